What follows belongs to an exercise in optimizing a design on an open flow for small area, a short achievable clock period and few clock cycles per item; a production flow would make more cautious choices.
Function was checked by simulation only, so behaviour that the tests miss may differ from the original.
Order is by start time. A run may have started before the one above it ended, and the first run may already hold edits.
Not every run is shown, and edits may drop behaviour that the tests do not exercise.
Power figures rest on the tool's default switching activity, not on a simulated workload.

==> design.v <==
  localparam int unsigned XLEN    = 32;
  localparam int unsigned SHAMT_W = 5;
  localparam int unsigned CNT_W   = 6;
  localparam logic [4:0] ALU_ADD  = 5'd0;
  localparam logic [4:0] ALU_SUB  = 5'd1;
  localparam logic [4:0] ALU_XOR  = 5'd2;
  localparam logic [4:0] ALU_OR   = 5'd3;
  localparam logic [4:0] ALU_AND  = 5'd4;
  localparam logic [4:0] ALU_XNOR = 5'd5;
  localparam logic [4:0] ALU_ORN  = 5'd6;
  localparam logic [4:0] ALU_ANDN = 5'd7;
  localparam logic [4:0] ALU_SRA  = 5'd8;
  localparam logic [4:0] ALU_SRL  = 5'd9;
  localparam logic [4:0] ALU_SLL  = 5'd10;
  localparam logic [4:0] ALU_LT   = 5'd11;
  localparam logic [4:0] ALU_LTU  = 5'd12;
  localparam logic [4:0] ALU_GE   = 5'd13;
  localparam logic [4:0] ALU_GEU  = 5'd14;
  localparam logic [4:0] ALU_EQ   = 5'd15;
  localparam logic [4:0] ALU_NE   = 5'd16;
  localparam logic [4:0] ALU_SLT  = 5'd17;
  localparam logic [4:0] ALU_SLTU = 5'd18;
  localparam logic [4:0] ALU_MIN  = 5'd19;
  localparam logic [4:0] ALU_MINU = 5'd20;
  localparam logic [4:0] ALU_MAX  = 5'd21;
  localparam logic [4:0] ALU_MAXU = 5'd22;
  localparam logic [4:0] ALU_CLZ  = 5'd23;
  localparam logic [4:0] ALU_CTZ  = 5'd24;
  localparam logic [4:0] ALU_PCNT = 5'd25;
`timescale 1ns/1ps
`default_nettype none
module alu_adder
(
  input  logic [4:0] op_i,
  input  logic [31:0] operand_a_i,
  input  logic [31:0] operand_b_i,
  output logic [31:0] adder_sum_o
);
  localparam int unsigned XLEN    = 32;
  localparam int unsigned SHAMT_W = 5;
  localparam int unsigned CNT_W   = 6;
  localparam logic [4:0] ALU_ADD  = 5'd0;
  localparam logic [4:0] ALU_SUB  = 5'd1;
  localparam logic [4:0] ALU_XOR  = 5'd2;
  localparam logic [4:0] ALU_OR   = 5'd3;
  localparam logic [4:0] ALU_AND  = 5'd4;
  localparam logic [4:0] ALU_XNOR = 5'd5;
  localparam logic [4:0] ALU_ORN  = 5'd6;
  localparam logic [4:0] ALU_ANDN = 5'd7;
  localparam logic [4:0] ALU_SRA  = 5'd8;
  localparam logic [4:0] ALU_SRL  = 5'd9;
  localparam logic [4:0] ALU_SLL  = 5'd10;
  localparam logic [4:0] ALU_LT   = 5'd11;
  localparam logic [4:0] ALU_LTU  = 5'd12;
  localparam logic [4:0] ALU_GE   = 5'd13;
  localparam logic [4:0] ALU_GEU  = 5'd14;
  localparam logic [4:0] ALU_EQ   = 5'd15;
  localparam logic [4:0] ALU_NE   = 5'd16;
  localparam logic [4:0] ALU_SLT  = 5'd17;
  localparam logic [4:0] ALU_SLTU = 5'd18;
  localparam logic [4:0] ALU_MIN  = 5'd19;
  localparam logic [4:0] ALU_MINU = 5'd20;
  localparam logic [4:0] ALU_MAX  = 5'd21;
  localparam logic [4:0] ALU_MAXU = 5'd22;
  localparam logic [4:0] ALU_CLZ  = 5'd23;
  localparam logic [4:0] ALU_CTZ  = 5'd24;
  localparam logic [4:0] ALU_PCNT = 5'd25;
  logic          negate_b;
  logic [XLEN:0] adder_in_a;
  logic [XLEN:0] adder_in_b;
  logic [XLEN:0] adder_out;
  always_comb begin
    case (op_i)
      ALU_SUB,
      ALU_EQ, ALU_NE, ALU_LT, ALU_LTU, ALU_GE, ALU_GEU,
      ALU_SLT, ALU_SLTU, ALU_MIN, ALU_MAX, ALU_MINU, ALU_MAXU: negate_b = 1'b1;
      default: negate_b = 1'b0;
    endcase
  end
  assign adder_in_a = {operand_a_i, 1'b1};
  always_comb begin
    if (negate_b) begin
      adder_in_b = ~{operand_b_i, 1'b0};
    end else begin
      adder_in_b = {operand_b_i, 1'b0};
    end
  end
  assign adder_out = adder_in_a + adder_in_b;
  assign adder_sum_o = adder_out[XLEN:1];
endmodule
`default_nettype wire
`timescale 1ns/1ps
`default_nettype none
module alu_shifter
(
  input  logic [4:0] op_i,
  input  logic [31:0] operand_a_i,
  input  logic [31:0] operand_b_i,
  output logic [31:0] shift_result_o
);
  localparam int unsigned XLEN    = 32;
  localparam int unsigned SHAMT_W = 5;
  localparam int unsigned CNT_W   = 6;
  localparam logic [4:0] ALU_ADD  = 5'd0;
  localparam logic [4:0] ALU_SUB  = 5'd1;
  localparam logic [4:0] ALU_XOR  = 5'd2;
  localparam logic [4:0] ALU_OR   = 5'd3;
  localparam logic [4:0] ALU_AND  = 5'd4;
  localparam logic [4:0] ALU_XNOR = 5'd5;
  localparam logic [4:0] ALU_ORN  = 5'd6;
  localparam logic [4:0] ALU_ANDN = 5'd7;
  localparam logic [4:0] ALU_SRA  = 5'd8;
  localparam logic [4:0] ALU_SRL  = 5'd9;
  localparam logic [4:0] ALU_SLL  = 5'd10;
  localparam logic [4:0] ALU_LT   = 5'd11;
  localparam logic [4:0] ALU_LTU  = 5'd12;
  localparam logic [4:0] ALU_GE   = 5'd13;
  localparam logic [4:0] ALU_GEU  = 5'd14;
  localparam logic [4:0] ALU_EQ   = 5'd15;
  localparam logic [4:0] ALU_NE   = 5'd16;
  localparam logic [4:0] ALU_SLT  = 5'd17;
  localparam logic [4:0] ALU_SLTU = 5'd18;
  localparam logic [4:0] ALU_MIN  = 5'd19;
  localparam logic [4:0] ALU_MINU = 5'd20;
  localparam logic [4:0] ALU_MAX  = 5'd21;
  localparam logic [4:0] ALU_MAXU = 5'd22;
  localparam logic [4:0] ALU_CLZ  = 5'd23;
  localparam logic [4:0] ALU_CTZ  = 5'd24;
  localparam logic [4:0] ALU_PCNT = 5'd25;
  logic               shift_left;
  logic               shift_arith;
  logic [SHAMT_W-1:0] shift_amt;
  logic [31:0]          operand_a_rev;
  logic [31:0]          shift_in;
  logic [XLEN:0]      shift_ext;
  logic [31:0]          shift_raw;
  logic [31:0]          shift_raw_rev;
  assign shift_left  = (op_i == ALU_SLL);
  assign shift_arith = (op_i == ALU_SRA);
  assign shift_amt = operand_b_i[SHAMT_W-1:0];
  for (genvar k = 0; k < XLEN; k++) begin : gen_rev_in
    assign operand_a_rev[k] = operand_a_i[XLEN-1-k];
  end
  assign shift_in = shift_left ? operand_a_rev : operand_a_i;
  assign shift_ext = $signed({shift_arith & shift_in[XLEN-1], shift_in}) >>> shift_amt;
  assign shift_raw = shift_ext[XLEN-1:0];
  for (genvar k = 0; k < XLEN; k++) begin : gen_rev_out
    assign shift_raw_rev[k] = shift_raw[XLEN-1-k];
  end
  always_comb begin
    if (shift_left) begin
      shift_result_o = shift_raw_rev;
    end else begin
      shift_result_o = shift_raw;
    end
  end
endmodule
`default_nettype wire
`timescale 1ns/1ps
`default_nettype none
module alu_compare
(
  input  logic [4:0]    op_i,
  input  logic [31:0]    operand_a_i,
  input  logic [31:0]    operand_b_i,
  input  logic [31:0]    adder_sum_i,
  output logic         cmp_result_o,
  output logic [31:0]    minmax_result_o
);
  localparam int unsigned XLEN    = 32;
  localparam int unsigned SHAMT_W = 5;
  localparam int unsigned CNT_W   = 6;
  localparam logic [4:0] ALU_ADD  = 5'd0;
  localparam logic [4:0] ALU_SUB  = 5'd1;
  localparam logic [4:0] ALU_XOR  = 5'd2;
  localparam logic [4:0] ALU_OR   = 5'd3;
  localparam logic [4:0] ALU_AND  = 5'd4;
  localparam logic [4:0] ALU_XNOR = 5'd5;
  localparam logic [4:0] ALU_ORN  = 5'd6;
  localparam logic [4:0] ALU_ANDN = 5'd7;
  localparam logic [4:0] ALU_SRA  = 5'd8;
  localparam logic [4:0] ALU_SRL  = 5'd9;
  localparam logic [4:0] ALU_SLL  = 5'd10;
  localparam logic [4:0] ALU_LT   = 5'd11;
  localparam logic [4:0] ALU_LTU  = 5'd12;
  localparam logic [4:0] ALU_GE   = 5'd13;
  localparam logic [4:0] ALU_GEU  = 5'd14;
  localparam logic [4:0] ALU_EQ   = 5'd15;
  localparam logic [4:0] ALU_NE   = 5'd16;
  localparam logic [4:0] ALU_SLT  = 5'd17;
  localparam logic [4:0] ALU_SLTU = 5'd18;
  localparam logic [4:0] ALU_MIN  = 5'd19;
  localparam logic [4:0] ALU_MINU = 5'd20;
  localparam logic [4:0] ALU_MAX  = 5'd21;
  localparam logic [4:0] ALU_MAXU = 5'd22;
  localparam logic [4:0] ALU_CLZ  = 5'd23;
  localparam logic [4:0] ALU_CTZ  = 5'd24;
  localparam logic [4:0] ALU_PCNT = 5'd25;
  logic is_equal;
  logic is_greater_equal;
  logic cmp_signed;
  logic sign_a;
  logic sign_b;
  always_comb begin
    case (op_i)
      ALU_LT, ALU_GE, ALU_SLT, ALU_MIN, ALU_MAX: cmp_signed = 1'b1;
      default: cmp_signed = 1'b0;
    endcase
  end
  assign sign_a     = operand_a_i[XLEN-1];
  assign sign_b     = operand_b_i[XLEN-1];
  assign is_equal = (adder_sum_i == '0);
  always_comb begin
    if (sign_a == sign_b) begin
      is_greater_equal = ~adder_sum_i[XLEN-1];
    end else begin
      is_greater_equal = sign_a ^ cmp_signed;
    end
  end
  always_comb begin
    case (op_i)
      ALU_EQ:   cmp_result_o = is_equal;
      ALU_NE:   cmp_result_o = ~is_equal;
      ALU_GE, ALU_GEU,
      ALU_MAX, ALU_MAXU: cmp_result_o = is_greater_equal;
      ALU_LT, ALU_LTU,
      ALU_SLT, ALU_SLTU,
      ALU_MIN, ALU_MINU: cmp_result_o = ~is_greater_equal;
      default:  cmp_result_o = 1'b0;
    endcase
  end
  always_comb begin
    if (cmp_result_o) begin
      minmax_result_o = operand_a_i;
    end else begin
      minmax_result_o = operand_b_i;
    end
  end
endmodule
`default_nettype wire
`timescale 1ns/1ps
`default_nettype none
module alu_bitcount
(
  input  logic [4:0]        op_i,
  input  logic [31:0]        operand_a_i,
  output logic [5:0]       count_o
);
  localparam int unsigned XLEN    = 32;
  localparam int unsigned SHAMT_W = 5;
  localparam int unsigned CNT_W   = 6;
  localparam logic [4:0] ALU_ADD  = 5'd0;
  localparam logic [4:0] ALU_SUB  = 5'd1;
  localparam logic [4:0] ALU_XOR  = 5'd2;
  localparam logic [4:0] ALU_OR   = 5'd3;
  localparam logic [4:0] ALU_AND  = 5'd4;
  localparam logic [4:0] ALU_XNOR = 5'd5;
  localparam logic [4:0] ALU_ORN  = 5'd6;
  localparam logic [4:0] ALU_ANDN = 5'd7;
  localparam logic [4:0] ALU_SRA  = 5'd8;
  localparam logic [4:0] ALU_SRL  = 5'd9;
  localparam logic [4:0] ALU_SLL  = 5'd10;
  localparam logic [4:0] ALU_LT   = 5'd11;
  localparam logic [4:0] ALU_LTU  = 5'd12;
  localparam logic [4:0] ALU_GE   = 5'd13;
  localparam logic [4:0] ALU_GEU  = 5'd14;
  localparam logic [4:0] ALU_EQ   = 5'd15;
  localparam logic [4:0] ALU_NE   = 5'd16;
  localparam logic [4:0] ALU_SLT  = 5'd17;
  localparam logic [4:0] ALU_SLTU = 5'd18;
  localparam logic [4:0] ALU_MIN  = 5'd19;
  localparam logic [4:0] ALU_MINU = 5'd20;
  localparam logic [4:0] ALU_MAX  = 5'd21;
  localparam logic [4:0] ALU_MAXU = 5'd22;
  localparam logic [4:0] ALU_CLZ  = 5'd23;
  localparam logic [4:0] ALU_CTZ  = 5'd24;
  localparam logic [4:0] ALU_PCNT = 5'd25;
  logic      bitcnt_ctz;
  logic      bitcnt_pcnt;
  logic [31:0] operand_a_rev;
  logic [31:0] bitcnt_bits;
  assign bitcnt_ctz  = (op_i == ALU_CTZ);
  assign bitcnt_pcnt = (op_i == ALU_PCNT);
  for (genvar k = 0; k < XLEN; k++) begin : gen_rev
    assign operand_a_rev[k] = operand_a_i[XLEN-1-k];
  end
  always_comb begin
    if (bitcnt_pcnt) begin
      bitcnt_bits = operand_a_i;
    end else if (bitcnt_ctz) begin
      bitcnt_bits = ~operand_a_i;
    end else begin
      bitcnt_bits = ~operand_a_rev;
    end
  end
  always_comb begin
    logic enable;
    enable  = 1'b1;
    count_o = '0;
    for (int unsigned i = 0; i < XLEN; i++) begin
      if (enable) begin
        count_o = count_o + CNT_W'(bitcnt_bits[i]);
      end
      enable = bitcnt_pcnt || (enable && bitcnt_bits[i]);
    end
  end
endmodule
`default_nettype wire
`timescale 1ns/1ps
`default_nettype none
module alu_core
(
  input  logic [4:0] op_i,
  input  logic [31:0] operand_a_i,
  input  logic [31:0] operand_b_i,
  output logic [31:0] result_o,
  output logic      cmp_result_o
);
  localparam int unsigned XLEN    = 32;
  localparam int unsigned SHAMT_W = 5;
  localparam int unsigned CNT_W   = 6;
  localparam logic [4:0] ALU_ADD  = 5'd0;
  localparam logic [4:0] ALU_SUB  = 5'd1;
  localparam logic [4:0] ALU_XOR  = 5'd2;
  localparam logic [4:0] ALU_OR   = 5'd3;
  localparam logic [4:0] ALU_AND  = 5'd4;
  localparam logic [4:0] ALU_XNOR = 5'd5;
  localparam logic [4:0] ALU_ORN  = 5'd6;
  localparam logic [4:0] ALU_ANDN = 5'd7;
  localparam logic [4:0] ALU_SRA  = 5'd8;
  localparam logic [4:0] ALU_SRL  = 5'd9;
  localparam logic [4:0] ALU_SLL  = 5'd10;
  localparam logic [4:0] ALU_LT   = 5'd11;
  localparam logic [4:0] ALU_LTU  = 5'd12;
  localparam logic [4:0] ALU_GE   = 5'd13;
  localparam logic [4:0] ALU_GEU  = 5'd14;
  localparam logic [4:0] ALU_EQ   = 5'd15;
  localparam logic [4:0] ALU_NE   = 5'd16;
  localparam logic [4:0] ALU_SLT  = 5'd17;
  localparam logic [4:0] ALU_SLTU = 5'd18;
  localparam logic [4:0] ALU_MIN  = 5'd19;
  localparam logic [4:0] ALU_MINU = 5'd20;
  localparam logic [4:0] ALU_MAX  = 5'd21;
  localparam logic [4:0] ALU_MAXU = 5'd22;
  localparam logic [4:0] ALU_CLZ  = 5'd23;
  localparam logic [4:0] ALU_CTZ  = 5'd24;
  localparam logic [4:0] ALU_PCNT = 5'd25;
  logic [31:0]        shift_result;
  logic [31:0]        minmax_result;
  logic [CNT_W-1:0] bitcnt_result;
  logic             bwlogic_negate;
  logic [31:0]        bwlogic_operand_b;
  logic [31:0]        bwlogic_result;
  logic [31:0]        adder_sum;
  alu_adder u_adder (
    .op_i        (op_i),
    .operand_a_i (operand_a_i),
    .operand_b_i (operand_b_i),
    .adder_sum_o (adder_sum)
  );
  alu_shifter u_shifter (
    .op_i           (op_i),
    .operand_a_i    (operand_a_i),
    .operand_b_i    (operand_b_i),
    .shift_result_o (shift_result)
  );
  alu_compare u_compare (
    .op_i            (op_i),
    .operand_a_i     (operand_a_i),
    .operand_b_i     (operand_b_i),
    .adder_sum_i     (adder_sum),
    .cmp_result_o    (cmp_result_o),
    .minmax_result_o (minmax_result)
  );
  alu_bitcount u_bitcount (
    .op_i        (op_i),
    .operand_a_i (operand_a_i),
    .count_o     (bitcnt_result)
  );
  assign bwlogic_negate    = (op_i == ALU_XNOR) || (op_i == ALU_ORN) || (op_i == ALU_ANDN);
  assign bwlogic_operand_b = bwlogic_negate ? ~operand_b_i : operand_b_i;
  always_comb begin
    case (op_i)
      ALU_OR, ALU_ORN:   bwlogic_result = operand_a_i | bwlogic_operand_b;
      ALU_AND, ALU_ANDN: bwlogic_result = operand_a_i & bwlogic_operand_b;
      default:           bwlogic_result = operand_a_i ^ bwlogic_operand_b;
    endcase
  end
  always_comb begin
    case (op_i)
      ALU_XOR, ALU_OR, ALU_AND,
      ALU_XNOR, ALU_ORN, ALU_ANDN: result_o = bwlogic_result;
      ALU_ADD, ALU_SUB:            result_o = adder_sum;
      ALU_SLL, ALU_SRL, ALU_SRA:   result_o = shift_result;
      ALU_EQ, ALU_NE, ALU_LT, ALU_LTU, ALU_GE, ALU_GEU,
      ALU_SLT, ALU_SLTU: result_o = {{(XLEN-1){1'b0}}, cmp_result_o};
      ALU_MIN, ALU_MINU,
      ALU_MAX, ALU_MAXU:           result_o = minmax_result;
      ALU_CLZ, ALU_CTZ, ALU_PCNT:  result_o = {{(XLEN-CNT_W){1'b0}}, bitcnt_result};
      default:                     result_o = '0;
    endcase
  end
endmodule
`default_nettype wire
`timescale 1ns/1ps
`default_nettype none
module alu_top
(
  input  logic      clk_i,
  input  logic      rst_n_i,
  input  logic      req_i,
  input  logic [4:0] op_i,
  input  logic [31:0] operand_a_i,
  input  logic [31:0] operand_b_i,
  output logic      ack_o,
  output logic [31:0] result_o,
  output logic      cmp_result_o
);
  localparam int unsigned XLEN    = 32;
  localparam int unsigned SHAMT_W = 5;
  localparam int unsigned CNT_W   = 6;
  localparam logic [4:0] ALU_ADD  = 5'd0;
  localparam logic [4:0] ALU_SUB  = 5'd1;
  localparam logic [4:0] ALU_XOR  = 5'd2;
  localparam logic [4:0] ALU_OR   = 5'd3;
  localparam logic [4:0] ALU_AND  = 5'd4;
  localparam logic [4:0] ALU_XNOR = 5'd5;
  localparam logic [4:0] ALU_ORN  = 5'd6;
  localparam logic [4:0] ALU_ANDN = 5'd7;
  localparam logic [4:0] ALU_SRA  = 5'd8;
  localparam logic [4:0] ALU_SRL  = 5'd9;
  localparam logic [4:0] ALU_SLL  = 5'd10;
  localparam logic [4:0] ALU_LT   = 5'd11;
  localparam logic [4:0] ALU_LTU  = 5'd12;
  localparam logic [4:0] ALU_GE   = 5'd13;
  localparam logic [4:0] ALU_GEU  = 5'd14;
  localparam logic [4:0] ALU_EQ   = 5'd15;
  localparam logic [4:0] ALU_NE   = 5'd16;
  localparam logic [4:0] ALU_SLT  = 5'd17;
  localparam logic [4:0] ALU_SLTU = 5'd18;
  localparam logic [4:0] ALU_MIN  = 5'd19;
  localparam logic [4:0] ALU_MINU = 5'd20;
  localparam logic [4:0] ALU_MAX  = 5'd21;
  localparam logic [4:0] ALU_MAXU = 5'd22;
  localparam logic [4:0] ALU_CLZ  = 5'd23;
  localparam logic [4:0] ALU_CTZ  = 5'd24;
  localparam logic [4:0] ALU_PCNT = 5'd25;
  typedef enum logic [1:0] {
    ST_IDLE,
    ST_COMPUTE,
    ST_ACK
  } hs_state_e;
  hs_state_e state_q;
  logic      ack_q;
  logic      capture;
  logic [4:0] op_q;
  logic [31:0] operand_a_q;
  logic [31:0] operand_b_q;
  logic [31:0] result_q;
  logic      cmp_result_q;
  logic [31:0] core_result;
  logic      core_cmp_result;
  logic      op_is_cmp;
  always_comb begin
    case (op_q)
      ALU_EQ, ALU_NE, ALU_LT, ALU_LTU, ALU_GE, ALU_GEU,
      ALU_SLT, ALU_SLTU, ALU_MIN, ALU_MAX, ALU_MINU, ALU_MAXU: op_is_cmp = 1'b1;
      default: op_is_cmp = 1'b0;
    endcase
  end
  assign capture = req_i && !ack_q && (state_q == ST_IDLE);
  always_ff @(posedge clk_i) begin
    if (!rst_n_i) begin
      state_q      <= ST_IDLE;
      ack_q        <= 1'b0;
      result_q     <= '0;
      cmp_result_q <= 1'b0;
    end else begin
      case (state_q)
        ST_IDLE: begin
          if (capture) begin
            state_q <= ST_COMPUTE;
          end
        end
        ST_COMPUTE: begin
          state_q      <= ST_ACK;
          ack_q        <= 1'b1;
          result_q     <= core_result;
          cmp_result_q <= op_is_cmp & core_cmp_result;
        end
        ST_ACK: begin
          if (!req_i) begin
            state_q <= ST_IDLE;
            ack_q   <= 1'b0;
          end
        end
        default: state_q <= ST_IDLE;
      endcase
    end
  end
  always_ff @(posedge clk_i) begin
    if (capture) begin
      op_q        <= op_i;
      operand_a_q <= operand_a_i;
      operand_b_q <= operand_b_i;
    end
  end
  alu_core u_core (
    .op_i         (op_q),
    .operand_a_i  (operand_a_q),
    .operand_b_i  (operand_b_q),
    .result_o     (core_result),
    .cmp_result_o (core_cmp_result)
  );
  assign ack_o        = ack_q;
  assign result_o     = result_q;
  assign cmp_result_o = cmp_result_q;
endmodule
`default_nettype wire
==> run.sh <==
#!/bin/bash
# synth_recipe.tcl (not shown) runs the flow's synth.tcl, then flattens the netlist and writes it again
# the make line also repeats each setting of config.mk as NAME=value (left out here)
make -C /OpenROAD-flow-scripts/flow DESIGN_CONFIG=/design/flow/config.mk WORK_HOME=/design/flow/orfs CLKGATE_MAP_FILE= SYNTH_SCRIPT=/design/flow/synth_recipe.tcl finish
==> config.mk <==
export PLATFORM = sky130hd
export DESIGN_NAME = alu_top
export DESIGN_NICKNAME = alu_top
export VERILOG_FILES = /design/flow/design.v
export SDC_FILE = /design/flow/constraint.sdc
export NUM_CORES = 4
export LEC_CHECK = 0
export CAP_MARGIN = 20
export CORE_MARGIN = 2
export CORE_UTILIZATION = 40
export SLEW_MARGIN = 20
==> constraint.sdc <==
create_clock -name core_clock -period 22.0 [get_ports {clk_i}]
set_input_delay 4.4000 -clock core_clock [delete_from_list [all_inputs] [get_ports {clk_i}]]
set_output_delay 4.4000 -clock core_clock [all_outputs]
set_load 0.01 [all_outputs]
==> impl_metrics.yaml, run 1 <==
place:
  gp_congestion: 1.000
  numPlacedInstances: 2835
  dp_worst_setup_slack_ps: 846.7
  placement.cell_area_sq_um: 19070
  port_buffers: 105
  detail_placement_hpwl_um: 45940
global_routing:
  grt_max_degree: 55
  grt_overflow: 0
  first_global_vias: 16450
  global_route.usage.total_pct: 26.97
  grt_first_pass_wirelength_um: 94440
  grt_antenna_before_repair: 0
setup_path:
  required_ps: 22270
  worstPathArrival_ps: 20910
  worstReg2RegStart: "op_q[2]"
  r2r.worst_path.cells: 99
  crit_path_max_fanout: 21
  cpMostUsedCell: "sky130_fd_sc_hd__ha_1"
  worstSetupStartpointType: "flop"
  r2r_slack_ps: 1360
  critical_path.endpoint_type: "flop"
  critPathKind: "flop to flop"
  regToRegEndpoint: "result_q[2]"
  worst_setup_path_startpoint: "op_q[2]"
  crit_buf_inv: 4
  timing.critical_path.slowest_cell_delay_ps: 370
  crit_family: "adder cells"
  slowest_stage: "sky130_fd_sc_hd__or3_1"
yosys:
  ys.flop_type: "sky130_fd_sc_hd__edfxtp_1"
  ys.warnings.count: 6
  synth_enable_flop_cells: 69
  synthesis.instances: 2229
  synth.lib_cells_used.distinct: 109
  synth-async-reset-ratio_pct: 0
  ys_ff_latch: 107
  synth.net_count: 2456
  syn_area_sq_um: 17350
  post_synth.cell_area_avg_sq_um: 7.783
  synth_seq_area_share_pct: 16.33
clock_network:
  cts-root-to-sink-buffers: 2
  clk_pin_slew_ps: 80
  clock_sinks: 107
  tritoncts: "done"
  numCtsBuffers: 9
  cts_hold_buffers: 0
  clock_insertion_delay_worst_skew_ps: 380
  clock_tree.root_cell: "sky130_fd_sc_hd__clkbuf_16"
  h-tree-depth: 3
layout:
  diodes_inserted: 0
  instances_no_fill: 2862
  most_used_cells_in_the_layout_excluding_fill_and_tap_cells: "sky130_fd_sc_hd__nor2_1 (202), sky130_fd_sc_hd__nand2_1 (188), sky130_fd_sc_hd__a21oi_1 (177), sky130_fd_sc_hd__ha_1 (155), sky130_fd_sc_hd__mux2i_1 (132)"
  post_layout_net_count: 2499
  mostFrequentLayoutCell: "sky130_fd_sc_hd__nor2_1"
  fin_area_sq_um: 19480
  synthToLayoutAreaGrowth_pct: 12.31
  final_util_pct: 45.33
  layout-drive-gt1-share_pct: 8.871
job:
  max_cap_violations: 0
timing:
  timing.final.ws_setup_ps: 1359
  timing.slew.headroom_pct: 23.33
  final.min_clock_period_ps: 20640
  timing.hold.ws_ps: 468.7
  period_share_pct: 93.82
  final.setup.tns_ps: 0
  setup_viol: 0
  skew_ps: 10.72
  hold_viol_final: 0
  timing_max_transition_violations_final: 0
  actual_slew_at_the_worst_max_slew_pin_ps: 1146
  max_freq_mhz: 48.45
floorplanning:
  chipWidth_um: 212.3
  fp.coreArea_sq_um: 42980
  start_util_pct: 40.36
  num_rows: 76
  die-area_sq_um: 45050
  die_span_in_y_um: 212.3
  top_level_ports: 106
detailed_routing:
  num_vias: 17350
  wl_met2_um: 28650
  route.final.wire_length_um: 61980
  viasPerCell: 6.061
  drtAntennaViolNets: 0
  first_pass_drt_iterations: 5
  dr.first_iter.drc_count: 1289
  top_signal_layer_used: "met4"
  post_drt_wl_per_cell_um: 21.65
  met3_wirelength_um: 3462
  drc: 0
  route.layer.met1.wl_um: 26560
power:
  power.density_cell_area_nw_per_um2: 59.04
  vdd.ir_drop.worst_uv: 39.18
  leakage_nw: 7.976
  total_power_mw: 1.150
min_path:
  hold_path_depth: 2
  min-delay-start: "cmp_result_q"
  holdPathEnd: "cmp_result_q"
  min-delay-path-class: "flop to flop"
status:
  run_status: "no timing/DRC/antenna violations"
## cell families after synthesis
family          count (synthesis)  share of synthesized area, %
simple gates                  682                         18.87
compound gates                651                         25.29
buf+inv                       252                         5.632
xor+xnor                      217                         12.74
mux                           161                         9.736
fa+ha+maj                     159                         11.41
flops                         107                         16.33
## synthesized netlist by cell type, types with 14 or more instances
| library cell | number | area [sq um] |
|---|---|---|
| sky130_fd_sc_hd__nor2_1 | 205 | 769.5 |
| sky130_fd_sc_hd__nand2_1 | 191 | 716.9 |
| sky130_fd_sc_hd__a21oi_1 | 180 | 900.9 |
| sky130_fd_sc_hd__ha_1 | 155 | 1939 |
| sky130_fd_sc_hd__mux2i_1 | 132 | 1321 |
| sky130_fd_sc_hd__o21ai_0 | 128 | 640.6 |
| sky130_fd_sc_hd__xnor2_1 | 122 | 1069 |
| sky130_fd_sc_hd__inv_1 | 109 | 409.1 |
| sky130_fd_sc_hd__clkbuf_1 | 107 | 401.6 |
| sky130_fd_sc_hd__nand3_1 | 82 | 410.4 |
| sky130_fd_sc_hd__xor2_1 | 71 | 621.9 |
| sky130_fd_sc_hd__edfxtp_1 | 69 | 2072 |
| sky130_fd_sc_hd__a221oi_1 | 49 | 429.2 |
| sky130_fd_sc_hd__and2_1 | 43 | 269.0 |
| sky130_fd_sc_hd__a211oi_1 | 40 | 300.3 |
| sky130_fd_sc_hd__a21o_1 | 39 | 292.8 |
| sky130_fd_sc_hd__dfxtp_1 | 38 | 760.7 |
| sky130_fd_sc_hd__mux2_2 | 24 | 270.3 |
| sky130_fd_sc_hd__nor3_1 | 22 | 110.1 |
| sky130_fd_sc_hd__nor2b_1 | 21 | 131.4 |
| sky130_fd_sc_hd__a311oi_1 | 19 | 166.4 |
| sky130_fd_sc_hd__buf_1 | 19 | 71.32 |
| sky130_fd_sc_hd__a31oi_1 | 18 | 112.6 |
| sky130_fd_sc_hd__nand2b_1 | 17 | 106.4 |
| sky130_fd_sc_hd__and3_1 | 15 | 93.84 |
| sky130_fd_sc_hd__o21a_1 | 14 | 105.1 |
## where the power goes
| group | internal (mW) | total, mW | switching [mW] |
|---|---|---|---|
| clock | 0.0899 | 0.178 | 0.0880 |
| combinational | 0.286 | 0.725 | 0.439 |
| sequential | 0.231 | 0.248 | 0.0170 |
| total | 0.607 | 1.15 | 0.544 |
## worst register-to-register path, delay by kind of cell (launching register included)
| kind | cells | cell delay [ps] |
|---|---|---|
| muxes | 6 | 1670 |
| and+or+nand+nor | 27 | 3620 |
| xor gates and xnor gates | 3 | 540 |
| buffers and inverters | 4 | 500 |
| AOI/OAI and AO/OA | 28 | 4220 |
| DFF | 1 | 360 |
| adders and majority gates | 31 | 9590 |
## state kept, by name, indices dropped and copies added (netlist names)
name and flops:
ack_q 1, cmp_result_q 1, op_is_cmp 1, op_q 5, operand_a_q 32, operand_b_q 32
result_q 32, state_q 2, u_core.u_adder.negate_b 1
## worst max path at each step
stage	end	slack, ps	cells past startpoint
6_report	result_q[2]	1360	99
5_1_grt	result_q[2]	-60	99
4_1_cts	result_q[2]	780	98
3_5_place_dp	result_q[2]	850	98
3_3_place_gp	result_q[2]	1490	98
2_1_floorplan	result_q[2]	1060	104
## what timing repair did
| action | in CTS | in global routing |
|---|---|---|
| gates resized for setup | 0 | 10 |
| setup endpoints to repair | 0 | 5 |
| setup buffers | 0 | 11 |
## cell type report
cell class,count,area [sq um]
repair buffers,169,1531
clock buffers,10,229.0
multi-input cells,1870,13660
fillers,4399,23500
well taps,585,732.0
inverters,115,431.7
clock inverters,6,71.32
flip-flops and latches,107,2834
## per-layer routing
metal  vias up  GRT usage, %
met5         -             0
met1      8315         34.62
met3       146         2.733
met4         0         13.67
li1       8251             -
met2       634         45.03
Testbench counts, summed over its fixed seeds: cycles 14,400, items 4,800.
==> run 2: changes to the inputs <==
==> design.v (replaced) <==
  localparam int unsigned XLEN    = 32;
  localparam int unsigned SHAMT_W = 5;
  localparam int unsigned CNT_W   = 6;
  localparam logic [4:0] ALU_ADD  = 5'd0;
  localparam logic [4:0] ALU_SUB  = 5'd1;
  localparam logic [4:0] ALU_XOR  = 5'd2;
  localparam logic [4:0] ALU_OR   = 5'd3;
  localparam logic [4:0] ALU_AND  = 5'd4;
  localparam logic [4:0] ALU_XNOR = 5'd5;
  localparam logic [4:0] ALU_ORN  = 5'd6;
  localparam logic [4:0] ALU_ANDN = 5'd7;
  localparam logic [4:0] ALU_SRA  = 5'd8;
  localparam logic [4:0] ALU_SRL  = 5'd9;
  localparam logic [4:0] ALU_SLL  = 5'd10;
  localparam logic [4:0] ALU_LT   = 5'd11;
  localparam logic [4:0] ALU_LTU  = 5'd12;
  localparam logic [4:0] ALU_GE   = 5'd13;
  localparam logic [4:0] ALU_GEU  = 5'd14;
  localparam logic [4:0] ALU_EQ   = 5'd15;
  localparam logic [4:0] ALU_NE   = 5'd16;
  localparam logic [4:0] ALU_SLT  = 5'd17;
  localparam logic [4:0] ALU_SLTU = 5'd18;
  localparam logic [4:0] ALU_MIN  = 5'd19;
  localparam logic [4:0] ALU_MINU = 5'd20;
  localparam logic [4:0] ALU_MAX  = 5'd21;
  localparam logic [4:0] ALU_MAXU = 5'd22;
  localparam logic [4:0] ALU_CLZ  = 5'd23;
  localparam logic [4:0] ALU_CTZ  = 5'd24;
  localparam logic [4:0] ALU_PCNT = 5'd25;
`timescale 1ns/1ps
`default_nettype none
module alu_core
(
  input  logic [4:0]  op_i,
  input  logic [31:0] operand_a_i,
  input  logic [31:0] operand_b_i,
  output logic [31:0] result_o,
  output logic        cmp_result_o
);
  localparam int unsigned XLEN    = 32;
  localparam int unsigned SHAMT_W = 5;
  localparam int unsigned CNT_W   = 6;
  localparam logic [4:0] ALU_ADD  = 5'd0;
  localparam logic [4:0] ALU_SUB  = 5'd1;
  localparam logic [4:0] ALU_XOR  = 5'd2;
  localparam logic [4:0] ALU_OR   = 5'd3;
  localparam logic [4:0] ALU_AND  = 5'd4;
  localparam logic [4:0] ALU_XNOR = 5'd5;
  localparam logic [4:0] ALU_ORN  = 5'd6;
  localparam logic [4:0] ALU_ANDN = 5'd7;
  localparam logic [4:0] ALU_SRA  = 5'd8;
  localparam logic [4:0] ALU_SRL  = 5'd9;
  localparam logic [4:0] ALU_SLL  = 5'd10;
  localparam logic [4:0] ALU_LT   = 5'd11;
  localparam logic [4:0] ALU_LTU  = 5'd12;
  localparam logic [4:0] ALU_GE   = 5'd13;
  localparam logic [4:0] ALU_GEU  = 5'd14;
  localparam logic [4:0] ALU_EQ   = 5'd15;
  localparam logic [4:0] ALU_NE   = 5'd16;
  localparam logic [4:0] ALU_SLT  = 5'd17;
  localparam logic [4:0] ALU_SLTU = 5'd18;
  localparam logic [4:0] ALU_MIN  = 5'd19;
  localparam logic [4:0] ALU_MINU = 5'd20;
  localparam logic [4:0] ALU_MAX  = 5'd21;
  localparam logic [4:0] ALU_MAXU = 5'd22;
  localparam logic [4:0] ALU_CLZ  = 5'd23;
  localparam logic [4:0] ALU_CTZ  = 5'd24;
  localparam logic [4:0] ALU_PCNT = 5'd25;
  logic        op_sub;       
  logic        op_invb;      
  logic        op_rev;       
  logic [31:0] a, b, bx, p, g;
  logic [31:0] sum;
  logic [32:0] c;
  logic        ltu, lt, eq, cmp;
  assign a = operand_a_i;
  assign b = operand_b_i;
  always_comb begin
    op_sub = 1'b0;
    case (op_i)
      ALU_SUB, ALU_EQ, ALU_NE, ALU_LT, ALU_LTU, ALU_GE, ALU_GEU,
      ALU_SLT, ALU_SLTU, ALU_MIN, ALU_MAX, ALU_MINU, ALU_MAXU: op_sub = 1'b1;
      default: ;
    endcase
  end
  assign op_invb = op_sub | (op_i == ALU_XNOR) | (op_i == ALU_ORN) | (op_i == ALU_ANDN);
  assign op_rev  = (op_i == ALU_SLL) | (op_i == ALU_CLZ);
  assign bx = b ^ {32{op_invb}};
  assign p  = a ^ bx;
  assign g  = a & bx;
  logic [31:0] gg, pp;
  always_comb begin
    gg = g;
    pp = p;
    gg[0] = g[0] | (p[0] & op_sub);
    for (int l = 1; l <= 5; l++) begin
      for (int i = 0; i < 32; i++) begin
        if ((i + 1) % (1 << l) == 0) begin
          gg[i] = gg[i] | (pp[i] & gg[i - (1 << (l-1))]);
          pp[i] = pp[i] & pp[i - (1 << (l-1))];
        end
      end
    end
    for (int l = 4; l >= 1; l--) begin
      for (int i = 0; i < 32; i++) begin
        if ((i + 1) % (1 << l) == (1 << (l-1)) && i >= (1 << l)) begin
          gg[i] = gg[i] | (pp[i] & gg[i - (1 << (l-1))]);
        end
      end
    end
  end
  assign c   = {gg, op_sub};
  assign sum = p ^ c[31:0];
  assign ltu = ~c[32];
  assign lt  = (a[31] ^ b[31]) ? a[31] : ltu;
  assign eq  = &p;
  always_comb begin
    case (op_i)
      ALU_LT, ALU_SLT, ALU_MIN:    cmp = lt;
      ALU_LTU, ALU_SLTU, ALU_MINU: cmp = ltu;
      ALU_GE, ALU_MAX:             cmp = ~lt;
      ALU_GEU, ALU_MAXU:           cmp = ~ltu;
      ALU_EQ:                      cmp = eq;
      ALU_NE:                      cmp = ~eq;
      default:                     cmp = 1'b0;
    endcase
  end
  logic [31:0] a_rev, x, sh, sh_rev;
  logic [32:0] sh_ext;
  for (genvar k = 0; k < 32; k++) begin : gen_rev
    assign a_rev[k] = a[31-k];
  end
  assign x = op_rev ? a_rev : a;
  assign sh_ext = $signed({(op_i == ALU_SRA) & x[31], x}) >>> b[4:0];
  assign sh = sh_ext[31:0];
  for (genvar k = 0; k < 32; k++) begin : gen_rev_out
    assign sh_rev[k] = sh[31-k];
  end
  logic [15:0] v1;
  logic [15:0] z1;
  logic [7:0]  v2;
  logic [1:0]  z2 [8];
  logic [3:0]  v3;
  logic [2:0]  z3 [4];
  logic [1:0]  v4;
  logic [3:0]  z4 [2];
  logic        v5;
  logic [4:0]  z5;
  always_comb begin
    for (int i = 0; i < 16; i++) begin
      v1[i] = x[2*i] | x[2*i+1];
      z1[i] = ~x[2*i];
    end
    for (int i = 0; i < 8; i++) begin
      v2[i] = v1[2*i] | v1[2*i+1];
      z2[i] = v1[2*i] ? {1'b0, z1[2*i]} : {1'b1, z1[2*i+1]};
    end
    for (int i = 0; i < 4; i++) begin
      v3[i] = v2[2*i] | v2[2*i+1];
      z3[i] = v2[2*i] ? {1'b0, z2[2*i]} : {1'b1, z2[2*i+1]};
    end
    for (int i = 0; i < 2; i++) begin
      v4[i] = v3[2*i] | v3[2*i+1];
      z4[i] = v3[2*i] ? {1'b0, z3[2*i]} : {1'b1, z3[2*i+1]};
    end
    v5 = v4[0] | v4[1];
    z5 = v4[0] ? {1'b0, z4[0]} : {1'b1, z4[1]};
  end
  logic [5:0] pc;
  always_comb begin
    pc = '0;
    for (int i = 0; i < 32; i++) pc = pc + 6'(a[i]);
  end
  logic [5:0] cnt;
  assign cnt = (op_i == ALU_PCNT) ? pc : (v5 ? {1'b0, z5} : 6'd32);
  always_comb begin
    case (op_i)
      ALU_ADD, ALU_SUB:            result_o = sum;
      ALU_XOR, ALU_XNOR:           result_o = p;
      ALU_OR, ALU_ORN:             result_o = a | bx;
      ALU_AND, ALU_ANDN:           result_o = g;
      ALU_SRA, ALU_SRL:            result_o = sh;
      ALU_SLL:                     result_o = sh_rev;
      ALU_LT, ALU_LTU, ALU_GE, ALU_GEU,
      ALU_EQ, ALU_NE, ALU_SLT, ALU_SLTU: result_o = {31'b0, cmp};
      ALU_MIN, ALU_MINU,
      ALU_MAX, ALU_MAXU:           result_o = cmp ? a : b;
      ALU_CLZ, ALU_CTZ, ALU_PCNT:  result_o = {26'b0, cnt};
      default:                     result_o = '0;
    endcase
  end
  assign cmp_result_o = cmp;
endmodule
`default_nettype wire
`timescale 1ns/1ps
`default_nettype none
module alu_top
(
  input  logic        clk_i,
  input  logic        rst_n_i,
  input  logic        req_i,
  input  logic [4:0]  op_i,
  input  logic [31:0] operand_a_i,
  input  logic [31:0] operand_b_i,
  output logic        ack_o,
  output logic [31:0] result_o,
  output logic        cmp_result_o
);
  localparam int unsigned XLEN    = 32;
  localparam int unsigned SHAMT_W = 5;
  localparam int unsigned CNT_W   = 6;
  localparam logic [4:0] ALU_ADD  = 5'd0;
  localparam logic [4:0] ALU_SUB  = 5'd1;
  localparam logic [4:0] ALU_XOR  = 5'd2;
  localparam logic [4:0] ALU_OR   = 5'd3;
  localparam logic [4:0] ALU_AND  = 5'd4;
  localparam logic [4:0] ALU_XNOR = 5'd5;
  localparam logic [4:0] ALU_ORN  = 5'd6;
  localparam logic [4:0] ALU_ANDN = 5'd7;
  localparam logic [4:0] ALU_SRA  = 5'd8;
  localparam logic [4:0] ALU_SRL  = 5'd9;
  localparam logic [4:0] ALU_SLL  = 5'd10;
  localparam logic [4:0] ALU_LT   = 5'd11;
  localparam logic [4:0] ALU_LTU  = 5'd12;
  localparam logic [4:0] ALU_GE   = 5'd13;
  localparam logic [4:0] ALU_GEU  = 5'd14;
  localparam logic [4:0] ALU_EQ   = 5'd15;
  localparam logic [4:0] ALU_NE   = 5'd16;
  localparam logic [4:0] ALU_SLT  = 5'd17;
  localparam logic [4:0] ALU_SLTU = 5'd18;
  localparam logic [4:0] ALU_MIN  = 5'd19;
  localparam logic [4:0] ALU_MINU = 5'd20;
  localparam logic [4:0] ALU_MAX  = 5'd21;
  localparam logic [4:0] ALU_MAXU = 5'd22;
  localparam logic [4:0] ALU_CLZ  = 5'd23;
  localparam logic [4:0] ALU_CTZ  = 5'd24;
  localparam logic [4:0] ALU_PCNT = 5'd25;
  logic        ack_q;
  logic [31:0] result_q;
  logic        cmp_result_q;
  logic [31:0] core_result;
  logic        core_cmp_result;
  always_ff @(posedge clk_i) begin
    if (!rst_n_i) begin
      ack_q <= 1'b0;
    end else begin
      ack_q <= req_i;
    end
  end
  always_ff @(posedge clk_i) begin
    if (!ack_q) begin
      result_q     <= core_result;
      cmp_result_q <= core_cmp_result;
    end
  end
  alu_core u_core (
    .op_i         (op_i),
    .operand_a_i  (operand_a_i),
    .operand_b_i  (operand_b_i),
    .result_o     (core_result),
    .cmp_result_o (core_cmp_result)
  );
  assign ack_o        = ack_q;
  assign result_o     = result_q;
  assign cmp_result_o = cmp_result_q;
endmodule
`default_nettype wire
--- a/config.mk
+++ b/config.mk
@@ -5,6 +5,7 @@
 export SDC_FILE = /design/flow/constraint.sdc
 export NUM_CORES = 4
 export LEC_CHECK = 0
+export ABC_AREA = 1
 export CAP_MARGIN = 20
 export CORE_MARGIN = 2
 export CORE_UTILIZATION = 40
==> impl_metrics.yaml, run 2 <==
clock_network:
  clk_pin_slew_ps: 60
  cts-root-to-sink-buffers: 2
  clock_tree.root_cell: "sky130_fd_sc_hd__clkbuf_16"
  cts_hold_buffers: 0
  postCtsSetupRepairBufs: 0
  cts-resized-gates: 0
  clock_insertion_delay_worst_skew_ps: 290
  h-tree-depth: 2
  tritoncts: "done"
  numCtsBuffers: 5
  clock_sinks: 34
layout:
  final_util_pct: 46.35
  layout-drive-gt1-share_pct: 5.456
  nFillCells: 2414
  ff_latch_area_sq_um: 1011
  mostFrequentLayoutCell: "sky130_fd_sc_hd__nand2_1"
  most_used_cells_in_the_layout_excluding_fill_and_tap_cells: "sky130_fd_sc_hd__nand2_1 (360), sky130_fd_sc_hd__nand3_1 (328), sky130_fd_sc_hd__inv_1 (180), sky130_fd_sc_hd__clkdlybuf4s50_1 (105), sky130_fd_sc_hd__ha_1 (72)"
  synthToLayoutAreaGrowth_pct: 14.57
  post_layout_net_count: 1687
  fin_area_sq_um: 10400
  number_of_flip_flops_under_the_largest_register_name: 32
  max_flop_register: "result_q"
  multi_input_area_sq_um: 7007
  reg_top3: "result_q (32), ack_q (1), cmp_result_q (1)"
global_routing:
  grt_first_pass_wirelength_um: 62500
  grt_antenna_before_repair: 0
  first_global_vias: 9891
  global_route.usage.total_pct: 35.08
  grt_overflow: 0
  grt_max_degree: 45
yosys:
  ys.flop_type: "sky130_fd_sc_hd__edfxtp_1"
  synth.lib_cells_used.distinct: 51
  post-synth-top-count-cell: "sky130_fd_sc_hd__nand2_1"
  synth-async-reset-ratio_pct: 0
  synth_largest_type_area_fraction_pct: 18.09
  synth.net_count: 1638
  ys_top_cells_by_area: "sky130_fd_sc_hd__nand3_1 (18%), sky130_fd_sc_hd__nand2_1 (15%), sky130_fd_sc_hd__edfxtp_1 (11%), sky130_fd_sc_hd__ha_1 (9.9%), sky130_fd_sc_hd__fa_1 (9.0%)"
  syn_area_sq_um: 9075
  post_synth.cell_area_avg_sq_um: 6.246
  ys.warnings.count: 5
  synth_seq_area_share_pct: 11.14
  ys_ff_latch: 34
  synthesis.instances: 1453
  synth.top_cells.by_count: "sky130_fd_sc_hd__nand2_1 (361), sky130_fd_sc_hd__nand3_1 (328), sky130_fd_sc_hd__inv_1 (180), sky130_fd_sc_hd__ha_1 (72), sky130_fd_sc_hd__nor2_1 (52)"
  yosys.area.top_type: "sky130_fd_sc_hd__nand3_1"
  synth_enable_flop_cells: 33
setup_path:
  worstReg2RegStart: "ack_q"
  worstSetupStartpointType: "input pin"
  critPathKind: "input pin to flop"
  crit_path_max_fanout: 44
  crit_family: "simple AND/OR/NAND/NOR gates"
  cpMostUsedCell: "sky130_fd_sc_hd__nand2_1"
  worst_setup_path_startpoint: "op_i[4]"
  crit_buf_inv: 3
  slowest_stage: "sky130_fd_sc_hd__nand3_2"
  critical_path.endpoint_type: "flop"
  r2r.worst_path.cells: 2
  timing.critical_path.depth: 22
  timing.critical_path.slowest_cell_delay_ps: 930
  r2r_slack_ps: 20880
  required_ps: 22010
  endpoint: "result_q[19]"
  regToRegEndpoint: "result_q[19]"
  worstPathArrival_ps: 11060
  crit_chain: "clkdlybuf4s50_1 -> o21ai_0 -> o21ai_0 -> nand2_2 -> xor2_1 -> inv_1 -> fa_1 -> inv_1 -> fa_1 -> nand3_1 -> nand2_1 -> nand2_1 -> nand3_1 -> nand2_1 -> nand2_1 -> nand2_1 -> nand3_1 -> nand2_1 -> nor2_2 -> nand3_2 -> o211ai_1 -> nand3_1"
detailed_routing:
  num_vias: 10790
  dr.first_iter.drc_count: 1380
  post_drt_wl_per_cell_um: 23.76
  drc: 0
  drtAntennaViolNets: 0
  first_pass_drt_iterations: 7
  viasPerCell: 6.031
  route.final.wire_length_um: 42500
job:
  max_cap_violations: 0
floorplanning:
  top_level_ports: 106
  die_span_in_y_um: 154.6
  num_rows: 55
  start_util_pct: 40.45
  die-area_sq_um: 23910
  chipWidth_um: 154.6
  fp.coreArea_sq_um: 22430
place:
  detail_placement_hpwl_um: 33070
  placement.cell_area_sq_um: 10230
  port_buffers: 105
  gp_congestion: 1.030
timing:
  period_share_pct: 50.23
  timing.slew.headroom_pct: 30.04
  final.setup.tns_ps: 0
  final.min_clock_period_ps: 11050
  max_freq_mhz: 90.50
  hold_viol_final: 0
  actual_slew_at_the_worst_max_slew_pin_ps: 1046
  setup_viol: 0
  skew_ps: 7.398
  timing_max_transition_violations_final: 0
  rsz_0062_raised_after_global_routing: "no"
min_path:
  min-delay-path-class: "flop to flop"
power:
  vdd.ir_drop.worst_uv: 138.3
  power.density_cell_area_nw_per_um2: 55.40
  leakage_nw: 5.037
  total_power_mw: 0.5760
status:
  run_status: "no timing/DRC/antenna violations"
-- run 2: changes by cell type after synthesis, sizes merged, moves of 40 or more --
cell / change
nand3: +252
nand2: +192
a21oi: -143
nor2: -141
mux2i: -132
xnor2: -126
o21ai: -91
ha: -83
inv: +75
clkbuf: -67
a221oi: -44
and2: -41
fa: +41
a21o: -40
-- run 2: through the flow --
step | instances | setup WS (ps) | hold WS (ps)
CTS | 1787 | 11050 | 879.8
finish | 1789 | 10950 | 865.2
global placement | 1779 | 10970 | 852.5
floorplan | 1453 | 12840 | 1074
global route | 1788 | 10360 | 910.3
detailed placement | 1779 | 10770 | 862.9
-- run 2: area by class of cell --
class	instances	share of cell area, %
inverter	188	6.787
timing repair buffer	119	11.19
multi-input combinational	1154	67.39
sequential	34	9.723
clock buffer	6	1.336
tap	285	3.430
clock inverter	2	0.1203
antenna	1	0.02407
-- run 2: worst min-delay path, cell delays in order, from the launching register on --
cell and delay [ps]:
sky130_fd_sc_hd__dfxtp_1 330, sky130_fd_sc_hd__inv_1 40, sky130_fd_sc_hd__buf_4 270
-- run 2: logic make-up after synthesis --
kind of cell	count (synthesis)	synth area share, %
buf+inv	265	11.68
flops	34	11.14
fa+ha+maj	113	18.97
xor+xnor	48	4.633
simple gates	843	42.96
compound gates	150	10.62
-- run 2: where the power goes --
part           internal [mW]  total, mW  switching, mW
clock network         0.0449     0.0738         0.0289
logic                  0.165      0.417          0.252
registers             0.0819     0.0852        0.00323
-- run 2: per-layer routing --
layer  GRT usage (%)  vias to the layer above  wire [um]
met1           50.69                     5100      18530
li1                -                     4971          -
met4           13.76                        0       1866
met5               0                        -          0
met2           51.11                      620      17850
met3           7.061                       99       4255
-- run 2: worst min path at each step --
| stage | endpoint | from | depth (start not counted) |
|---|---|---|---|
| final | result_q[7] | ack_q | 2 |
| after global routing | result_q[10] | ack_q | 2 |
| after floorplan | cmp_result_q | ack_q | 1 |
| after CTS | result_q[26] | ack_q | 2 |
| after global placement | result_q[26] | ack_q | 2 |
| after detailed placement | result_q[26] | ack_q | 2 |
Testbench counts for the RTL of run 2, summed over its fixed seeds: cycles 9,600, items 4,800.
==> run 3: changes to the inputs <==
--- a/design.v
+++ b/design.v
@@ -34,8 +34,12 @@
   input  logic [4:0]  op_i,
   input  logic [31:0] operand_a_i,
   input  logic [31:0] operand_b_i,
-  output logic [31:0] result_o,
-  output logic        cmp_result_o
+  output logic [31:0] res_o,
+  output logic        cmp_result_o,
+  output logic [1:0]  shamt_o,
+  output logic        fill_o,
+  output logic        rev_o,
+  output logic        cnt_o
 );
   localparam int unsigned XLEN    = 32;
   localparam int unsigned SHAMT_W = 5;
@@ -69,22 +73,19 @@
   logic        op_sub;       
   logic        op_invb;      
   logic        op_rev;       
+  logic        op_shift;
   logic [31:0] a, b, bx, p, g;
   logic [31:0] sum;
   logic [32:0] c;
   logic        ltu, lt, eq, cmp;
   assign a = operand_a_i;
   assign b = operand_b_i;
-  always_comb begin
-    op_sub = 1'b0;
-    case (op_i)
-      ALU_SUB, ALU_EQ, ALU_NE, ALU_LT, ALU_LTU, ALU_GE, ALU_GEU,
-      ALU_SLT, ALU_SLTU, ALU_MIN, ALU_MAX, ALU_MINU, ALU_MAXU: op_sub = 1'b1;
-      default: ;
-    endcase
-  end
-  assign op_invb = op_sub | (op_i == ALU_XNOR) | (op_i == ALU_ORN) | (op_i == ALU_ANDN);
-  assign op_rev  = (op_i == ALU_SLL) | (op_i == ALU_CLZ);
+  logic o0, o1, o2, o3, o4;
+  assign {o4, o3, o2, o1, o0} = op_i;
+  assign op_sub   = o4 | o3 | o2 | o1 | o0;
+  assign op_invb  = o4 | o3 | (o0 & ~o1) | (o2 & (o1 | o0));
+  assign op_rev   = (op_i == ALU_SLL) | (op_i == ALU_CLZ);
+  assign op_shift = (op_i == ALU_SLL) | (op_i == ALU_SRL) | (op_i == ALU_SRA);
   assign bx = b ^ {32{op_invb}};
   assign p  = a ^ bx;
   assign g  = a & bx;
@@ -114,28 +115,23 @@
   assign ltu = ~c[32];
   assign lt  = (a[31] ^ b[31]) ? a[31] : ltu;
   assign eq  = &p;
-  always_comb begin
-    case (op_i)
-      ALU_LT, ALU_SLT, ALU_MIN:    cmp = lt;
-      ALU_LTU, ALU_SLTU, ALU_MINU: cmp = ltu;
-      ALU_GE, ALU_MAX:             cmp = ~lt;
-      ALU_GEU, ALU_MAXU:           cmp = ~ltu;
-      ALU_EQ:                      cmp = eq;
-      ALU_NE:                      cmp = ~eq;
-      default:                     cmp = 1'b0;
-    endcase
-  end
-  logic [31:0] a_rev, x, sh, sh_rev;
+  logic is_cmp, is_eq, is_ne, flip, lt_sel;
+  assign is_cmp = (op_i >= ALU_LT) & (op_i <= ALU_MAXU);
+  assign is_eq  = (op_i == ALU_EQ);
+  assign is_ne  = (op_i == ALU_NE);
+  assign flip   = o2 & (o1 ^ o0) & (o3 ^ o4);
+  assign lt_sel = o0 ? lt : ltu;
+  assign cmp    = is_cmp & ((is_eq | is_ne) ? (eq ^ is_ne) : (lt_sel ^ flip));
+  logic [31:0] a_rev, x, sh;
   logic [32:0] sh_ext;
+  logic        fill;
   for (genvar k = 0; k < 32; k++) begin : gen_rev
     assign a_rev[k] = a[31-k];
   end
-  assign x = op_rev ? a_rev : a;
-  assign sh_ext = $signed({(op_i == ALU_SRA) & x[31], x}) >>> b[4:0];
-  assign sh = sh_ext[31:0];
-  for (genvar k = 0; k < 32; k++) begin : gen_rev_out
-    assign sh_rev[k] = sh[31-k];
-  end
+  assign x      = op_rev ? a_rev : a;
+  assign fill   = (op_i == ALU_SRA) & a[31];
+  assign sh_ext = $signed({fill, x}) >>> b[2:0];
+  assign sh     = sh_ext[31:0];
   logic [15:0] v1;
   logic [15:0] z1;
   logic [7:0]  v2;
@@ -166,30 +162,34 @@
     v5 = v4[0] | v4[1];
     z5 = v4[0] ? {1'b0, z4[0]} : {1'b1, z4[1]};
   end
-  logic [5:0] pc;
-  always_comb begin
-    pc = '0;
-    for (int i = 0; i < 32; i++) pc = pc + 6'(a[i]);
-  end
-  logic [5:0] cnt;
-  assign cnt = (op_i == ALU_PCNT) ? pc : (v5 ? {1'b0, z5} : 6'd32);
+  logic [3:0] pc [4];
+  always_comb begin
+    for (int k = 0; k < 4; k++) begin
+      pc[k] = '0;
+      for (int i = 0; i < 8; i++) pc[k] = pc[k] + 4'(a[8*k+i]);
+    end
+  end
   always_comb begin
     case (op_i)
-      ALU_ADD, ALU_SUB:            result_o = sum;
-      ALU_XOR, ALU_XNOR:           result_o = p;
-      ALU_OR, ALU_ORN:             result_o = a | bx;
-      ALU_AND, ALU_ANDN:           result_o = g;
-      ALU_SRA, ALU_SRL:            result_o = sh;
-      ALU_SLL:                     result_o = sh_rev;
+      ALU_ADD, ALU_SUB:            res_o = sum;
+      ALU_XOR, ALU_XNOR:           res_o = p;
+      ALU_OR, ALU_ORN:             res_o = a | bx;
+      ALU_AND, ALU_ANDN:           res_o = g;
+      ALU_SRA, ALU_SRL, ALU_SLL:   res_o = sh;
       ALU_LT, ALU_LTU, ALU_GE, ALU_GEU,
-      ALU_EQ, ALU_NE, ALU_SLT, ALU_SLTU: result_o = {31'b0, cmp};
+      ALU_EQ, ALU_NE, ALU_SLT, ALU_SLTU: res_o = {31'b0, cmp};
       ALU_MIN, ALU_MINU,
-      ALU_MAX, ALU_MAXU:           result_o = cmp ? a : b;
-      ALU_CLZ, ALU_CTZ, ALU_PCNT:  result_o = {26'b0, cnt};
-      default:                     result_o = '0;
+      ALU_MAX, ALU_MAXU:           res_o = cmp ? a : b;
+      ALU_CLZ, ALU_CTZ:            res_o = {26'b0, v5 ? {1'b0, z5} : 6'd32};
+      ALU_PCNT:                    res_o = {14'b0, pc[3], pc[2], pc[1], 2'b0, pc[0]};
+      default:                     res_o = '0;
     endcase
   end
   assign cmp_result_o = cmp;
+  assign shamt_o      = op_shift ? b[4:3] : 2'b00;
+  assign fill_o       = fill;
+  assign rev_o        = (op_i == ALU_SLL);
+  assign cnt_o        = (op_i == ALU_CLZ) | (op_i == ALU_CTZ) | (op_i == ALU_PCNT);
 endmodule
 `default_nettype wire
 `timescale 1ns/1ps
@@ -236,10 +236,12 @@
   localparam logic [4:0] ALU_CTZ  = 5'd24;
   localparam logic [4:0] ALU_PCNT = 5'd25;
   logic        ack_q;
-  logic [31:0] result_q;
-  logic        cmp_result_q;
-  logic [31:0] core_result;
-  logic        core_cmp_result;
+  logic [31:0] res_d, res_q;
+  logic        cmp_d, cmp_q;
+  logic [1:0]  shamt_d, shamt_q;    
+  logic        fill_d, fill_q;      
+  logic        rev_d, rev_q;        
+  logic        cnt_d, cnt_q;        
   always_ff @(posedge clk_i) begin
     if (!rst_n_i) begin
       ack_q <= 1'b0;
@@ -249,19 +251,35 @@
   end
   always_ff @(posedge clk_i) begin
     if (!ack_q) begin
-      result_q     <= core_result;
-      cmp_result_q <= core_cmp_result;
+      res_q   <= res_d;
+      cmp_q   <= cmp_d;
+      shamt_q <= shamt_d;
+      fill_q  <= fill_d;
+      rev_q   <= rev_d;
+      cnt_q   <= cnt_d;
     end
   end
   alu_core u_core (
     .op_i         (op_i),
     .operand_a_i  (operand_a_i),
     .operand_b_i  (operand_b_i),
-    .result_o     (core_result),
-    .cmp_result_o (core_cmp_result)
+    .res_o        (res_d),
+    .cmp_result_o (cmp_d),
+    .shamt_o      (shamt_d),
+    .fill_o       (fill_d),
+    .rev_o        (rev_d),
+    .cnt_o        (cnt_d)
   );
+  logic [31:0] sh8, sh16, shr;
+  logic [5:0]  cnt_sum;
+  for (genvar k = 0; k < 32; k++) begin : gen_sh
+    assign sh8[k]  = shamt_q[0] ? ((k + 8  < 32) ? res_q[(k + 8)  % 32] : fill_q) : res_q[k];
+    assign sh16[k] = shamt_q[1] ? ((k + 16 < 32) ? sh8[(k + 16) % 32]   : fill_q) : sh8[k];
+    assign shr[k]  = rev_q ? sh16[31-k] : sh16[k];
+  end
+  assign cnt_sum = res_q[5:0] + {2'b0, res_q[9:6]} + {2'b0, res_q[13:10]} + {2'b0, res_q[17:14]};
   assign ack_o        = ack_q;
-  assign result_o     = result_q;
-  assign cmp_result_o = cmp_result_q;
+  assign result_o     = cnt_q ? {26'b0, cnt_sum} : shr;
+  assign cmp_result_o = cmp_q;
 endmodule
 `default_nettype wire
==> flow/run.sh (new file) <==
#!/bin/bash
# Layout: the standard flow (standard synthesis unchanged), except that the
# port buffers are the smallest buffer cell instead of the resizer's default
# pick (a delay buffer). Every input and output port still gets its buffer.
# ORFS's per-step logs stay under orfs/logs; make's own output goes to
# standard_flow.log in this folder.
set -euo pipefail
bash standard.sh 'BUFFER_PORTS_ARGS=-buffer_cell sky130_fd_sc_hd__buf_1' finish > standard_flow.log 2>&1
test -f out/final.def
==> standard.sh (new file) <==
#!/bin/bash
# synth_recipe.tcl (not shown) runs the flow's synth.tcl, then flattens the netlist and writes it again
# the make line also repeats each setting of config.mk as NAME=value (left out here)
make -C /OpenROAD-flow-scripts/flow DESIGN_CONFIG=/design/flow/config.mk WORK_HOME=/design/flow/orfs CLKGATE_MAP_FILE= SYNTH_SCRIPT=/design/flow/synth_recipe.tcl "${@:-finish}"
--- a/config.mk
+++ b/config.mk
@@ -6,7 +6,7 @@
 export NUM_CORES = 4
 export LEC_CHECK = 0
 export ABC_AREA = 1
-export CAP_MARGIN = 20
+export CAP_MARGIN = 60
 export CORE_MARGIN = 2
 export CORE_UTILIZATION = 40
-export SLEW_MARGIN = 20
+export SLEW_MARGIN = 60
removed: run.sh
==> impl_metrics.yaml, run 3 <==
status:
  run_status: "no timing/DRC/antenna violations"
detailed_routing:
  drtAntennaViolNets: 0
  drc: 0
  post_drt_wl_per_cell_um: 18.88
  num_vias: 10430
  route.final.wire_length_um: 35450
  first_pass_drt_iterations: 6
  viasPerCell: 5.555
  dr.first_iter.drc_count: 1098
yosys:
  post_synth.cell_area_avg_sq_um: 6.353
  synth_largest_type_area_fraction_pct: 14.52
  synthesized_area_fraction_occupied_by_ao_oa_aoi_and_oai_cells_pct: 19.86
  syn_area_sq_um: 9568
  synthAdderAreaFrac_pct: 20.35
  ys.warnings.count: 6
  post-synth-top-count-cell: "sky130_fd_sc_hd__nand2_1"
  yosys.area.top_type: "sky130_fd_sc_hd__nand2_1"
  synth.lib_cells_used.distinct: 49
  synth.mux.area_fraction_pct: 0.9415
  ys.flop_type: "sky130_fd_sc_hd__edfxtp_1"
  yosys.area_share.simple_pct: 30.09
  synth_xor_xnor_area_share_pct: 4.760
  synth.top_cells.by_count: "sky130_fd_sc_hd__nand2_1 (370), sky130_fd_sc_hd__inv_1 (191), sky130_fd_sc_hd__nand3_1 (152), sky130_fd_sc_hd__o21ai_0 (131), sky130_fd_sc_hd__nor2_1 (109)"
  synthesis.instances: 1506
  synth_comb_area_leader: "simple AND/OR/NAND/NOR gates"
  ys_top_cells_by_area: "sky130_fd_sc_hd__nand2_1 (15%), sky130_fd_sc_hd__edfxtp_1 (12%), sky130_fd_sc_hd__ha_1 (12%), sky130_fd_sc_hd__fa_1 (8.6%), sky130_fd_sc_hd__nand3_1 (8.0%)"
  synth.net_count: 1709
  synth_enable_flop_cells: 38
  synth_seq_area_share_pct: 12.14
  ys_ff_latch: 39
  synth-async-reset-ratio_pct: 0
layout:
  max_flop_register: "res_q"
  post_layout_net_count: 1761
  fin_area_sq_um: 10310
  mostFrequentLayoutCell: "sky130_fd_sc_hd__nand2_1"
  layout-drive-gt1-share_pct: 5.131
  diodes_inserted: 0
  synthToLayoutAreaGrowth_pct: 7.793
  number_of_flip_flops_under_the_largest_register_name: 32
  most_used_cells_in_the_layout_excluding_fill_and_tap_cells: "sky130_fd_sc_hd__nand2_1 (370), sky130_fd_sc_hd__inv_1 (186), sky130_fd_sc_hd__nand3_1 (152), sky130_fd_sc_hd__o21ai_0 (131), sky130_fd_sc_hd__nor2_1 (109)"
  reg_top3: "res_q (32), shamt_q (2)"
timing:
  final.min_clock_period_ps: 9409
  period_share_pct: 42.77
  rsz_0062_raised_after_global_routing: "no"
  hold_viol_final: 0
  setup_viol: 0
  timing.slew.headroom_pct: 63.84
  timing_max_transition_violations_final: 0
  skew_ps: 4.982
  final.setup.tns_ps: 0
  max_freq_mhz: 106.3
  actual_slew_at_the_worst_max_slew_pin_ps: 541.1
floorplanning:
  die-area_sq_um: 25170
  start_util_pct: 40.76
  num_rows: 56
  fp.coreArea_sq_um: 23470
  die_span_in_y_um: 158.7
  chipWidth_um: 158.7
  top_level_ports: 106
place:
  port_buffers: 105
  detail_placement_hpwl_um: 27920
  placement.cell_area_sq_um: 10170
  gp_congestion: 0.9577
global_routing:
  grt_antenna_before_repair: 0
  global_route.usage.total_pct: 28.23
  grt_overflow: 0
  first_global_vias: 9566
  grt_max_degree: 49
  grt_first_pass_wirelength_um: 53560
setup_path:
  crit_path_max_fanout: 34
  regToRegEndpoint: "res_q[9]"
  critPathKind: "input pin to flop"
  cpMostUsedCell: "sky130_fd_sc_hd__nand2_1"
  crit_chain: "buf_1 -> inv_1 -> ha_1 -> o211ai_1 -> buf_6 -> xor2_1 -> inv_1 -> fa_1 -> fa_1 -> nand3_1 -> nand3_1 -> nand2_1 -> nand2_1 -> nand2_1 -> nand2_1 -> nand2_1 -> nand2_1 -> nand3_1 -> nand3_4 -> nand2_4 -> nand2_1 -> nand3_1 -> nand3_1"
  slowest_stage: "sky130_fd_sc_hd__nand2_4"
  worst_setup_path_startpoint: "op_i[0]"
  endpoint: "res_q[5]"
  required_ps: 22040
  worstSetupStartpointType: "input pin"
  r2r.worst_path.cells: 2
  worstReg2RegStart: "ack_q"
  r2r_slack_ps: 20920
  timing.critical_path.slowest_cell_delay_ps: 540
  critical_path.endpoint_type: "flop"
  worstPathArrival_ps: 9450
clock_network:
  h-tree-depth: 2
  cts_hold_buffers: 0
  clock_insertion_delay_worst_skew_ps: 300
  clock_tree.root_cell: "sky130_fd_sc_hd__clkbuf_16"
  cts-resized-gates: 0
  postCtsSetupRepairBufs: 0
  cts-root-to-sink-buffers: 2
  tritoncts: "done"
  numCtsBuffers: 5
  clk_pin_slew_ps: 60
  clock_sinks: 39
power:
  total_power_mw: 0.4420
  leakage_nw: 4.944
  power.density_cell_area_nw_per_um2: 42.86
  vdd.ir_drop.worst_uv: 27.33
job:
  max_cap_violations: 0
min_path:
  min-delay-path-class: "flop to flop"
[run 3: changes by cell type after synthesis, sizes merged, moves of 10 or more]
cell	delta
nand3	-180
o22ai	+12
or2	+13
ha	+18
a21oi	+30
nor2	+50
clkbuf	+10
o21ai	+93
nand4	-43
o211ai	+34
[run 3: worst min path at each step]
stage           from   endpoint  slack (ps)  depth (start not counted)
5_1_grt        ack_q  res_q[30]         850                          2
3_5_place_dp   ack_q      cmp_q         900                          2
3_3_place_gp   ack_q      cmp_q         900                          2
6_report       ack_q      cmp_q         810                          2
4_1_cts        ack_q      cmp_q         920                          2
2_1_floorplan  ack_q      cmp_q        1140                          1
[run 3: routing by layer]
| metal | track usage [%] | vias to the layer above | wire length [um] |
|---|---|---|---|
| met2 | 45.76 | 439 | 16090 |
| met5 | 0 | - | 0 |
| met3 | 4.110 | 86 | 2369 |
| li1 | - | 5089 | - |
| met4 | 11.67 | 0 | 1547 |
| met1 | 37.62 | 4819 | 15440 |
[run 3: kinds of logic (layout without fill, tap and decap cells)]
family	count (synthesis)	count (layout)
xor gates and xnor gates	52	52
adders and majority gates	131	131
AOI/OAI and AO/OA	321	321
and+or+nand+nor	676	676
buffers and inverters	278	331
muxes	9	9
DFF	39	39
[run 3: worst max-delay path: cells and delay by family]
kind	cells	cell delay (ps)
simple gates	14	2340
xor+xnor	1	250
buf+inv	4	1040
compound gates	1	220
fa+ha+maj	3	1130
[run 3: per-stage QoR]
| step | utilization, % | cells | hold slack, ps | setup WS, ps |
|---|---|---|---|---|
| finish | 43.94 | 1878 | 812.7 | 12590 |
| global route | 43.94 | 1878 | 854.8 | 12210 |
| CTS | 43.91 | 1878 | 916.7 | 12510 |
| detailed placement | 43.33 | 1870 | 899.2 | 12210 |
| global placement | 42.99 | 1866 | 899.0 | 11720 |
| floorplan | - | 1506 | 1145 | 13680 |
[run 3: layout make-up]
class / instances / area, sq um
fillers: 2554 / 13160
flip-flops and latches: 39 / 1161
multi-input cells: 1189 / 7311
well taps: 319 / 399.1
repair buffers: 124 / 553.0
inverters: 199 / 752.0
clock inverters: 1 / 5.005
clock buffers: 7 / 132.6
[run 3: where the power goes]
part / internal [mW] / switching (mW) / total, mW
sequential: 0.0921 / 0.0117 / 0.104
clock: 0.0420 / 0.0321 / 0.0741
combinational: 0.0940 / 0.170 / 0.264
total: 0.228 / 0.214 / 0.442
Testbench counts for the RTL of run 3, summed over its fixed seeds: cycles 9,600, items 4,800.
==> run 4: changes to the inputs <==
--- a/design.v
+++ b/design.v
@@ -74,6 +74,7 @@
   logic        op_invb;      
   logic        op_rev;       
   logic        op_shift;
+  logic        op_add;
   logic [31:0] a, b, bx, p, g;
   logic [31:0] sum;
   logic [32:0] c;
@@ -85,6 +86,7 @@
   assign op_sub   = o4 | o3 | o2 | o1 | o0;
   assign op_invb  = o4 | o3 | (o0 & ~o1) | (o2 & (o1 | o0));
   assign op_rev   = (op_i == ALU_SLL) | (op_i == ALU_CLZ);
+  assign op_add   = (op_i == ALU_ADD) | (op_i == ALU_SUB);
   assign op_shift = (op_i == ALU_SLL) | (op_i == ALU_SRL) | (op_i == ALU_SRA);
   assign bx = b ^ {32{op_invb}};
   assign p  = a ^ bx;
@@ -111,7 +113,7 @@
     end
   end
   assign c   = {gg, op_sub};
-  assign sum = p ^ c[31:0];
+  assign sum = p ^ (c[31:0] & {32{op_add}});
   assign ltu = ~c[32];
   assign lt  = (a[31] ^ b[31]) ? a[31] : ltu;
   assign eq  = &p;
@@ -169,22 +171,24 @@
       for (int i = 0; i < 8; i++) pc[k] = pc[k] + 4'(a[8*k+i]);
     end
   end
-  always_comb begin
-    case (op_i)
-      ALU_ADD, ALU_SUB:            res_o = sum;
-      ALU_XOR, ALU_XNOR:           res_o = p;
-      ALU_OR, ALU_ORN:             res_o = a | bx;
-      ALU_AND, ALU_ANDN:           res_o = g;
-      ALU_SRA, ALU_SRL, ALU_SLL:   res_o = sh;
-      ALU_LT, ALU_LTU, ALU_GE, ALU_GEU,
-      ALU_EQ, ALU_NE, ALU_SLT, ALU_SLTU: res_o = {31'b0, cmp};
-      ALU_MIN, ALU_MINU,
-      ALU_MAX, ALU_MAXU:           res_o = cmp ? a : b;
-      ALU_CLZ, ALU_CTZ:            res_o = {26'b0, v5 ? {1'b0, z5} : 6'd32};
-      ALU_PCNT:                    res_o = {14'b0, pc[3], pc[2], pc[1], 2'b0, pc[0]};
-      default:                     res_o = '0;
-    endcase
-  end
+  logic sel_t, sel_g, sel_mm, sel_sh, sel_cz, sel_pc, sel_cmp;
+  assign sel_t   = (op_i <= ALU_OR) | (op_i == ALU_XNOR) | (op_i == ALU_ORN);
+  assign sel_g   = (op_i == ALU_OR) | (op_i == ALU_AND) | (op_i == ALU_ORN) | (op_i == ALU_ANDN);
+  assign sel_mm  = (op_i >= ALU_MIN) & (op_i <= ALU_MAXU);
+  assign sel_sh  = op_shift;
+  assign sel_cz  = (op_i == ALU_CLZ) | (op_i == ALU_CTZ);
+  assign sel_pc  = (op_i == ALU_PCNT);
+  assign sel_cmp = (op_i >= ALU_LT) & (op_i <= ALU_SLTU);
+  logic [5:0] cz;
+  assign cz = v5 ? {1'b0, z5} : 6'd32;
+  assign res_o = ({32{sel_t}} & sum)
+               | ({32{sel_g}} & g)
+               | ({32{sel_mm & cmp}} & a)
+               | ({32{sel_mm & ~cmp}} & b)
+               | ({32{sel_sh}} & sh)
+               | ({32{sel_cz}} & {26'b0, cz})
+               | ({32{sel_pc}} & {14'b0, pc[3], pc[2], pc[1], 2'b0, pc[0]})
+               | {31'b0, sel_cmp & cmp};
   assign cmp_result_o = cmp;
   assign shamt_o      = op_shift ? b[4:3] : 2'b00;
   assign fill_o       = fill;
==> impl_metrics.yaml, run 4 <==
status:
  run_status: "no timing/DRC/antenna violations"
layout:
  nFillCells: 2254
  mostFrequentLayoutCell: "sky130_fd_sc_hd__nand2_1"
  ff_latch_area_sq_um: 1161
  reg_top3: "res_q (32), shamt_q (2)"
  synthToLayoutAreaGrowth_pct: 8.883
  diodes_inserted: 0
  max_flop_register: "res_q"
  multi_input_area_sq_um: 6277
  layout-drive-gt1-share_pct: 7.308
  number_of_flip_flops_under_the_largest_register_name: 32
  fin_area_sq_um: 9049
  post_layout_net_count: 1536
  most_used_cells_in_the_layout_excluding_fill_and_tap_cells: "sky130_fd_sc_hd__nand2_1 (302), sky130_fd_sc_hd__o21ai_0 (167), sky130_fd_sc_hd__inv_1 (140), sky130_fd_sc_hd__nor2_1 (125), sky130_fd_sc_hd__buf_1 (104)"
detailed_routing:
  drc: 0
  first_pass_drt_iterations: 5
  dr.first_iter.drc_count: 736
  route.final.wire_length_um: 30920
  post_drt_wl_per_cell_um: 18.72
  drtAntennaViolNets: 0
  num_vias: 9228
  viasPerCell: 5.586
yosys:
  synth_largest_type_area_fraction_pct: 13.73
  synth.lib_cells_used.distinct: 58
  synthesis.instances: 1312
  syn_area_sq_um: 8310
  yosys.area.top_type: "sky130_fd_sc_hd__edfxtp_1"
  synth-async-reset-ratio_pct: 0
  ys_ff_latch: 39
  synth.net_count: 1467
  post-synth-top-count-cell: "sky130_fd_sc_hd__nand2_1"
  ys_top_cells_by_area: "sky130_fd_sc_hd__edfxtp_1 (14%), sky130_fd_sc_hd__nand2_1 (14%), sky130_fd_sc_hd__o21ai_0 (10%), sky130_fd_sc_hd__ha_1 (8.9%), sky130_fd_sc_hd__inv_1 (6.5%)"
  synth_seq_area_share_pct: 13.97
  post_synth.cell_area_avg_sq_um: 6.334
  synth_enable_flop_cells: 38
  ys.flop_type: "sky130_fd_sc_hd__edfxtp_1"
  synth.top_cells.by_count: "sky130_fd_sc_hd__nand2_1 (302), sky130_fd_sc_hd__o21ai_0 (169), sky130_fd_sc_hd__inv_1 (144), sky130_fd_sc_hd__nor2_1 (126), sky130_fd_sc_hd__a21oi_1 (76)"
  ys.warnings.count: 6
place:
  gp_congestion: 0.9858
  port_buffers: 105
  detail_placement_hpwl_um: 24610
  placement.cell_area_sq_um: 8885
floorplanning:
  die_span_in_y_um: 148.1
  num_rows: 52
  die-area_sq_um: 21950
  fp.coreArea_sq_um: 20300
  chipWidth_um: 148.1
  start_util_pct: 40.94
  top_level_ports: 106
timing:
  setup_viol: 0
  hold_viol_final: 0
  timing_max_transition_violations_final: 0
  timing.hold.ws_ps: 814.8
  max_freq_mhz: 117.3
  actual_slew_at_the_worst_max_slew_pin_ps: 551.5
  final.setup.tns_ps: 0
  skew_ps: 8.497
  period_share_pct: 38.75
  final.min_clock_period_ps: 8525
  timing.slew.headroom_pct: 62.95
  rsz_0062_raised_after_global_routing: "no"
global_routing:
  global_route.usage.total_pct: 27.84
  grt_first_pass_wirelength_um: 47000
  grt_max_degree: 65
  first_global_vias: 8318
  grt_antenna_before_repair: 0
  grt_overflow: 0
setup_path:
  worstPathArrival_ps: 8670
  timing.critical_path.slowest_cell_delay_ps: 470
  critPathKind: "input pin to flop"
  crit_path_max_fanout: 32
  r2r_slack_ps: 20910
  worstReg2RegStart: "ack_q"
  required_ps: 22150
  cpMostUsedCell: "sky130_fd_sc_hd__nand2_1"
  worstSetupStartpointType: "input pin"
  worst_setup_path_startpoint: "op_i[0]"
  regToRegEndpoint: "res_q[18]"
  crit_chain: "buf_1 -> inv_1 -> ha_1 -> o211ai_1 -> buf_6 -> xor2_1 -> ha_1 -> nand2_1 -> nor2_1 -> nand2_1 -> nor2_2 -> nand4_1 -> a2111oi_4 -> buf_2 -> nand2_8 -> nor2_8 -> nand2_1 -> nand3b_1"
  slowest_stage: "sky130_fd_sc_hd__a2111oi_4"
  critical_path.endpoint_type: "flop"
  endpoint: "res_q[24]"
  r2r.worst_path.cells: 2
clock_network:
  numCtsBuffers: 5
  cts-root-to-sink-buffers: 2
  clk_pin_slew_ps: 60
  clock_tree.root_cell: "sky130_fd_sc_hd__clkbuf_16"
  postCtsSetupRepairBufs: 0
  cts_hold_buffers: 0
  cts-resized-gates: 0
  clock_insertion_delay_worst_skew_ps: 290
  clock_sinks: 39
  tritoncts: "done"
  h-tree-depth: 2
power:
  leakage_nw: 3.998
  vdd.ir_drop.worst_uv: 32.87
  power.density_cell_area_nw_per_um2: 48.35
min_path:
  hold_path_depth: 2
  min-delay-path-class: "flop to flop"
job:
  max_cap_violations: 0
run 4: changes by cell type in the layout (fill, tap and decap cells not counted), sizes merged, moves of 19 or more:
cell	previous run	this run
nor3	6	25
nand3	154	67
o21ai	135	180
inv	194	150
ha	90	59
nand2	379	326
o211ai	43	15
run 4: cell type report:
type	instances	area share [%]
clock buffers	7	1.576
clock inverters	1	0.05531
inverters	155	6.513
multi-input cells	1058	69.37
flip-flops and latches	39	12.83
well taps	270	3.733
repair buffers	122	5.918
run 4: logic make-up after synthesis:
group | share of synthesized area (%)
and+or+nand+nor | 31.89
xor gates and xnor gates | 4.110
AOI/OAI and AO/OA | 23.11
muxes | 1.325
buffers and inverters | 10.93
adders and majority gates | 14.66
DFF | 13.97
run 4: worst min-delay path by stage:
stage / to / startpoint / slack, ps
floorplan: cmp_q / ack_q / 1140
global placement: cmp_q / ack_q / 890
detailed placement: cmp_q / ack_q / 900
CTS: cmp_q / ack_q / 910
global route: cmp_q / ack_q / 870
finish: cmp_q / ack_q / 810
run 4: stage by stage:
step / util, % / worst slack [ps] / instances / power, mW
5_1_grt: 44.58 / 13210 / 1652 / 0.4719
3_3_place_gp: 43.31 / 13030 / 1636 / 0.3529
4_1_cts: 44.50 / 13260 / 1651 / 0.4344
3_5_place_dp: 43.77 / 12990 / 1643 / 0.3578
2_1_floorplan: - / 14110 / 1312 / 0.2798
6_report: 44.58 / 13470 / 1652 / 0.4375
run 4: per-layer routing:
metal	global-route usage [%]	wire, um	vias up
li1	-	-	4551
met1	37.96	13440	4215
met2	44.07	13780	410
met3	4.847	2618	52
met4	10.62	1082	0
met5	0	0	-
run 4: critical path, delay by kind of cell:
family | cells | cell delay [ps]
AO/OA/AOI/OAI | 2 | 690
adder cells (fa/ha/maj) | 2 | 640
XOR/XNOR | 1 | 130
buffers and inverters | 4 | 1060
AND/OR/NAND/NOR | 9 | 1730
run 4: power by group:
group          switching [mW]  total, mW  internal [mW]
sequential             0.0151      0.111         0.0957
combinational           0.159      0.250         0.0909
clock                  0.0316     0.0767         0.0451
Testbench counts for the RTL of run 4, summed over its fixed seeds: cycles 9,600, items 4,800.
==> run 5: changes to the inputs <==
--- a/design.v
+++ b/design.v
@@ -75,7 +75,7 @@
   logic        op_rev;       
   logic        op_shift;
   logic        op_add;
-  logic [31:0] a, b, bx, p, g;
+  logic [31:0] a, b, p, g;
   logic [31:0] sum;
   logic [32:0] c;
   logic        ltu, lt, eq, cmp;
@@ -88,9 +88,10 @@
   assign op_rev   = (op_i == ALU_SLL) | (op_i == ALU_CLZ);
   assign op_add   = (op_i == ALU_ADD) | (op_i == ALU_SUB);
   assign op_shift = (op_i == ALU_SLL) | (op_i == ALU_SRL) | (op_i == ALU_SRA);
-  assign bx = b ^ {32{op_invb}};
-  assign p  = a ^ bx;
-  assign g  = a & bx;
+  logic [31:0] ab;
+  assign ab = a ^ b;
+  assign p  = ab ^ {32{op_invb}};
+  assign g  = op_invb ? (a & ~b) : (a & b);
   logic [31:0] gg, pp;
   always_comb begin
     gg = g;
@@ -121,7 +122,7 @@
   assign is_cmp = (op_i >= ALU_LT) & (op_i <= ALU_MAXU);
   assign is_eq  = (op_i == ALU_EQ);
   assign is_ne  = (op_i == ALU_NE);
-  assign flip   = o2 & (o1 ^ o0) & (o3 ^ o4);
+  assign flip   = o2 & (o1 | o0);
   assign lt_sel = o0 ? lt : ltu;
   assign cmp    = is_cmp & ((is_eq | is_ne) ? (eq ^ is_ne) : (lt_sel ^ flip));
   logic [31:0] a_rev, x, sh;
==> impl_metrics.yaml, run 5 <==
job:
  max_cap_violations: 0
timing:
  timing.hold.ws_ps: 867.8
  period_share_pct: 36.07
  timing.final.ws_setup_ps: 14060
  hold_viol_final: 0
  timing_max_transition_violations_final: 0
  max_freq_mhz: 126.0
  final.setup.tns_ps: 0
  actual_slew_at_the_worst_max_slew_pin_ps: 549.2
  final.min_clock_period_ps: 7935
  skew_ps: 7.395
  rsz_0062_raised_after_global_routing: "no"
  setup_viol: 0
  timing.slew.headroom_pct: 63.00
setup_path:
  r2r_slack_ps: 20840
  required_ps: 22150
  worstPathArrival_ps: 8080
  critPathKind: "input pin to flop"
  critical_path.endpoint_type: "flop"
  crit_path_max_fanout: 38
  worstSetupStartpointType: "input pin"
floorplanning:
  die-area_sq_um: 22620
  num_rows: 53
  top_level_ports: 106
  fp.coreArea_sq_um: 21020
  chipWidth_um: 150.4
  start_util_pct: 40.78
  die_span_in_y_um: 150.4
detailed_routing:
  num_vias: 9936
  drtAntennaViolNets: 0
  post_drt_wl_per_cell_um: 18.04
  route.final.wire_length_um: 32460
  drc: 0
  viasPerCell: 5.523
  dr.first_iter.drc_count: 1185
  first_pass_drt_iterations: 7
layout:
  reg_top3: "res_q (32), shamt_q (2)"
  fin_area_sq_um: 9340
  post_layout_net_count: 1637
  mostFrequentLayoutCell: "sky130_fd_sc_hd__nand2_1"
  layout-drive-gt1-share_pct: 4.724
  most_used_cells_in_the_layout_excluding_fill_and_tap_cells: "sky130_fd_sc_hd__nand2_1 (413), sky130_fd_sc_hd__o21ai_0 (179), sky130_fd_sc_hd__inv_1 (172), sky130_fd_sc_hd__nor2_1 (150), sky130_fd_sc_hd__buf_1 (105)"
  synthToLayoutAreaGrowth_pct: 8.946
  diodes_inserted: 0
  nFillCells: 2319
  number_of_flip_flops_under_the_largest_register_name: 32
  max_flop_register: "res_q"
global_routing:
  grt_overflow: 0
  grt_first_pass_wirelength_um: 49110
  first_global_vias: 8926
  grt_antenna_before_repair: 0
  grt_max_degree: 65
  global_route.usage.total_pct: 28.49
place:
  dp_worst_setup_slack_ps: 13760
  placement.cell_area_sq_um: 9161
  gp_congestion: 0.9662
  port_buffers: 105
  detail_placement_hpwl_um: 25690
clock_network:
  clock_tree.root_cell: "sky130_fd_sc_hd__clkbuf_16"
  clock_insertion_delay_worst_skew_ps: 290
  cts_hold_buffers: 0
  tritoncts: "done"
  clk_pin_slew_ps: 60
  cts-root-to-sink-buffers: 2
  postCtsSetupRepairBufs: 0
  cts-resized-gates: 0
  clock_sinks: 39
  numCtsBuffers: 5
  h-tree-depth: 2
yosys:
  synth-async-reset-ratio_pct: 0
  ys.flop_type: "sky130_fd_sc_hd__edfxtp_1"
  post-synth-top-count-cell: "sky130_fd_sc_hd__nand2_1"
  ys_top_cells_by_area: "sky130_fd_sc_hd__nand2_1 (18%), sky130_fd_sc_hd__edfxtp_1 (13%), sky130_fd_sc_hd__o21ai_0 (11%), sky130_fd_sc_hd__inv_1 (7.7%), sky130_fd_sc_hd__nor2_1 (6.6%)"
  ys.warnings.count: 6
  synth_seq_area_share_pct: 13.54
  ys_ff_latch: 39
  post_synth.cell_area_avg_sq_um: 5.868
  yosys.area.top_type: "sky130_fd_sc_hd__nand2_1"
  synth.net_count: 1575
  syn_area_sq_um: 8573
  synthesis.instances: 1461
  synth.top_cells.by_count: "sky130_fd_sc_hd__nand2_1 (413), sky130_fd_sc_hd__o21ai_0 (181), sky130_fd_sc_hd__inv_1 (176), sky130_fd_sc_hd__nor2_1 (151), sky130_fd_sc_hd__nand3_1 (80)"
  synth_enable_flop_cells: 38
  synth.lib_cells_used.distinct: 50
  synth_largest_type_area_fraction_pct: 18.08
power:
  vdd.ir_drop.worst_uv: 27.30
  total_power_mw: 0.4292
  power.density_cell_area_nw_per_um2: 45.95
  leakage_nw: 4.292
min_path:
  min-delay-path-class: "flop to flop"
status:
  run_status: "no timing/DRC/antenna violations"
run 5: final cells by class:
class | count | area (sq um) | share of cell area [%]
multi-input cells | 1168 | 6391 | 68.43
flip-flops and latches | 39 | 1161 | 12.43
inverters | 182 | 685.7 | 7.341
repair buffers | 127 | 610.6 | 6.537
well taps | 275 | 344.1 | 3.684
clock buffers | 7 | 142.6 | 1.527
clock inverters | 1 | 5.005 | 0.05358
run 5: critical path, cell delays in order:
cell and delay [ps]:
sky130_fd_sc_hd__buf_1 290, sky130_fd_sc_hd__nor2_4 110, sky130_fd_sc_hd__nand3_4 100, sky130_fd_sc_hd__buf_8 270, sky130_fd_sc_hd__buf_16 270, sky130_fd_sc_hd__nand2_1 110
sky130_fd_sc_hd__nand3_1 160, sky130_fd_sc_hd__nand2_1 120, sky130_fd_sc_hd__nor2_1 170, sky130_fd_sc_hd__nand2_1 90, sky130_fd_sc_hd__nor2_1 190, sky130_fd_sc_hd__nand3_1 130
sky130_fd_sc_hd__nor3_2 300, sky130_fd_sc_hd__nor2_1 120, sky130_fd_sc_hd__nor2_4 180, sky130_fd_sc_hd__nand3_2 370, sky130_fd_sc_hd__inv_2 470, sky130_fd_sc_hd__nand2_1 100
sky130_fd_sc_hd__nand4_1 90
run 5: metal layers:
metal	share of wire (%)	vias up	global-route usage [%]
li1	-	4920	-
met1	42	4467	37.01
met2	47	459	48.11
met3	7.5	90	3.485
met4	4.1	0	11.18
met5	0	-	0
run 5: kinds of logic after synthesis:
kind of cell | synth area share [%]
multiplexers | 1.401
XOR/XNOR | 8.669
flip-flops | 13.54
buffers and inverters | 12.00
adder cells (fa/ha/maj) | 8.231
AO/OA/AOI/OAI | 21.72
AND/OR/NAND/NOR | 34.44
run 5: metrics by stage:
step                      cells  util, %
final                      1799    44.43
after global routing       1799    44.43
after CTS                  1798    44.28
after detailed placement   1790    43.58
after global placement     1783    43.18
after floorplan            1461        -
run 5: path summary, 6_finish.rpt:
| kind | start | end | cells past startpoint |
|---|---|---|---|
| setup / recovery | op_i[4] | res_q[20] | 19 |
| hold / removal | ack_q | res_q[30] | 2 |
| setup reg to reg | ack_q | res_q[24] | 2 |
| hold reg to reg | ack_q | res_q[30] | 2 |
run 5: report_power, final:
group | internal [mW] | switching, mW | total [mW]
Combinational | 0.0884 | 0.159 | 0.248
Clock | 0.0450 | 0.0303 | 0.0754
Sequential | 0.0938 | 0.0122 | 0.106
Total | 0.227 | 0.202 | 0.429
Testbench counts for the RTL of run 5, summed over its fixed seeds: cycles 9,600, items 4,800.
==> run 6: changes to the inputs <==
--- a/design.v
+++ b/design.v
@@ -31,6 +31,7 @@
 `default_nettype none
 module alu_core
 (
+  input  logic        hold_i,     
   input  logic [4:0]  op_i,
   input  logic [31:0] operand_a_i,
   input  logic [31:0] operand_b_i,
@@ -172,14 +173,16 @@
       for (int i = 0; i < 8; i++) pc[k] = pc[k] + 4'(a[8*k+i]);
     end
   end
+  logic run;
   logic sel_t, sel_g, sel_mm, sel_sh, sel_cz, sel_pc, sel_cmp;
-  assign sel_t   = (op_i <= ALU_OR) | (op_i == ALU_XNOR) | (op_i == ALU_ORN);
-  assign sel_g   = (op_i == ALU_OR) | (op_i == ALU_AND) | (op_i == ALU_ORN) | (op_i == ALU_ANDN);
-  assign sel_mm  = (op_i >= ALU_MIN) & (op_i <= ALU_MAXU);
-  assign sel_sh  = op_shift;
-  assign sel_cz  = (op_i == ALU_CLZ) | (op_i == ALU_CTZ);
-  assign sel_pc  = (op_i == ALU_PCNT);
-  assign sel_cmp = (op_i >= ALU_LT) & (op_i <= ALU_SLTU);
+  assign run     = ~hold_i;
+  assign sel_t   = run & ((op_i <= ALU_OR) | (op_i == ALU_XNOR) | (op_i == ALU_ORN));
+  assign sel_g   = run & ((op_i == ALU_OR) | (op_i == ALU_AND) | (op_i == ALU_ORN) | (op_i == ALU_ANDN));
+  assign sel_mm  = run & (op_i >= ALU_MIN) & (op_i <= ALU_MAXU);
+  assign sel_sh  = run & op_shift;
+  assign sel_cz  = run & ((op_i == ALU_CLZ) | (op_i == ALU_CTZ));
+  assign sel_pc  = run & (op_i == ALU_PCNT);
+  assign sel_cmp = run & (op_i >= ALU_LT) & (op_i <= ALU_SLTU);
   logic [5:0] cz;
   assign cz = v5 ? {1'b0, z5} : 6'd32;
   assign res_o = ({32{sel_t}} & sum)
@@ -190,11 +193,11 @@
                | ({32{sel_cz}} & {26'b0, cz})
                | ({32{sel_pc}} & {14'b0, pc[3], pc[2], pc[1], 2'b0, pc[0]})
                | {31'b0, sel_cmp & cmp};
-  assign cmp_result_o = cmp;
-  assign shamt_o      = op_shift ? b[4:3] : 2'b00;
-  assign fill_o       = fill;
-  assign rev_o        = (op_i == ALU_SLL);
-  assign cnt_o        = (op_i == ALU_CLZ) | (op_i == ALU_CTZ) | (op_i == ALU_PCNT);
+  assign cmp_result_o = run & cmp;
+  assign shamt_o      = sel_sh ? b[4:3] : 2'b00;
+  assign fill_o       = run & fill;
+  assign rev_o        = run & (op_i == ALU_SLL);
+  assign cnt_o        = sel_cz | sel_pc;
 endmodule
 `default_nettype wire
 `timescale 1ns/1ps
@@ -255,16 +258,15 @@
     end
   end
   always_ff @(posedge clk_i) begin
-    if (!ack_q) begin
-      res_q   <= res_d;
-      cmp_q   <= cmp_d;
-      shamt_q <= shamt_d;
-      fill_q  <= fill_d;
-      rev_q   <= rev_d;
-      cnt_q   <= cnt_d;
-    end
+    res_q   <= res_d   | (res_q   & {32{ack_q}});
+    cmp_q   <= cmp_d   | (cmp_q   & ack_q);
+    shamt_q <= shamt_d | (shamt_q & {2{ack_q}});
+    fill_q  <= fill_d  | (fill_q  & ack_q);
+    rev_q   <= rev_d   | (rev_q   & ack_q);
+    cnt_q   <= cnt_d   | (cnt_q   & ack_q);
   end
   alu_core u_core (
+    .hold_i       (ack_q),
     .op_i         (op_i),
     .operand_a_i  (operand_a_i),
     .operand_b_i  (operand_b_i),
==> flow/run.sh (replaced) <==
#!/bin/bash
set -euo pipefail
bash standard.sh 'BUFFER_PORTS_ARGS=-buffer_cell sky130_fd_sc_hd__buf_1' SETUP_SLACK_MARGIN=14.5 finish > standard_flow.log 2>&1
test -f out/final.def
--- a/config.mk
+++ b/config.mk
@@ -9,4 +9,5 @@
 export CAP_MARGIN = 60
 export CORE_MARGIN = 2
 export CORE_UTILIZATION = 40
+export CTS_BUF_LIST = sky130_fd_sc_hd__clkbuf_8
 export SLEW_MARGIN = 60
==> impl_metrics.yaml, run 6 <==
timing:
  skew_ps: 11.27
  timing.final.ws_setup_ps: 14560
  setup_viol: 0
  final.setup.tns_ps: 0
  hold_viol_final: 0
  final.min_clock_period_ps: 7436
  timing.hold.ws_ps: 664.8
  max_freq_mhz: 134.5
  period_share_pct: 33.80
  actual_slew_at_the_worst_max_slew_pin_ps: 624.8
  timing.slew.headroom_pct: 58.06
  timing_max_transition_violations_final: 0
  rsz_0062_raised_after_global_routing: "no"
yosys:
  synth.top_cells.by_count: "sky130_fd_sc_hd__nand2_1 (414), sky130_fd_sc_hd__o21ai_0 (167), sky130_fd_sc_hd__inv_1 (154), sky130_fd_sc_hd__nor2_1 (154), sky130_fd_sc_hd__nand3_1 (124)"
  post_synth.cell_area_avg_sq_um: 5.667
  synth_seq_area_share_pct: 9.545
  synth-async-reset-ratio_pct: 0
  ys.flop_type: "sky130_fd_sc_hd__dfxtp_1"
  synth_enable_flop_cells: 3
  yosys.area_share.simple_pct: 37.31
  synthAdderAreaFrac_pct: 8.308
  synth_largest_type_area_fraction_pct: 18.29
  post-synth-top-count-cell: "sky130_fd_sc_hd__nand2_1"
  ys.warnings.count: 6
  synth.net_count: 1613
  synth.lib_cells_used.distinct: 54
  yosys.area.top_type: "sky130_fd_sc_hd__nand2_1"
  synth_comb_area_leader: "simple AND/OR/NAND/NOR gates"
  synthesized_area_fraction_occupied_by_ao_oa_aoi_and_oai_cells_pct: 21.42
  ys_ff_latch: 39
  syn_area_sq_um: 8494
  synthesis.instances: 1499
  synth.mux.area_fraction_pct: 0.8249
  ys_top_cells_by_area: "sky130_fd_sc_hd__nand2_1 (18%), sky130_fd_sc_hd__o21ai_0 (9.8%), sky130_fd_sc_hd__dfxtp_1 (8.5%), sky130_fd_sc_hd__nand3_1 (7.3%), sky130_fd_sc_hd__inv_1 (6.8%)"
  synth_xor_xnor_area_share_pct: 10.47
layout:
  reg_top3: "res_q (32), shamt_q (2)"
  final_util_pct: 45.14
  diodes_inserted: 0
  most_used_cells_in_the_layout_excluding_fill_and_tap_cells: "sky130_fd_sc_hd__nand2_1 (410), sky130_fd_sc_hd__o21ai_0 (161), sky130_fd_sc_hd__nor2_1 (151), sky130_fd_sc_hd__inv_1 (147), sky130_fd_sc_hd__nand3_1 (124)"
  ff_latch_area_sq_um: 824.5
  number_of_flip_flops_under_the_largest_register_name: 32
  multi_input_area_sq_um: 6755
  fin_area_sq_um: 9459
  mostFrequentLayoutCell: "sky130_fd_sc_hd__nand2_1"
  max_flop_register: "res_q"
  nFillCells: 2342
  instances_no_fill: 1847
  layout-drive-gt1-share_pct: 8.270
  post_layout_net_count: 1685
  synthToLayoutAreaGrowth_pct: 11.36
setup_path:
  worstReg2RegStart: "ack_q"
  r2r.worst_path.cells: 10
  critPathKind: "flop to output port"
  regToRegEndpoint: "res_q[0]"
  worstSetupStartpointType: "flop"
  endpoint: "result_o[5]"
  worst_setup_path_startpoint: "res_q[2]"
  required_ps: 17600
  worstPathArrival_ps: 3040
  r2r_slack_ps: 19200
  crit_path_max_fanout: 3
  critical_path.endpoint_type: "output port"
floorplanning:
  num_rows: 53
  die-area_sq_um: 22420
  fp.coreArea_sq_um: 20960
  die_span_in_y_um: 149.7
  top_level_ports: 106
  chipWidth_um: 149.7
  start_util_pct: 40.54
place:
  gp_congestion: 0.9530
  detail_placement_hpwl_um: 26530
  placement.cell_area_sq_um: 9047
  dp_worst_setup_slack_ps: 13880
  numPlacedInstances: 1820
  port_buffers: 105
power:
  power.density_cell_area_nw_per_um2: 47.64
  total_power_mw: 0.4506
  vdd.ir_drop.worst_uv: 25.42
  leakage_nw: 4.203
global_routing:
  first_global_vias: 9292
  grt_overflow: 0
  grt_antenna_before_repair: 0
  grt_max_degree: 65
  grt_first_pass_wirelength_um: 51550
  global_route.usage.total_pct: 29.96
detailed_routing:
  drc: 0
  post_drt_wl_per_cell_um: 18.66
  drtAntennaViolNets: 0
  num_vias: 10420
  dr.first_iter.drc_count: 1044
  viasPerCell: 5.642
  first_pass_drt_iterations: 6
  route.final.wire_length_um: 34460
clock_network:
  clock_insertion_delay_worst_skew_ps: 320
  cts-root-to-sink-buffers: 2
  cts_hold_buffers: 0
  clk_pin_slew_ps: 90
  clock_sinks: 39
  clock_tree.root_cell: "sky130_fd_sc_hd__clkbuf_8"
  h-tree-depth: 2
  numCtsBuffers: 5
  tritoncts: "done"
min_path:
  min-delay-path-class: "flop to flop"
job:
  max_cap_violations: 0
status:
  run_status: "no timing/DRC/antenna violations"
==> run 6: cells by family (layout without fill, tap and decap cells) <==
logic type,after synthesis,after routing
AOI/OAI and AO/OA,319,319
xor gates and xnor gates,93,93
adders and majority gates,42,42
buffers and inverters,250,322
DFF,39,39
muxes,7,7
and+or+nand+nor,749,750
==> run 6: layout make-up <==
class,instances,share of cell area [%]
Multi-Input combinational cell,1211,71.42
Tap cell,275,3.638
Timing Repair Buffer,139,7.765
Inverter,175,7.063
Clock buffer,5,0.7275
Clock inverter,3,0.6746
Sequential cell,39,8.717
==> run 6: per-layer routing <==
metal  share of wire, %  vias up  GRT usage, %
met3                9.4       74         4.238
li1                   -     5033             -
met2                 46      527         50.21
met1                 41     4786         39.16
met4                3.7        0         11.08
met5                  0        -             0
==> run 6: power breakdown <==
group          internal (mW)  switching (mW)
registers             0.0825          0.0199
clock network         0.0450          0.0336
logic                 0.0963           0.173
total                  0.224           0.227
==> run 6: worst max-delay path, cell delays in order, from the launching register on <==
cell and delay (ps):
sky130_fd_sc_hd__dfxtp_1 570, sky130_fd_sc_hd__fa_1 480, sky130_fd_sc_hd__fa_1 520, sky130_fd_sc_hd__inv_1 70
sky130_fd_sc_hd__fa_2 390, sky130_fd_sc_hd__inv_2 70, sky130_fd_sc_hd__nand2_2 50, sky130_fd_sc_hd__nand2_2 70
sky130_fd_sc_hd__a21oi_2 50, sky130_fd_sc_hd__xnor2_1 150, sky130_fd_sc_hd__nand2_1 60, sky130_fd_sc_hd__o21ai_1 80
sky130_fd_sc_hd__buf_2 150
==> run 6: what timing repair did <==
item | 4_1_cts | 5_1_grt
cloned | 1 | 1
pin swaps | 2 | 10
hold endpoints to repair | 0 | 0
setup buffers | 2 | 15
endpoints found under the setup margin | 32 | 34
resized for setup | 7 | 31
==> run 6: how the worst min path moves through the flow <==
stage | from | cells after the start | slack, ps | end
3_5_place_dp | res_q[30] | 4 | 640 | res_q[30]
2_1_floorplan | res_q[31] | 4 | 540 | res_q[31]
3_3_place_gp | res_q[30] | 4 | 630 | res_q[30]
4_1_cts | res_q[30] | 4 | 660 | res_q[30]
5_1_grt | res_q[22] | 4 | 710 | res_q[22]
6_report | res_q[22] | 4 | 660 | res_q[22]
Testbench counts for the RTL of run 6, summed over its fixed seeds: cycles 9,600, items 4,800.
==> run 7: changes to the inputs <==
--- a/design.v
+++ b/design.v
@@ -39,8 +39,7 @@
   output logic        cmp_result_o,
   output logic [1:0]  shamt_o,
   output logic        fill_o,
-  output logic        rev_o,
-  output logic        cnt_o
+  output logic        rev_o
 );
   localparam int unsigned XLEN    = 32;
   localparam int unsigned SHAMT_W = 5;
@@ -166,13 +165,6 @@
     v5 = v4[0] | v4[1];
     z5 = v4[0] ? {1'b0, z4[0]} : {1'b1, z4[1]};
   end
-  logic [3:0] pc [4];
-  always_comb begin
-    for (int k = 0; k < 4; k++) begin
-      pc[k] = '0;
-      for (int i = 0; i < 8; i++) pc[k] = pc[k] + 4'(a[8*k+i]);
-    end
-  end
   logic run;
   logic sel_t, sel_g, sel_mm, sel_sh, sel_cz, sel_pc, sel_cmp;
   assign run     = ~hold_i;
@@ -187,17 +179,15 @@
   assign cz = v5 ? {1'b0, z5} : 6'd32;
   assign res_o = ({32{sel_t}} & sum)
                | ({32{sel_g}} & g)
-               | ({32{sel_mm & cmp}} & a)
+               | ({32{(sel_mm & cmp) | sel_pc}} & a)
                | ({32{sel_mm & ~cmp}} & b)
                | ({32{sel_sh}} & sh)
                | ({32{sel_cz}} & {26'b0, cz})
-               | ({32{sel_pc}} & {14'b0, pc[3], pc[2], pc[1], 2'b0, pc[0]})
                | {31'b0, sel_cmp & cmp};
   assign cmp_result_o = run & cmp;
   assign shamt_o      = sel_sh ? b[4:3] : 2'b00;
   assign fill_o       = run & fill;
   assign rev_o        = run & (op_i == ALU_SLL);
-  assign cnt_o        = sel_cz | sel_pc;
 endmodule
 `default_nettype wire
 `timescale 1ns/1ps
@@ -249,24 +239,32 @@
   logic [1:0]  shamt_d, shamt_q;    
   logic        fill_d, fill_q;      
   logic        rev_d, rev_q;        
-  logic        cnt_d, cnt_q;        
+  logic        busy_q;              
+  logic        start_pc;            
+  logic [5:0]  pc;
+  assign start_pc = req_i & ~ack_q & ~busy_q & (op_i == ALU_PCNT);
   always_ff @(posedge clk_i) begin
     if (!rst_n_i) begin
-      ack_q <= 1'b0;
+      ack_q  <= 1'b0;
+      busy_q <= 1'b0;
     end else begin
-      ack_q <= req_i;
-    end
+      ack_q  <= req_i & ~start_pc;
+      busy_q <= start_pc;
+    end
+  end
+  always_comb begin
+    pc = '0;
+    for (int i = 0; i < 32; i++) pc = pc + 6'(res_q[i]);
   end
   always_ff @(posedge clk_i) begin
-    res_q   <= res_d   | (res_q   & {32{ack_q}});
+    res_q   <= res_d   | (res_q   & {32{ack_q}}) | ({26'b0, pc} & {32{busy_q}});
     cmp_q   <= cmp_d   | (cmp_q   & ack_q);
     shamt_q <= shamt_d | (shamt_q & {2{ack_q}});
     fill_q  <= fill_d  | (fill_q  & ack_q);
     rev_q   <= rev_d   | (rev_q   & ack_q);
-    cnt_q   <= cnt_d   | (cnt_q   & ack_q);
   end
   alu_core u_core (
-    .hold_i       (ack_q),
+    .hold_i       (ack_q | busy_q),
     .op_i         (op_i),
     .operand_a_i  (operand_a_i),
     .operand_b_i  (operand_b_i),
@@ -274,19 +272,16 @@
     .cmp_result_o (cmp_d),
     .shamt_o      (shamt_d),
     .fill_o       (fill_d),
-    .rev_o        (rev_d),
-    .cnt_o        (cnt_d)
+    .rev_o        (rev_d)
   );
   logic [31:0] sh8, sh16, shr;
-  logic [5:0]  cnt_sum;
   for (genvar k = 0; k < 32; k++) begin : gen_sh
     assign sh8[k]  = shamt_q[0] ? ((k + 8  < 32) ? res_q[(k + 8)  % 32] : fill_q) : res_q[k];
     assign sh16[k] = shamt_q[1] ? ((k + 16 < 32) ? sh8[(k + 16) % 32]   : fill_q) : sh8[k];
     assign shr[k]  = rev_q ? sh16[31-k] : sh16[k];
   end
-  assign cnt_sum = res_q[5:0] + {2'b0, res_q[9:6]} + {2'b0, res_q[13:10]} + {2'b0, res_q[17:14]};
   assign ack_o        = ack_q;
-  assign result_o     = cnt_q ? {26'b0, cnt_sum} : shr;
+  assign result_o     = shr;
   assign cmp_result_o = cmp_q;
 endmodule
 `default_nettype wire
--- a/config.mk
+++ b/config.mk
@@ -6,8 +6,8 @@
 export NUM_CORES = 4
 export LEC_CHECK = 0
 export ABC_AREA = 1
-export CAP_MARGIN = 60
+export CAP_MARGIN = 20
 export CORE_MARGIN = 2
 export CORE_UTILIZATION = 40
 export CTS_BUF_LIST = sky130_fd_sc_hd__clkbuf_8
-export SLEW_MARGIN = 60
+export SLEW_MARGIN = 20
==> impl_metrics.yaml, run 7 <==
place:
  gp_congestion: 0.9642
  detail_placement_hpwl_um: 25180
  numPlacedInstances: 1754
  port_buffers: 105
timing:
  period_share_pct: 33.01
  final.min_clock_period_ps: 7262
  rsz_0062_raised_after_global_routing: "no"
  skew_ps: 16.07
  hold_viol_final: 0
  final.setup.tns_ps: 0
  actual_slew_at_the_worst_max_slew_pin_ps: 1022
  timing.slew.headroom_pct: 31.77
  timing_max_transition_violations_final: 0
  setup_viol: 0
  max_freq_mhz: 137.7
layout:
  number_of_flip_flops_under_the_largest_register_name: 32
  mostFrequentLayoutCell: "sky130_fd_sc_hd__nand2_1"
  synthToLayoutAreaGrowth_pct: 10.97
  most_used_cells_in_the_layout_excluding_fill_and_tap_cells: "sky130_fd_sc_hd__nand2_1 (455), sky130_fd_sc_hd__o21ai_0 (184), sky130_fd_sc_hd__inv_1 (172), sky130_fd_sc_hd__buf_1 (100), sky130_fd_sc_hd__nand3_1 (97)"
  instances_no_fill: 1775
  layout-drive-gt1-share_pct: 5.828
  post_layout_net_count: 1612
  reg_top3: "res_q (32), shamt_q (2)"
  nFillCells: 2237
  max_flop_register: "res_q"
  diodes_inserted: 0
setup_path:
  crit_chain: "clkbuf_2 -> nand2_1 -> nor2_1 -> nand3_4 -> nand2_8 -> o21ai_0 -> nor2b_1 -> nand2_1 -> o21ai_0 -> nand2_1 -> o211ai_1 -> o21ai_0 -> a211oi_2 -> nand4_1"
  required_ps: 22180
  critical_path.endpoint_type: "flop"
  worstSetupStartpointType: "input pin"
  critPathKind: "input pin to flop"
  crit_family: "simple AND/OR/NAND/NOR gates"
  slowest_stage: "sky130_fd_sc_hd__o21ai_0"
  worstPathArrival_ps: 7450
  crit_path_max_fanout: 32
  crit_buf_inv: 1
  timing.critical_path.slowest_cell_delay_ps: 340
power:
  power.density_cell_area_nw_per_um2: 86.08
  leakage_nw: 3.968
  vdd.ir_drop.worst_uv: 181.2
min_path:
  min-delay-path-class: "flop to flop"
status:
  run_status: "no timing/DRC/antenna violations"
yosys:
  ys_ff_latch: 39
  post-synth-top-count-cell: "sky130_fd_sc_hd__nand2_1"
  ys.warnings.count: 5
  synthesis.instances: 1444
  post_synth.cell_area_avg_sq_um: 5.576
  synth_enable_flop_cells: 0
  synth.top_cells.by_count: "sky130_fd_sc_hd__nand2_1 (460), sky130_fd_sc_hd__o21ai_0 (187), sky130_fd_sc_hd__inv_1 (172), sky130_fd_sc_hd__nand3_1 (99), sky130_fd_sc_hd__nor2_1 (79)"
  synth-async-reset-ratio_pct: 0
  synth.net_count: 1547
  ys_top_cells_by_area: "sky130_fd_sc_hd__nand2_1 (21%), sky130_fd_sc_hd__o21ai_0 (12%), sky130_fd_sc_hd__dfxtp_1 (9.7%), sky130_fd_sc_hd__inv_1 (8.0%), sky130_fd_sc_hd__nand3_1 (6.2%)"
  ys.flop_type: "sky130_fd_sc_hd__dfxtp_1"
  syn_area_sq_um: 8051
  synth_seq_area_share_pct: 9.697
  synth_largest_type_area_fraction_pct: 21.45
  yosys.area.top_type: "sky130_fd_sc_hd__nand2_1"
  synth.lib_cells_used.distinct: 56
clock_network:
  clk_pin_slew_ps: 80
  clock_sinks: 39
  clock_insertion_delay_worst_skew_ps: 320
  cts-root-to-sink-buffers: 2
  numCtsBuffers: 5
  clock_tree.root_cell: "sky130_fd_sc_hd__clkbuf_8"
  tritoncts: "done"
  h-tree-depth: 2
  cts_hold_buffers: 0
detailed_routing:
  post_drt_wl_per_cell_um: 19.32
  num_vias: 10020
  viasPerCell: 5.643
  drc: 0
  first_pass_drt_iterations: 8
  drtAntennaViolNets: 0
  route.final.wire_length_um: 34290
  dr.first_iter.drc_count: 1105
floorplanning:
  die_span_in_y_um: 145.9
  chipWidth_um: 145.9
  fp.coreArea_sq_um: 19590
  start_util_pct: 41.10
  top_level_ports: 106
  die-area_sq_um: 21280
  num_rows: 51
global_routing:
  grt_first_pass_wirelength_um: 49990
  first_global_vias: 8804
  grt_overflow: 0
  grt_max_degree: 39
  grt_antenna_before_repair: 0
  global_route.usage.total_pct: 30.04
job:
  max_cap_violations: 0
run 7: changes by cell type after synthesis, sizes merged, moves of 7 or more:
cell | before | now
or2 | 6 | 13
nand2 | 422 | 463
nor3 | 14 | 23
xor2 | 62 | 35
o21ai | 169 | 188
ha | 18 | 7
buf | 19 | 27
nand3 | 126 | 101
a22oi | 7 | 0
nor2 | 159 | 81
xnor2 | 31 | 47
clkbuf | 56 | 44
run 7: area by class of cell:
| cell class | count | area, sq um | area share [%] |
|---|---|---|---|
| multi-input cells | 1162 | 6451 | 72.20 |
| flip-flops and latches | 39 | 780.7 | 8.738 |
| inverters | 177 | 670.6 | 7.506 |
| repair buffers | 123 | 610.6 | 6.834 |
| well taps | 265 | 331.6 | 3.711 |
| clock buffers | 5 | 68.82 | 0.7702 |
| clock inverters | 3 | 16.27 | 0.1820 |
| repair inverters | 1 | 5.005 | 0.05601 |
run 7: per-stage QoR:
stage / instance area (sq um) / util (%) / hold slack, ps / setup WS, ps / power, mW
floorplan: 8051 / - / 450.4 / 15320 / 0.4738
global placement: 8504 / 43.41 / 469.2 / 13500 / 0.6827
detailed placement: 8504 / 43.41 / 460.3 / 13390 / 0.6879
CTS: 8712 / 44.47 / 481.7 / 14500 / 0.7511
global route: 8935 / 45.61 / 522.4 / 14520 / 0.8500
finish: 8935 / 45.61 / 471.4 / 14740 / 0.7691
run 7: cell families after synthesis:
group	share of synthesized area, %
buf+inv	12.73
simple gates	37.45
xor+xnor	9.480
flops	9.697
fa+ha+maj	7.055
compound gates	22.70
mux	0.8858
run 7: final timing paths:
path / start / to / slack [ps] / depth (start not counted)
max: op_i[0] / res_q[0] / 14740 / 14
min: cmp_q / cmp_q / 470 / 2
max reg2reg: res_q[25] / res_q[4] / 16610 / 17
min reg2reg: cmp_q / cmp_q / 470 / 2
run 7: worst min-delay path: stages, from the launching register on:
cell and delay, ps:
sky130_fd_sc_hd__dfxtp_1 340, sky130_fd_sc_hd__nand2_1 50, sky130_fd_sc_hd__o21ai_0 60
run 7: where the power goes:
group	total [mW]	switching, mW	internal (mW)
Sequential	0.0990	0.0175	0.0815
Combinational	0.616	0.397	0.219
Clock	0.0541	0.0323	0.0219
run 7: timing repair:
item                       in CTS  in global routing
resized for setup              14                 25
setup endpoints to repair      33                 33
setup buffers                   2                  4
cloned                          3                  4
pin swaps                       3                  5
run 7: routing by layer:
layer  track usage (%)  up-vias  wire (um)
met4             9.020        0       1287
met3             6.520       81       3806
met1             38.92     4507      13590
met2             50.00      580      15610
met5                 0        -          0
li1                  -     4849          -
Testbench counts for the RTL of run 7, summed over its fixed seeds: cycles 9,778, items 4,800.
==> run 8: changes to the inputs <==
--- a/design.v
+++ b/design.v
@@ -29,6 +29,84 @@
   localparam logic [4:0] ALU_PCNT = 5'd25;
 `timescale 1ns/1ps
 `default_nettype none
+module alu_bitcount
+(
+  input  logic [31:0] x_i,
+  output logic [5:0]  count_o
+);
+  logic t1, t2, t3, t4, t5, t6, t7, t8, t9, t10, t11, t12, t13, t14, t15, t16, t17, t18, t19, t20, t21, t22, t23, t24, t25, t26, t27, t28, t29, t30, t31, t32, t33, t34, t35, t36, t37, t38, t39, t40, t41, t42, t43, t44, t45, t46, t47, t48, t49, t50, t51, t52, t53, t54, t55, t56, t57, t58, t59, t60, t61, t62;
+  assign t1 = x_i[0] ^ x_i[1] ^ x_i[2];
+  assign t2 = (x_i[0] & x_i[1]) | (x_i[0] & x_i[2]) | (x_i[1] & x_i[2]);
+  assign t3 = x_i[3] ^ x_i[4] ^ x_i[5];
+  assign t4 = (x_i[3] & x_i[4]) | (x_i[3] & x_i[5]) | (x_i[4] & x_i[5]);
+  assign t5 = x_i[6] ^ x_i[7] ^ x_i[8];
+  assign t6 = (x_i[6] & x_i[7]) | (x_i[6] & x_i[8]) | (x_i[7] & x_i[8]);
+  assign t7 = x_i[9] ^ x_i[10] ^ x_i[11];
+  assign t8 = (x_i[9] & x_i[10]) | (x_i[9] & x_i[11]) | (x_i[10] & x_i[11]);
+  assign t9 = x_i[12] ^ x_i[13] ^ x_i[14];
+  assign t10 = (x_i[12] & x_i[13]) | (x_i[12] & x_i[14]) | (x_i[13] & x_i[14]);
+  assign t11 = x_i[15] ^ x_i[16] ^ x_i[17];
+  assign t12 = (x_i[15] & x_i[16]) | (x_i[15] & x_i[17]) | (x_i[16] & x_i[17]);
+  assign t13 = x_i[18] ^ x_i[19] ^ x_i[20];
+  assign t14 = (x_i[18] & x_i[19]) | (x_i[18] & x_i[20]) | (x_i[19] & x_i[20]);
+  assign t15 = x_i[21] ^ x_i[22] ^ x_i[23];
+  assign t16 = (x_i[21] & x_i[22]) | (x_i[21] & x_i[23]) | (x_i[22] & x_i[23]);
+  assign t17 = x_i[24] ^ x_i[25] ^ x_i[26];
+  assign t18 = (x_i[24] & x_i[25]) | (x_i[24] & x_i[26]) | (x_i[25] & x_i[26]);
+  assign t19 = x_i[27] ^ x_i[28] ^ x_i[29];
+  assign t20 = (x_i[27] & x_i[28]) | (x_i[27] & x_i[29]) | (x_i[28] & x_i[29]);
+  assign t21 = x_i[30] ^ x_i[31] ^ t1;
+  assign t22 = (x_i[30] & x_i[31]) | (x_i[30] & t1) | (x_i[31] & t1);
+  assign t23 = t3 ^ t5 ^ t7;
+  assign t24 = (t3 & t5) | (t3 & t7) | (t5 & t7);
+  assign t25 = t9 ^ t11 ^ t13;
+  assign t26 = (t9 & t11) | (t9 & t13) | (t11 & t13);
+  assign t27 = t15 ^ t17 ^ t19;
+  assign t28 = (t15 & t17) | (t15 & t19) | (t17 & t19);
+  assign t29 = t21 ^ t23 ^ t25;
+  assign t30 = (t21 & t23) | (t21 & t25) | (t23 & t25);
+  assign t31 = t27 ^ t29;
+  assign t32 = t27 & t29;
+  assign count_o[0] = t31;
+  assign t33 = t2 ^ t4 ^ t6;
+  assign t34 = (t2 & t4) | (t2 & t6) | (t4 & t6);
+  assign t35 = t8 ^ t10 ^ t12;
+  assign t36 = (t8 & t10) | (t8 & t12) | (t10 & t12);
+  assign t37 = t14 ^ t16 ^ t18;
+  assign t38 = (t14 & t16) | (t14 & t18) | (t16 & t18);
+  assign t39 = t20 ^ t22 ^ t24;
+  assign t40 = (t20 & t22) | (t20 & t24) | (t22 & t24);
+  assign t41 = t26 ^ t28 ^ t30;
+  assign t42 = (t26 & t28) | (t26 & t30) | (t28 & t30);
+  assign t43 = t32 ^ t33 ^ t35;
+  assign t44 = (t32 & t33) | (t32 & t35) | (t33 & t35);
+  assign t45 = t37 ^ t39 ^ t41;
+  assign t46 = (t37 & t39) | (t37 & t41) | (t39 & t41);
+  assign t47 = t43 ^ t45;
+  assign t48 = t43 & t45;
+  assign count_o[1] = t47;
+  assign t49 = t34 ^ t36 ^ t38;
+  assign t50 = (t34 & t36) | (t34 & t38) | (t36 & t38);
+  assign t51 = t40 ^ t42 ^ t44;
+  assign t52 = (t40 & t42) | (t40 & t44) | (t42 & t44);
+  assign t53 = t46 ^ t48 ^ t49;
+  assign t54 = (t46 & t48) | (t46 & t49) | (t48 & t49);
+  assign t55 = t51 ^ t53;
+  assign t56 = t51 & t53;
+  assign count_o[2] = t55;
+  assign t57 = t50 ^ t52 ^ t54;
+  assign t58 = (t50 & t52) | (t50 & t54) | (t52 & t54);
+  assign t59 = t56 ^ t57;
+  assign t60 = t56 & t57;
+  assign count_o[3] = t59;
+  assign t61 = t58 ^ t60;
+  assign t62 = t58 & t60;
+  assign count_o[4] = t61;
+  assign count_o[5] = t62;
+endmodule
+`default_nettype wire
+`timescale 1ns/1ps
+`default_nettype none
 module alu_core
 (
   input  logic        hold_i,     
@@ -252,10 +330,10 @@
       busy_q <= start_pc;
     end
   end
-  always_comb begin
-    pc = '0;
-    for (int i = 0; i < 32; i++) pc = pc + 6'(res_q[i]);
-  end
+  alu_bitcount u_pcnt (
+    .x_i     (res_q),
+    .count_o (pc)
+  );
   always_ff @(posedge clk_i) begin
     res_q   <= res_d   | (res_q   & {32{ack_q}}) | ({26'b0, pc} & {32{busy_q}});
     cmp_q   <= cmp_d   | (cmp_q   & ack_q);
==> impl_metrics.yaml, run 8 <==
setup_path:
  worstPathArrival_ps: 7380
  crit_path_max_fanout: 64
  worstSetupStartpointType: "input pin"
  critPathKind: "input pin to flop"
  required_ps: 22200
  critical_path.endpoint_type: "flop"
layout:
  most_used_cells_in_the_layout_excluding_fill_and_tap_cells: "sky130_fd_sc_hd__nand2_1 (447), sky130_fd_sc_hd__o21ai_0 (183), sky130_fd_sc_hd__inv_1 (170), sky130_fd_sc_hd__buf_1 (103), sky130_fd_sc_hd__nor2_1 (93)"
  post_layout_net_count: 1580
  synthToLayoutAreaGrowth_pct: 8.703
  instances_no_fill: 1742
  max_flop_register: "res_q"
  reg_top3: "res_q (32), shamt_q (2)"
  diodes_inserted: 0
  number_of_flip_flops_under_the_largest_register_name: 32
  mostFrequentLayoutCell: "sky130_fd_sc_hd__nand2_1"
  nFillCells: 2227
  ff_latch_area_sq_um: 780.7
  layout-drive-gt1-share_pct: 3.724
  multi_input_area_sq_um: 6151
power:
  total_power_mw: 0.5680
  vdd.ir_drop.worst_uv: 60.75
  leakage_nw: 3.730
  power.density_cell_area_nw_per_um2: 66.21
timing:
  timing_max_transition_violations_final: 0
  setup_viol: 0
  timing.final.ws_setup_ps: 14820
  max_freq_mhz: 139.3
  timing.hold.ws_ps: 478.6
  timing.slew.headroom_pct: 34.50
  final.min_clock_period_ps: 7179
  period_share_pct: 32.63
  rsz_0062_raised_after_global_routing: "no"
  hold_viol_final: 0
  final.setup.tns_ps: 0
  actual_slew_at_the_worst_max_slew_pin_ps: 976.5
  skew_ps: 15.09
detailed_routing:
  num_vias: 9494
  viasPerCell: 5.450
  post_drt_wl_per_cell_um: 17.64
  first_pass_drt_iterations: 6
  drtAntennaViolNets: 0
  drc: 0
  route.final.wire_length_um: 30730
  dr.first_iter.drc_count: 851
place:
  detail_placement_hpwl_um: 23820
  numPlacedInstances: 1732
  dp_worst_setup_slack_ps: 13770
  port_buffers: 105
  gp_congestion: 0.9564
global_routing:
  global_route.usage.total_pct: 28.91
  grt_max_degree: 65
  grt_overflow: 0
  grt_antenna_before_repair: 0
  grt_first_pass_wirelength_um: 45960
  first_global_vias: 8412
clock_network:
  cts-root-to-sink-buffers: 2
  h-tree-depth: 2
  clock_sinks: 39
  clock_tree.root_cell: "sky130_fd_sc_hd__clkbuf_8"
  tritoncts: "done"
  clk_pin_slew_ps: 90
  clock_insertion_delay_worst_skew_ps: 320
  numCtsBuffers: 5
floorplanning:
  num_rows: 51
  fp.coreArea_sq_um: 19400
  start_util_pct: 40.69
  chipWidth_um: 144.5
  top_level_ports: 106
  die_span_in_y_um: 144.5
  die-area_sq_um: 20870
yosys:
  synth.lib_cells_used.distinct: 50
  ys.warnings.count: 5
  synth_largest_type_area_fraction_pct: 21.26
  ys_top_cells_by_area: "sky130_fd_sc_hd__nand2_1 (21%), sky130_fd_sc_hd__o21ai_0 (12%), sky130_fd_sc_hd__dfxtp_1 (9.9%), sky130_fd_sc_hd__inv_1 (8.1%), sky130_fd_sc_hd__fa_1 (6.6%)"
  synth_seq_area_share_pct: 9.892
  synth-async-reset-ratio_pct: 0
  synthesis.instances: 1420
  synth.net_count: 1523
  post_synth.cell_area_avg_sq_um: 5.558
  post-synth-top-count-cell: "sky130_fd_sc_hd__nand2_1"
  syn_area_sq_um: 7893
  ys_ff_latch: 39
  yosys.area.top_type: "sky130_fd_sc_hd__nand2_1"
  ys.flop_type: "sky130_fd_sc_hd__dfxtp_1"
  synth_enable_flop_cells: 0
  synth.top_cells.by_count: "sky130_fd_sc_hd__nand2_1 (447), sky130_fd_sc_hd__o21ai_0 (189), sky130_fd_sc_hd__inv_1 (170), sky130_fd_sc_hd__nor2_1 (93), sky130_fd_sc_hd__nand3_1 (79)"
job:
  max_cap_violations: 0
min_path:
  min-delay-path-class: "flop to flop"
status:
  run_status: "no timing/DRC/antenna violations"
-- run 8: cell count changes after synthesis, sizes merged, moves of 4 or more --
| cell | before | now |
|---|---|---|
| nand3 | 101 | 80 |
| nand2 | 463 | 453 |
| nor2 | 81 | 98 |
| o22ai | 7 | 11 |
| or2 | 13 | 4 |
| xor2 | 35 | 43 |
| o211ai | 14 | 10 |
-- run 8: metrics by stage --
stage               utilization [%]  instance area, sq um
global route                  44.23                  8579
global placement              43.16                  8373
detailed placement            43.16                  8373
CTS                           43.72                  8481
floorplan                         -                  7893
finish                        44.23                  8579
-- run 8: final cells by class --
cell class / instances / area share (%)
Clock buffer: 6 / 0.9625
Inverter: 175 / 7.656
Tap cell: 265 / 3.865
Sequential cell: 39 / 9.100
Clock inverter: 1 / 0.05833
Multi-Input combinational cell: 1136 / 71.69
Timing Repair Buffer: 120 / 6.665
-- run 8: worst paths after layout --
check	from	endpoint	slack [ps]	cells past startpoint
max	op_i[0]	res_q[1]	14820	17
min reg2reg	cmp_q	cmp_q	480	2
min	cmp_q	cmp_q	480	2
max reg2reg	res_q[12]	res_q[4]	16790	18
-- run 8: worst max-delay path: stages --
cell and delay, ps:
sky130_fd_sc_hd__buf_1 270, sky130_fd_sc_hd__nand2_1 150, sky130_fd_sc_hd__nor2_1 150, sky130_fd_sc_hd__nand3_1 160
sky130_fd_sc_hd__nand2_2 100, sky130_fd_sc_hd__clkbuf_8 340, sky130_fd_sc_hd__nand2_1 90, sky130_fd_sc_hd__o21ai_1 200
sky130_fd_sc_hd__nand2_1 170, sky130_fd_sc_hd__nor3_2 280, sky130_fd_sc_hd__nand2_1 170, sky130_fd_sc_hd__nor2_1 160
sky130_fd_sc_hd__nand2_1 90, sky130_fd_sc_hd__nor2_1 240, sky130_fd_sc_hd__nor3_1 110, sky130_fd_sc_hd__nor3_1 180
sky130_fd_sc_hd__nand3_1 90
-- run 8: kinds of logic (layout without fill, tap and decap cells) --
kind of cell / count (synthesis) / count (layout) / share of synthesized area [%]
compound gates: 329 / 329 / 22.88
xor+xnor: 88 / 88 / 10.24
fa+ha+maj: 31 / 31 / 7.387
buf+inv: 246 / 302 / 13.00
flops: 39 / 39 / 9.892
mux: 5 / 5 / 0.6341
simple gates: 682 / 683 / 35.97
-- run 8: where the power goes --
group	leakage [nW]	switching [mW]	internal, mW
combinational	3.36	0.256	0.161
sequential	0.324	0.0144	0.0815
clock	0.0470	0.0310	0.0247
-- run 8: metal layers --
metal,part of all wire (%),global-route usage (%),vias to the layer above
met5,0,0,-
met4,3.5,10.32,0
met3,8.2,4.205,61
met2,45,47.04,397
met1,43,38.97,4328
li1,-,-,4708
-- run 8: timing repair --
action / in CTS / in global routing
cloned: 0 / 2
pin swaps: 0 / 2
endpoints found under the hold margin: 0 / 0
hold buffers: 0 / 0
setup endpoints to repair: 31 / 32
setup buffers: 0 / 1
resized for setup: 5 / 15
Testbench counts for the RTL of run 8, summed over its fixed seeds: cycles 9,778, items 4,800.
==> run 9: changes to the inputs <==
--- a/design.v
+++ b/design.v
@@ -211,7 +211,7 @@
   end
   assign x      = op_rev ? a_rev : a;
   assign fill   = (op_i == ALU_SRA) & a[31];
-  assign sh_ext = $signed({fill, x}) >>> b[2:0];
+  assign sh_ext = $signed({fill, x}) >>> (b[2:0] & {3{op_shift}});
   assign sh     = sh_ext[31:0];
   logic [15:0] v1;
   logic [15:0] z1;
@@ -257,9 +257,8 @@
   assign cz = v5 ? {1'b0, z5} : 6'd32;
   assign res_o = ({32{sel_t}} & sum)
                | ({32{sel_g}} & g)
-               | ({32{(sel_mm & cmp) | sel_pc}} & a)
                | ({32{sel_mm & ~cmp}} & b)
-               | ({32{sel_sh}} & sh)
+               | ({32{sel_sh | sel_pc | (sel_mm & cmp)}} & sh)
                | ({32{sel_cz}} & {26'b0, cz})
                | {31'b0, sel_cmp & cmp};
   assign cmp_result_o = run & cmp;
==> impl_metrics.yaml, run 9 <==
status:
  run_status: "no timing/DRC/antenna violations"
detailed_routing:
  dr.first_iter.drc_count: 861
  first_pass_drt_iterations: 5
  drc: 0
  route.final.wire_length_um: 31230
  viasPerCell: 5.498
  post_drt_wl_per_cell_um: 18.17
  num_vias: 9451
  drtAntennaViolNets: 0
layout:
  max_flop_register: "res_q"
  synthToLayoutAreaGrowth_pct: 11.19
  most_used_cells_in_the_layout_excluding_fill_and_tap_cells: "sky130_fd_sc_hd__nand2_1 (401), sky130_fd_sc_hd__o21ai_0 (213), sky130_fd_sc_hd__inv_1 (179), sky130_fd_sc_hd__buf_1 (102), sky130_fd_sc_hd__nor2_1 (83)"
  diodes_inserted: 0
  number_of_flip_flops_under_the_largest_register_name: 32
  mostFrequentLayoutCell: "sky130_fd_sc_hd__nand2_1"
  post_layout_net_count: 1556
  instances_no_fill: 1719
  layout-drive-gt1-share_pct: 4.746
  reg_top3: "res_q (32), shamt_q (2)"
clock_network:
  clock_sinks: 39
  cts-root-to-sink-buffers: 2
  h-tree-depth: 2
  clk_pin_slew_ps: 90
  tritoncts: "done"
  clock_insertion_delay_worst_skew_ps: 310
  numCtsBuffers: 5
  clock_tree.root_cell: "sky130_fd_sc_hd__clkbuf_8"
yosys:
  synth_enable_flop_cells: 0
  syn_area_sq_um: 7794
  synthesis.instances: 1386
  ys.warnings.count: 5
  ys_ff_latch: 39
  ys_top_cells_by_area: "sky130_fd_sc_hd__nand2_1 (19%), sky130_fd_sc_hd__o21ai_0 (14%), sky130_fd_sc_hd__dfxtp_1 (10%), sky130_fd_sc_hd__inv_1 (8.7%), sky130_fd_sc_hd__fa_1 (6.7%)"
  synth_seq_area_share_pct: 10.02
  ys.flop_type: "sky130_fd_sc_hd__dfxtp_1"
  synth.lib_cells_used.distinct: 49
  synth.net_count: 1489
  yosys.area.top_type: "sky130_fd_sc_hd__nand2_1"
  synth-async-reset-ratio_pct: 0
  synth.top_cells.by_count: "sky130_fd_sc_hd__nand2_1 (402), sky130_fd_sc_hd__o21ai_0 (213), sky130_fd_sc_hd__inv_1 (180), sky130_fd_sc_hd__nor2_1 (88), sky130_fd_sc_hd__nand3_1 (75)"
  post_synth.cell_area_avg_sq_um: 5.623
  synth_largest_type_area_fraction_pct: 19.36
  post-synth-top-count-cell: "sky130_fd_sc_hd__nand2_1"
setup_path:
  crit_buf_inv: 4
  critPathKind: "input pin to flop"
  crit_family: "simple AND/OR/NAND/NOR gates"
  r2r_slack_ps: 16630
  required_ps: 22210
  worstPathArrival_ps: 7400
  timing.critical_path.slowest_cell_delay_ps: 210
  critical_path.endpoint_type: "flop"
  crit_path_max_fanout: 15
  slowest_stage: "sky130_fd_sc_hd__nor2_8"
  cpMostUsedCell: "sky130_fd_sc_hd__nand2_1"
  worstSetupStartpointType: "input pin"
timing:
  actual_slew_at_the_worst_max_slew_pin_ps: 1039
  rsz_0062_raised_after_global_routing: "no"
  skew_ps: 6.357
  timing.slew.headroom_pct: 30.63
  final.min_clock_period_ps: 7187
  hold_viol_final: 0
  max_freq_mhz: 139.1
  final.setup.tns_ps: 0
  setup_viol: 0
  timing.final.ws_setup_ps: 14810
  timing_max_transition_violations_final: 0
  period_share_pct: 32.67
global_routing:
  grt_overflow: 0
  grt_antenna_before_repair: 0
  global_route.usage.total_pct: 28.67
  first_global_vias: 8343
  grt_first_pass_wirelength_um: 45710
  grt_max_degree: 65
place:
  port_buffers: 105
  detail_placement_hpwl_um: 23500
  dp_worst_setup_slack_ps: 13550
  numPlacedInstances: 1700
  gp_congestion: 0.9602
min_path:
  min-delay-path-class: "flop to flop"
power:
  power.density_cell_area_nw_per_um2: 64.56
  leakage_nw: 3.785
  vdd.ir_drop.worst_uv: 80.29
floorplanning:
  die_span_in_y_um: 143.6
  die-area_sq_um: 20620
  start_util_pct: 40.44
  top_level_ports: 106
  chipWidth_um: 143.6
  fp.coreArea_sq_um: 19270
  num_rows: 51
job:
  max_cap_violations: 0
==> run 9: final timing paths <==
path / cells past startpoint / from / to
setup / recovery: 27 / op_i[4] / res_q[19]
hold / removal: 2 / cmp_q / cmp_q
hold reg to reg: 2 / cmp_q / cmp_q
setup reg to reg: 15 / res_q[9] / res_q[4]
==> run 9: worst min-delay path, stage by stage, from the launching register on <==
cell and delay [ps]:
sky130_fd_sc_hd__dfxtp_1 340, sky130_fd_sc_hd__nand2_1 50, sky130_fd_sc_hd__o21ai_0 50
==> run 9: power by group <==
| part | leakage [nW] | internal, mW | switching [mW] |
|---|---|---|---|
| clock network | 0.0612 | 0.0368 | 0.0320 |
| registers | 0.324 | 0.0816 | 0.0154 |
| logic | 3.40 | 0.154 | 0.239 |
==> run 9: cells by family after synthesis <==
family / count (synthesis) / synth area share, %
adder cells (fa/ha/maj): 31 / 7.481
AND/OR/NAND/NOR: 622 / 33.75
multiplexers: 12 / 1.541
flip-flops: 39 / 10.02
AO/OA/AOI/OAI: 340 / 23.73
XOR/XNOR: 87 / 10.07
buffers and inverters: 255 / 13.42
==> run 9: area by class of cell <==
type / count / area (sq um)
clock inverters: 2 / 35.03
multi-input cells: 1096 / 6090
repair inverters: 1 / 7.507
well taps: 265 / 331.6
fillers: 2202 / 10610
flip-flops and latches: 39 / 780.7
inverters: 190 / 723.2
clock buffers: 6 / 82.58
repair buffers: 120 / 615.6
==> run 9: metrics by stage <==
stage | hold slack [ps] | utilization (%) | power, mW | cell area [sq um]
CTS | 471.5 | 43.71 | 0.5464 | 8423
global route | 502.7 | 44.97 | 0.6217 | 8666
global placement | 447.3 | 42.95 | 0.4754 | 8277
finish | 467.7 | 44.97 | 0.5594 | 8666
floorplan | 464.3 | - | 0.3595 | 7794
detailed placement | 448.3 | 42.95 | 0.4745 | 8277
==> run 9: repair_timing <==
action                     CTS  global route
setup buffers                0             4
hold buffers                 0             0
gates resized for setup      6            22
pin swaps                    0             6
setup endpoints to repair   32            35
gates cloned                 0             7
==> run 9: metal layers <==
layer  global-route usage (%)  up-vias  routed length (um)
met5                        0        -                   0
met4                    8.101        0                 958
met3                    3.632       64                2754
met2                    46.72      471               14160
met1                    39.77     4305               13350
li1                         -     4611                   -
Testbench counts for the RTL of run 9, summed over its fixed seeds: cycles 9,778, items 4,800.
==> run 10: changes to the inputs <==
--- a/design.v
+++ b/design.v
@@ -211,7 +211,7 @@
   end
   assign x      = op_rev ? a_rev : a;
   assign fill   = (op_i == ALU_SRA) & a[31];
-  assign sh_ext = $signed({fill, x}) >>> (b[2:0] & {3{op_shift}});
+  assign sh_ext = $signed({fill, x}) >>> b[2:0];
   assign sh     = sh_ext[31:0];
   logic [15:0] v1;
   logic [15:0] z1;
@@ -257,8 +257,9 @@
   assign cz = v5 ? {1'b0, z5} : 6'd32;
   assign res_o = ({32{sel_t}} & sum)
                | ({32{sel_g}} & g)
+               | ({32{(sel_mm & cmp) | sel_pc}} & a)
                | ({32{sel_mm & ~cmp}} & b)
-               | ({32{sel_sh | sel_pc | (sel_mm & cmp)}} & sh)
+               | ({32{sel_sh}} & sh)
                | ({32{sel_cz}} & {26'b0, cz})
                | {31'b0, sel_cmp & cmp};
   assign cmp_result_o = run & cmp;
==> flow/run.sh (replaced) <==
#!/bin/bash
set -euo pipefail
bash standard.sh 'BUFFER_PORTS_ARGS=-buffer_cell sky130_fd_sc_hd__buf_1' SETUP_SLACK_MARGIN=14.5 SETUP_MOVE_SEQUENCE=unbuffer,sizeup,swap finish > standard_flow.log 2>&1
test -f out/final.def
==> impl_metrics.yaml, run 10 <==
layout:
  max_flop_register: "res_q"
  reg_top3: "res_q (32), shamt_q (2)"
  final_util_pct: 43.94
  number_of_flip_flops_under_the_largest_register_name: 32
  instances_no_fill: 1739
  synthToLayoutAreaGrowth_pct: 7.990
  most_used_cells_in_the_layout_excluding_fill_and_tap_cells: "sky130_fd_sc_hd__nand2_1 (447), sky130_fd_sc_hd__o21ai_0 (183), sky130_fd_sc_hd__inv_1 (170), sky130_fd_sc_hd__buf_1 (100), sky130_fd_sc_hd__nor2_1 (92)"
  mostFrequentLayoutCell: "sky130_fd_sc_hd__nand2_1"
  layout-drive-gt1-share_pct: 3.799
  post_layout_net_count: 1577
  diodes_inserted: 0
yosys:
  synth.top_cells.by_count: "sky130_fd_sc_hd__nand2_1 (447), sky130_fd_sc_hd__o21ai_0 (189), sky130_fd_sc_hd__inv_1 (170), sky130_fd_sc_hd__nor2_1 (93), sky130_fd_sc_hd__nand3_1 (79)"
  synthesis.instances: 1420
  synth_seq_area_share_pct: 9.892
  synth-async-reset-ratio_pct: 0
  ys_top_cells_by_area: "sky130_fd_sc_hd__nand2_1 (21%), sky130_fd_sc_hd__o21ai_0 (12%), sky130_fd_sc_hd__dfxtp_1 (9.9%), sky130_fd_sc_hd__inv_1 (8.1%), sky130_fd_sc_hd__fa_1 (6.6%)"
  synth_largest_type_area_fraction_pct: 21.26
  synth.lib_cells_used.distinct: 50
  post_synth.cell_area_avg_sq_um: 5.558
  synth_enable_flop_cells: 0
  ys_ff_latch: 39
  yosys.area.top_type: "sky130_fd_sc_hd__nand2_1"
  post-synth-top-count-cell: "sky130_fd_sc_hd__nand2_1"
  ys.warnings.count: 5
  ys.flop_type: "sky130_fd_sc_hd__dfxtp_1"
  syn_area_sq_um: 7893
  synth.net_count: 1523
clock_network:
  tritoncts: "done"
  cts_hold_buffers: 0
  h-tree-depth: 2
  clock_sinks: 39
  postCtsSetupRepairBufs: 0
  numCtsBuffers: 5
  clock_tree.root_cell: "sky130_fd_sc_hd__clkbuf_8"
  cts-root-to-sink-buffers: 2
  clock_insertion_delay_worst_skew_ps: 320
  clk_pin_slew_ps: 90
timing:
  setup_viol: 0
  period_share_pct: 32.50
  max_freq_mhz: 139.9
  timing.final.ws_setup_ps: 14850
  final.setup.tns_ps: 0
  timing_max_transition_violations_final: 0
  skew_ps: 13.04
  hold_viol_final: 0
  rsz_0062_raised_after_global_routing: "no"
  timing.slew.headroom_pct: 33.93
  final.min_clock_period_ps: 7150
  actual_slew_at_the_worst_max_slew_pin_ps: 984.9
setup_path:
  crit_path_max_fanout: 62
  critical_path.endpoint_type: "flop"
  worstSetupStartpointType: "input pin"
  worstPathArrival_ps: 7410
  critPathKind: "input pin to flop"
  required_ps: 22260
detailed_routing:
  drtAntennaViolNets: 0
  drc: 0
  viasPerCell: 5.410
  num_vias: 9408
  post_drt_wl_per_cell_um: 17.28
  first_pass_drt_iterations: 5
  route.final.wire_length_um: 30050
  dr.first_iter.drc_count: 829
place:
  dp_worst_setup_slack_ps: 13770
  port_buffers: 105
  detail_placement_hpwl_um: 23820
  gp_congestion: 0.9564
  numPlacedInstances: 1732
power:
  total_power_mw: 0.5690
  leakage_nw: 3.714
  vdd.ir_drop.worst_uv: 65.29
  power.density_cell_area_nw_per_um2: 66.76
floorplanning:
  top_level_ports: 106
  num_rows: 51
  chipWidth_um: 144.5
  die-area_sq_um: 20870
  fp.coreArea_sq_um: 19400
  start_util_pct: 40.69
  die_span_in_y_um: 144.5
global_routing:
  grt_first_pass_wirelength_um: 45960
  grt_max_degree: 65
  grt_overflow: 0
  first_global_vias: 8412
  grt_antenna_before_repair: 0
  global_route.usage.total_pct: 28.91
status:
  run_status: "no timing/DRC/antenna violations"
job:
  max_cap_violations: 0
min_path:
  min-delay-path-class: "flop to flop"
## run 10: path summary, 6_finish.rpt
check | start | cells after the start | end | slack, ps
hold reg to reg | cmp_q | 2 | cmp_q | 480
setup / recovery | op_i[4] | 23 | res_q[21] | 14850
setup reg to reg | res_q[12] | 18 | res_q[4] | 16770
hold / removal | cmp_q | 2 | cmp_q | 480
## run 10: where the power goes
part           switching, mW  internal [mW]
Clock                 0.0319         0.0248
Sequential            0.0144         0.0815
Combinational          0.255          0.161
Total                  0.302          0.267
## run 10: repair_timing
item                       in CTS  in global routing
gates resized for setup         5                 21
setup endpoints to repair      31                 32
pin swaps                       0                  1
## run 10: area by class of cell
cell class	count	area, sq um
inverter	175	656.9
clock inverter	1	5.005
timing repair buffer	118	524.3
tap	265	331.6
multi-input combinational	1135	6142
fill	2231	10880
clock buffer	6	82.58
sequential	39	780.7
## run 10: critical path: stages
cell and delay (ps):
sky130_fd_sc_hd__clkbuf_2 170, sky130_fd_sc_hd__nor2_4 170, sky130_fd_sc_hd__nand3_4 100, sky130_fd_sc_hd__buf_16 230, sky130_fd_sc_hd__xnor2_1 310, sky130_fd_sc_hd__inv_1 90
sky130_fd_sc_hd__nor2_1 90, sky130_fd_sc_hd__nand2_1 60, sky130_fd_sc_hd__nand2_1 110, sky130_fd_sc_hd__nand2_1 60, sky130_fd_sc_hd__nand2_1 120, sky130_fd_sc_hd__nand2_1 80
sky130_fd_sc_hd__nand2_2 120, sky130_fd_sc_hd__nand2_1 60, sky130_fd_sc_hd__nand2_1 80, sky130_fd_sc_hd__nand2_1 50, sky130_fd_sc_hd__nand2_1 70, sky130_fd_sc_hd__nand3_2 90
sky130_fd_sc_hd__nand2_4 140, sky130_fd_sc_hd__inv_2 80, sky130_fd_sc_hd__nor2_8 410, sky130_fd_sc_hd__nand2_1 120, sky130_fd_sc_hd__nand3_1 110
## run 10: metal layers
layer	track usage (%)	vias up	wire length, um
met5	0	-	0
met4	10.32	0	1042
met3	4.205	57	2484
met2	47.04	398	13490
met1	38.97	4252	13040
li1	-	4701	-
## run 10: cell families (layout without fill, tap and decap cells)
family	Yosys count	after routing	share of synthesized area (%)
AOI/OAI and AO/OA	329	329	22.88
xor gates and xnor gates	88	88	10.24
adders and majority gates	31	31	7.387
buffers and inverters	246	300	13.00
DFF	39	39	9.892
muxes	5	5	0.6341
and+or+nand+nor	682	682	35.97
## run 10: metrics by stage
stage,hold WS [ps],cell area [sq um]
final,482.9,8523
after floorplan,450.4,7893
after CTS,488.2,8481
after global placement,447.6,8373
after global routing,570.0,8523
after detailed placement,466.1,8373
Testbench counts for the RTL of run 10, summed over its fixed seeds: cycles 9,778, items 4,800.

afterwards: timing with drivers on the ports:
The results above use ideal ports. As a check the final layouts listed here were re-extracted and re-timed, cells and wires unchanged. Step 1: set_driving_cell puts a clkbuf_16 on clk_i and a buf_2 on each other input, an assumption about the parent block. Step 2 also shifts input and output timing later by t, the mid clock arrival at the registers, as if the neighbouring blocks saw the same clock. a / b / c = no drivers / after step 1 / after step 2; a / b = the first two.
run | t (ns) | setup WS [ns] | worst setup path after step 2 | pins driven straight from the clock port
run 1 | 0.416 | 1.359 / 1.359 / 1.359 | register to register | 1
run 2 | 0.314 | 10.950 / 10.961 / 10.647 | input to register | 1
run 3 | 0.343 | 12.591 / 12.615 / 12.273 | input to register | 1
run 4 | 0.337 | 13.475 / 13.503 / 13.166 | input to register | 1
run 5 | 0.330 | 14.065 / 14.083 / 13.753 | input to register | 1
run 6 | 0.360 | 14.564 / 14.524 / 14.322 | input to register | 1
run 7 | 0.350 | 14.738 / 14.751 / 14.402 | input to register | 1
run 8 | 0.349 | 14.821 / 14.835 / 14.486 | input to register | 1
run 9 | 0.350 | 14.813 / 14.779 / 14.478 | input to register | 1
run 10 | 0.352 | 14.850 / 14.865 / 14.513 | input to register | 1
After both steps every run listed still meets setup and hold. For run 10, which loses most, drivers alone change the setup slack by +0.015 ns; drivers and shift together by -0.337 ns.
